Source: an optimization exercise on an open RTL-to-GDS flow (aim: small area, a short achievable clock period and few clock cycles per item). Production flows keep margins and buffers that such runs may drop.
At most, simulation tests tie the RTL to the original design; equivalence was not proved.
Order is by start time. A run may have started before the one above it ended, and the first run may already hold edits.
Some runs may be left out. An edit can pass the tests and still lose a function that they never use.
The RTL of run 15 was laid out without a check of its function.

--- flow/config.mk ---
export PLATFORM = sky130hd
export DESIGN_NAME = fft_top
export DESIGN_NICKNAME = fft_top
export VERILOG_FILES = /design/flow/design.v
export SDC_FILE = /design/flow/constraint.sdc
export NUM_CORES = 4
export LEC_CHECK = 0
export CAP_MARGIN = 20
export CORE_MARGIN = 2
export CORE_UTILIZATION = 40
export SLEW_MARGIN = 20
--- flow/constraint.sdc ---
create_clock -name core_clock -period 12.0 [get_ports {clk}]
set_input_delay 2.4000 -clock core_clock [delete_from_list [all_inputs] [get_ports {clk}]]
set_output_delay 2.4000 -clock core_clock [all_outputs]
set_load 0.01 [all_outputs]
--- flow/design.v ---
package fft_pkg;
    localparam int N_POINTS   = 16;
    localparam int N_LEVELS   = 4;
    localparam int IN_W       = 12;
    localparam int DATA_W     = 16;
    localparam int CREDIT_MAX = 4;
    typedef logic signed [IN_W-1:0]   in_word_t;
    typedef logic signed [DATA_W-1:0] data_t;
    typedef logic [3:0] point_t;
    typedef logic [2:0] angle_t;
    typedef logic [2:0] credit_t;
    typedef struct packed {
        in_word_t re;
        in_word_t im;
    } in_sample_t;
    typedef struct packed {
        data_t re;
        data_t im;
    } cplx_t;
    typedef enum logic [1:0] {
        IDLE,
        RUN,
        FLUSH
    } ctrl_state_e;
endpackage
module delay_line
#(
    parameter int unsigned DEPTH = 1
)
(
    input  logic           clk,
    input  logic           rst_n,
    input  fft_pkg::cplx_t d_i,
    output fft_pkg::cplx_t q_o
);
    logic [31:0] sr_q [DEPTH];
    assign q_o = sr_q[DEPTH-1];
    always_ff @(posedge clk or negedge rst_n)
    begin
        if (!rst_n)
        begin
            for (int i = 0; i < DEPTH; i++)
                sr_q[i] <= '0;
        end
        else
        begin
            sr_q[0] <= d_i;
            for (int i = 1; i < DEPTH; i++)
                sr_q[i] <= sr_q[i-1];
        end
    end
endmodule
module twiddle_rotator
(
    input  fft_pkg::cplx_t  x_i,
    input  fft_pkg::angle_t angle_i,
    output fft_pkg::cplx_t  y_o
);
    fft_pkg::data_t c22_re, c22_im;
    fft_pkg::data_t s22_re, s22_im;
    fft_pkg::data_t c45_re, c45_im;
    function automatic logic signed [fft_pkg::DATA_W-1:0] cos22(input fft_pkg::data_t v);
        cos22 = v - (v >>> 4) - (v >>> 6);
    endfunction
    function automatic logic signed [fft_pkg::DATA_W-1:0] sin22(input fft_pkg::data_t v);
        sin22 = (v >>> 1) - (v >>> 3);
    endfunction
    function automatic logic signed [fft_pkg::DATA_W-1:0] cos45(input fft_pkg::data_t v);
        cos45 = v - (v >>> 2) - (v >>> 4) + (v >>> 6);
    endfunction
    assign c22_re = cos22(x_i.re);
    assign c22_im = cos22(x_i.im);
    assign s22_re = sin22(x_i.re);
    assign s22_im = sin22(x_i.im);
    assign c45_re = cos45(x_i.re);
    assign c45_im = cos45(x_i.im);
    always_comb
    begin
        y_o = x_i;
        case (angle_i)
            3'd1:
            begin
                y_o.re = c22_re + s22_im;
                y_o.im = c22_im - s22_re;
            end
            3'd2:
            begin
                y_o.re = c45_re + c45_im;
                y_o.im = c45_im - c45_re;
            end
            3'd3:
            begin
                y_o.re = s22_re + c22_im;
                y_o.im = s22_im - c22_re;
            end
            3'd4:
            begin
                y_o.re = x_i.im;
                y_o.im = -x_i.re;
            end
            3'd5:
            begin
                y_o.re = c22_im - s22_re;
                y_o.im = -s22_im - c22_re;
            end
            3'd6:
            begin
                y_o.re = c45_im - c45_re;
                y_o.im = -c45_im - c45_re;
            end
            3'd7:
            begin
                y_o.re = s22_im - c22_re;
                y_o.im = -c22_im - s22_re;
            end
            default:
                y_o = x_i;
        endcase
    end
endmodule
module mdc_stage
#(
    parameter int unsigned LEVEL = 0
)
(
    input  logic            clk,
    input  logic            rst_n,
    input  fft_pkg::point_t pos_i,
    input  fft_pkg::cplx_t  upper_i,
    input  fft_pkg::cplx_t  lower_i,
    output fft_pkg::cplx_t  upper_o,
    output fft_pkg::cplx_t  lower_o
);
    fft_pkg::cplx_t  lower_dly;
    fft_pkg::cplx_t  to_dly;
    fft_pkg::cplx_t  bfly_a;
    fft_pkg::cplx_t  bfly_b;
    fft_pkg::cplx_t  diff;
    fft_pkg::point_t pos_low;
    fft_pkg::angle_t angle;
    logic            swap;
    delay_line #(.DEPTH(2 ** LEVEL)) u_lower_dly
    (
        .clk   (clk),
        .rst_n (rst_n),
        .d_i   (lower_i),
        .q_o   (lower_dly)
    );
    assign swap   = pos_i[LEVEL];
    assign to_dly = swap ? lower_dly : upper_i;
    assign bfly_b = swap ? upper_i : lower_dly;
    delay_line #(.DEPTH(2 ** LEVEL)) u_upper_dly
    (
        .clk   (clk),
        .rst_n (rst_n),
        .d_i   (to_dly),
        .q_o   (bfly_a)
    );
    assign upper_o = {bfly_a.re + bfly_b.re, bfly_a.im + bfly_b.im};
    assign diff    = {bfly_a.re - bfly_b.re, bfly_a.im - bfly_b.im};
    assign pos_low = pos_i & 4'((1 << LEVEL) - 1);
    assign angle   = 3'(pos_low << (fft_pkg::N_LEVELS - 1 - LEVEL));
    twiddle_rotator u_twiddle
    (
        .x_i     (diff),
        .angle_i (angle),
        .y_o     (lower_o)
    );
endmodule
module fft_ctrl
(
    input  logic            clk,
    input  logic            rst_n,
    input  logic            in_valid_i,
    input  logic            frame_done_i,
    output fft_pkg::point_t pos_o,
    output logic            results_valid_o,
    output logic            in_ready_o
);
    fft_pkg::ctrl_state_e state_q, state_d;
    fft_pkg::point_t      pos_q, pos_d;
    fft_pkg::point_t      pair_cnt_q, pair_cnt_d;
    assign pos_o      = pos_q;
    assign in_ready_o = (state_q == fft_pkg::IDLE);
    assign results_valid_o = (state_q == fft_pkg::FLUSH)
        && (pair_cnt_q != 4'(fft_pkg::N_POINTS / 2));
    always_comb
    begin
        state_d    = state_q;
        pos_d      = pos_q;
        pair_cnt_d = pair_cnt_q;
        case (state_q)
            fft_pkg::IDLE:
            begin
                pos_d      = '0;
                pair_cnt_d = '0;
                if (in_valid_i)
                    state_d = fft_pkg::RUN;
            end
            fft_pkg::RUN:
            begin
                pos_d = pos_q + 1'b1;
                if (pos_q == 4'(fft_pkg::N_POINTS - 2))
                    state_d = fft_pkg::FLUSH;
            end
            default:
            begin
                pos_d = pos_q + 1'b1;
                if (results_valid_o)
                    pair_cnt_d = pair_cnt_q + 1'b1;
                if (frame_done_i)
                    state_d = fft_pkg::IDLE;
            end
        endcase
    end
    always_ff @(posedge clk or negedge rst_n)
    begin
        if (!rst_n)
        begin
            state_q    <= fft_pkg::IDLE;
            pos_q      <= '0;
            pair_cnt_q <= '0;
        end
        else
        begin
            state_q    <= state_d;
            pos_q      <= pos_d;
            pair_cnt_q <= pair_cnt_d;
        end
    end
endmodule
module reorder_buffer
(
    input  logic                 clk,
    input  logic                 rst_n,
    input  logic                 wr_en_i,
    input  fft_pkg::point_t      wr_pos_i,
    input  logic [63:0]          pair_i,
    input  logic                 credit_i,
    output logic                 frame_done_o,
    output logic                 out_valid_o,
    output fft_pkg::cplx_t       dout_o
);
    logic [31:0]      mem [fft_pkg::N_POINTS];
    fft_pkg::cplx_t   dout_q;
    fft_pkg::point_t  wr_pos_odd;
    fft_pkg::point_t  rd_ptr_q;
    fft_pkg::credit_t credit_q, credit_d;
    logic             filled_q;
    logic             last_wr;
    logic             last_rd;
    logic             send;
    logic             credit_take;
    logic             out_valid_q;
    logic             done_q;
    function automatic logic [3:0] bit_rev(input logic [3:0] p);
        logic [3:0] r;
        for (int b = 0; b < $bits(p); b++)
            r[b] = p[$bits(p) - 1 - b];
        bit_rev = r;
    endfunction
    assign wr_pos_odd = wr_pos_i + 4'(1);
    assign last_wr    = wr_en_i && (wr_pos_i == 4'(fft_pkg::N_POINTS - 2));
    assign send       = filled_q && (credit_q != '0);
    assign last_rd    = send && (rd_ptr_q == 4'(fft_pkg::N_POINTS - 1));
    assign credit_take = credit_i
        && ((credit_q != 3'(fft_pkg::CREDIT_MAX)) || send);
    always_comb
    begin
        credit_d = credit_q;
        if (credit_take)
            credit_d = credit_d + 1'b1;
        if (send)
            credit_d = credit_d - 1'b1;
    end
    always_ff @(posedge clk or negedge rst_n)
    begin
        if (!rst_n)
        begin
            filled_q    <= 1'b0;
            rd_ptr_q    <= '0;
            credit_q    <= '0;
            out_valid_q <= 1'b0;
            done_q      <= 1'b0;
        end
        else
        begin
            credit_q    <= credit_d;
            out_valid_q <= send;
            done_q      <= last_rd;
            if (send)
                rd_ptr_q <= rd_ptr_q + 1'b1;
            if (last_wr)
                filled_q <= 1'b1;
            else if (last_rd)
                filled_q <= 1'b0;
        end
    end
    always_ff @(posedge clk)
    begin
        if (wr_en_i)
        begin
            mem[bit_rev(wr_pos_i)]   <= pair_i[63:32];
            mem[bit_rev(wr_pos_odd)] <= pair_i[31:0];
        end
        if (send)
            dout_q <= mem[rd_ptr_q];
    end
    assign out_valid_o  = out_valid_q;
    assign dout_o       = dout_q;
    assign frame_done_o = done_q;
endmodule
module fft_top
(
    input  logic                clk,
    input  logic                rst_n,
    input  logic                in_valid_i,
    input  logic [23:0]         din_i,
    output logic                in_ready_o,
    input  logic                credit_i,
    output logic                out_valid_o,
    output logic [31:0]         dout_o
);
    fft_pkg::in_sample_t din_q;
    fft_pkg::cplx_t      dout;
    assign dout_o = dout;
    logic [31:0]         upper [fft_pkg::N_LEVELS + 1];
    logic [31:0]         lower [fft_pkg::N_LEVELS + 1];
    fft_pkg::point_t     pos;
    fft_pkg::point_t     wr_pos;
    logic                results_valid;
    logic                frame_done;
    always_ff @(posedge clk)
    begin
        din_q <= in_valid_i ? din_i : '0;
    end
    assign upper[fft_pkg::N_LEVELS] = {{{4{din_q.re[11]}}, din_q.re},
                                       {{4{din_q.im[11]}}, din_q.im}};
    assign lower[fft_pkg::N_LEVELS] = '0;
    assign wr_pos = 4'({pos + 4'(1), 1'b0});
    fft_ctrl u_ctrl
    (
        .clk             (clk),
        .rst_n           (rst_n),
        .in_valid_i      (in_valid_i),
        .frame_done_i    (frame_done),
        .pos_o           (pos),
        .results_valid_o (results_valid),
        .in_ready_o      (in_ready_o)
    );
    for (genvar g = 0; g < fft_pkg::N_LEVELS; g++)
    begin : g_stage
        mdc_stage #(.LEVEL(g)) u_stage
        (
            .clk     (clk),
            .rst_n   (rst_n),
            .pos_i   (pos),
            .upper_i (upper[g + 1]),
            .lower_i (lower[g + 1]),
            .upper_o (upper[g]),
            .lower_o (lower[g])
        );
    end
    reorder_buffer u_reorder
    (
        .clk          (clk),
        .rst_n        (rst_n),
        .wr_en_i      (results_valid),
        .wr_pos_i     (wr_pos),
        .pair_i       ({upper[0], lower[0]}),
        .credit_i     (credit_i),
        .frame_done_o (frame_done),
        .out_valid_o  (out_valid_o),
        .dout_o       (dout)
    );
endmodule
--- flow/run.sh ---
#!/bin/bash
# synth_recipe.tcl (not shown) runs the flow's synth.tcl, then flattens the netlist and writes it again
# the make line also repeats each setting of config.mk as NAME=value (left out here)
make -C /OpenROAD-flow-scripts/flow DESIGN_CONFIG=/design/flow/config.mk WORK_HOME=/design/flow/orfs CLKGATE_MAP_FILE= SYNTH_SCRIPT=/design/flow/synth_recipe.tcl finish
==> run_results.csv, run 1 <==
group,metric,value,unit
status,status,"complete, no violations",
global_route,antenna_found_initial,7,
logic_synthesis,netlist_area,0.07024,sq mm
floorplanning,die-area,0.1790,sq mm
setup_path,r2r_end,"g_stage[1].u_stage.u_lower_dly.sr_q[0][28]",
global_route,grt_max_degree,172,
logic_synthesis,async_flop_share,0.5446,
setup_path,cp-start-kind,"flip-flop",
global_route,grt_usage,0.2017,
place,dpl.cell_count,8366,
sta,skew,0.06503,ns
clock_network,postCtsSetupRepairBufs,0,
setup_path,required,12.54,ns
global_route,grt_pass1_vias,46185,
setup_path,rr_worst_depth,38,
sta,fin_crit,9.739,ns
sta,setup_tns,0,ns
clock_network,numCtsBuffers,120,
sta,drv_slew,0,
logic_synthesis,synth.mux.area_fraction,0.07674,
sta,rsz0062_at_grt,"false",
sta,slew_headroom,0.2535,
detailed_routing,wire_per_inst,21.12,um
clock_network,clock_latency,0.76,ns
place,hpwl,135400,um
detailed_routing,wl,181500,um
sta,setup_viol,0,
setup_path,rrSetupSlack,2.26,ns
hold_path,hold_path_startpoint,"g_stage[1].u_stage.u_lower_dly.sr_q[0][15]",
floorplanning,core,0.1742,sq mm
setup_path,critPathMaxStageDelay,0.67,ns
sta,final_hold_viol_count,0,
place,gp_congestion,0.9403,
setup_path,crit_path_top_delay_cell,"xor2_1",
logic_synthesis,yosysSeqAreaShare,0.4677,
job,maxCapViolations,0,
place,port_buffers,61,
logic_synthesis,ys_types,90,
logic_synthesis,synth-compound-area-share,0.1120,
floorplanning,rows,153,
clock_network,cts_tree,"done",
clock_network,cts_root_buf,"clkbuf_16",
floorplanning,ioPinCount,62,
detailed_routing,drtIter0Drc,3354,
global_route,grt_overflow,0,
clock_network,cts.clk_slew.worst_paths,0.06,ns
floorplanning,initial_core_util,0.4032,
logic_synthesis,synth_top_area_share,0.2351,
logic_synthesis,synth_cells,6103,
logic_synthesis,synth_simple_gate_area_share,0.08317,
global_route,grt_pass1_wl,279000,um
final_layout,fin_cells,8593,
clock_network,h-tree-depth,3,
hold_path,hp-class,"flip-flop to flip-flop",
setup_path,critPathArrivalTime,10.28,ns
logic_synthesis,synth-edff-count,528,
floorplanning,fp.dieH,423.1,um
detailed_routing,drc,0,
floorplanning,die_w,423.1,um
setup_path,endpoint,"g_stage[1].u_stage.u_lower_dly.sr_q[0][28]",
detailed_routing,vias,45891,
sta,holdWs,0.2925,ns
detailed_routing,vias_per_cell,5.341,
logic_synthesis,synth-main-ff-cell,"dfrtp_1",
final_layout,final_core_util,0.4468,
final_layout,syn_to_final_growth,10.81,%
detailed_routing,detail-route-antenna-nets,0,
logic_synthesis,yosys-top-cells-area,"dfrtp_1 24%, edfxtp_1 23%, ha_1 11%, mux4_2 4.9%, xnor2_1 4.5%",
logic_synthesis,synth_fa_ha_area_frac,0.1510,
setup_path,r2r-start,"u_ctrl.pos_q[3]",
clock_network,cts.repair.resized,0,
sta,tightest_slew,1.120,ns
logic_synthesis,synth_top_area_cell,"dfrtp_1",
sta,finalCritPeriodShare,0.8116,
setup_path,crit_start,"u_ctrl.pos_q[3]",
logic_synthesis,syn_area_per_cell,11.51,sq um
final_layout,fin_nets,6948,
clock_network,clk_path_buf_depth,3,
logic_synthesis,yosysWarnings,16,
detailed_routing,drt_pre_antenna_iters,9,
setup_path,critPathCaptureType,"flip-flop",
logic_synthesis,synth_nets,6888,
setup_path,crit_fanout,17,
final_layout,drive_gt1_frac,0.09941,
setup_path,critical_path_class,"flip-flop to flip-flop",
clock_network,hold_buffers,0,
logic_synthesis,yosys.area_share.xor_xnor,0.06250,
logic_synthesis,synth-seq-cells,1212,
sta,fmax,0.1027,GHz
logic_synthesis,synth_comb_area_leader,"adder cells",
clock_network,cts.sinks,1212,
==> Yosys cell counts (134+ instances only) <==
| cell | n |
|---|---|
| inv_1 | 675 |
| edfxtp_1 | 528 |
| xnor2_1 | 359 |
| dfrtp_1 | 660 |
| xor2_1 | 134 |
| fa_1 | 147 |
| o21ai_0 | 188 |
| clkbuf_1 | 159 |
| mux4_2 | 154 |
| a21oi_1 | 393 |
| ha_1 | 610 |
| nand2_1 | 279 |
| nor2_1 | 429 |
==> sequential cells by signal, summed over array words and instances (netlist names), 2 cells and up <==
| signal | flops |
|---|---|
| u_ctrl.pos_q | 4 |
| g_stage.u_stage.u_lower_dly.sr_q | 224 |
| u_reorder.rd_ptr_q | 4 |
| u_ctrl.pair_cnt_q | 4 |
| g_stage.u_stage.u_upper_dly.sr_q | 416 |
| u_ctrl.state_q | 2 |
| u_reorder.credit_q | 3 |
| u_reorder.mem | 496 |
| din_q | 24 |
| u_reorder.dout_q | 32 |
==> worst min-delay path by stage <==
stage,depth (start not counted),end
2_1_floorplan,0,g_stage[1].u_stage.u_lower_dly.sr_q[1][0]
3_3_place_gp,0,g_stage[1].u_stage.u_upper_dly.sr_q[1][24]
3_5_place_dp,0,g_stage[1].u_stage.u_lower_dly.sr_q[1][6]
4_1_cts,0,g_stage[1].u_stage.u_lower_dly.sr_q[1][15]
5_1_grt,0,g_stage[1].u_stage.u_lower_dly.sr_q[1][15]
6_report,0,g_stage[1].u_stage.u_lower_dly.sr_q[1][15]
==> cells in the final DEF (no fill, tap or decap), types with 78 or more instances in the layout <==
cell type	n
nor3_1	102
ha_1	609
edfxtp_1	528
o21ai_0	188
fa_1	147
nor2b_1	92
clkbuf_16	120
o21bai_1	78
dfrtp_1	652
nor2_1	421
inv_1	673
xnor2_1	359
xor2_1	134
mux4_2	154
mux2_2	119
nand2_1	279
a21oi_1	392
==> critical path: cells and delay by family (launching register included) <==
| kind | cells | cell delay (ns) |
|---|---|---|
| xor+xnor | 5 | 1.36 |
| mux | 1 | 0.30 |
| flops | 1 | 0.52 |
| compound gates | 17 | 3.58 |
| fa+ha+maj | 7 | 2.64 |
| buf+inv | 2 | 0.10 |
| simple gates | 6 | 1.04 |
==> metrics by stage <==
step | area, sq um | setup WS (ns)
4_1_cts | 77840 | 2.273
2_1_floorplan | 70240 | 3.266
5_1_grt | 77840 | 1.615
3_5_place_dp | 73730 | 2.336
3_3_place_gp | 73730 | 2.453
6_report | 77840 | 2.261
==> metal layers <==
| metal | vias to the layer above | GRT usage | share of wire |
|---|---|---|---|
| li1 | 21553 | - | - |
| met1 | 22870 | 0.2594 | 0.42 |
| met2 | 1149 | 0.3420 | 0.49 |
| met3 | 315 | 0.02299 | 0.041 |
| met4 | 4 | 0.09039 | 0.048 |
| met5 | - | 0 | 0.00012 |
==> cells by family (layout without fill, tap and decap cells) <==
logic type	count (synthesis)	after routing
AO/OA/AOI/OAI	1196	1196
XOR/XNOR	497	497
adder cells (fa/ha/maj)	760	760
buffers and inverters	876	1040
flip-flops	1212	1212
multiplexers	331	331
other	0	1
AND/OR/NAND/NOR	1231	1231
==> area by class of cell <==
class	instances	area [sq um]
diodes	1	2.502
clock buffers	159	3289
clock inverters	67	817.0
fillers	16035	96370
inverters	679	2549
multi-input cells	4015	34190
flip-flops and latches	1212	32870
well taps	2325	2909
repair buffers	135	1209
Testbench counts, summed over its fixed seeds: cycles 7,872, frames 192.
Power of run 1 is not shown: default switching activity piles up to over one toggle a cycle in this logic, so the estimate is an artifact.
==> inputs of run 2 (changes only) <==
==> flow/design.v (replaced) <==
package fft_pkg;
    localparam int N_POINTS   = 16;
    localparam int CREDIT_MAX = 4;
    localparam int SKID_DEPTH = 13;
    localparam int STALL_LEN  = 56;
endpackage
module twiddle_rotator
#(
    parameter int WI = 13,
    parameter int WO = 14
)
(
    input  logic [2*WI-1:0] x_i,
    input  logic [2:0]      m_i,
    output logic [2*WO-1:0] y_o
);
    logic signed [WO-1:0] re, im;
    logic signed [WO-1:0] c22_re, c22_im, s22_re, s22_im, c45_re, c45_im;
    logic signed [WO-1:0] yr, yi;
    assign re = {{(WO-WI){x_i[2*WI-1]}}, x_i[2*WI-1:WI]};
    assign im = {{(WO-WI){x_i[WI-1]}}, x_i[WI-1:0]};
    assign c22_re = re - (re >>> 4) - (re >>> 6);
    assign c22_im = im - (im >>> 4) - (im >>> 6);
    assign s22_re = (re >>> 1) - (re >>> 3);
    assign s22_im = (im >>> 1) - (im >>> 3);
    assign c45_re = re - (re >>> 2) - (re >>> 4) + (re >>> 6);
    assign c45_im = im - (im >>> 2) - (im >>> 4) + (im >>> 6);
    always_comb
    begin
        case (m_i)
            3'd1: begin yr = c22_re + s22_im; yi = c22_im - s22_re; end
            3'd2: begin yr = c45_re + c45_im; yi = c45_im - c45_re; end
            3'd3: begin yr = s22_re + c22_im; yi = s22_im - c22_re; end
            3'd4: begin yr = im;              yi = -re;             end
            3'd5: begin yr = c22_im - s22_re; yi = -s22_im - c22_re; end
            3'd6: begin yr = c45_im - c45_re; yi = -c45_im - c45_re; end
            3'd7: begin yr = s22_im - c22_re; yi = -c22_im - s22_re; end
            default: begin yr = re; yi = im; end
        endcase
    end
    assign y_o = {yr, yi};
endmodule
module fft_top
(
    input  logic                clk,
    input  logic                rst_n,
    input  logic                in_valid_i,
    input  logic [23:0]         din_i,
    output logic                in_ready_o,
    input  logic                credit_i,
    output logic                out_valid_o,
    output logic [31:0]         dout_o
);
    localparam int SK = fft_pkg::SKID_DEPTH;
    logic        adv;            
    logic [3:0]  pp;             
    logic [2:0]  fv;             
    logic [2:0]  cc;             
    logic [5:0]  st;             
    logic        vb;             
    logic        ov;             
    logic        ir;             
    logic [3:0]  sb;             
    logic [23:0] din_q;
    logic        dv_q;
    logic [23:0] sk [SK];
    logic        push, pop;
    logic [23:0] xin;
    logic        xv;
    always_ff @(posedge clk)
        din_q <= din_i;
    assign push = dv_q && (!adv || (sb != 4'd0));
    assign pop  = adv && (sb != 4'd0);
    always_ff @(posedge clk)
    begin
        if (push)
        begin
            sk[0] <= din_q;
            for (int i = 1; i < SK; i++)
                sk[i] <= sk[i-1];
        end
    end
    assign xin = (sb != 4'd0) ? sk[sb - 4'd1] : din_q;
    assign xv  = (sb != 4'd0) || dv_q;
    logic [25:0] l3 [8];
    logic [25:0] l3_in, o3;
    logic signed [12:0] x3r, x3i, a3r, a3i;
    logic [25:0] p3;
    logic [2:0]  m3;
    logic [27:0] r3, q3;
    assign x3r = {xin[23], xin[23:12]};
    assign x3i = {xin[11], xin[11:0]};
    assign a3r = l3[7][25:13];
    assign a3i = l3[7][12:0];
    always_comb
    begin
        if (!adv)
            l3_in = l3[7];
        else if (!pp[3])
            l3_in = {x3r, x3i};
        else
            l3_in = {a3r - x3r, a3i - x3i};
    end
    assign o3 = pp[3] ? {a3r + x3r, a3i + x3i} : l3[7];
    always_ff @(posedge clk)
    begin
        l3[0] <= l3_in;
        for (int i = 1; i < 8; i++)
            l3[i] <= l3[i-1];
        if (adv)
        begin
            p3 <= o3;
            m3 <= pp[3] ? 3'd0 : pp[2:0];
            q3 <= r3;
        end
    end
    twiddle_rotator #(.WI(13), .WO(14)) u_rot3 (.x_i(p3), .m_i(m3), .y_o(r3));
    logic [3:0]  i2;
    logic [29:0] l2 [4];
    logic [29:0] l2_in, o2;
    logic signed [14:0] y2r, y2i, a2r, a2i;
    logic [29:0] p2, r2, q2;
    logic [2:0]  m2;
    assign i2  = pp + 4'd6;
    assign y2r = {q3[27], q3[27:14]};
    assign y2i = {q3[13], q3[13:0]};
    assign a2r = l2[3][29:15];
    assign a2i = l2[3][14:0];
    always_comb
    begin
        if (!adv)
            l2_in = l2[3];
        else if (!i2[2])
            l2_in = {y2r, y2i};
        else
            l2_in = {a2r - y2r, a2i - y2i};
    end
    assign o2 = i2[2] ? {a2r + y2r, a2i + y2i} : l2[3];
    always_ff @(posedge clk)
    begin
        l2[0] <= l2_in;
        for (int i = 1; i < 4; i++)
            l2[i] <= l2[i-1];
        if (adv)
        begin
            p2 <= o2;
            m2 <= i2[2] ? 3'd0 : {i2[1:0], 1'b0};
            q2 <= r2;
        end
    end
    twiddle_rotator #(.WI(15), .WO(15)) u_rot2 (.x_i(p2), .m_i(m2), .y_o(r2));
    logic [31:0] l1 [2];
    logic [31:0] l1_in, o1, p1;
    logic signed [15:0] y1r, y1i, a1r, a1i;
    assign y1r = {q2[29], q2[29:15]};
    assign y1i = {q2[14], q2[14:0]};
    assign a1r = l1[1][31:16];
    assign a1i = l1[1][15:0];
    always_comb
    begin
        if (!adv)
            l1_in = l1[1];
        else if (!pp[1])
            l1_in = {y1r, y1i};
        else if (pp[0])
            l1_in = {a1i - y1i, y1r - a1r};
        else
            l1_in = {a1r - y1r, a1i - y1i};
    end
    assign o1 = pp[1] ? {a1r + y1r, a1i + y1i} : l1[1];
    always_ff @(posedge clk)
    begin
        l1[0] <= l1_in;
        l1[1] <= l1[0];
        if (adv)
            p1 <= o1;
    end
    logic [3:0]  i0;
    logic [31:0] l0, l0_in, o0, p0;
    logic [15:0] y0r, y0i, a0r, a0i;
    assign i0  = pp + 4'd13;
    assign y0r = p1[31:16];
    assign y0i = p1[15:0];
    assign a0r = l0[31:16];
    assign a0i = l0[15:0];
    always_comb
    begin
        if (!adv)
            l0_in = l0;
        else if (!i0[0])
            l0_in = p1;
        else
            l0_in = {a0r - y0r, a0i - y0i};
    end
    assign o0 = i0[0] ? {a0r + y0r, a0i + y0i} : l0;
    always_ff @(posedge clk)
    begin
        l0 <= l0_in;
        if (adv)
            p0 <= o0;
    end
    logic [3:0]  ta, ub;
    logic        ca, cb;
    logic [31:0] la [7];
    logic [31:0] lb [2];
    logic [31:0] oa, ob, dout_q;
    assign ta = pp + 4'd11;
    assign ca = ta[3] && !ta[0];
    assign oa = ca ? p0 : la[6];
    assign ub = pp + 4'd4;
    assign cb = ub[2] && !ub[1];
    assign ob = cb ? oa : lb[1];
    always_ff @(posedge clk)
    begin
        la[0] <= (!adv || ca) ? la[6] : p0;
        for (int i = 1; i < 7; i++)
            la[i] <= la[i-1];
        lb[0] <= (!adv || cb) ? lb[1] : oa;
        lb[1] <= lb[0];
        if (adv)
            dout_q <= ob;
    end
    assign dout_o = dout_q;
    logic [3:0] pp_n, sb_n;
    logic [2:0] fv_n, cc_n;
    logic [5:0] st_n;
    logic       vb_n, adv_n;
    always_comb
    begin
        pp_n = pp + {3'd0, adv};
        fv_n = fv;
        if (adv && (pp == 4'd15))
            fv_n = {fv[1], fv[0], 1'b0};
        else if (adv && (pp == 4'd0))
            fv_n = {fv[2:1], xv};
        vb_n  = (pp_n == 4'd15) ? fv_n[1] : fv_n[2];
        cc_n  = cc + {2'd0, credit_i} - {2'd0, ov};
        if (st != 6'd0)
            st_n = st - 6'd1;
        else if (!adv)
            st_n = 6'(fft_pkg::STALL_LEN - 1);
        else
            st_n = 6'd0;
        adv_n = (st_n == 6'd0) && !(vb_n && (cc_n == 3'd0));
        sb_n  = sb + {3'd0, push} - {3'd0, pop};
    end
    always_ff @(posedge clk or negedge rst_n)
    begin
        if (!rst_n)
        begin
            dv_q <= 1'b0;
            sb   <= '0;
            pp   <= '0;
            fv   <= '0;
            cc   <= '0;
            st   <= '0;
            adv  <= 1'b1;
            vb   <= 1'b0;
            ov   <= 1'b0;
            ir   <= 1'b0;
        end
        else
        begin
            dv_q <= in_valid_i;
            sb   <= sb_n;
            pp   <= pp_n;
            fv   <= fv_n;
            cc   <= cc_n;
            st   <= st_n;
            adv  <= adv_n;
            vb   <= vb_n;
            ov   <= vb_n && adv_n;
            ir   <= adv_n && (pp_n == 4'd15) && (sb_n == 4'd0)
                    && ((cc_n == 3'(fft_pkg::CREDIT_MAX)) || (fv_n[1:0] == 2'b00));
        end
    end
    assign out_valid_o = ov;
    assign in_ready_o  = ir;
endmodule
==> run 2 against run 1 <==
Compared with the run above: still clean; die area decreased by 4.6%; final area decreased by 4.4%; clock skew down 0.013 ns; global-route usage fell by 0.76 points; sequential cell count rose by 75; critical path type unchanged; highest routed layer unchanged.
==> run_results.csv, run 2 <==
group,metric,value,unit
setup_path,critPathMaxStageDelay,0.55,ns
setup_path,cp_common_cell,"inv_1",
setup_path,r2r-start,"p3[17]",
global_route,antenna_found_initial,2,
clock_network,numCtsBuffers,138,
sta,slew_headroom,0.2503,
setup_path,critical_path_class,"flip-flop to flip-flop",
detailed_routing,vias,46088,
place,hpwl,119400,um
floorplanning,core,0.1668,sq mm
final_layout,regMostFlops,"sk",
logic_synthesis,yosysSeqAreaShare,0.4698,
sta,fin_crit,7.178,ns
detailed_routing,drt_pre_antenna_iters,6,
job,maxCapViolations,0,
sta,worst_slack,4.822,ns
floorplanning,ioPinCount,62,
final_layout,ff_latch_area,0.03150,sq mm
final_layout,fillerInstances,15492,
sta,finalCritPeriodShare,0.5982,
clock_network,cts.repair.resized,0,
sta,setup_viol,0,
final_layout,fin_cells,8773,
status,status,"complete, no violations",
logic_synthesis,synth_cells,6471,
detailed_routing,detail-route-antenna-nets,0,
final_layout,fin_nets,7212,
detailed_routing,top_layer,"met5",
clock_network,cts.sinks,1287,
logic_synthesis,async_flop_share,0.01865,
detailed_routing,wl_met3,8454,um
final_layout,mostFrequentLayoutCell,"dfxtp_1",
sta,rsz0062_at_grt,"false",
clock_network,postCtsSetupRepairBufs,0,
logic_synthesis,ys_types,94,
place,place_ws,4.878,ns
final_layout,multi_input_area,0.03228,sq mm
logic_synthesis,synth-edff-count,559,
hold_path,hp-class,"flip-flop to flip-flop",
logic_synthesis,yosys-top-cells-area,"edfxtp_1 25%, dfxtp_1 21%, ha_1 11%, xnor2_1 4.4%, fa_1 4.3%",
final_layout,final_cell_mix,"704 x dfxtp_1, 605 x inv_1, 585 x ha_1",
place,gp_congestion,0.9560,
clock_network,clk_path_buf_depth,3,
detailed_routing,drtIter0Drc,3683,
final_layout,diodes,0,
global_route,grt_usage,0.1942,
logic_synthesis,netlist_area,0.06701,sq mm
setup_path,crit_start,"p3[17]",
final_layout,top_regs,"sk x312, la x224, l3 x208",
floorplanning,initial_core_util,0.4016,
final_layout,largest_reg_flops,312,
floorplanning,fp.dieH,413.3,um
setup_path,crit_fanout,9,
setup_path,critPathCaptureType,"flip-flop",
setup_path,crit_path_top_delay_cell,"edfxtp_1",
setup_path,cp-start-kind,"flip-flop",
logic_synthesis,yosysWarnings,9,
floorplanning,rows,150,
sta,drv_slew,0,
global_route,grt_pass1_vias,45372,
global_route,grt_pass1_wl,260900,um
sta,fmax,0.1393,GHz
logic_synthesis,synth_nets,7230,
final_layout,drive_gt1_frac,0.05861,
logic_synthesis,synth-seq-cells,1287,
hold_path,hold_path_startpoint,"l3[3][21]",
setup_path,critPathArrivalTime,7.70,ns
sta,skew,0.05185,ns
logic_synthesis,synth_top_area_cell,"edfxtp_1",
detailed_routing,wire_per_inst,19.04,um
sta,final_hold_viol_count,0,
final_layout,syn_to_final_growth,11.06,%
clock_network,hold_buffers,0,
sta,setup_tns,0,ns
detailed_routing,met2WireLength,77120,um
clock_network,cts_root_buf,"clkbuf_16",
detailed_routing,wl_met1,75680,um
clock_network,cts_tree,"done",
place,port_buffers,61,
setup_path,required,12.52,ns
sta,tightest_slew,1.125,ns
clock_network,clock_latency,0.77,ns
logic_synthesis,synth_most_common_cell,"dfxtp_1",
clock_network,h-tree-depth,4,
logic_synthesis,syn_area_per_cell,10.36,sq um
clock_network,cts.clk_slew.worst_paths,0.07,ns
floorplanning,die-area,0.1708,sq mm
detailed_routing,vias_per_cell,5.253,
detailed_routing,drc,0,
floorplanning,die_w,413.3,um
logic_synthesis,synth_common_cells,"704 x dfxtp_1, 607 x inv_1, 586 x ha_1",
global_route,grt_overflow,0,
logic_synthesis,synth-main-ff-cell,"dfxtp_1",
detailed_routing,wl,167000,um
place,dpl.cell_count,8517,
global_route,grt_max_degree,186,
logic_synthesis,synth_top_area_share,0.2505,
-- run 2: cell count changes in the layout (fill, tap and decap cells not counted), sizes merged, moves of 32 or more --
cell    previous run  this run
and2              44        10
a21oi            393       523
dfxtp             24       704
nor2             429       501
nand2            279       400
mux4             154         6
a211oi            30        67
mux2i             57       105
buf               75        43
inv              682       624
dfrtp            660        23
mux2             120        52
o21ai            201       360
-- run 2: cell families after synthesis --
logic type | after synthesis | synth area share
and+or+nand+nor | 1378 | 0.09287
muxes | 163 | 0.02644
xor gates and xnor gates | 457 | 0.06007
DFF | 1287 | 0.4698
adders and majority gates | 731 | 0.1527
buffers and inverters | 873 | 0.04928
AOI/OAI and AO/OA | 1582 | 0.1488
-- run 2: final cells by class --
cell class | count | area share
inverter | 612 | 0.03097
tap | 2204 | 0.03706
clock inverter | 69 | 0.009919
clock buffer | 187 | 0.05219
multi-input combinational | 4311 | 0.4338
sequential | 1287 | 0.4232
timing repair buffer | 103 | 0.01288
-- run 2: per-layer routing --
metal,vias up,GRT usage
met3,302,0.03232
met2,1130,0.3162
met5,-,0
met1,22136,0.2607
met4,4,0.06759
li1,22516,-
-- run 2: stage by stage --
step	cell area (sq um)	util	hold slack, ns
global route	74420	0.4460	0.3032
floorplan	67010	-	0.3096
global placement	69800	0.4184	0.3098
detailed placement	69800	0.4184	0.3121
finish	74420	0.4460	0.3000
CTS	74430	0.4461	0.2930
-- run 2: worst max-delay path, delay by kind of cell (launching register included) --
family	cells	cell delay (ns)
DFF	1	0.55
AOI/OAI and AO/OA	8	1.30
buffers and inverters	5	0.70
and+or+nand+nor	6	1.54
adders and majority gates	6	2.37
xor gates and xnor gates	3	0.50
-- run 2: worst paths after layout --
| kind | to | slack, ns | cells after the start |
|---|---|---|---|
| worst max-delay path | q3[13] | 4.82 | 28 |
| worst min-delay path | l3[4][21] | 0.30 | 0 |
| worst max register to register | q3[13] | 4.82 | 28 |
| worst min register to register | l3[4][21] | 0.30 | 0 |
| max in group asynchronous | pp[3] | 9.98 | 1 |
| min in group asynchronous | dv_q | 1.61 | 1 |
Testbench counts for the RTL of run 2, summed over its fixed seeds: cycles 3,264, frames 192.
Power of run 2 is not shown: the default activity estimate is doubtful for this run.
==> inputs of run 3 (changes only) <==
==> flow/design.v (replaced) <==
package fft_pkg;
    localparam int N_POINTS   = 16;
    localparam int CREDIT_MAX = 4;
    localparam int SKID_DEPTH = 13;
    localparam int STALL_LEN  = 56;
endpackage
module add_bk
#(
    parameter int W = 16
)
(
    input  logic [W-1:0] a,
    input  logic [W-1:0] b,
    input  logic         ci,
    output logic [W-1:0] s
);
    logic [W-1:0] g0, p0, gg, pg;
    logic [W:0]   c;
    assign g0 = a & b;
    assign p0 = a ^ b;
    always_comb
    begin
        gg = g0;
        pg = p0;
        gg[0] = g0[0] | (p0[0] & ci);
        for (int l = 0; (1 << l) < W; l++)
            for (int i = (2 << l) - 1; i < W; i += (2 << l))
            begin
                gg[i] = gg[i] | (pg[i] & gg[i - (1 << l)]);
                pg[i] = pg[i] & pg[i - (1 << l)];
            end
        for (int l = 4; l >= 0; l--)
            for (int i = (3 << l) - 1; i < W; i += (2 << l))
                if ((1 << l) < W)
                begin
                    gg[i] = gg[i] | (pg[i] & gg[i - (1 << l)]);
                    pg[i] = pg[i] & pg[i - (1 << l)];
                end
        c[0] = ci;
        for (int i = 0; i < W; i++)
            c[i + 1] = gg[i];
    end
    assign s = p0 ^ c[W-1:0];
endmodule
module csa_row
#(
    parameter int W = 16
)
(
    input  logic [W-1:0] a,
    input  logic [W-1:0] b,
    input  logic [W-1:0] c,
    input  logic         cin,
    output logic [W-1:0] s,
    output logic [W-1:0] co
);
    logic [W-1:0] maj;
    assign s   = a ^ b ^ c;
    assign maj = (a & b) | (a & c) | (b & c);
    assign co  = {maj[W-2:0], cin};
endmodule
module cos_mult
#(
    parameter int W = 14
)
(
    input  logic [W-1:0] t,
    input  logic [1:0]   mode,
    output logic [W-1:0] p
);
    logic [W-1:0] t2, t4, t6, x1, x2, x3, s1, c1, s2, c2;
    logic         on;
    assign t2 = {{2{t[W-1]}}, t[W-1:2]};
    assign t4 = {{4{t[W-1]}}, t[W-1:4]};
    assign t6 = {{6{t[W-1]}}, t[W-1:6]};
    assign on = (mode != 2'd0);
    assign x1 = on ? ~t4 : '0;
    assign x2 = (mode == 2'd2) ? ~t2 : '0;
    assign x3 = (mode == 2'd2) ? t6 : ((mode == 2'd1) ? ~t6 : '0);
    csa_row #(.W(W)) u_r1 (.a(t),  .b(x1), .c(x2), .cin(on),   .s(s1), .co(c1));
    csa_row #(.W(W)) u_r2 (.a(s1), .b(c1), .c(x3), .cin(1'b0), .s(s2), .co(c2));
    add_bk  #(.W(W)) u_add (.a(s2), .b(c2), .ci(on), .s(p));
endmodule
module sin_mult
#(
    parameter int W = 14
)
(
    input  logic [W-1:0] t,
    output logic [W-1:0] s
);
    logic [W-1:0] t1, t3;
    assign t1 = {t[W-1], t[W-1:1]};
    assign t3 = {{3{t[W-1]}}, t[W-1:3]};
    add_bk #(.W(W)) u_add (.a(t1), .b(~t3), .ci(1'b1), .s(s));
endmodule
module rot_combine
#(
    parameter int W = 14
)
(
    input  logic [W-1:0] al,
    input  logic [W-1:0] be,
    input  logic [W-1:0] ga,
    input  logic [W-1:0] de,
    input  logic         m2,
    output logic [W-1:0] yr,
    output logic [W-1:0] yi
);
    logic [W-1:0] s, d, n;
    add_bk #(.W(W)) u_s (.a(al), .b(be),  .ci(1'b0), .s(s));
    add_bk #(.W(W)) u_d (.a(ga), .b(~de), .ci(1'b1), .s(d));
    add_bk #(.W(W)) u_n (.a(m2 ? ~s : d), .b('0), .ci(m2), .s(n));
    assign yr = m2 ? d : s;
    assign yi = n;
endmodule
module fft_top
(
    input  logic                clk,
    input  logic                rst_n,
    input  logic                in_valid_i,
    input  logic [23:0]         din_i,
    output logic                in_ready_o,
    input  logic                credit_i,
    output logic                out_valid_o,
    output logic [31:0]         dout_o
);
    localparam int SK = fft_pkg::SKID_DEPTH;
    logic        adv;            
    logic [3:0]  pp;             
    logic [2:0]  fv;             
    logic [2:0]  cc;             
    logic [5:0]  st;             
    logic        vb;             
    logic        ov;             
    logic        ir;             
    logic [3:0]  sb;             
    logic [23:0] din_q;
    logic        dv_q;
    logic [23:0] sk [SK];
    logic        push, pop;
    logic [23:0] xin;
    logic        xv;
    always_ff @(posedge clk)
        din_q <= din_i;
    assign push = dv_q && (!adv || (sb != 4'd0));
    assign pop  = adv && (sb != 4'd0);
    always_ff @(posedge clk)
    begin
        if (push)
        begin
            sk[0] <= din_q;
            for (int i = 1; i < SK; i++)
                sk[i] <= sk[i-1];
        end
    end
    assign xin = (sb != 4'd0) ? sk[sb - 4'd1] : din_q;
    assign xv  = (sb != 4'd0) || dv_q;
    logic [27:0] l3_0;
    logic [58:0] l3_1;           
    logic [27:0] l3 [2:7];
    logic [3:0]  e3;             
    logic [2:0]  m3a, m3b;
    logic [1:0]  md3;
    logic [13:0] t3r, t3i, p3r, p3i, s3r, s3i;
    logic [13:0] al3, be3, ga3, de3, y3r, y3i;
    logic [12:0] x3r, x3i, a3r, a3i, sum3r, sum3i, dif3r, dif3i;
    logic [27:0] l3_in, o3, p3;
    assign x3r = {xin[23], xin[23:12]};
    assign x3i = {xin[11], xin[11:0]};
    assign a3r = l3[7][26:14];
    assign a3i = l3[7][12:0];
    add_bk #(.W(13)) u_s3r (.a(a3r), .b(x3r),  .ci(1'b0), .s(sum3r));
    add_bk #(.W(13)) u_s3i (.a(a3i), .b(x3i),  .ci(1'b0), .s(sum3i));
    add_bk #(.W(13)) u_d3r (.a(a3r), .b(~x3r), .ci(1'b1), .s(dif3r));
    add_bk #(.W(13)) u_d3i (.a(a3i), .b(~x3i), .ci(1'b1), .s(dif3i));
    always_comb
    begin
        if (!adv)
            l3_in = l3[7];
        else if (!pp[3])
            l3_in = {{2{x3r[12]}}, x3r[11:0], {2{x3i[12]}}, x3i[11:0]};
        else
            l3_in = {dif3r[12], dif3r, dif3i[12], dif3i};
    end
    assign o3 = pp[3] ? {sum3r[12], sum3r, sum3i[12], sum3i} : l3[7];
    assign e3  = pp - 4'd1;
    assign m3a = (adv && e3[3]) ? e3[2:0] : 3'd0;
    assign md3 = (m3a[1:0] == 2'd0) ? 2'd0 : ((m3a[1:0] == 2'd2) ? 2'd2 : 2'd1);
    assign t3r = l3_0[27:14];
    assign t3i = l3_0[13:0];
    cos_mult #(.W(14)) u_c3r (.t(t3r), .mode(md3), .p(p3r));
    cos_mult #(.W(14)) u_c3i (.t(t3i), .mode(md3), .p(p3i));
    sin_mult #(.W(14)) u_n3r (.t(t3r), .s(s3r));
    sin_mult #(.W(14)) u_n3i (.t(t3i), .s(s3i));
    assign m3b = l3_1[2:0];
    always_comb
    begin
        case (m3b[1:0])
            2'd1:    begin al3 = l3_1[58:45]; be3 = l3_1[16:3];  ga3 = l3_1[44:31]; de3 = l3_1[30:17]; end
            2'd2:    begin al3 = l3_1[58:45]; be3 = l3_1[44:31]; ga3 = l3_1[44:31]; de3 = l3_1[58:45]; end
            2'd3:    begin al3 = l3_1[30:17]; be3 = l3_1[44:31]; ga3 = l3_1[16:3];  de3 = l3_1[58:45]; end
            default: begin al3 = l3_1[58:45]; be3 = '0;          ga3 = l3_1[44:31]; de3 = '0;          end
        endcase
    end
    rot_combine #(.W(14)) u_rc3 (.al(al3), .be(be3), .ga(ga3), .de(de3), .m2(m3b[2]), .yr(y3r), .yi(y3i));
    always_ff @(posedge clk)
    begin
        l3_0 <= l3_in;
        l3_1 <= {p3r, p3i, s3r, s3i, m3a};
        l3[2] <= {y3r, y3i};
        for (int i = 3; i < 8; i++)
            l3[i] <= l3[i-1];
        if (adv)
            p3 <= o3;
    end
    logic [3:0]  i2, e2;
    logic [29:0] l2_0, l2_2, l2_3;
    logic [31:0] l2_1;           
    logic [1:0]  m2a, m2b;
    logic [14:0] y2r, y2i, a2r, a2i, sum2r, sum2i, dif2r, dif2i;
    logic [14:0] p2r, p2i, be2, de2, z2r, z2i;
    logic [29:0] l2_in, o2, p2;
    assign i2  = pp + 4'd7;
    assign y2r = {p3[27], p3[27:14]};
    assign y2i = {p3[13], p3[13:0]};
    assign a2r = l2_3[29:15];
    assign a2i = l2_3[14:0];
    add_bk #(.W(15)) u_s2r (.a(a2r), .b(y2r),  .ci(1'b0), .s(sum2r));
    add_bk #(.W(15)) u_s2i (.a(a2i), .b(y2i),  .ci(1'b0), .s(sum2i));
    add_bk #(.W(15)) u_d2r (.a(a2r), .b(~y2r), .ci(1'b1), .s(dif2r));
    add_bk #(.W(15)) u_d2i (.a(a2i), .b(~y2i), .ci(1'b1), .s(dif2i));
    always_comb
    begin
        if (!adv)
            l2_in = l2_3;
        else if (!i2[2])
            l2_in = {y2r, y2i};
        else
            l2_in = {dif2r, dif2i};
    end
    assign o2 = i2[2] ? {sum2r, sum2i} : l2_3;
    assign e2  = i2 - 4'd1;
    assign m2a = (adv && e2[2]) ? e2[1:0] : 2'd0;
    cos_mult #(.W(15)) u_c2r (.t(l2_0[29:15]), .mode({m2a[0], 1'b0}), .p(p2r));
    cos_mult #(.W(15)) u_c2i (.t(l2_0[14:0]),  .mode({m2a[0], 1'b0}), .p(p2i));
    assign m2b = l2_1[1:0];
    assign be2 = m2b[0] ? l2_1[16:2]  : '0;
    assign de2 = m2b[0] ? l2_1[31:17] : '0;
    rot_combine #(.W(15)) u_rc2 (.al(l2_1[31:17]), .be(be2), .ga(l2_1[16:2]), .de(de2), .m2(m2b[1]),
                                 .yr(z2r), .yi(z2i));
    always_ff @(posedge clk)
    begin
        l2_0 <= l2_in;
        l2_1 <= {p2r, p2i, m2a};
        l2_2 <= {z2r, z2i};
        l2_3 <= l2_2;
        if (adv)
            p2 <= o2;
    end
    logic [3:0]  i1;
    logic [31:0] l1 [2];
    logic [31:0] l1_in, o1, p1;
    logic [15:0] y1r, y1i, a1r, a1i, sum1r, sum1i, dif1r, dif1i, u1a, u1b, v1a, v1b;
    assign i1  = pp + 4'd2;
    assign y1r = {p2[29], p2[29:15]};
    assign y1i = {p2[14], p2[14:0]};
    assign a1r = l1[1][31:16];
    assign a1i = l1[1][15:0];
    add_bk #(.W(16)) u_s1r (.a(a1r), .b(y1r), .ci(1'b0), .s(sum1r));
    add_bk #(.W(16)) u_s1i (.a(a1i), .b(y1i), .ci(1'b0), .s(sum1i));
    assign u1a = i1[0] ? a1i : a1r;
    assign u1b = i1[0] ? y1i : y1r;
    assign v1a = i1[0] ? y1r : a1i;
    assign v1b = i1[0] ? a1r : y1i;
    add_bk #(.W(16)) u_d1r (.a(u1a), .b(~u1b), .ci(1'b1), .s(dif1r));
    add_bk #(.W(16)) u_d1i (.a(v1a), .b(~v1b), .ci(1'b1), .s(dif1i));
    always_comb
    begin
        if (!adv)
            l1_in = l1[1];
        else if (!i1[1])
            l1_in = {y1r, y1i};
        else
            l1_in = {dif1r, dif1i};
    end
    assign o1 = i1[1] ? {sum1r, sum1i} : l1[1];
    always_ff @(posedge clk)
    begin
        l1[0] <= l1_in;
        l1[1] <= l1[0];
        if (adv)
            p1 <= o1;
    end
    logic [3:0]  i0;
    logic [31:0] l0, l0_in, o0;
    logic [15:0] sum0r, sum0i, dif0r, dif0i;
    assign i0 = pp + 4'd15;
    add_bk #(.W(16)) u_s0r (.a(l0[31:16]), .b(p1[31:16]),  .ci(1'b0), .s(sum0r));
    add_bk #(.W(16)) u_s0i (.a(l0[15:0]),  .b(p1[15:0]),   .ci(1'b0), .s(sum0i));
    add_bk #(.W(16)) u_d0r (.a(l0[31:16]), .b(~p1[31:16]), .ci(1'b1), .s(dif0r));
    add_bk #(.W(16)) u_d0i (.a(l0[15:0]),  .b(~p1[15:0]),  .ci(1'b1), .s(dif0i));
    always_comb
    begin
        if (!adv)
            l0_in = l0;
        else if (!i0[0])
            l0_in = p1;
        else
            l0_in = {dif0r, dif0i};
    end
    assign o0 = i0[0] ? {sum0r, sum0i} : l0;
    always_ff @(posedge clk)
        l0 <= l0_in;
    logic [3:0]  ta, ub;
    logic        ca, cb;
    logic [31:0] la [7];
    logic [31:0] lb [2];
    logic [31:0] oa, ob, dout_q;
    assign ta = pp + 4'd14;
    assign ca = ta[3] && !ta[0];
    assign oa = ca ? o0 : la[6];
    assign ub = pp + 4'd7;
    assign cb = ub[2] && !ub[1];
    assign ob = cb ? oa : lb[1];
    always_ff @(posedge clk)
    begin
        la[0] <= (!adv || ca) ? la[6] : o0;
        for (int i = 1; i < 7; i++)
            la[i] <= la[i-1];
        lb[0] <= (!adv || cb) ? lb[1] : oa;
        lb[1] <= lb[0];
        if (adv)
            dout_q <= ob;
    end
    assign dout_o = dout_q;
    logic [3:0] pp_n, sb_n;
    logic [2:0] fv_n, cc_n;
    logic [5:0] st_n;
    logic       vb_n, adv_n;
    always_comb
    begin
        pp_n = pp + {3'd0, adv};
        fv_n = fv;
        if (adv && (pp == 4'd15))
            fv_n = {fv[1], fv[0], 1'b0};
        else if (adv && (pp == 4'd0))
            fv_n = {fv[2:1], xv};
        vb_n  = (pp_n >= 4'd12) ? fv_n[1] : fv_n[2];
        cc_n  = cc + {2'd0, credit_i} - {2'd0, ov};
        if (st != 6'd0)
            st_n = st - 6'd1;
        else if (!adv)
            st_n = 6'(fft_pkg::STALL_LEN - 1);
        else
            st_n = 6'd0;
        adv_n = (st_n == 6'd0) && !(vb_n && (cc_n == 3'd0));
        sb_n  = sb + {3'd0, push} - {3'd0, pop};
    end
    always_ff @(posedge clk or negedge rst_n)
    begin
        if (!rst_n)
        begin
            dv_q <= 1'b0;
            sb   <= '0;
            pp   <= '0;
            fv   <= '0;
            cc   <= '0;
            st   <= '0;
            adv  <= 1'b1;
            vb   <= 1'b0;
            ov   <= 1'b0;
            ir   <= 1'b0;
        end
        else
        begin
            dv_q <= in_valid_i;
            sb   <= sb_n;
            pp   <= pp_n;
            fv   <= fv_n;
            cc   <= cc_n;
            st   <= st_n;
            adv  <= adv_n;
            vb   <= vb_n;
            ov   <= vb_n && adv_n;
            ir   <= adv_n && (pp_n == 4'd15) && (sb_n == 4'd0)
                    && ((cc_n == 3'(fft_pkg::CREDIT_MAX)) || (fv_n[1:0] == 2'b00));
        end
    end
    assign out_valid_o = ov;
    assign in_ready_o  = ir;
endmodule
==> run 3 against run 2 <==
Compared with the run above: final cell count fell by 22%; sequential cell count fell by 46; utilization rose by 0.57 points; synthesized cell count fell by 26%; clock skew fell by 0.029 ns; register-to-register slack improved by 0.34 ns; count of clock-buffer cells in the layout rose by 2; final area fell by 14%; first-iteration DRC count fell by 34%; die area fell by 15%; synthesized area fell by 16%; critical endpoint is now l3_1[44]; highest routed layer is now met4.
==> run_results.csv, run 3 <==
group,metric,value,unit
status,status,"complete, no violations",
clock_network,h-tree-depth,4,
clock_network,postCtsSetupRepairBufs,0,
clock_network,cts_tree,"done",
final_layout,top_regs,"sk x312, la x224, l3 x168",
sta,setup_tns,0,ns
global_route,antenna_found_initial,1,
clock_network,cts.clk_slew.worst_paths,0.06,ns
clock_network,clk_path_buf_depth,3,
final_layout,final_area,0.06373,sq mm
final_layout,ff_latch_area,0.02964,sq mm
logic_synthesis,synth-main-ff-cell,"dfxtp_1",
global_route,grt_max_degree,200,
floorplanning,die-area,0.1445,sq mm
setup_path,required,12.66,ns
logic_synthesis,yosysWarnings,10,
sta,rsz0062_at_grt,"false",
logic_synthesis,synth_top_area_share,0.2657,
sta,finalCritPeriodShare,0.5702,
final_layout,fillerInstances,12839,
final_layout,syn_to_final_growth,12.61,%
sta,tightest_slew,1.145,ns
sta,fmax,0.1462,GHz
logic_synthesis,ys_types,83,
detailed_routing,wl,121800,um
clock_network,numCtsBuffers,133,
logic_synthesis,yosysSeqAreaShare,0.5235,
final_layout,largest_reg_flops,312,
final_layout,multi_input_area,0.02495,sq mm
sta,slew_headroom,0.2364,
place,gp_congestion,0.8238,
place,place_ws,5.177,ns
detailed_routing,vias,34220,
floorplanning,die_w,380.1,um
final_layout,fin_nets,5524,
setup_path,critPathMaxStageDelay,0.64,ns
global_route,grt_overflow,0,
final_layout,regMostFlops,"sk",
global_route,grt_usage,0.1700,
clock_network,cts_root_buf,"clkbuf_16",
clock_network,clock_latency,0.75,ns
sta,fin_crit,6.842,ns
setup_path,critPathCaptureType,"flip-flop",
logic_synthesis,synth_top_area_cell,"dfxtp_1",
clock_network,cts.sinks,1241,
final_layout,final_cell_mix,"751 x dfxtp_1, 466 x edfxtp_1, 372 x nor2_1",
clock_network,hold_buffers,0,
logic_synthesis,synth-seq-cells,1241,
setup_path,critPathArrivalTime,7.51,ns
global_route,grt_pass1_wl,194900,um
clock_network,cts.repair.resized,0,
setup_path,crit_path_top_delay_cell,"a21o_1",
floorplanning,core,0.1411,sq mm
detailed_routing,drc,0,
floorplanning,ioPinCount,62,
logic_synthesis,yosys-top-cells-area,"dfxtp_1 27%, edfxtp_1 25%, fa_1 10%, ha_1 7.9%, nor2_1 2.5%",
global_route,grt_pass1_vias,34282,
sta,final_hold_viol_count,0,
logic_synthesis,syn_area_per_cell,11.80,sq um
setup_path,critical_path_class,"flip-flop to flip-flop",
place,port_buffers,61,
job,maxCapViolations,0,
hold_path,hp-class,"flip-flop to flip-flop",
final_layout,drive_gt1_frac,0.08227,
logic_synthesis,async_flop_share,0.01934,
detailed_routing,detail-route-antenna-nets,0,
logic_synthesis,synth_cells,4796,
detailed_routing,drtIter0Drc,2430,
sta,skew,0.02291,ns
floorplanning,rows,138,
place,placed_cell_area,0.05927,sq mm
logic_synthesis,synth_most_common_cell,"dfxtp_1",
detailed_routing,vias_per_cell,4.996,
logic_synthesis,netlist_area,0.05659,sq mm
floorplanning,initial_core_util,0.4012,
sta,drv_slew,0,
logic_synthesis,synth_nets,5471,
setup_path,crit_fanout,19,
logic_synthesis,synth-edff-count,466,
logic_synthesis,synth_common_cells,"751 x dfxtp_1, 466 x edfxtp_1, 372 x nor2_1",
sta,worst_slack,5.158,ns
detailed_routing,drt_pre_antenna_iters,6,
detailed_routing,wire_per_inst,17.78,um
sta,setup_viol,0,
place,hpwl,85040,um
setup_path,cp-start-kind,"flip-flop",
floorplanning,fp.dieH,380.1,um
final_layout,mostFrequentLayoutCell,"dfxtp_1",
## run 3: area by class of cell
class | instances | area share
antenna | 1 | 0.00003926
inverter | 363 | 0.02150
tap | 1890 | 0.03710
multi-input combinational | 3005 | 0.3915
clock inverter | 56 | 0.009463
clock buffer | 189 | 0.06033
sequential | 1241 | 0.4651
timing repair buffer | 105 | 0.01496
## run 3: kinds of logic (layout without fill, tap and decap cells)
| group | count (synthesis) | after routing | synth area share |
|---|---|---|---|
| AOI/OAI and AO/OA | 913 | 913 | 0.1034 |
| xor gates and xnor gates | 220 | 220 | 0.03453 |
| adders and majority gates | 647 | 647 | 0.1812 |
| buffers and inverters | 550 | 713 | 0.03694 |
| DFF | 1241 | 1241 | 0.5235 |
| muxes | 218 | 218 | 0.04068 |
| other | 0 | 1 | 0 |
| and+or+nand+nor | 1007 | 1007 | 0.07970 |
## run 3: critical path: cells and delay by family, from the launching register on
family                   cells  cell delay (ns)
XOR/XNOR                     4             0.62
AO/OA/AOI/OAI                8             2.14
flip-flops                   1             0.56
buffers and inverters        3             0.42
adder cells (fa/ha/maj)      6             2.37
AND/OR/NAND/NOR              4             0.65
## run 3: worst paths after layout
path / to / depth (start not counted) / slack [ns] / startpoint
setup / recovery: l3_1[44] / 25 / 5.16 / pp[1]
hold / removal: la[5][4] / 0 / 0.31 / la[4][4]
setup reg to reg: l3_1[44] / 25 / 5.16 / pp[1]
hold reg to reg: la[5][4] / 0 / 0.31 / la[4][4]
max in group asynchronous: adv / 2 / 9.65 / rst_n
min in group asynchronous: ov / 2 / 2.03 / rst_n
## run 3: metal layers
metal	vias up	GRT usage	wire length, um
li1	16710	-	-
met2	705	0.2652	55140
met1	16644	0.2414	57860
met3	161	0.02873	5760
met4	0	0.05284	3028
met5	-	0	0
## run 3: through the flow
step	utilization	instances	hold WS (ns)
floorplan	-	4796	0.3096
global placement	0.4201	6604	0.3096
detailed placement	0.4201	6604	0.3121
CTS	0.4517	6849	0.3131
global route	0.4518	6849	0.3099
finish	0.4518	6850	0.3102
Testbench counts for the RTL of run 3, summed over its fixed seeds: cycles 3,246, frames 192.
Power of run 3 is not shown: the default activity estimate is doubtful for this run.
==> inputs of run 4 (changes only) <==
--- a/flow/design.v
+++ b/flow/design.v
@@ -107,12 +107,15 @@
     output logic [W-1:0] yr,
     output logic [W-1:0] yi
 );
-    logic [W-1:0] s, d, n;
-    add_bk #(.W(W)) u_s (.a(al), .b(be),  .ci(1'b0), .s(s));
-    add_bk #(.W(W)) u_d (.a(ga), .b(~de), .ci(1'b1), .s(d));
-    add_bk #(.W(W)) u_n (.a(m2 ? ~s : d), .b('0), .ci(m2), .s(n));
-    assign yr = m2 ? d : s;
-    assign yi = n;
+    logic [W-1:0] ua, ub, va, vb, k, s1, c1;
+    assign ua = m2 ? ga  : al;
+    assign ub = m2 ? ~de : be;
+    add_bk #(.W(W)) u_r (.a(ua), .b(ub), .ci(m2), .s(yr));
+    assign va = m2 ? ~al : ga;
+    assign vb = m2 ? ~be : ~de;
+    assign k  = {{(W-2){1'b0}}, m2, !m2};
+    csa_row #(.W(W)) u_k (.a(va), .b(vb), .c(k), .cin(1'b0), .s(s1), .co(c1));
+    add_bk  #(.W(W)) u_i (.a(s1), .b(c1), .ci(1'b0), .s(yi));
 endmodule
 module fft_top
 (
@@ -138,6 +141,7 @@
     logic [23:0] din_q;
     logic        dv_q;
     logic [23:0] sk [SK];
+    logic [3:0]  sh, sh_n;
     logic        push, pop;
     logic [23:0] xin;
     logic        xv;
@@ -147,22 +151,30 @@
     assign pop  = adv && (sb != 4'd0);
     always_ff @(posedge clk)
     begin
-        if (push)
-        begin
-            sk[0] <= din_q;
-            for (int i = 1; i < SK; i++)
-                sk[i] <= sk[i-1];
-        end
+        sk[0] <= push ? din_q : sk[SK-1];
+        for (int i = 1; i < SK; i++)
+            sk[i] <= sk[i-1];
+    end
+    always_comb
+    begin
+        if ((sb == 4'd0) || ((sb == 4'd1) && pop))
+            sh_n = 4'd0;
+        else if (pop)
+            sh_n = sh;
+        else if (sh == 4'(SK - 1))
+            sh_n = 4'd0;
+        else
+            sh_n = sh + 4'd1;
     end
-    assign xin = (sb != 4'd0) ? sk[sb - 4'd1] : din_q;
+    assign xin = (sb != 4'd0) ? sk[sh] : din_q;
     assign xv  = (sb != 4'd0) || dv_q;
     logic [27:0] l3_0;
-    logic [58:0] l3_1;           
-    logic [27:0] l3 [2:7];
-    logic [3:0]  e3;             
-    logic [2:0]  m3a, m3b;
-    logic [1:0]  md3;
-    logic [13:0] t3r, t3i, p3r, p3i, s3r, s3i;
+    logic [44:0] l3_1;           
+    logic [58:0] l3_2;           
+    logic [27:0] l3 [3:7];
+    logic [2:0]  tg3;            
+    logic [2:0]  m3a, m3b, m3c;
+    logic [13:0] p3r, p3i, s3r, s3i;
     logic [13:0] al3, be3, ga3, de3, y3r, y3i;
     logic [12:0] x3r, x3i, a3r, a3i, sum3r, sum3i, dif3r, dif3i;
     logic [27:0] l3_in, o3, p3;
@@ -184,40 +196,42 @@
             l3_in = {dif3r[12], dif3r, dif3i[12], dif3i};
     end
     assign o3 = pp[3] ? {sum3r[12], sum3r, sum3i[12], sum3i} : l3[7];
-    assign e3  = pp - 4'd1;
-    assign m3a = (adv && e3[3]) ? e3[2:0] : 3'd0;
-    assign md3 = (m3a[1:0] == 2'd0) ? 2'd0 : ((m3a[1:0] == 2'd2) ? 2'd2 : 2'd1);
-    assign t3r = l3_0[27:14];
-    assign t3i = l3_0[13:0];
-    cos_mult #(.W(14)) u_c3r (.t(t3r), .mode(md3), .p(p3r));
-    cos_mult #(.W(14)) u_c3i (.t(t3i), .mode(md3), .p(p3i));
-    sin_mult #(.W(14)) u_n3r (.t(t3r), .s(s3r));
-    sin_mult #(.W(14)) u_n3i (.t(t3i), .s(s3i));
+    assign m3a = adv ? tg3 : 3'd0;
     assign m3b = l3_1[2:0];
+    assign m3c = l3_2[2:0];
+    cos_mult #(.W(14)) u_c3r (.t(l3_0[27:14]), .mode({m3a[1] && !m3a[0], m3a[0]}), .p(p3r));
+    sin_mult #(.W(14)) u_n3r (.t(l3_0[27:14]), .s(s3r));
+    cos_mult #(.W(14)) u_c3i (.t(l3_1[16:3]),  .mode({m3b[1] && !m3b[0], m3b[0]}), .p(p3i));
+    sin_mult #(.W(14)) u_n3i (.t(l3_1[16:3]),  .s(s3i));
     always_comb
     begin
-        case (m3b[1:0])
-            2'd1:    begin al3 = l3_1[58:45]; be3 = l3_1[16:3];  ga3 = l3_1[44:31]; de3 = l3_1[30:17]; end
-            2'd2:    begin al3 = l3_1[58:45]; be3 = l3_1[44:31]; ga3 = l3_1[44:31]; de3 = l3_1[58:45]; end
-            2'd3:    begin al3 = l3_1[30:17]; be3 = l3_1[44:31]; ga3 = l3_1[16:3];  de3 = l3_1[58:45]; end
-            default: begin al3 = l3_1[58:45]; be3 = '0;          ga3 = l3_1[44:31]; de3 = '0;          end
+        case (m3c[1:0])
+            2'd1:    begin al3 = l3_2[58:45]; be3 = l3_2[16:3];  ga3 = l3_2[30:17]; de3 = l3_2[44:31]; end
+            2'd2:    begin al3 = l3_2[58:45]; be3 = l3_2[30:17]; ga3 = l3_2[30:17]; de3 = l3_2[58:45]; end
+            2'd3:    begin al3 = l3_2[44:31]; be3 = l3_2[30:17]; ga3 = l3_2[16:3];  de3 = l3_2[58:45]; end
+            default: begin al3 = l3_2[58:45]; be3 = '0;          ga3 = l3_2[30:17]; de3 = '0;          end
         endcase
     end
-    rot_combine #(.W(14)) u_rc3 (.al(al3), .be(be3), .ga(ga3), .de(de3), .m2(m3b[2]), .yr(y3r), .yi(y3i));
+    rot_combine #(.W(14)) u_rc3 (.al(al3), .be(be3), .ga(ga3), .de(de3), .m2(m3c[2]), .yr(y3r), .yi(y3i));
     always_ff @(posedge clk)
     begin
         l3_0 <= l3_in;
-        l3_1 <= {p3r, p3i, s3r, s3i, m3a};
-        l3[2] <= {y3r, y3i};
-        for (int i = 3; i < 8; i++)
+        if (adv)
+            tg3 <= pp[3] ? pp[2:0] : 3'd0;
+        l3_1 <= {p3r, s3r, l3_0[13:0], m3a};
+        l3_2 <= {l3_1[44:17], p3i, s3i, m3b};
+        l3[3] <= {y3r, y3i};
+        for (int i = 4; i < 8; i++)
             l3[i] <= l3[i-1];
         if (adv)
             p3 <= o3;
     end
-    logic [3:0]  i2, e2;
-    logic [29:0] l2_0, l2_2, l2_3;
+    logic [3:0]  i2;
+    logic [1:0]  tg2;            
+    logic [29:0] l2_0, l2_3;
     logic [31:0] l2_1;           
-    logic [1:0]  m2a, m2b;
+    logic [31:0] l2_2;           
+    logic [1:0]  m2a, m2b, m2c;
     logic [14:0] y2r, y2i, a2r, a2i, sum2r, sum2i, dif2r, dif2i;
     logic [14:0] p2r, p2i, be2, de2, z2r, z2i;
     logic [29:0] l2_in, o2, p2;
@@ -240,21 +254,23 @@
             l2_in = {dif2r, dif2i};
     end
     assign o2 = i2[2] ? {sum2r, sum2i} : l2_3;
-    assign e2  = i2 - 4'd1;
-    assign m2a = (adv && e2[2]) ? e2[1:0] : 2'd0;
-    cos_mult #(.W(15)) u_c2r (.t(l2_0[29:15]), .mode({m2a[0], 1'b0}), .p(p2r));
-    cos_mult #(.W(15)) u_c2i (.t(l2_0[14:0]),  .mode({m2a[0], 1'b0}), .p(p2i));
+    assign m2a = adv ? tg2 : 2'd0;
     assign m2b = l2_1[1:0];
-    assign be2 = m2b[0] ? l2_1[16:2]  : '0;
-    assign de2 = m2b[0] ? l2_1[31:17] : '0;
-    rot_combine #(.W(15)) u_rc2 (.al(l2_1[31:17]), .be(be2), .ga(l2_1[16:2]), .de(de2), .m2(m2b[1]),
+    assign m2c = l2_2[1:0];
+    cos_mult #(.W(15)) u_c2r (.t(l2_0[29:15]), .mode({m2a[0], 1'b0}), .p(p2r));
+    cos_mult #(.W(15)) u_c2i (.t(l2_1[16:2]),  .mode({m2b[0], 1'b0}), .p(p2i));
+    assign be2 = m2c[0] ? l2_2[16:2]  : '0;
+    assign de2 = m2c[0] ? l2_2[31:17] : '0;
+    rot_combine #(.W(15)) u_rc2 (.al(l2_2[31:17]), .be(be2), .ga(l2_2[16:2]), .de(de2), .m2(m2c[1]),
                                  .yr(z2r), .yi(z2i));
     always_ff @(posedge clk)
     begin
         l2_0 <= l2_in;
-        l2_1 <= {p2r, p2i, m2a};
-        l2_2 <= {z2r, z2i};
-        l2_3 <= l2_2;
+        if (adv)
+            tg2 <= i2[2] ? i2[1:0] : 2'd0;
+        l2_1 <= {p2r, l2_0[14:0], m2a};
+        l2_2 <= {l2_1[31:17], p2i, m2b};
+        l2_3 <= {z2r, z2i};
         if (adv)
             p2 <= o2;
     end
@@ -363,6 +379,7 @@
         begin
             dv_q <= 1'b0;
             sb   <= '0;
+            sh   <= '0;
             pp   <= '0;
             fv   <= '0;
             cc   <= '0;
@@ -376,6 +393,7 @@
         begin
             dv_q <= in_valid_i;
             sb   <= sb_n;
+            sh   <= sh_n;
             pp   <= pp_n;
             fv   <= fv_n;
             cc   <= cc_n;
==> run 4 against run 3 <==
Compared with the run above: sequential share of layout area decreased by 2.7 points; worst hold slack about the same; utilization about the same; final cell count increased by 0.85%; first-iteration DRC count decreased by 13%; critical endpoint is now p3[11].
==> run_results.csv, run 4 <==
group,metric,value,unit
status,status,"complete, no violations",
logic_synthesis,async_flop_share,0.02208,
setup_path,critPathArrivalTime,6.55,ns
final_layout,syn_to_final_growth,12.52,%
clock_network,postCtsSetupRepairBufs,0,
floorplanning,ioPinCount,62,
detailed_routing,vias,34547,
logic_synthesis,ys_types,82,
logic_synthesis,syn_area_per_cell,11.04,sq um
detailed_routing,drc,0,
sta,final_hold_viol_count,0,
setup_path,crit_fanout,37,
setup_path,rrSetupSlack,5.95,ns
logic_synthesis,synth_top_area_share,0.3932,
setup_path,cp-start-kind,"flip-flop",
detailed_routing,drtIter0Drc,2120,
global_route,antenna_found_initial,7,
logic_synthesis,yosysWarnings,10,
logic_synthesis,netlist_area,0.05504,sq mm
detailed_routing,wl,119700,um
final_layout,final_cell_mix,"1080 x dfxtp_1, 395 x inv_1, 364 x ha_1",
global_route,grt_usage,0.1724,
sta,drv_slew,0,
floorplanning,die_w,374.9,um
hold_path,hp-class,"flip-flop to flip-flop",
clock_network,cts.sinks,1268,
clock_network,clk_path_buf_depth,3,
sta,slew_headroom,0.2581,
setup_path,endpoint,"p3[11]",
sta,fmax,0.1652,GHz
detailed_routing,drt_pre_antenna_iters,6,
logic_synthesis,synth_common_cells,"1081 x dfxtp_1, 395 x inv_1, 368 x ha_1",
logic_synthesis,synth_cells,4984,
final_layout,drive_gt1_frac,0.08312,
place,port_buffers,61,
clock_network,h-tree-depth,4,
global_route,grt_max_degree,133,
setup_path,critPathCaptureType,"flip-flop",
sta,setup_tns,0,ns
detailed_routing,wire_per_inst,17.33,um
job,maxCapViolations,0,
logic_synthesis,synth-seq-cells,1268,
global_route,grt_pass1_vias,34990,
logic_synthesis,synth_most_common_cell,"dfxtp_1",
logic_synthesis,synth-edff-count,159,
final_layout,top_regs,"sk x312, la x224, l3 x140",
setup_path,critical_path_class,"flip-flop to flip-flop",
final_layout,fillerInstances,12625,
place,hpwl,84310,um
clock_network,cts.repair.resized,0,
setup_path,required,12.50,ns
logic_synthesis,synth_top_area_cell,"dfxtp_1",
floorplanning,die-area,0.1406,sq mm
sta,fin_crit,6.053,ns
logic_synthesis,synth-main-ff-cell,"dfxtp_1",
global_route,grt_pass1_wl,193700,um
setup_path,rr_worst_depth,18,
sta,rsz0062_at_grt,"false",
final_layout,regMostFlops,"sk",
sta,finalCritPeriodShare,0.5044,
sta,skew,0.02352,ns
clock_network,cts_root_buf,"clkbuf_16",
sta,tightest_slew,1.108,ns
logic_synthesis,synth_nets,5669,
final_layout,fin_nets,5690,
logic_synthesis,yosys-top-cells-area,"dfxtp_1 39%, fa_1 11%, edfxtp_1 8.7%, ha_1 8.4%, a21oi_1 3.0%",
detailed_routing,detail-route-antenna-nets,0,
floorplanning,initial_core_util,0.4018,
setup_path,crit_start,"sh[0]",
clock_network,cts.clk_slew.worst_paths,0.06,ns
floorplanning,core,0.1370,sq mm
setup_path,r2r-start,"sh[0]",
setup_path,r2r_end,"p3[11]",
clock_network,numCtsBuffers,132,
clock_network,cts_tree,"done",
global_route,grt_overflow,0,
clock_network,hold_buffers,0,
final_layout,largest_reg_flops,312,
sta,setup_viol,0,
floorplanning,rows,136,
logic_synthesis,yosysSeqAreaShare,0.4927,
floorplanning,fp.dieH,374.9,um
place,gp_congestion,0.8420,
final_layout,mostFrequentLayoutCell,"dfxtp_1",
clock_network,clock_latency,0.75,ns
detailed_routing,vias_per_cell,5.001,
-- run 4: cell types whose count changed after synthesis, moves of 24 or more --
cell | previous run | this run
a22oi_1 | 16 | 62
buf_2 | 15 | 48
a22o_1 | 71 | 12
nor3_1 | 56 | 27
nor2_1 | 372 | 348
mux2_2 | 95 | 124
nand3_1 | 16 | 45
dfxtp_1 | 751 | 1081
edfxtp_1 | 466 | 159
a21oi_1 | 247 | 329
inv_1 | 362 | 395
-- run 4: worst min path at each step --
| stage | slack, ns | startpoint | depth (start not counted) | to |
|---|---|---|---|---|
| final | 0.31 | l3[5][10] | 0 | l3[6][10] |
| after global routing | 0.32 | l3[3][8] | 0 | l3[4][8] |
| after CTS | 0.31 | l3[5][10] | 0 | l3[6][10] |
| after detailed placement | 0.31 | l3_0[13] | 0 | l3_1[16] |
| after global placement | 0.31 | la[5][6] | 0 | la[6][6] |
| after floorplan | 0.31 | l1[0][0] | 0 | l1[1][0] |
-- run 4: worst max-delay path, cell delays in order, from the launching register on --
cell and delay, ns:
dfrtp_1 0.44, inv_1 0.12, ha_2 0.65, buf_4 0.54, o21ai_0 0.26, o2bb2ai_2 0.30
buf_4 0.29, a222oi_1 0.28, o21ai_0 0.22, ha_1 0.28, fa_1 0.49, a211oi_1 0.25
o21bai_1 0.17, or4_1 0.45, a31o_2 0.26, a21oi_1 0.22, fa_1 0.23, xnor2_1 0.06
mux2_2 0.26
-- run 4: layout make-up --
class,instances,area [sq um],area share
Timing Repair Buffer,100,915.9,0.01479
Tap cell,1794,2245,0.03625
Multi-Input combinational cell,3104,25610,0.4135
Sequential cell,1268,27130,0.4381
Antenna cell,1,2.502,0.00004041
Clock buffer,183,3842,0.06205
Inverter,399,1498,0.02418
Clock inverter,59,681.9,0.01101
-- run 4: kinds of logic (layout without fill, tap and decap cells) --
family                     after synthesis  in the layout  synth area share
AOI/OAI and AO/OA                     1072           1072            0.1221
xor gates and xnor gates               212            212           0.03374
adders and majority gates              657            657            0.1888
buffers and inverters                  612            741           0.04315
DFF                                   1268           1268            0.4927
muxes                                  248            248           0.04792
other                                    0              1                 0
and+or+nand+nor                        915            915           0.07163
-- run 4: layer usage --
layer / vias to the layer above / track usage / part of all wire
li1: 17043 / - / -
met1: 16762 / 0.2322 / 0.47
met2: 589 / 0.2871 / 0.47
met3: 153 / 0.02486 / 0.040
met4: 0 / 0.05166 / 0.022
met5: - / 0 / 0
-- run 4: per-stage QoR --
step	worst slack (ns)	hold slack (ns)	cells	utilization	area (sq um)
CTS	5.933	0.3145	6907	0.4521	61930
floorplan	4.805	0.3096	4984	-	55040
detailed placement	5.950	0.3121	6665	0.4191	57400
global placement	5.962	0.3096	6665	0.4190	57400
global route	5.556	0.3184	6907	0.4521	61930
finish	5.947	0.3106	6908	0.4521	61930
Testbench counts for the RTL of run 4, summed over its fixed seeds: cycles 3,246, frames 192.
Power of run 4 is not shown: the default activity estimate is doubtful for this run.
==> inputs of run 5 (changes only) <==
--- a/flow/design.v
+++ b/flow/design.v
@@ -1,7 +1,7 @@
 package fft_pkg;
     localparam int N_POINTS   = 16;
     localparam int CREDIT_MAX = 4;
-    localparam int SKID_DEPTH = 13;
+    localparam int SKID_DEPTH = 14;
     localparam int STALL_LEN  = 56;
 endpackage
 module add_bk
@@ -141,7 +141,6 @@
     logic [23:0] din_q;
     logic        dv_q;
     logic [23:0] sk [SK];
-    logic [3:0]  sh, sh_n;
     logic        push, pop;
     logic [23:0] xin;
     logic        xv;
@@ -155,18 +154,7 @@
         for (int i = 1; i < SK; i++)
             sk[i] <= sk[i-1];
     end
-    always_comb
-    begin
-        if ((sb == 4'd0) || ((sb == 4'd1) && pop))
-            sh_n = 4'd0;
-        else if (pop)
-            sh_n = sh;
-        else if (sh == 4'(SK - 1))
-            sh_n = 4'd0;
-        else
-            sh_n = sh + 4'd1;
-    end
-    assign xin = (sb != 4'd0) ? sk[sh] : din_q;
+    assign xin = (sb != 4'd0) ? sk[SK-1] : din_q;
     assign xv  = (sb != 4'd0) || dv_q;
     logic [27:0] l3_0;
     logic [44:0] l3_1;           
@@ -379,7 +367,6 @@
         begin
             dv_q <= 1'b0;
             sb   <= '0;
-            sh   <= '0;
             pp   <= '0;
             fv   <= '0;
             cc   <= '0;
@@ -393,7 +380,6 @@
         begin
             dv_q <= in_valid_i;
             sb   <= sb_n;
-            sh   <= sh_n;
             pp   <= pp_n;
             fv   <= fv_n;
             cc   <= cc_n;
==> run 5 against run 4 <==
Compared with the run above: still clean; global-route usage fell by 1.5 points; first-iteration DRC count shrank 27%; setup slack gained 0.88 ns; sequential cell count is 20 higher; die area fell by 3.2%; synthesized cell count is 5.9% lower; sequential share of layout area increased by 1.7 points; count of clock-buffer cells in the layout is 12 higher; clock skew fell by 0.0026 ns; fmax increased by 17%; via count shrank 10%; synthesized area is 3.3% lower.
==> run_results.csv, run 5 <==
group,metric,value,unit
final_layout,fin_nets,5445,
detailed_routing,wl,104500,um
detailed_routing,wl_met3,3487,um
place,place_ws,6.817,ns
clock_network,h-tree-depth,4,
sta,final_hold_viol_count,0,
clock_network,clock_latency,0.75,ns
final_layout,top_regs,"sk x336, la x224, l3 x140",
sta,fmax,0.1932,GHz
global_route,grt_overflow,0,
floorplanning,initial_core_util,0.4040,
setup_path,crit_cells,19,
clock_network,cts.repair.resized,0,
place,port_buffers,61,
clock_network,postCtsSetupRepairBufs,0,
logic_synthesis,synth-main-ff-cell,"dfxtp_1",
detailed_routing,top_layer,"met4",
setup_path,crit_path_top_delay_cell,"dfstp_4",
floorplanning,fp.dieH,368.8,um
final_layout,final_cell_mix,"1104 x dfxtp_1, 467 x inv_1, 363 x ha_1",
final_layout,diodes,0,
setup_path,rrSetupSlack,6.82,ns
setup_path,r2r-start,"adv",
setup_path,cp_common_cell,"fa_1",
final_layout,drive_gt1_frac,0.08135,
logic_synthesis,synth_top_area_share,0.4155,
logic_synthesis,synth_top_area_cell,"dfxtp_1",
setup_path,critPathCaptureType,"flip-flop",
setup_path,critPathArrivalTime,5.82,ns
detailed_routing,wire_per_inst,15.75,um
sta,fin_crit,5.176,ns
clock_network,cts_root_buf,"clkbuf_16",
sta,skew,0.02096,ns
clock_network,numCtsBuffers,136,
setup_path,r2r_end,"l3_1[44]",
final_layout,fillerInstances,12145,
detailed_routing,drc,0,
logic_synthesis,yosysWarnings,10,
sta,slew_headroom,0.3088,
floorplanning,die_w,368.8,um
global_route,antenna_found_initial,0,
floorplanning,rows,133,
logic_synthesis,syn_area_per_cell,11.35,sq um
floorplanning,ioPinCount,62,
logic_synthesis,synth-seq-cells,1288,
logic_synthesis,yosys-top-cells-area,"dfxtp_1 42%, fa_1 11%, edfxtp_1 9.0%, ha_1 8.5%, inv_1 3.3%",
status,status,"complete, no violations",
logic_synthesis,netlist_area,0.05324,sq mm
logic_synthesis,ys_types,77,
logic_synthesis,synth_common_cells,"1105 x dfxtp_1, 468 x inv_1, 363 x ha_1",
detailed_routing,vias,31052,
place,hpwl,75880,um
logic_synthesis,synth_cells,4690,
sta,setup_tns,0,ns
sta,rsz0062_at_grt,"false",
sta,worst_slack,6.824,ns
final_layout,largest_reg_flops,336,
setup_path,path_cells,"nand2_1, inv_2, nor2_1, nor2_1, fa_1, fa_1, ha_1, fa_1, a21o_1, a21oi_1, o21bai_1, a21oi_1, o2bb2ai_1, o211ai_1, o211a_1, fa_1, xor2_1, xnor2_1, xnor2_1",
floorplanning,core,0.1318,sq mm
final_layout,mostFrequentLayoutCell,"dfxtp_1",
setup_path,required,12.64,ns
place,gp_congestion,0.8348,
setup_path,critPathTopFamily,"adder cells",
logic_synthesis,synth_nets,5368,
sta,tightest_slew,1.032,ns
global_route,grt_pass1_wl,170500,um
setup_path,endpoint,"l3_1[44]",
setup_path,crit_start,"adv",
final_layout,regMostFlops,"sk",
setup_path,cp_num_buf_inv,1,
hold_path,hp-class,"flip-flop to flip-flop",
setup_path,critical_path_class,"flip-flop to flip-flop",
logic_synthesis,synth-edff-count,159,
setup_path,rr_worst_depth,19,
detailed_routing,wl_met1,49790,um
floorplanning,die-area,0.1360,sq mm
clock_network,hold_buffers,0,
global_route,grt_pass1_vias,31460,
detailed_routing,detail-route-antenna-nets,0,
sta,setup_viol,0,
job,maxCapViolations,0,
setup_path,crit_fanout,12,
setup_path,cp-start-kind,"flip-flop",
sta,finalCritPeriodShare,0.4313,
setup_path,critPathMaxStageDelay,0.71,ns
clock_network,cts_tree,"done",
sta,drv_slew,0,
clock_network,cts.sinks,1288,
clock_network,cts.clk_slew.worst_paths,0.06,ns
final_layout,syn_to_final_growth,13.54,%
logic_synthesis,yosysSeqAreaShare,0.5165,
global_route,grt_max_degree,90,
detailed_routing,drtIter0Drc,1548,
detailed_routing,vias_per_cell,4.680,
global_route,grt_usage,0.1573,
logic_synthesis,synth_most_common_cell,"dfxtp_1",
detailed_routing,drt_pre_antenna_iters,5,
clock_network,clk_path_buf_depth,3,
detailed_routing,met2WireLength,48440,um
logic_synthesis,async_flop_share,0.01863,
-- run 5: cell count changes after synthesis, moves of 21 or more --
cell	before	now
a222oi_1	29	0
o21ai_0	302	191
buf_2	48	15
nand3_1	45	14
mux2_1	0	21
nor2_1	348	280
a22oi_1	62	22
o21ai_1	2	94
inv_1	395	468
dfxtp_1	1081	1105
a21oi_1	329	272
a221oi_1	28	5
-- run 5: worst reg2reg max path: cells and delay by family, from the launching register on --
family,cells,cell delay [ns]
buf+inv,1,0.13
flops,1,0.71
fa+ha+maj,5,2.02
compound gates,7,1.36
xor+xnor,3,0.41
simple gates,3,0.44
-- run 5: cells by family after synthesis --
| group | share of synthesized area |
|---|---|
| AOI/OAI and AO/OA | 0.09337 |
| xor gates and xnor gates | 0.03539 |
| adders and majority gates | 0.1932 |
| buffers and inverters | 0.04456 |
| DFF | 0.5165 |
| muxes | 0.05069 |
| and+or+nand+nor | 0.06627 |
-- run 5: layer usage --
metal,up-vias,global-route usage
li1,15700,-
met2,405,0.2545
met5,-,0
met3,158,0.02700
met1,14789,0.2130
met4,0,0.05220
-- run 5: worst min path at each step --
| stage | slack [ns] | startpoint | cells past startpoint | end |
|---|---|---|---|---|
| 4_1_cts | 0.31 | la[2][13] | 0 | la[3][13] |
| 2_1_floorplan | 0.31 | l1[0][0] | 0 | l1[1][0] |
| 6_report | 0.31 | la[2][13] | 0 | la[3][13] |
| 5_1_grt | 0.32 | la[2][13] | 0 | la[3][13] |
| 3_5_place_dp | 0.31 | l3_0[10] | 0 | l3_1[13] |
| 3_3_place_gp | 0.31 | l3[4][13] | 0 | l3[5][13] |
-- run 5: cell type report --
cell class / instances / area [sq um] / area share
clock buffers: 195 / 4029 / 0.06665
clock inverters: 56 / 648.1 / 0.01072
inverters: 476 / 1787 / 0.02956
multi-input cells: 2775 / 23440 / 0.3877
flip-flops and latches: 1288 / 27510 / 0.4552
well taps: 1755 / 2196 / 0.03633
repair buffers: 90 / 840.8 / 0.01391
-- run 5: metrics by stage --
stage,hold slack [ns],util,area [sq um],cells
6_report,0.3102,0.4587,60450,6635
5_1_grt,0.3168,0.4587,60450,6635
4_1_cts,0.3087,0.4585,60430,6634
3_5_place_dp,0.3121,0.4230,55750,6383
3_3_place_gp,0.3097,0.4230,55750,6383
2_1_floorplan,0.3096,-,53240,4690
Testbench counts for the RTL of run 5, summed over its fixed seeds: cycles 3,246, frames 192.
Power of run 5 is not shown: the default activity estimate is doubtful for this run.
==> inputs of run 6 (changes only) <==
--- a/flow/design.v
+++ b/flow/design.v
@@ -138,6 +138,12 @@
     logic        ov;             
     logic        ir;             
     logic [3:0]  sb;             
+    logic [3:0]  pp_n, sb_n;
+    logic [2:0]  fv_n, cc_n;
+    logic [5:0]  st_n;
+    logic        vb_n, adv_n;
+    logic        h3, h2, h1, r1, h0, ca, cb;
+    logic [3:0]  pp7_n, pp2_n, pp15_n, pp14_n;
     logic [23:0] din_q;
     logic        dv_q;
     logic [23:0] sk [SK];
@@ -157,11 +163,10 @@
     assign xin = (sb != 4'd0) ? sk[SK-1] : din_q;
     assign xv  = (sb != 4'd0) || dv_q;
     logic [27:0] l3_0;
-    logic [44:0] l3_1;           
-    logic [58:0] l3_2;           
-    logic [27:0] l3 [3:7];
-    logic [2:0]  tg3;            
-    logic [2:0]  m3a, m3b, m3c;
+    logic [59:0] l3_1;           
+    logic [27:0] l3 [2:7];
+    logic [2:0]  tg3, tg3_n;     
+    logic [2:0]  m3a, m3c;       
     logic [13:0] p3r, p3i, s3r, s3i;
     logic [13:0] al3, be3, ga3, de3, y3r, y3i;
     logic [12:0] x3r, x3i, a3r, a3i, sum3r, sum3i, dif3r, dif3i;
@@ -178,48 +183,44 @@
     begin
         if (!adv)
             l3_in = l3[7];
-        else if (!pp[3])
+        else if (!h3)
             l3_in = {{2{x3r[12]}}, x3r[11:0], {2{x3i[12]}}, x3i[11:0]};
         else
             l3_in = {dif3r[12], dif3r, dif3i[12], dif3i};
     end
-    assign o3 = pp[3] ? {sum3r[12], sum3r, sum3i[12], sum3i} : l3[7];
-    assign m3a = adv ? tg3 : 3'd0;
-    assign m3b = l3_1[2:0];
-    assign m3c = l3_2[2:0];
+    assign o3 = h3 ? {sum3r[12], sum3r, sum3i[12], sum3i} : l3[7];
+    assign tg3_n = adv ? (pp[3] ? pp[2:0] : 3'd0) : tg3;
     cos_mult #(.W(14)) u_c3r (.t(l3_0[27:14]), .mode({m3a[1] && !m3a[0], m3a[0]}), .p(p3r));
     sin_mult #(.W(14)) u_n3r (.t(l3_0[27:14]), .s(s3r));
-    cos_mult #(.W(14)) u_c3i (.t(l3_1[16:3]),  .mode({m3b[1] && !m3b[0], m3b[0]}), .p(p3i));
-    sin_mult #(.W(14)) u_n3i (.t(l3_1[16:3]),  .s(s3i));
-    always_comb
-    begin
-        case (m3c[1:0])
-            2'd1:    begin al3 = l3_2[58:45]; be3 = l3_2[16:3];  ga3 = l3_2[30:17]; de3 = l3_2[44:31]; end
-            2'd2:    begin al3 = l3_2[58:45]; be3 = l3_2[30:17]; ga3 = l3_2[30:17]; de3 = l3_2[58:45]; end
-            2'd3:    begin al3 = l3_2[44:31]; be3 = l3_2[30:17]; ga3 = l3_2[16:3];  de3 = l3_2[58:45]; end
-            default: begin al3 = l3_2[58:45]; be3 = '0;          ga3 = l3_2[30:17]; de3 = '0;          end
-        endcase
-    end
+    cos_mult #(.W(14)) u_c3i (.t(l3_0[13:0]),  .mode({m3a[1] && !m3a[0], m3a[0]}), .p(p3i));
+    sin_mult #(.W(14)) u_n3i (.t(l3_0[13:0]),  .s(s3i));
+    logic       q3a, q3e, q3s;
+    assign q3a = l3_1[2];
+    assign q3e = l3_1[1];
+    assign q3s = l3_1[0];
+    assign m3c = {l3_1[3], 2'b00};
+    assign al3 = q3a ? l3_1[45:32] : l3_1[59:46];
+    assign ga3 = q3a ? l3_1[17:4]  : l3_1[31:18];
+    assign be3 = !q3e ? '0 : (q3s ? l3_1[17:4]  : l3_1[31:18]);
+    assign de3 = !q3e ? '0 : (q3s ? l3_1[45:32] : l3_1[59:46]);
     rot_combine #(.W(14)) u_rc3 (.al(al3), .be(be3), .ga(ga3), .de(de3), .m2(m3c[2]), .yr(y3r), .yi(y3i));
     always_ff @(posedge clk)
     begin
         l3_0 <= l3_in;
-        if (adv)
-            tg3 <= pp[3] ? pp[2:0] : 3'd0;
-        l3_1 <= {p3r, s3r, l3_0[13:0], m3a};
-        l3_2 <= {l3_1[44:17], p3i, s3i, m3b};
-        l3[3] <= {y3r, y3i};
-        for (int i = 4; i < 8; i++)
+        tg3 <= tg3_n;
+        m3a <= adv_n ? tg3_n : 3'd0;
+        l3_1 <= {p3r, s3r, p3i, s3i, m3a[2], m3a[1:0] == 2'd3, m3a[1:0] != 2'd0, m3a[1:0] == 2'd1};
+        l3[2] <= {y3r, y3i};
+        for (int i = 3; i < 8; i++)
             l3[i] <= l3[i-1];
         if (adv)
             p3 <= o3;
     end
     logic [3:0]  i2;
-    logic [1:0]  tg2;            
-    logic [29:0] l2_0, l2_3;
+    logic [1:0]  tg2, tg2_n;     
+    logic [29:0] l2_0, l2_2, l2_3;
     logic [31:0] l2_1;           
-    logic [31:0] l2_2;           
-    logic [1:0]  m2a, m2b, m2c;
+    logic [1:0]  m2a, m2c;
     logic [14:0] y2r, y2i, a2r, a2i, sum2r, sum2i, dif2r, dif2i;
     logic [14:0] p2r, p2i, be2, de2, z2r, z2i;
     logic [29:0] l2_in, o2, p2;
@@ -236,59 +237,56 @@
     begin
         if (!adv)
             l2_in = l2_3;
-        else if (!i2[2])
+        else if (!h2)
             l2_in = {y2r, y2i};
         else
             l2_in = {dif2r, dif2i};
     end
-    assign o2 = i2[2] ? {sum2r, sum2i} : l2_3;
-    assign m2a = adv ? tg2 : 2'd0;
-    assign m2b = l2_1[1:0];
-    assign m2c = l2_2[1:0];
+    assign o2 = h2 ? {sum2r, sum2i} : l2_3;
+    assign tg2_n = adv ? (i2[2] ? i2[1:0] : 2'd0) : tg2;
+    assign m2c = l2_1[1:0];
     cos_mult #(.W(15)) u_c2r (.t(l2_0[29:15]), .mode({m2a[0], 1'b0}), .p(p2r));
-    cos_mult #(.W(15)) u_c2i (.t(l2_1[16:2]),  .mode({m2b[0], 1'b0}), .p(p2i));
-    assign be2 = m2c[0] ? l2_2[16:2]  : '0;
-    assign de2 = m2c[0] ? l2_2[31:17] : '0;
-    rot_combine #(.W(15)) u_rc2 (.al(l2_2[31:17]), .be(be2), .ga(l2_2[16:2]), .de(de2), .m2(m2c[1]),
+    cos_mult #(.W(15)) u_c2i (.t(l2_0[14:0]),  .mode({m2a[0], 1'b0}), .p(p2i));
+    assign be2 = m2c[0] ? l2_1[16:2]  : '0;
+    assign de2 = m2c[0] ? l2_1[31:17] : '0;
+    rot_combine #(.W(15)) u_rc2 (.al(l2_1[31:17]), .be(be2), .ga(l2_1[16:2]), .de(de2), .m2(m2c[1]),
                                  .yr(z2r), .yi(z2i));
     always_ff @(posedge clk)
     begin
         l2_0 <= l2_in;
-        if (adv)
-            tg2 <= i2[2] ? i2[1:0] : 2'd0;
-        l2_1 <= {p2r, l2_0[14:0], m2a};
-        l2_2 <= {l2_1[31:17], p2i, m2b};
-        l2_3 <= {z2r, z2i};
+        tg2 <= tg2_n;
+        m2a <= adv_n ? tg2_n : 2'd0;
+        l2_1 <= {p2r, p2i, m2a};
+        l2_2 <= {z2r, z2i};
+        l2_3 <= l2_2;
         if (adv)
             p2 <= o2;
     end
-    logic [3:0]  i1;
     logic [31:0] l1 [2];
     logic [31:0] l1_in, o1, p1;
     logic [15:0] y1r, y1i, a1r, a1i, sum1r, sum1i, dif1r, dif1i, u1a, u1b, v1a, v1b;
-    assign i1  = pp + 4'd2;
     assign y1r = {p2[29], p2[29:15]};
     assign y1i = {p2[14], p2[14:0]};
     assign a1r = l1[1][31:16];
     assign a1i = l1[1][15:0];
     add_bk #(.W(16)) u_s1r (.a(a1r), .b(y1r), .ci(1'b0), .s(sum1r));
     add_bk #(.W(16)) u_s1i (.a(a1i), .b(y1i), .ci(1'b0), .s(sum1i));
-    assign u1a = i1[0] ? a1i : a1r;
-    assign u1b = i1[0] ? y1i : y1r;
-    assign v1a = i1[0] ? y1r : a1i;
-    assign v1b = i1[0] ? a1r : y1i;
+    assign u1a = r1 ? a1i : a1r;
+    assign u1b = r1 ? y1i : y1r;
+    assign v1a = r1 ? y1r : a1i;
+    assign v1b = r1 ? a1r : y1i;
     add_bk #(.W(16)) u_d1r (.a(u1a), .b(~u1b), .ci(1'b1), .s(dif1r));
     add_bk #(.W(16)) u_d1i (.a(v1a), .b(~v1b), .ci(1'b1), .s(dif1i));
     always_comb
     begin
         if (!adv)
             l1_in = l1[1];
-        else if (!i1[1])
+        else if (!h1)
             l1_in = {y1r, y1i};
         else
             l1_in = {dif1r, dif1i};
     end
-    assign o1 = i1[1] ? {sum1r, sum1i} : l1[1];
+    assign o1 = h1 ? {sum1r, sum1i} : l1[1];
     always_ff @(posedge clk)
     begin
         l1[0] <= l1_in;
@@ -296,10 +294,8 @@
         if (adv)
             p1 <= o1;
     end
-    logic [3:0]  i0;
     logic [31:0] l0, l0_in, o0;
     logic [15:0] sum0r, sum0i, dif0r, dif0i;
-    assign i0 = pp + 4'd15;
     add_bk #(.W(16)) u_s0r (.a(l0[31:16]), .b(p1[31:16]),  .ci(1'b0), .s(sum0r));
     add_bk #(.W(16)) u_s0i (.a(l0[15:0]),  .b(p1[15:0]),   .ci(1'b0), .s(sum0i));
     add_bk #(.W(16)) u_d0r (.a(l0[31:16]), .b(~p1[31:16]), .ci(1'b1), .s(dif0r));
@@ -308,24 +304,18 @@
     begin
         if (!adv)
             l0_in = l0;
-        else if (!i0[0])
+        else if (!h0)
             l0_in = p1;
         else
             l0_in = {dif0r, dif0i};
     end
-    assign o0 = i0[0] ? {sum0r, sum0i} : l0;
+    assign o0 = h0 ? {sum0r, sum0i} : l0;
     always_ff @(posedge clk)
         l0 <= l0_in;
-    logic [3:0]  ta, ub;
-    logic        ca, cb;
     logic [31:0] la [7];
     logic [31:0] lb [2];
     logic [31:0] oa, ob, dout_q;
-    assign ta = pp + 4'd14;
-    assign ca = ta[3] && !ta[0];
     assign oa = ca ? o0 : la[6];
-    assign ub = pp + 4'd7;
-    assign cb = ub[2] && !ub[1];
     assign ob = cb ? oa : lb[1];
     always_ff @(posedge clk)
     begin
@@ -338,10 +328,6 @@
             dout_q <= ob;
     end
     assign dout_o = dout_q;
-    logic [3:0] pp_n, sb_n;
-    logic [2:0] fv_n, cc_n;
-    logic [5:0] st_n;
-    logic       vb_n, adv_n;
     always_comb
     begin
         pp_n = pp + {3'd0, adv};
@@ -360,6 +346,33 @@
             st_n = 6'd0;
         adv_n = (st_n == 6'd0) && !(vb_n && (cc_n == 3'd0));
         sb_n  = sb + {3'd0, push} - {3'd0, pop};
+        pp7_n  = pp_n + 4'd7;
+        pp2_n  = pp_n + 4'd2;
+        pp15_n = pp_n + 4'd15;
+        pp14_n = pp_n + 4'd14;
+    end
+    always_ff @(posedge clk or negedge rst_n)
+    begin
+        if (!rst_n)
+        begin
+            h3 <= 1'b0;
+            h2 <= 1'b1;
+            h1 <= 1'b1;
+            r1 <= 1'b0;
+            h0 <= 1'b1;
+            ca <= 1'b1;
+            cb <= 1'b0;
+        end
+        else
+        begin
+            h3 <= pp_n[3];
+            h2 <= pp7_n[2];
+            h1 <= pp2_n[1];
+            r1 <= pp2_n[0];
+            h0 <= pp15_n[0];
+            ca <= pp14_n[3] && !pp14_n[0];
+            cb <= pp7_n[2] && !pp7_n[1];
+        end
     end
     always_ff @(posedge clk or negedge rst_n)
     begin
==> run 6 against run 5 <==
Compared with the run above: still clean; utilization down 0.63 points; register-to-register slack worse by 0.79 ns; routed wire length down 1.8%; via count down 1.1%; worst hold slack better by 0.0017 ns; non-clock buffer count down 2; largest cell class unchanged.
==> run_results.csv, run 6 <==
group,metric,value,unit
place,gp_congestion,0.8118,
global_route,grt_max_degree,85,
clock_network,cts.clk_slew.worst_paths,0.07,ns
detailed_routing,vias,30705,
sta,drv_slew,0,
final_layout,mostFrequentLayoutCell,"dfxtp_1",
clock_network,h-tree-depth,3,
floorplanning,initial_core_util,0.4033,
final_layout,diodes,0,
detailed_routing,drc,0,
floorplanning,core,0.1335,sq mm
sta,fmax,0.1676,GHz
clock_network,hold_buffers,0,
sta,setup_viol,0,
logic_synthesis,synth-seq-cells,1281,
global_route,grt_pass1_wl,167700,um
final_layout,fin_nets,5385,
floorplanning,rows,134,
sta,setup_tns,0,ns
sta,fin_crit,5.966,ns
logic_synthesis,syn_area_per_cell,11.54,sq um
global_route,antenna_found_initial,2,
logic_synthesis,synth-main-ff-cell,"dfxtp_1",
place,port_buffers,61,
sta,rsz0062_at_grt,"false",
final_layout,top_regs,"sk x336, la x224, l3 x168",
detailed_routing,wire_per_inst,15.59,um
detailed_routing,detail-route-antenna-nets,0,
global_route,grt_pass1_vias,30991,
floorplanning,die_w,370.8,um
place,place_ws,6.074,ns
detailed_routing,drtIter0Drc,1536,
setup_path,critPathCaptureType,"flip-flop",
final_layout,final_area,0.06037,sq mm
detailed_routing,drt_pre_antenna_iters,5,
setup_path,cp-start-kind,"flip-flop",
sta,worst_slack,6.034,ns
sta,final_hold_viol_count,0,
clock_network,cts.sinks,1281,
logic_synthesis,async_flop_share,0.02264,
hold_path,hp-class,"flip-flop to flip-flop",
logic_synthesis,synth_most_common_cell,"dfxtp_1",
final_layout,syn_to_final_growth,12.18,%
logic_synthesis,synth_common_cells,"1098 x dfxtp_1, 547 x inv_1, 367 x ha_1",
clock_network,cts_tree,"done",
logic_synthesis,yosysSeqAreaShare,0.5080,
detailed_routing,vias_per_cell,4.666,
logic_synthesis,yosys-top-cells-area,"dfxtp_1 41%, fa_1 11%, edfxtp_1 8.6%, ha_1 8.5%, inv_1 3.8%",
detailed_routing,wl,102600,um
logic_synthesis,ys_types,72,
clock_network,cts.repair.resized,0,
setup_path,critical_path_class,"flip-flop to flip-flop",
logic_synthesis,yosysWarnings,10,
global_route,grt_usage,0.1530,
floorplanning,ioPinCount,62,
final_layout,regMostFlops,"sk",
logic_synthesis,synth_cells,4664,
setup_path,required,12.68,ns
clock_network,postCtsSetupRepairBufs,0,
sta,finalCritPeriodShare,0.4972,
sta,slew_headroom,0.3083,
clock_network,clk_path_buf_depth,3,
job,maxCapViolations,0,
clock_network,cts_root_buf,"clkbuf_16",
setup_path,critPathArrivalTime,6.64,ns
final_layout,final_cell_mix,"1094 x dfxtp_1, 547 x inv_1, 367 x ha_1",
final_layout,ff_latch_area,0.02737,sq mm
floorplanning,fp.dieH,370.8,um
clock_network,clock_latency,0.75,ns
logic_synthesis,synth_nets,5343,
place,placed_cell_area,0.05622,sq mm
floorplanning,die-area,0.1375,sq mm
final_layout,multi_input_area,0.02377,sq mm
logic_synthesis,synth_top_area_share,0.4084,
final_layout,largest_reg_flops,336,
status,status,"complete, no violations",
sta,tightest_slew,1.038,ns
final_layout,drive_gt1_frac,0.09121,
logic_synthesis,netlist_area,0.05382,sq mm
global_route,grt_overflow,0,
logic_synthesis,synth_top_area_cell,"dfxtp_1",
place,hpwl,74120,um
final_layout,fillerInstances,12378,
setup_path,crit_fanout,21,
logic_synthesis,synth-edff-count,154,
sta,skew,0.03317,ns
clock_network,numCtsBuffers,120,
run 6: path summary, 6_finish.rpt:
check,start,end,slack [ns],depth (start not counted)
worst max-delay path,m3a[0],l3_1[59],6.03,17
worst min-delay path,l1[0][14],l1[1][14],0.31,0
worst max register to register,m3a[0],l3_1[59],6.03,17
worst min register to register,l1[0][14],l1[1][14],0.31,0
max in group asynchronous,rst_n,pp[0],9.56,2
min in group asynchronous,rst_n,dv_q,2.08,2
run 6: layout make-up:
type | count | share of cell area
flip-flops and latches | 1281 | 0.4533
clock inverters | 58 | 0.01011
multi-input cells | 2667 | 0.3938
inverters | 548 | 0.03407
clock buffers | 171 | 0.05865
repair buffers | 88 | 0.01347
well taps | 1768 | 0.03664
run 6: logic make-up after synthesis:
group	count (synthesis)	share of synthesized area
AO/OA/AOI/OAI	730	0.08121
XOR/XNOR	211	0.03434
adder cells (fa/ha/maj)	651	0.1910
buffers and inverters	716	0.05075
flip-flops	1281	0.5080
multiplexers	355	0.07563
AND/OR/NAND/NOR	720	0.05915
run 6: critical path, stage by stage, from the launching register on:
cell	delay, ns
dfxtp_1	0.86
nand2b_1	0.80
nor2_1	0.14
fa_1	0.57
fa_1	0.42
ha_1	0.24
fa_1	0.45
a21o_1	0.17
a21oi_1	0.24
o21bai_1	0.10
a21oi_1	0.28
nand2_1	0.14
a41oi_1	0.35
o21ai_0	0.21
fa_1	0.46
xor2_1	0.16
xnor2_1	0.17
xnor2_1	0.14
run 6: layer usage:
| layer | routed length (um) | share of wire | vias to the layer above | track usage |
|---|---|---|---|---|
| li1 | - | - | 15478 | - |
| met2 | 47380 | 0.46 | 361 | 0.2483 |
| met4 | 2725 | 0.027 | 0 | 0.04656 |
| met3 | 3582 | 0.035 | 145 | 0.02919 |
| met1 | 48900 | 0.48 | 14721 | 0.2065 |
| met5 | 0 | 0 | - | 0 |
run 6: metrics by stage:
stage | utilization | instances | hold WS, ns
detailed placement | 0.4212 | 6352 | 0.3120
global placement | 0.4212 | 6352 | 0.3096
floorplan | - | 4664 | 0.3096
CTS | 0.4524 | 6581 | 0.3007
finish | 0.4524 | 6581 | 0.3119
global route | 0.4524 | 6581 | 0.3094
Testbench counts for the RTL of run 6, summed over its fixed seeds: cycles 3,246, frames 192.
Power of run 6 is not shown: the default activity estimate is doubtful for this run.
==> inputs of run 7 (changes only) <==
==> flow/config.mk (replaced) <==
export PLATFORM = sky130hd
export DESIGN_NAME = fft_top
export DESIGN_NICKNAME = fft_top
export VERILOG_FILES = /design/flow/design.v
export SDC_FILE = /design/flow/constraint.sdc
export NUM_CORES = 4
export LEC_CHECK = 0
export CAP_MARGIN = 50
export CORE_MARGIN = 2
export CORE_UTILIZATION = 60
export SLEW_MARGIN = 60
==> run 7 against run 6 <==
Compared with the run above: register-to-register slack improved by 0.60 ns; global-route usage grew 8.1 points; via count increased by 0.53%; final area decreased by 0.44%; largest cell class unchanged; sequential share of layout area rose by 0.20 points; non-clock buffer count increased by 6; critical path depth unchanged; utilization increased by 23 points; die area shrank 33%; synthesized area stayed put; still clean on timing, DRC and antenna; final cell count fell by 9.0%.
==> run_results.csv, run 7 <==
group,metric,value,unit
logic_synthesis,synth_top_area_share,0.4084,
final_layout,mostFrequentLayoutCell,"dfxtp_1",
clock_network,cts_root_buf,"clkbuf_16",
sta,slew_headroom,0.6226,
final_layout,regMostFlops,"sk",
sta,rsz0062_at_grt,"false",
clock_network,cts.clk_slew.worst_paths,0.07,ns
sta,worst_slack,6.630,ns
clock_network,clock_latency,0.74,ns
final_layout,drive_gt1_frac,0.09627,
global_route,grt_pass1_wl,166700,um
detailed_routing,drt_pre_antenna_iters,7,
logic_synthesis,async_flop_share,0.02264,
setup_path,cp-start-kind,"flip-flop",
floorplanning,die_w,303.5,um
detailed_routing,detail-route-antenna-nets,0,
setup_path,critPathArrivalTime,6.03,ns
sta,final_hold_viol_count,0,
final_layout,ff_latch_area,0.02737,sq mm
floorplanning,fp.dieH,303.5,um
logic_synthesis,synth_most_common_cell,"dfxtp_1",
setup_path,crit_fanout,21,
sta,fin_crit,5.370,ns
detailed_routing,vias_per_cell,5.157,
hold_path,hold_path_startpoint,"sk[0][18]",
global_route,antenna_found_initial,4,
setup_path,r2r-start,"m3a[0]",
global_route,grt_overflow,0,
setup_path,crit_start,"m3a[0]",
floorplanning,core,0.08865,sq mm
setup_path,required,12.66,ns
clock_network,clk_path_buf_depth,3,
global_route,grt_pass1_vias,30490,
place,port_buffers,61,
floorplanning,initial_core_util,0.6071,
place,gp_congestion,0.8449,
logic_synthesis,synth_nets,5343,
sta,tightest_slew,0.5642,ns
setup_path,critPathCaptureType,"flip-flop",
sta,finalCritPeriodShare,0.4475,
floorplanning,rows,109,
detailed_routing,wl,104800,um
logic_synthesis,yosysWarnings,10,
logic_synthesis,ys_types,72,
clock_network,cts_tree,"done",
final_layout,fillerInstances,6752,
sta,fmax,0.1862,GHz
logic_synthesis,yosysSeqAreaShare,0.5080,
clock_network,h-tree-depth,3,
logic_synthesis,synth_common_cells,"1098 x dfxtp_1, 547 x inv_1, 367 x ha_1",
place,hpwl,77400,um
place,place_ws,6.622,ns
floorplanning,die-area,0.09211,sq mm
logic_synthesis,synth-main-ff-cell,"dfxtp_1",
detailed_routing,vias,30868,
clock_network,hold_buffers,0,
detailed_routing,drtIter0Drc,1896,
job,maxCapViolations,0,
clock_network,cts.repair.resized,0,
clock_network,cts.sinks,1281,
sta,skew,0.05089,ns
sta,drv_slew,0,
final_layout,top_regs,"sk x336, la x224, l3 x168",
detailed_routing,drc,0,
sta,setup_viol,0,
logic_synthesis,synth-edff-count,154,
hold_path,hp-class,"flip-flop to flip-flop",
final_layout,syn_to_final_growth,11.69,%
status,status,"complete, no violations",
detailed_routing,wire_per_inst,17.51,um
logic_synthesis,synth_cells,4664,
final_layout,final_cell_mix,"1094 x dfxtp_1, 545 x inv_1, 367 x ha_1",
clock_network,numCtsBuffers,121,
clock_network,postCtsSetupRepairBufs,0,
logic_synthesis,synth-seq-cells,1281,
logic_synthesis,syn_area_per_cell,11.54,sq um
logic_synthesis,netlist_area,0.05382,sq mm
floorplanning,ioPinCount,62,
final_layout,largest_reg_flops,336,
logic_synthesis,yosys-top-cells-area,"dfxtp_1 41%, fa_1 11%, edfxtp_1 8.6%, ha_1 8.5%, inv_1 3.8%",
global_route,grt_usage,0.2336,
final_layout,fin_nets,5392,
final_layout,multi_input_area,0.02381,sq mm
logic_synthesis,synth_top_area_cell,"dfxtp_1",
global_route,grt_max_degree,79,
sta,setup_tns,0,ns
setup_path,critical_path_class,"flip-flop to flip-flop",
## run 7: cell counts after synthesis
No cell type changed its count.
## run 7: through the flow
stage / utilization / cell area (sq um) / hold slack (ns) / std cells
after floorplan: - / 53820 / 0.3096 / 4664
after global placement: 0.6255 / 55450 / 0.3095 / 5747
after detailed placement: 0.6279 / 55660 / 0.3121 / 5753
after CTS: 0.6775 / 60060 / 0.3012 / 5983
after global routing: 0.6780 / 60110 / 0.3066 / 5985
final: 0.6781 / 60110 / 0.2925 / 5986
## run 7: critical path: stages (launching register included)
cell and delay [ns]:
dfxtp_2 0.63, nand2b_2 0.47, nor2_1 0.11, fa_1 0.55
fa_1 0.42, ha_1 0.23, fa_1 0.44, a21o_1 0.17
a21oi_1 0.26, o21bai_1 0.10, a21oi_1 0.28, nand2_1 0.13
a41oi_1 0.40, o21ai_0 0.22, fa_1 0.46, xor2_1 0.16
xnor2_1 0.18, xnor2_1 0.14
## run 7: kinds of logic (layout without fill, tap and decap cells)
| group | after synthesis | count (layout) | share of synthesized area |
|---|---|---|---|
| AO/OA/AOI/OAI | 730 | 730 | 0.08121 |
| XOR/XNOR | 211 | 211 | 0.03434 |
| adder cells (fa/ha/maj) | 651 | 651 | 0.1910 |
| buffers and inverters | 716 | 872 | 0.05075 |
| flip-flops | 1281 | 1281 | 0.5080 |
| multiplexers | 355 | 355 | 0.07563 |
| other | 0 | 1 | 0 |
| AND/OR/NAND/NOR | 720 | 720 | 0.05915 |
## run 7: final timing paths
path                                   to  slack [ns]  depth (start not counted)
worst max-delay path             l3_1[59]        6.63                         17
min in group asynchronous            dv_q        2.09                          2
worst min register to register  sk[1][18]        0.29                          0
worst max register to register   l3_1[59]        6.63                         17
worst min-delay path            sk[1][18]        0.29                          0
max in group asynchronous             adv        9.59                          2
## run 7: layout make-up
type                       count  area share
sequential                  1281      0.4553
multi-input combinational   2667      0.3961
clock buffer                 163     0.05910
inverter                     548     0.03422
tap                         1165     0.02425
timing repair buffer          94     0.01697
clock inverter                67     0.01401
antenna                        1  0.00004163
## run 7: layer usage
metal  vias to the layer above  GRT usage  wire length, um
met5                         -          0                0
met4                         0    0.06734             2815
met3                       152    0.02970             3026
met2                       398     0.3778            48570
met1                     14808     0.3315            50380
li1                      15510          -                -
Power of run 7 is not shown: the default activity estimate is doubtful for this run.
==> inputs of run 8 (changes only) <==
--- a/flow/design.v
+++ b/flow/design.v
@@ -65,18 +65,18 @@
 )
 (
     input  logic [W-1:0] t,
-    input  logic [1:0]   mode,
+    input  logic         on,
+    input  logic         c22,
+    input  logic         c45,
     output logic [W-1:0] p
 );
     logic [W-1:0] t2, t4, t6, x1, x2, x3, s1, c1, s2, c2;
-    logic         on;
     assign t2 = {{2{t[W-1]}}, t[W-1:2]};
     assign t4 = {{4{t[W-1]}}, t[W-1:4]};
     assign t6 = {{6{t[W-1]}}, t[W-1:6]};
-    assign on = (mode != 2'd0);
-    assign x1 = on ? ~t4 : '0;
-    assign x2 = (mode == 2'd2) ? ~t2 : '0;
-    assign x3 = (mode == 2'd2) ? t6 : ((mode == 2'd1) ? ~t6 : '0);
+    assign x1 = on  ? ~t4 : '0;
+    assign x2 = c45 ? ~t2 : '0;
+    assign x3 = c45 ? t6 : (c22 ? ~t6 : '0);
     csa_row #(.W(W)) u_r1 (.a(t),  .b(x1), .c(x2), .cin(on),   .s(s1), .co(c1));
     csa_row #(.W(W)) u_r2 (.a(s1), .b(c1), .c(x3), .cin(1'b0), .s(s2), .co(c2));
     add_bk  #(.W(W)) u_add (.a(s2), .b(c2), .ci(on), .s(p));
@@ -133,6 +133,7 @@
     logic [3:0]  pp;             
     logic [2:0]  fv;             
     logic [2:0]  cc;             
+    logic        cr;             
     logic [5:0]  st;             
     logic        vb;             
     logic        ov;             
@@ -167,6 +168,8 @@
     logic [27:0] l3 [2:7];
     logic [2:0]  tg3, tg3_n;     
     logic [2:0]  m3a, m3c;       
+    logic [2:0]  m3_n;
+    logic [2:0]  k3r, k3i_b;
     logic [13:0] p3r, p3i, s3r, s3i;
     logic [13:0] al3, be3, ga3, de3, y3r, y3i;
     logic [12:0] x3r, x3i, a3r, a3i, sum3r, sum3i, dif3r, dif3i;
@@ -190,9 +193,10 @@
     end
     assign o3 = h3 ? {sum3r[12], sum3r, sum3i[12], sum3i} : l3[7];
     assign tg3_n = adv ? (pp[3] ? pp[2:0] : 3'd0) : tg3;
-    cos_mult #(.W(14)) u_c3r (.t(l3_0[27:14]), .mode({m3a[1] && !m3a[0], m3a[0]}), .p(p3r));
+    assign m3_n  = adv_n ? tg3_n : 3'd0;
+    cos_mult #(.W(14)) u_c3r (.t(l3_0[27:14]), .on(k3r[2]), .c22(k3r[1]), .c45(k3r[0]), .p(p3r));
     sin_mult #(.W(14)) u_n3r (.t(l3_0[27:14]), .s(s3r));
-    cos_mult #(.W(14)) u_c3i (.t(l3_0[13:0]),  .mode({m3a[1] && !m3a[0], m3a[0]}), .p(p3i));
+    cos_mult #(.W(14)) u_c3i (.t(l3_0[13:0]),  .on(!k3i_b[2]), .c22(!k3i_b[1]), .c45(!k3i_b[0]), .p(p3i));
     sin_mult #(.W(14)) u_n3i (.t(l3_0[13:0]),  .s(s3i));
     logic       q3a, q3e, q3s;
     assign q3a = l3_1[2];
@@ -208,7 +212,9 @@
     begin
         l3_0 <= l3_in;
         tg3 <= tg3_n;
-        m3a <= adv_n ? tg3_n : 3'd0;
+        m3a   <= m3_n;
+        k3r   <= {m3_n[1:0] != 2'd0, m3_n[0], m3_n[1:0] == 2'd2};
+        k3i_b <= ~{m3_n[1:0] != 2'd0, m3_n[0], m3_n[1:0] == 2'd2};
         l3_1 <= {p3r, s3r, p3i, s3i, m3a[2], m3a[1:0] == 2'd3, m3a[1:0] != 2'd0, m3a[1:0] == 2'd1};
         l3[2] <= {y3r, y3i};
         for (int i = 3; i < 8; i++)
@@ -220,7 +226,8 @@
     logic [1:0]  tg2, tg2_n;     
     logic [29:0] l2_0, l2_2, l2_3;
     logic [31:0] l2_1;           
-    logic [1:0]  m2a, m2c;
+    logic [1:0]  m2a, m2c, m2_n;
+    logic        k2r, k2i_b;     
     logic [14:0] y2r, y2i, a2r, a2i, sum2r, sum2i, dif2r, dif2i;
     logic [14:0] p2r, p2i, be2, de2, z2r, z2i;
     logic [29:0] l2_in, o2, p2;
@@ -244,9 +251,10 @@
     end
     assign o2 = h2 ? {sum2r, sum2i} : l2_3;
     assign tg2_n = adv ? (i2[2] ? i2[1:0] : 2'd0) : tg2;
+    assign m2_n  = adv_n ? tg2_n : 2'd0;
     assign m2c = l2_1[1:0];
-    cos_mult #(.W(15)) u_c2r (.t(l2_0[29:15]), .mode({m2a[0], 1'b0}), .p(p2r));
-    cos_mult #(.W(15)) u_c2i (.t(l2_0[14:0]),  .mode({m2a[0], 1'b0}), .p(p2i));
+    cos_mult #(.W(15)) u_c2r (.t(l2_0[29:15]), .on(k2r),    .c22(1'b0), .c45(k2r),    .p(p2r));
+    cos_mult #(.W(15)) u_c2i (.t(l2_0[14:0]),  .on(!k2i_b), .c22(1'b0), .c45(!k2i_b), .p(p2i));
     assign be2 = m2c[0] ? l2_1[16:2]  : '0;
     assign de2 = m2c[0] ? l2_1[31:17] : '0;
     rot_combine #(.W(15)) u_rc2 (.al(l2_1[31:17]), .be(be2), .ga(l2_1[16:2]), .de(de2), .m2(m2c[1]),
@@ -255,7 +263,9 @@
     begin
         l2_0 <= l2_in;
         tg2 <= tg2_n;
-        m2a <= adv_n ? tg2_n : 2'd0;
+        m2a   <= m2_n;
+        k2r   <= m2_n[0];
+        k2i_b <= !m2_n[0];
         l2_1 <= {p2r, p2i, m2a};
         l2_2 <= {z2r, z2i};
         l2_3 <= l2_2;
@@ -337,7 +347,7 @@
         else if (adv && (pp == 4'd0))
             fv_n = {fv[2:1], xv};
         vb_n  = (pp_n >= 4'd12) ? fv_n[1] : fv_n[2];
-        cc_n  = cc + {2'd0, credit_i} - {2'd0, ov};
+        cc_n  = cc + {2'd0, cr} - {2'd0, ov};
         if (st != 6'd0)
             st_n = st - 6'd1;
         else if (!adv)
@@ -383,6 +393,7 @@
             pp   <= '0;
             fv   <= '0;
             cc   <= '0;
+            cr   <= 1'b0;
             st   <= '0;
             adv  <= 1'b1;
             vb   <= 1'b0;
@@ -396,12 +407,13 @@
             pp   <= pp_n;
             fv   <= fv_n;
             cc   <= cc_n;
+            cr   <= credit_i;
             st   <= st_n;
             adv  <= adv_n;
             vb   <= vb_n;
             ov   <= vb_n && adv_n;
             ir   <= adv_n && (pp_n == 4'd15) && (sb_n == 4'd0)
-                    && ((cc_n == 3'(fft_pkg::CREDIT_MAX)) || (fv_n[1:0] == 2'b00));
+                    && ((cc_n >= 3'(fft_pkg::CREDIT_MAX - 1)) || (fv_n[1:0] == 2'b00));
         end
     end
     assign out_valid_o = ov;
==> run 8 against run 7 <==
Compared with the run above: setup slack improved by 0.63 ns; critical path depth increased by 1; worst hold slack improved by 0.014 ns; final cell count increased by 2.2%; utilization decreased by 0.28 points; clock skew decreased by 0.016 ns; synthesized area increased by 1.2%; count of clock-buffer cells in the layout increased by 19.
==> run_results.csv, run 8 <==
group,metric,value,unit
final_layout,largest_reg_flops,336,
clock_network,cts_root_buf,"clkbuf_16",
setup_path,cp-start-kind,"flip-flop",
final_layout,mostFrequentLayoutCell,"dfxtp_1",
logic_synthesis,synth_top_area_share,0.4060,
place,gp_congestion,0.8600,
setup_path,required,12.59,ns
logic_synthesis,synth_top_area_cell,"dfxtp_1",
floorplanning,die_w,305.2,um
status,status,"complete, no violations",
setup_path,critPathCaptureType,"flip-flop",
floorplanning,die-area,0.09315,sq mm
final_layout,syn_to_final_growth,11.66,%
global_route,antenna_found_initial,4,
job,maxCapViolations,0,
sta,skew,0.03481,ns
place,place_ws,7.309,ns
sta,rsz0062_at_grt,"false",
detailed_routing,drc,0,
global_route,grt_max_degree,92,
detailed_routing,drt_pre_antenna_iters,5,
logic_synthesis,synth_nets,5461,
sta,worst_slack,7.263,ns
detailed_routing,wl,109200,um
clock_network,numCtsBuffers,131,
logic_synthesis,yosysWarnings,10,
setup_path,critPathArrivalTime,5.33,ns
final_layout,regMostFlops,"sk",
sta,setup_tns,0,ns
detailed_routing,wire_per_inst,17.85,um
sta,final_hold_viol_count,0,
sta,slew_headroom,0.5901,
logic_synthesis,async_flop_share,0.02329,
global_route,grt_usage,0.2409,
clock_network,clk_path_buf_depth,3,
clock_network,postCtsSetupRepairBufs,0,
final_layout,top_regs,"sk x336, la x224, l3 x168",
sta,tightest_slew,0.6069,ns
setup_path,critical_path_class,"flip-flop to flip-flop",
floorplanning,initial_core_util,0.6048,
clock_network,h-tree-depth,4,
final_layout,drive_gt1_frac,0.09387,
logic_synthesis,synth_most_common_cell,"dfxtp_1",
floorplanning,rows,110,
clock_network,cts.sinks,1288,
sta,holdWs,0.3062,ns
detailed_routing,detail-route-antenna-nets,0,
logic_synthesis,synth-edff-count,154,
sta,fmax,0.2111,GHz
clock_network,cts.clk_slew.worst_paths,0.07,ns
logic_synthesis,synth-main-ff-cell,"dfxtp_1",
logic_synthesis,yosys-top-cells-area,"dfxtp_1 41%, fa_1 10%, edfxtp_1 8.5%, ha_1 8.4%, inv_1 3.6%",
floorplanning,fp.dieH,305.2,um
sta,drv_slew,0,
place,hpwl,79800,um
logic_synthesis,netlist_area,0.05444,sq mm
global_route,grt_pass1_vias,31705,
sta,fin_crit,4.737,ns
logic_synthesis,syn_area_per_cell,11.36,sq um
global_route,grt_overflow,0,
logic_synthesis,synth-seq-cells,1288,
logic_synthesis,ys_types,78,
logic_synthesis,yosysSeqAreaShare,0.5048,
clock_network,hold_buffers,0,
floorplanning,ioPinCount,62,
floorplanning,core,0.09001,sq mm
setup_path,crit_fanout,10,
sta,setup_viol,0,
detailed_routing,drtIter0Drc,1897,
clock_network,cts_tree,"done",
logic_synthesis,synth_cells,4790,
setup_path,rrSetupSlack,7.26,ns
global_route,grt_pass1_wl,174900,um
clock_network,cts.repair.resized,0,
logic_synthesis,synth_common_cells,"1104 x dfxtp_1, 516 x inv_1, 402 x nand2_1",
final_layout,fin_nets,5505,
place,port_buffers,61,
clock_network,clock_latency,0.74,ns
detailed_routing,vias_per_cell,5.198,
detailed_routing,vias,31813,
final_layout,final_cell_mix,"1099 x dfxtp_1, 514 x inv_1, 402 x nand2_1",
hold_path,hp-class,"flip-flop to flip-flop",
sta,finalCritPeriodShare,0.3948,
==> run 8: worst max-delay path, stage by stage, from the launching register on <==
cell	delay, ns
dfxtp_1	0.42
inv_1	0.22
nor2_1	0.09
fa_1	0.49
inv_1	0.05
fa_1	0.47
inv_1	0.05
ha_1	0.19
fa_1	0.47
a21o_1	0.17
a21oi_1	0.25
nor2b_1	0.08
o21a_1	0.19
o221a_2	0.24
o41a_1	0.33
fa_1	0.44
xnor2_1	0.17
xnor2_1	0.16
xnor2_1	0.09
==> run 8: per-layer routing <==
metal  part of all wire  vias up  track usage
met4              0.035        2      0.09348
met2               0.46      493       0.3827
met3              0.037      191      0.03848
met1               0.47    15189       0.3332
met5            0.00012        -            0
li1                   -    15938            -
==> run 8: worst paths after layout <==
path | cells after the start | from | to
max | 18 | k3r[2] | l3_1[59]
min | 0 | l1[0][17] | l1[1][17]
max reg2reg | 18 | k3r[2] | l3_1[59]
min reg2reg | 0 | l1[0][17] | l1[1][17]
max in group asynchronous | 1 | rst_n | pp[0]
min in group asynchronous | 1 | rst_n | st[3]
==> run 8: cell families after synthesis <==
| kind of cell | Yosys count | synth area share |
|---|---|---|
| adder cells (fa/ha/maj) | 644 | 0.1860 |
| buffers and inverters | 697 | 0.04843 |
| AO/OA/AOI/OAI | 773 | 0.08578 |
| multiplexers | 336 | 0.07095 |
| flip-flops | 1288 | 0.5048 |
| XOR/XNOR | 225 | 0.03671 |
| AND/OR/NAND/NOR | 827 | 0.06725 |
==> run 8: final cells by class <==
class                      count  area [sq um]
fill                        6870         29230
sequential                  1288         27520
multi-input combinational   2805         24390
clock buffer                 182          3776
inverter                     520          1958
tap                         1176          1471
timing repair buffer          88         937.1
clock inverter                60         735.7
antenna                        1         2.502
==> run 8: through the flow <==
stage	std cells	area (sq um)	utilization
global route	6119	60780	0.6753
detailed placement	5874	56190	0.6242
global placement	5871	56040	0.6225
finish	6120	60780	0.6753
CTS	6116	60700	0.6743
floorplan	4790	54440	-
Testbench counts for the RTL of run 8, summed over its fixed seeds: cycles 3,246, frames 192.
Power of run 8 is not shown: the default activity estimate is doubtful for this run.
==> inputs of run 9 (changes only) <==
==> flow/config.mk (replaced) <==
export PLATFORM = sky130hd
export DESIGN_NAME = fft_top
export DESIGN_NICKNAME = fft_top
export VERILOG_FILES = /design/flow/design.v
export SDC_FILE = /design/flow/constraint.sdc
export NUM_CORES = 4
export LEC_CHECK = 0
export CAP_MARGIN = 70
export CORE_MARGIN = 2
export CORE_UTILIZATION = 65
export SLEW_MARGIN = 80
==> run 9 against run 8 <==
Compared with the run above: sequential share of layout area shrank 1.4 points; still clean on timing, DRC and antenna; utilization grew 8.0 points; final area grew 3.5%; synthesized area is the same; worst hold slack lost 0.038 ns.
==> run_results.csv, run 9 <==
group,metric,value,unit
sta,tightest_slew,0.3251,ns
sta,setup_viol,0,
final_layout,syn_to_final_growth,15.52,%
detailed_routing,vias,32691,
logic_synthesis,yosys-top-cells-area,"dfxtp_1 41%, fa_1 10%, edfxtp_1 8.5%, ha_1 8.4%, inv_1 3.6%",
logic_synthesis,syn_area_per_cell,11.36,sq um
clock_network,clk_path_buf_depth,3,
sta,setup_tns,0,ns
final_layout,fin_nets,5593,
global_route,antenna_found_initial,1,
floorplanning,die_w,293.4,um
floorplanning,ioPinCount,62,
final_layout,final_cell_mix,"1068 x dfxtp_1, 513 x inv_1, 402 x nand2_1",
sta,final_hold_viol_count,0,
setup_path,crit_start,"l3_1[0]",
setup_path,rrSetupSlack,6.43,ns
place,gp_congestion,0.8792,
sta,drv_slew,0,
sta,fin_crit,5.571,ns
setup_path,cp-start-kind,"flip-flop",
sta,skew,0.07172,ns
final_layout,top_regs,"sk x336, la x224, l3 x168",
detailed_routing,detail-route-antenna-nets,0,
floorplanning,rows,106,
hold_path,hp-class,"flip-flop to flip-flop",
logic_synthesis,netlist_area,0.05444,sq mm
clock_network,cts.clk_slew.worst_paths,0.06,ns
logic_synthesis,yosysSeqAreaShare,0.5048,
global_route,grt_max_degree,49,
detailed_routing,drt_pre_antenna_iters,7,
setup_path,crit_fanout,42,
global_route,grt_pass1_vias,32697,
clock_network,cts_root_buf,"clkbuf_16",
place,dpl.cell_count,5872,
logic_synthesis,yosysWarnings,10,
logic_synthesis,ys_types,78,
logic_synthesis,synth_most_common_cell,"dfxtp_1",
final_layout,fillerInstances,5563,
floorplanning,core,0.08329,sq mm
detailed_routing,drtIter0Drc,1791,
floorplanning,initial_core_util,0.6536,
final_layout,mostFrequentLayoutCell,"dfxtp_1",
global_route,grt_overflow,0,
setup_path,critPathCaptureType,"flip-flop",
global_route,grt_usage,0.2633,
final_layout,regMostFlops,"sk",
setup_path,r2r-start,"l3_1[0]",
sta,slew_headroom,0.7810,
floorplanning,fp.dieH,293.4,um
clock_network,cts.repair.resized,0,
setup_path,r2r_end,"l3[2][27]",
place,hpwl,82760,um
clock_network,cts_tree,"done",
clock_network,h-tree-depth,3,
logic_synthesis,synth_top_area_cell,"dfxtp_1",
place,port_buffers,61,
logic_synthesis,async_flop_share,0.02329,
detailed_routing,vias_per_cell,5.351,
floorplanning,die-area,0.08608,sq mm
setup_path,critical_path_class,"flip-flop to flip-flop",
logic_synthesis,synth_common_cells,"1104 x dfxtp_1, 516 x inv_1, 402 x nand2_1",
clock_network,numCtsBuffers,119,
final_layout,drive_gt1_frac,0.1462,
logic_synthesis,synth-seq-cells,1288,
detailed_routing,drc,0,
setup_path,rr_worst_depth,18,
final_layout,fin_cells,6109,
detailed_routing,wl,111300,um
clock_network,clock_latency,0.72,ns
setup_path,endpoint,"l3[2][27]",
setup_path,required,12.61,ns
status,status,"complete, no violations",
clock_network,postCtsSetupRepairBufs,0,
logic_synthesis,synth_nets,5461,
sta,finalCritPeriodShare,0.4643,
job,maxCapViolations,0,
logic_synthesis,synth-edff-count,154,
logic_synthesis,synth-main-ff-cell,"dfxtp_1",
setup_path,critPathArrivalTime,6.18,ns
detailed_routing,wire_per_inst,18.21,um
final_layout,largest_reg_flops,336,
logic_synthesis,synth_top_area_share,0.4060,
sta,fmax,0.1795,GHz
clock_network,hold_buffers,0,
clock_network,cts.sinks,1288,
sta,rsz0062_at_grt,"false",
global_route,grt_pass1_wl,177900,um
logic_synthesis,synth_cells,4790,
## run 9: cell count changes in the layout (fill, tap and decap cells not counted), sizes merged
| cell | previous run | this run |
|---|---|---|
| clkdlybuf4s15 | 0 | 3 |
| inv | 529 | 532 |
| clkbuf | 183 | 151 |
| clkdlybuf4s18 | 0 | 7 |
| clkdlybuf4s25 | 0 | 2 |
| clkdlybuf4s50 | 60 | 68 |
| clkinv | 41 | 42 |
| buf | 27 | 104 |
| bufinv | 6 | 15 |
| clkinvlp | 4 | 11 |
## run 9: worst min-delay path by stage
stage	from	endpoint	slack, ns	cells past startpoint
after detailed placement	l2_2[14]	l2_3[14]	0.31	0
final	l1[0][22]	l1[1][22]	0.27	0
after CTS	l1[0][22]	l1[1][22]	0.26	0
after floorplan	l1[0][0]	l1[1][0]	0.31	0
after global routing	l1[0][22]	l1[1][22]	0.26	0
after global placement	la[2][9]	la[3][9]	0.31	0
## run 9: cell families after synthesis
group / count (synthesis) / synth area share
adder cells (fa/ha/maj): 644 / 0.1860
AO/OA/AOI/OAI: 773 / 0.08578
AND/OR/NAND/NOR: 827 / 0.06725
buffers and inverters: 697 / 0.04843
flip-flops: 1288 / 0.5048
XOR/XNOR: 225 / 0.03671
multiplexers: 336 / 0.07095
## run 9: metrics by stage
stage	utilization	hold slack, ns	setup WS [ns]	cell area (sq um)
2_1_floorplan	-	0.3096	7.332	54440
4_1_cts	0.7500	0.2623	6.429	62470
5_1_grt	0.7550	0.2638	6.173	62880
6_report	0.7550	0.2681	6.429	62890
3_3_place_gp	0.6715	0.3096	7.221	55930
3_5_place_dp	0.6981	0.3120	6.425	58150
## run 9: cell type report
type	instances	area (sq um)	share of cell area
Timing Repair Buffer	188	2296	0.03651
Clock inverter	80	985.9	0.01568
Inverter	520	1968	0.03130
Multi-Input combinational cell	2805	25380	0.4037
Sequential cell	1288	27570	0.4383
Antenna cell	1	2.502	0.00003979
Tap cell	1080	1351	0.02149
Clock buffer	147	3333	0.05300
## run 9: layer usage
metal  track usage  vias to the layer above  part of all wire  wire (um)
li1              -                    16131                 -          -
met5             0                        -                 0          0
met2        0.4390                      537              0.48      53500
met1        0.3641                    15848              0.46      50660
met4       0.08138                        0             0.028       3116
met3       0.02837                      175             0.036       3977
## run 9: worst max-delay path, stage by stage (launching register included)
cell,delay [ns]
dfxtp_1,0.34
buf_8,0.27
mux2_2,0.38
a21oi_1,0.14
a31oi_1,0.08
fa_1,0.46
fa_1,0.49
a21o_1,0.18
a21o_1,0.22
a2111oi_4,0.35
clkdlybuf4s50_1,0.59
clkdlybuf4s50_1,0.50
clkdlybuf4s50_1,0.52
o31ai_4,0.10
nand3_1,0.10
nand2_1,0.07
fa_1,0.43
xor2_1,0.18
xnor2_1,0.12
Power of run 9 is not shown: the default activity estimate is doubtful for this run.
==> inputs of run 10 (changes only) <==
--- a/flow/design.v
+++ b/flow/design.v
@@ -70,16 +70,14 @@
     input  logic         c45,
     output logic [W-1:0] p
 );
-    logic [W-1:0] t2, t4, t6, x1, x2, x3, s1, c1, s2, c2;
+    logic [W-1:0] t2, t4, t6, x1, x2, x3;
     assign t2 = {{2{t[W-1]}}, t[W-1:2]};
     assign t4 = {{4{t[W-1]}}, t[W-1:4]};
     assign t6 = {{6{t[W-1]}}, t[W-1:6]};
     assign x1 = on  ? ~t4 : '0;
     assign x2 = c45 ? ~t2 : '0;
     assign x3 = c45 ? t6 : (c22 ? ~t6 : '0);
-    csa_row #(.W(W)) u_r1 (.a(t),  .b(x1), .c(x2), .cin(on),   .s(s1), .co(c1));
-    csa_row #(.W(W)) u_r2 (.a(s1), .b(c1), .c(x3), .cin(1'b0), .s(s2), .co(c2));
-    add_bk  #(.W(W)) u_add (.a(s2), .b(c2), .ci(on), .s(p));
+    assign p = t + x1 + x2 + x3 + {{(W-2){1'b0}}, on, 1'b0};
 endmodule
 module sin_mult
 #(
@@ -107,15 +105,14 @@
     output logic [W-1:0] yr,
     output logic [W-1:0] yi
 );
-    logic [W-1:0] ua, ub, va, vb, k, s1, c1;
+    logic [W-1:0] ua, ub, va, vb, k;
     assign ua = m2 ? ga  : al;
     assign ub = m2 ? ~de : be;
-    add_bk #(.W(W)) u_r (.a(ua), .b(ub), .ci(m2), .s(yr));
+    assign yr = ua + ub + {{(W-1){1'b0}}, m2};
     assign va = m2 ? ~al : ga;
     assign vb = m2 ? ~be : ~de;
     assign k  = {{(W-2){1'b0}}, m2, !m2};
-    csa_row #(.W(W)) u_k (.a(va), .b(vb), .c(k), .cin(1'b0), .s(s1), .co(c1));
-    add_bk  #(.W(W)) u_i (.a(s1), .b(c1), .ci(1'b0), .s(yi));
+    assign yi = va + vb + k;
 endmodule
 module fft_top
 (
@@ -139,6 +136,7 @@
     logic        ov;             
     logic        ir;             
     logic [3:0]  sb;             
+    logic        sbz;            
     logic [3:0]  pp_n, sb_n;
     logic [2:0]  fv_n, cc_n;
     logic [5:0]  st_n;
@@ -153,16 +151,16 @@
     logic        xv;
     always_ff @(posedge clk)
         din_q <= din_i;
-    assign push = dv_q && (!adv || (sb != 4'd0));
-    assign pop  = adv && (sb != 4'd0);
+    assign push = dv_q && (!adv || !sbz);
+    assign pop  = adv && !sbz;
     always_ff @(posedge clk)
     begin
         sk[0] <= push ? din_q : sk[SK-1];
         for (int i = 1; i < SK; i++)
             sk[i] <= sk[i-1];
     end
-    assign xin = (sb != 4'd0) ? sk[SK-1] : din_q;
-    assign xv  = (sb != 4'd0) || dv_q;
+    assign xin = sbz ? din_q : sk[SK-1];
+    assign xv  = !sbz || dv_q;
     logic [27:0] l3_0;
     logic [59:0] l3_1;           
     logic [27:0] l3 [2:7];
@@ -390,6 +388,7 @@
         begin
             dv_q <= 1'b0;
             sb   <= '0;
+            sbz  <= 1'b1;
             pp   <= '0;
             fv   <= '0;
             cc   <= '0;
@@ -404,6 +403,7 @@
         begin
             dv_q <= in_valid_i;
             sb   <= sb_n;
+            sbz  <= (sb_n == 4'd0);
             pp   <= pp_n;
             fv   <= fv_n;
             cc   <= cc_n;
==> flow/config.mk (replaced) <==
export PLATFORM = sky130hd
export DESIGN_NAME = fft_top
export DESIGN_NICKNAME = fft_top
export VERILOG_FILES = /design/flow/design.v
export SDC_FILE = /design/flow/constraint.sdc
export NUM_CORES = 4
export LEC_CHECK = 0
export CAP_MARGIN = 50
export CORE_MARGIN = 2
export CORE_UTILIZATION = 60
export SLEW_MARGIN = 60
==> run 10 against run 9 <==
Compared with the run above: still clean on timing, DRC and antenna; sequential share of layout area grew 1.7 points; sequential cell count grew 1; utilization shrank 8.1 points; routed wire length shrank 5.2%; die area grew 7.6%; non-clock buffer count shrank 97.
==> run_results.csv, run 10 <==
group,metric,value,unit
sta,setup_viol,0,
setup_path,critical_path_class,"flip-flop to flip-flop",
clock_network,cts_tree,"done",
detailed_routing,top_layer,"met4",
setup_path,crit_path_top_delay_cell,"o41ai_1",
status,status,"complete, no violations",
setup_path,critPathMaxStageDelay,0.55,ns
detailed_routing,drc,0,
logic_synthesis,yosys-top-cells-area,"dfxtp_1 41%, fa_1 8.9%, ha_1 8.7%, edfxtp_1 8.5%, mux2i_1 4.0%",
clock_network,clock_latency,0.72,ns
detailed_routing,drt_pre_antenna_iters,6,
final_layout,drive_gt1_frac,0.1049,
hold_path,hp-class,"flip-flop to flip-flop",
final_layout,diodes,0,
setup_path,critPathCaptureType,"flip-flop",
logic_synthesis,synth-seq-cells,1289,
detailed_routing,drtIter0Drc,1889,
sta,setup_tns,0,ns
setup_path,cp-start-kind,"flip-flop",
detailed_routing,wire_per_inst,17.28,um
final_layout,top_regs,"sk x336, la x224, l3 x168",
clock_network,numCtsBuffers,121,
floorplanning,core,0.08974,sq mm
floorplanning,ioPinCount,62,
global_route,grt_pass1_vias,31662,
detailed_routing,wl,105500,um
global_route,antenna_found_initial,2,
detailed_routing,vias_per_cell,5.182,
setup_path,path_cells,"ha_1, inv_1, fa_1, o21ba_2, o21bai_1, a21oi_1, o31ai_1, nor4_1, o41ai_1, a21oi_1, o21bai_1, fa_1, xor2_1, nand2_1, xor2_1, a21oi_1, mux2_2",
floorplanning,rows,110,
clock_network,hold_buffers,0,
sta,fmax,0.2372,GHz
clock_network,cts.sinks,1289,
final_layout,fin_nets,5464,
logic_synthesis,netlist_area,0.05414,sq mm
sta,final_hold_viol_count,0,
detailed_routing,wl_met3,2827,um
logic_synthesis,synth-main-ff-cell,"dfxtp_1",
clock_network,clk_path_buf_depth,3,
logic_synthesis,async_flop_share,0.02405,
floorplanning,die_w,304.4,um
sta,skew,0.04556,ns
setup_path,required,12.46,ns
place,gp_congestion,0.8349,
logic_synthesis,ys_types,74,
global_route,grt_max_degree,96,
sta,drv_slew,0,
logic_synthesis,synth_top_area_share,0.4082,
setup_path,cp_common_cell,"a21oi_1",
sta,finalCritPeriodShare,0.3513,
floorplanning,initial_core_util,0.6033,
logic_synthesis,yosysWarnings,10,
floorplanning,fp.dieH,304.4,um
clock_network,cts.repair.resized,0,
logic_synthesis,synth_top_area_cell,"dfxtp_1",
clock_network,cts.clk_slew.worst_paths,0.06,ns
setup_path,crit_fanout,3,
detailed_routing,wl_met1,48970,um
detailed_routing,vias,31623,
logic_synthesis,yosysSeqAreaShare,0.5081,
floorplanning,die-area,0.09265,sq mm
logic_synthesis,syn_area_per_cell,11.37,sq um
job,maxCapViolations,0,
final_layout,largest_reg_flops,336,
final_layout,mostFrequentLayoutCell,"dfxtp_1",
clock_network,postCtsSetupRepairBufs,0,
final_layout,regMostFlops,"sk",
logic_synthesis,synth_common_cells,"1104 x dfxtp_1, 517 x inv_1, 377 x ha_1",
logic_synthesis,synth_most_common_cell,"dfxtp_1",
place,hpwl,76860,um
detailed_routing,met2WireLength,51030,um
place,port_buffers,61,
clock_network,h-tree-depth,3,
sta,rsz0062_at_grt,"false",
logic_synthesis,synth-edff-count,154,
sta,tightest_slew,0.5463,ns
global_route,grt_usage,0.2323,
sta,slew_headroom,0.6310,
logic_synthesis,synth_cells,4761,
detailed_routing,detail-route-antenna-nets,0,
clock_network,cts_root_buf,"clkbuf_16",
global_route,grt_overflow,0,
logic_synthesis,synth_nets,5407,
global_route,grt_pass1_wl,170600,um
setup_path,critPathArrivalTime,4.68,ns
final_layout,syn_to_final_growth,11.66,%
sta,fin_crit,4.216,ns
final_layout,final_cell_mix,"1099 x dfxtp_1, 516 x inv_1, 377 x ha_1",
-- run 10: cell types whose count changed in the layout (fill, tap and decap cells not counted), moves of 27 or more --
cell	before	now
nand2_1	402	303
mux2i_1	131	208
a21oi_1	198	268
o21ai_1	58	5
mux2_2	139	180
xnor2_1	163	199
fa_1	276	241
o21ai_0	189	221
dfxtp_1	1068	1099
buf_2	29	0
dfxtp_2	31	3
buf_8	30	3
-- run 10: path summary, 6_finish.rpt --
path / to / from / depth (start not counted) / slack (ns)
worst max-delay path: dout_q[31] / p1[16] / 17 / 7.78
worst min-delay path: l3[6][16] / l3[5][16] / 0 / 0.29
worst max register to register: dout_q[31] / p1[16] / 17 / 7.78
worst min register to register: l3[6][16] / l3[5][16] / 0 / 0.29
max in group asynchronous: pp[0] / rst_n / 1 / 10.00
min in group asynchronous: cr / rst_n / 1 / 1.61
-- run 10: cells by family after synthesis --
logic type | synth area share
muxes | 0.07756
and+or+nand+nor | 0.05835
buffers and inverters | 0.04708
DFF | 0.5081
AOI/OAI and AO/OA | 0.09076
xor gates and xnor gates | 0.04190
adders and majority gates | 0.1762
-- run 10: area by class of cell --
cell class                 instances  area [sq um]
fill                            6864         29280
sequential                      1289         27540
multi-input combinational       2795         24200
clock buffer                     157          3502
inverter                         520          1954
tap                             1176          1471
timing repair buffer              91          1033
clock inverter                    75         748.2
-- run 10: metrics by stage --
step | util | setup slack, ns | cell area, sq um | std cells | hold slack (ns)
floorplan | - | 7.063 | 54140 | 4761 | 0.3096
global placement | 0.6218 | 7.270 | 55800 | 5860 | 0.3095
detailed placement | 0.6245 | 7.670 | 56040 | 5866 | 0.3121
CTS | 0.6718 | 7.664 | 60290 | 6098 | 0.2889
global route | 0.6737 | 7.464 | 60450 | 6103 | 0.2962
finish | 0.6737 | 7.784 | 60450 | 6103 | 0.2947
-- run 10: critical path, delay by kind of cell (launching register included) --
family	cells	cell delay, ns
fa+ha+maj	3	0.75
compound gates	8	1.97
flops	1	0.38
buf+inv	1	0.05
simple gates	2	0.22
mux	1	0.29
xor+xnor	2	0.34
-- run 10: per-layer routing --
| metal | up-vias | global-route usage |
|---|---|---|
| met1 | 15124 | 0.3154 |
| met3 | 150 | 0.02925 |
| li1 | 15974 | - |
| met4 | 0 | 0.06217 |
| met5 | - | 0 |
| met2 | 375 | 0.3941 |
Testbench counts for the RTL of run 10, summed over its fixed seeds: cycles 3,246, frames 192.
Power of run 10 is not shown: the default activity estimate is doubtful for this run.
==> inputs of run 11 (changes only) <==
--- a/flow/config.mk
+++ b/flow/config.mk
@@ -8,4 +8,5 @@
 export CAP_MARGIN = 50
 export CORE_MARGIN = 2
 export CORE_UTILIZATION = 60
+export CTS_BUF_LIST = sky130_fd_sc_hd__clkbuf_8
 export SLEW_MARGIN = 60
==> run 11 against run 10 <==
Compared with the run above: die area unchanged; final area up 0.60%; worst hold slack worse by 0.0078 ns; fmax down 2.6%; sequential cell count is the same; routed wire length is essentially flat; register-to-register slack worse by 0.05 ns; clock skew rose by 0.0050 ns; first-iteration DRC count shrank 0.64%.
==> run_results.csv, run 11 <==
group,metric,value,unit
clock_network,numCtsBuffers,193,
global_route,grt_usage,0.2333,
setup_path,cp_num_buf_inv,1,
sta,tightest_slew,0.5478,ns
logic_synthesis,synth-main-ff-cell,"dfxtp_1",
sta,fmax,0.2310,GHz
global_route,antenna_found_initial,4,
setup_path,cp-start-kind,"flip-flop",
logic_synthesis,synth-seq-cells,1289,
job,maxCapViolations,0,
setup_path,critPathTopFamily,"buffers and inverters",
setup_path,critPathMaxStageDelay,0.60,ns
detailed_routing,wl,105400,um
setup_path,critical_path_class,"flip-flop to output port",
setup_path,critPathCaptureType,"output port",
logic_synthesis,yosysSeqAreaShare,0.5081,
logic_synthesis,netlist_area,0.05414,sq mm
final_layout,syn_to_final_growth,12.33,%
clock_network,clock_latency,0.87,ns
final_layout,top_regs,"sk x336, la x224, l3 x168",
clock_network,cts_root_buf,"clkbuf_8",
clock_network,cts.repair.resized,0,
logic_synthesis,synth_common_cells,"1104 x dfxtp_1, 517 x inv_1, 377 x ha_1",
floorplanning,ioPinCount,62,
sta,setup_viol,0,
floorplanning,rows,110,
floorplanning,initial_core_util,0.6033,
sta,slew_headroom,0.6300,
detailed_routing,wire_per_inst,16.89,um
setup_path,crit_fanout,1,
setup_path,crit_path_top_delay_cell,"clkdlybuf4s50_1",
clock_network,h-tree-depth,4,
sta,drv_slew,0,
logic_synthesis,synth_top_area_share,0.4082,
global_route,grt_max_degree,96,
floorplanning,fp.dieH,304.4,um
clock_network,cts.clk_slew.worst_paths,0.06,ns
global_route,grt_pass1_wl,170500,um
logic_synthesis,async_flop_share,0.02405,
global_route,grt_overflow,0,
final_layout,final_cell_mix,"1099 x dfxtp_1, 563 x inv_1, 377 x ha_1",
detailed_routing,vias_per_cell,5.109,
floorplanning,die_w,304.4,um
place,port_buffers,61,
final_layout,largest_reg_flops,336,
status,status,"complete, no violations",
detailed_routing,drtIter0Drc,1877,
logic_synthesis,ys_types,74,
sta,rsz0062_at_grt,"false",
sta,skew,0.05058,ns
hold_path,hp-class,"flip-flop to flip-flop",
sta,setup_tns,0,ns
sta,final_hold_viol_count,0,
clock_network,cts.sinks,1289,
sta,finalCritPeriodShare,0.3607,
floorplanning,die-area,0.09265,sq mm
logic_synthesis,syn_area_per_cell,11.37,sq um
logic_synthesis,synth_most_common_cell,"dfxtp_1",
floorplanning,core,0.08974,sq mm
setup_path,critPathArrivalTime,1.93,ns
clock_network,hold_buffers,0,
place,gp_congestion,0.8349,
detailed_routing,vias,31879,
setup_path,path_cells,"clkdlybuf4s50_1",
clock_network,postCtsSetupRepairBufs,0,
clock_network,cts_tree,"done",
logic_synthesis,synth_top_area_cell,"dfxtp_1",
clock_network,clk_path_buf_depth,3,
final_layout,mostFrequentLayoutCell,"dfxtp_1",
logic_synthesis,synth-edff-count,154,
sta,fin_crit,4.329,ns
setup_path,required,9.60,ns
logic_synthesis,synth_cells,4761,
detailed_routing,drt_pre_antenna_iters,5,
final_layout,fin_nets,5535,
logic_synthesis,yosysWarnings,10,
place,hpwl,76860,um
logic_synthesis,yosys-top-cells-area,"dfxtp_1 41%, fa_1 8.9%, ha_1 8.7%, edfxtp_1 8.5%, mux2i_1 4.0%",
global_route,grt_pass1_vias,32197,
detailed_routing,drc,0,
detailed_routing,detail-route-antenna-nets,0,
final_layout,regMostFlops,"sk",
final_layout,drive_gt1_frac,0.1206,
logic_synthesis,synth_nets,5407,
[run 11: cell type report]
class	instances	area [sq um]
multi-input combinational	2795	24200
antenna	5	12.51
timing repair buffer	90	1013
clock buffer	252	3468
clock inverter	113	1152
tap	1176	1471
sequential	1289	27540
inverter	520	1954
fill	6879	28920
[run 11: path summary, 6_finish.rpt]
kind | from | to | slack (ns) | cells after the start
worst min register to register | l3[6][27] | l3[7][27] | 0.29 | 0
worst max-delay path | ir | in_ready_o | 7.67 | 1
worst min-delay path | l3[6][27] | l3[7][27] | 0.29 | 0
worst max register to register | p1[16] | dout_q[31] | 7.73 | 17
min in group asynchronous | rst_n | cr | 1.48 | 1
max in group asynchronous | rst_n | pp[0] | 10.15 | 1
[run 11: logic make-up after synthesis]
logic type	Yosys count	share of synthesized area
AOI/OAI and AO/OA	805	0.09076
xor gates and xnor gates	259	0.04190
adders and majority gates	618	0.1762
buffers and inverters	677	0.04708
DFF	1289	0.5081
muxes	397	0.07756
and+or+nand+nor	716	0.05835
[run 11: stage by stage]
step / setup WS, ns / instance area, sq um / cells / util / hold WS [ns]
floorplan: 7.063 / 54140 / 4761 / - / 0.3096
global placement: 7.270 / 55800 / 5860 / 0.6218 / 0.3095
detailed placement: 7.670 / 56040 / 5866 / 0.6245 / 0.3121
CTS: 7.623 / 60660 / 6231 / 0.6760 / 0.2810
global route: 7.404 / 60810 / 6238 / 0.6777 / 0.3017
finish: 7.671 / 60820 / 6240 / 0.6777 / 0.2869
[run 11: layer usage]
metal / track usage / vias to the layer above / share of wire
met5: 0 / - / 0.00012
met4: 0.08876 / 2 / 0.030
met3: 0.03942 / 178 / 0.033
met2: 0.3831 / 413 / 0.48
met1: 0.3105 / 15135 / 0.46
li1: - / 16151 / -
Power of run 11 is not shown: the default activity estimate is doubtful for this run.
==> inputs of run 12 (changes only) <==
==> flow/flow/run.sh (new file) <==
#!/bin/bash
set -euo pipefail
export SETUP_SLACK_MARGIN=8.2
bash standard.sh > standard.log 2>&1
==> flow/standard.sh (new file) <==
#!/bin/bash
# synth_recipe.tcl (not shown) runs the flow's synth.tcl, then flattens the netlist and writes it again
# the make line also repeats each setting of config.mk as NAME=value (left out here)
make -C /OpenROAD-flow-scripts/flow DESIGN_CONFIG=/design/flow/config.mk WORK_HOME=/design/flow/orfs CLKGATE_MAP_FILE= SYNTH_SCRIPT=/design/flow/synth_recipe.tcl "${@:-finish}"
--- a/flow/config.mk
+++ b/flow/config.mk
@@ -8,5 +8,4 @@
 export CAP_MARGIN = 50
 export CORE_MARGIN = 2
 export CORE_UTILIZATION = 60
-export CTS_BUF_LIST = sky130_fd_sc_hd__clkbuf_8
 export SLEW_MARGIN = 60
removed: flow/run.sh
==> run 12 against run 11 <==
Compared with the run above: final cell count shrank 1.4%; highest routed layer is now met4; non-clock buffer count up 55; critical endpoint is now l2_1[16]; via count is 0.32% lower.
==> run_results.csv, run 12 <==
group,metric,value,unit
status,status,"complete, no violations",
place,port_buffers,61,
logic_synthesis,ys_types,74,
sta,final_hold_viol_count,0,
detailed_routing,drt_pre_antenna_iters,6,
clock_network,cts.sinks,1289,
floorplanning,ioPinCount,62,
clock_network,cts.clk_slew.worst_paths,0.07,ns
logic_synthesis,synth_top_area_cell,"dfxtp_1",
logic_synthesis,synth-seq-cells,1289,
clock_network,clock_latency,0.73,ns
detailed_routing,drc,0,
hold_path,hp-class,"flip-flop to flip-flop",
floorplanning,core,0.08974,sq mm
final_layout,diodes,0,
sta,skew,0.03985,ns
global_route,grt_max_degree,96,
sta,worst_slack,8.212,ns
job,maxCapViolations,0,
clock_network,cts_tree,"done",
setup_path,rrSetupSlack,8.21,ns
place,gp_congestion,0.8362,
hold_path,hold_end,"sk[7][23]",
final_layout,top_regs,"sk x336, la x224, l3 x168",
detailed_routing,detail-route-antenna-nets,0,
clock_network,numCtsBuffers,121,
logic_synthesis,yosysSeqAreaShare,0.5081,
detailed_routing,vias_per_cell,5.163,
floorplanning,fp.dieH,304.4,um
final_layout,fillerInstances,6793,
setup_path,r2r-start,"k2i_b",
logic_synthesis,synth_common_cells,"1104 x dfxtp_1, 517 x inv_1, 377 x ha_1",
logic_synthesis,synth-main-ff-cell,"dfxtp_1",
final_layout,drive_gt1_frac,0.1305,
detailed_routing,vias,31777,
logic_synthesis,synth_top_area_share,0.4082,
logic_synthesis,yosysWarnings,10,
final_layout,mostFrequentLayoutCell,"dfxtp_1",
sta,finalCritPeriodShare,0.3157,
floorplanning,die-area,0.09265,sq mm
place,place_ws,7.694,ns
setup_path,crit_fanout,4,
global_route,grt_overflow,0,
sta,drv_slew,0,
logic_synthesis,async_flop_share,0.02405,
logic_synthesis,yosys-top-cells-area,"dfxtp_1 41%, fa_1 8.9%, ha_1 8.7%, edfxtp_1 8.5%, mux2i_1 4.0%",
clock_network,hold_buffers,0,
logic_synthesis,netlist_area,0.05414,sq mm
setup_path,critPathArrivalTime,4.42,ns
sta,setup_tns,0,ns
sta,setup_viol,0,
setup_path,critical_path_class,"flip-flop to flip-flop",
setup_path,required,12.63,ns
clock_network,clk_path_buf_depth,3,
floorplanning,initial_core_util,0.6033,
hold_path,hold_path_startpoint,"sk[6][23]",
floorplanning,rows,110,
detailed_routing,wl,107500,um
setup_path,rr_worst_depth,15,
global_route,grt_pass1_vias,31948,
hold_path,hold_depth,0,
final_layout,syn_to_final_growth,13.33,%
clock_network,cts_root_buf,"clkbuf_16",
final_layout,final_core_util,0.6838,
global_route,grt_pass1_wl,171100,um
sta,fin_crit,3.788,ns
final_layout,fin_nets,5518,
logic_synthesis,syn_area_per_cell,11.37,sq um
detailed_routing,drtIter0Drc,1724,
clock_network,h-tree-depth,3,
sta,rsz0062_at_grt,"true",
setup_path,cp-start-kind,"flip-flop",
logic_synthesis,synth_nets,5407,
final_layout,regMostFlops,"sk",
global_route,grt_usage,0.2339,
floorplanning,die_w,304.4,um
sta,slew_headroom,0.6303,
logic_synthesis,synth_most_common_cell,"dfxtp_1",
global_route,antenna_found_initial,0,
sta,tightest_slew,0.5487,ns
setup_path,r2r_end,"l2_1[16]",
logic_synthesis,synth-edff-count,154,
final_layout,largest_reg_flops,336,
logic_synthesis,synth_cells,4761,
setup_path,critPathCaptureType,"flip-flop",
place,hpwl,76530,um
sta,fmax,0.2640,GHz
detailed_routing,wire_per_inst,17.47,um
final_layout,final_cell_mix,"1088 x dfxtp_1, 512 x inv_1, 372 x ha_1",
-- run 12: cells by family after synthesis --
family,Yosys count,synth area share
compound gates,805,0.09076
buf+inv,677,0.04708
simple gates,716,0.05835
flops,1289,0.5081
mux,397,0.07756
xor+xnor,259,0.04190
fa+ha+maj,618,0.1762
-- run 12: cell type report --
cell class | instances | area (sq um) | share of cell area
timing repair buffer | 145 | 1524 | 0.02484
multi-input combinational | 2795 | 24590 | 0.4008
tap | 1176 | 1471 | 0.02398
clock buffer | 180 | 3617 | 0.05895
inverter | 520 | 1962 | 0.03197
clock inverter | 50 | 620.6 | 0.01011
sequential | 1289 | 27570 | 0.4493
-- run 12: how the worst max path moves through the flow --
stage          startpoint          to  slack [ns]  cells after the start
5_1_grt             k2i_b    l2_1[16]        8.08                     15
3_3_place_gp      l3_1[3]   l3[2][13]        7.24                     13
3_5_place_dp       k3r[0]    l3_1[56]        7.69                     17
4_1_cts            p1[16]  dout_q[31]        8.11                     17
2_1_floorplan         adv          ir        8.16                     12
6_report            k2i_b    l2_1[16]        8.21                     15
-- run 12: critical path, cell delays in order, from the launching register on --
cell and delay [ns]:
dfxtp_4 0.39, nor2_2 0.05, fa_1 0.49, inv_1 0.05, fa_1 0.53, inv_1 0.04
ha_2 0.19, fa_2 0.39, a21o_1 0.17, a21oi_2 0.13, o21bai_1 0.10, a31o_1 0.25
or4_4 0.43, a31o_1 0.21, a21oi_2 0.14, xor2_1 0.15
-- run 12: per-layer routing --
metal / vias to the layer above / track usage / wire length, um
met5: - / 0 / 0
met4: 0 / 0.07368 / 2795
met3: 147 / 0.02800 / 3283
met2: 399 / 0.3968 / 52070
met1: 15197 / 0.3140 / 49380
li1: 16034 / - / -
-- run 12: what timing repair did --
item / in CTS / in global routing
endpoints found under the setup margin: 92 / 52
cloned: 1 / 4
setup buffers: 17 / 35
pin swaps: 15 / 30
resized for setup: 166 / 63
-- run 12: per-stage QoR --
stage	hold slack [ns]	cells	cell area (sq um)
after CTS	0.3039	6114	60690
after global routing	0.3043	6155	61360
after global placement	0.3095	5863	55850
final	0.3102	6155	61360
after detailed placement	0.3121	5866	56080
after floorplan	0.3096	4761	54270
Power of run 12 is not shown: the default activity estimate is doubtful for this run.
==> inputs of run 13 (changes only) <==
--- a/flow/config.mk
+++ b/flow/config.mk
@@ -7,5 +7,6 @@
 export LEC_CHECK = 0
 export CAP_MARGIN = 50
 export CORE_MARGIN = 2
-export CORE_UTILIZATION = 60
+export CORE_UTILIZATION = 70
+export CTS_CLUSTER_SIZE = 40
 export SLEW_MARGIN = 60
==> run 13 against run 12 <==
Compared with the run above: still clean on timing, DRC and antenna; sequential cell count unchanged; via count rose by 3.1%; routed wire length up 2.5%; clock skew rose by 0.025 ns; synthesized cell count unchanged; global-route usage grew 4.7 points.
==> run_results.csv, run 13 <==
group,metric,value,unit
status,status,"complete, no violations",
logic_synthesis,synth-compound-area-share,0.09076,
final_layout,final_cell_mix,"1088 x dfxtp_1, 512 x inv_1, 373 x ha_1",
setup_path,rr_worst_depth,15,
global_route,antenna_found_initial,0,
logic_synthesis,synth_simple_gate_area_share,0.05835,
clock_network,cts.sinks,1289,
logic_synthesis,synth.mux.area_fraction,0.07756,
final_layout,final_core_util,0.7991,
detailed_routing,drtIter0Drc,1919,
place,gp_congestion,0.8628,
detailed_routing,detail-route-antenna-nets,0,
logic_synthesis,synth_most_common_cell,"dfxtp_1",
setup_path,critPathMaxStageDelay,0.52,ns
setup_path,crit_fanout,4,
sta,fmax,0.2626,GHz
logic_synthesis,synth-seq-cells,1289,
sta,slew_headroom,0.6145,
setup_path,crit_path_top_delay_cell,"fa_1",
logic_synthesis,synth_fa_ha_area_frac,0.1762,
final_layout,largest_reg_flops,336,
setup_path,critPathArrivalTime,4.38,ns
setup_path,critPathCaptureType,"flip-flop",
floorplanning,rows,101,
clock_network,cts_root_buf,"clkbuf_16",
logic_synthesis,yosysWarnings,10,
logic_synthesis,synth_nets,5407,
job,maxCapViolations,0,
detailed_routing,vias,32771,
clock_network,hold_buffers,0,
setup_path,path_cells,"nor2_2, fa_1, inv_1, fa_1, inv_1, ha_2, fa_2, a21o_1, a21oi_2, o21bai_2, a31o_1, or4_4, a31o_1, a21oi_2, xor2_1",
sta,fin_crit,3.808,ns
sta,rsz0062_at_grt,"true",
setup_path,crit_cells,15,
logic_synthesis,yosysSeqAreaShare,0.5081,
sta,holdWs,0.2773,ns
sta,setup_viol,0,
setup_path,critPathTopFamily,"adder cells",
setup_path,cp-start-kind,"flip-flop",
logic_synthesis,yosys.area_share.xor_xnor,0.04190,
sta,skew,0.06493,ns
global_route,grt_overflow,0,
logic_synthesis,async_flop_share,0.02405,
final_layout,syn_to_final_growth,12.48,%
final_layout,regMostFlops,"sk",
logic_synthesis,netlist_area,0.05414,sq mm
clock_network,h-tree-depth,3,
place,port_buffers,61,
floorplanning,die-area,0.07958,sq mm
final_layout,drive_gt1_frac,0.1246,
logic_synthesis,synth_common_cells,"1104 x dfxtp_1, 517 x inv_1, 377 x ha_1",
setup_path,cp_num_buf_inv,2,
clock_network,clk_path_buf_depth,3,
hold_path,hold_depth,0,
logic_synthesis,yosys-top-cells-area,"dfxtp_1 41%, fa_1 8.9%, ha_1 8.7%, edfxtp_1 8.5%, mux2i_1 4.0%",
sta,final_hold_viol_count,0,
logic_synthesis,synth-main-ff-cell,"dfxtp_1",
final_layout,fin_nets,5507,
sta,setup_tns,0,ns
sta,tightest_slew,0.5734,ns
place,hpwl,75480,um
logic_synthesis,syn_area_per_cell,11.37,sq um
place,place_ws,7.707,ns
logic_synthesis,ys_types,74,
final_layout,top_regs,"sk x336, la x224, l3 x168",
detailed_routing,wire_per_inst,18.41,um
floorplanning,die_w,282.1,um
detailed_routing,wl,110300,um
logic_synthesis,synth_top_area_share,0.4082,
sta,worst_slack,8.192,ns
logic_synthesis,synth_cells,4761,
detailed_routing,drc,0,
clock_network,cts.clk_slew.worst_paths,0.07,ns
setup_path,critical_path_class,"flip-flop to flip-flop",
logic_synthesis,synth_top_area_cell,"dfxtp_1",
setup_path,required,12.57,ns
clock_network,cts_tree,"done",
detailed_routing,vias_per_cell,5.472,
floorplanning,ioPinCount,62,
floorplanning,fp.dieH,282.1,um
global_route,grt_pass1_vias,33160,
global_route,grt_max_degree,80,
global_route,grt_pass1_wl,174700,um
hold_path,hp-class,"flip-flop to flip-flop",
clock_network,numCtsBuffers,117,
sta,drv_slew,0,
floorplanning,core,0.07620,sq mm
logic_synthesis,synth-edff-count,154,
detailed_routing,drt_pre_antenna_iters,5,
logic_synthesis,synth_comb_area_leader,"adder cells",
sta,finalCritPeriodShare,0.3173,
final_layout,fillerInstances,4685,
clock_network,clock_latency,0.70,ns
final_layout,mostFrequentLayoutCell,"dfxtp_1",
global_route,grt_usage,0.2806,
floorplanning,initial_core_util,0.7105,
## run 13: area by class of cell
| class | instances | area [sq um] | share of cell area |
|---|---|---|---|
| Inverter | 520 | 1967 | 0.03230 |
| Multi-Input combinational cell | 2795 | 24580 | 0.4037 |
| Tap cell | 1030 | 1289 | 0.02116 |
| Clock inverter | 49 | 520.5 | 0.008547 |
| Sequential cell | 1289 | 27570 | 0.4527 |
| Timing Repair Buffer | 138 | 1448 | 0.02377 |
| Antenna cell | 1 | 2.502 | 0.00004109 |
| Clock buffer | 167 | 3516 | 0.05774 |
## run 13: metal layers
| metal | GRT usage | wire, um | part of all wire | up-vias |
|---|---|---|---|---|
| li1 | - | - | - | 16048 |
| met1 | 0.3618 | 47220 | 0.43 | 15874 |
| met2 | 0.4870 | 54750 | 0.50 | 640 |
| met3 | 0.03304 | 4295 | 0.039 | 209 |
| met4 | 0.1056 | 3989 | 0.036 | 0 |
| met5 | 0 | 0 | 0 | - |
## run 13: cell families after synthesis
logic type	after synthesis
AOI/OAI and AO/OA	805
and+or+nand+nor	716
muxes	397
buffers and inverters	677
xor gates and xnor gates	259
adders and majority gates	618
DFF	1289
## run 13: path summary, 6_finish.rpt
check / slack, ns / to / from
worst max-delay path: 8.19 / l2_1[16] / k2i_b
worst min-delay path: 0.28 / l2_3[28] / l2_2[28]
worst max register to register: 8.19 / l2_1[16] / k2i_b
worst min register to register: 0.28 / l2_3[28] / l2_2[28]
max in group asynchronous: 9.49 / pp[0] / rst_n
min in group asynchronous: 2.11 / st[3] / rst_n
## run 13: what timing repair did
action,4_1_cts,5_1_grt
setup buffers,22,28
gates resized for setup,94,84
cloned,0,1
endpoints found under the setup margin,94,54
pin swaps,13,23
## run 13: worst register-to-register path: stages, from the launching register on
cell	delay, ns
dfxtp_4	0.41
nor2_2	0.06
fa_1	0.49
inv_1	0.05
fa_1	0.52
inv_1	0.05
ha_2	0.20
fa_2	0.36
a21o_1	0.17
a21oi_2	0.15
o21bai_2	0.10
a31o_1	0.23
or4_4	0.42
a31o_1	0.20
a21oi_2	0.14
xor2_1	0.14
## run 13: per-stage QoR
stage | cells | cell area [sq um]
finish | 5989 | 60900
global route | 5988 | 60890
CTS | 5958 | 60300
detailed placement | 5720 | 55930
global placement | 5713 | 55640
floorplan | 4761 | 54270
Power of run 13 is not shown: the default activity estimate is doubtful for this run.
==> inputs of run 14 (changes only) <==
--- a/flow/design.v
+++ b/flow/design.v
@@ -170,26 +170,24 @@
     logic [2:0]  k3r, k3i_b;
     logic [13:0] p3r, p3i, s3r, s3i;
     logic [13:0] al3, be3, ga3, de3, y3r, y3i;
-    logic [12:0] x3r, x3i, a3r, a3i, sum3r, sum3i, dif3r, dif3i;
+    logic [13:0] x3r, x3i, a3r, a3i, sum3r, sum3i, dif3r, dif3i;
     logic [27:0] l3_in, o3, p3;
-    assign x3r = {xin[23], xin[23:12]};
-    assign x3i = {xin[11], xin[11:0]};
-    assign a3r = l3[7][26:14];
-    assign a3i = l3[7][12:0];
-    add_bk #(.W(13)) u_s3r (.a(a3r), .b(x3r),  .ci(1'b0), .s(sum3r));
-    add_bk #(.W(13)) u_s3i (.a(a3i), .b(x3i),  .ci(1'b0), .s(sum3i));
-    add_bk #(.W(13)) u_d3r (.a(a3r), .b(~x3r), .ci(1'b1), .s(dif3r));
-    add_bk #(.W(13)) u_d3i (.a(a3i), .b(~x3i), .ci(1'b1), .s(dif3i));
+    assign x3r = adv ? {{2{xin[23]}}, xin[23:12]} : '0;
+    assign x3i = adv ? {{2{xin[11]}}, xin[11:0]}  : '0;
+    assign a3r = l3[7][27:14];
+    assign a3i = l3[7][13:0];
+    add_bk #(.W(14)) u_s3r (.a(a3r), .b(x3r),  .ci(1'b0), .s(sum3r));
+    add_bk #(.W(14)) u_s3i (.a(a3i), .b(x3i),  .ci(1'b0), .s(sum3i));
+    add_bk #(.W(14)) u_d3r (.a(a3r), .b(~x3r), .ci(1'b1), .s(dif3r));
+    add_bk #(.W(14)) u_d3i (.a(a3i), .b(~x3i), .ci(1'b1), .s(dif3i));
     always_comb
     begin
-        if (!adv)
-            l3_in = l3[7];
-        else if (!h3)
-            l3_in = {{2{x3r[12]}}, x3r[11:0], {2{x3i[12]}}, x3i[11:0]};
+        if (!h3)
+            l3_in = {x3r, x3i};
         else
-            l3_in = {dif3r[12], dif3r, dif3i[12], dif3i};
+            l3_in = {dif3r, dif3i};
     end
-    assign o3 = h3 ? {sum3r[12], sum3r, sum3i[12], sum3i} : l3[7];
+    assign o3 = h3 ? {sum3r, sum3i} : l3[7];
     assign tg3_n = adv ? (pp[3] ? pp[2:0] : 3'd0) : tg3;
     assign m3_n  = adv_n ? tg3_n : 3'd0;
     cos_mult #(.W(14)) u_c3r (.t(l3_0[27:14]), .on(k3r[2]), .c22(k3r[1]), .c45(k3r[0]), .p(p3r));
@@ -230,8 +228,8 @@
     logic [14:0] p2r, p2i, be2, de2, z2r, z2i;
     logic [29:0] l2_in, o2, p2;
     assign i2  = pp + 4'd7;
-    assign y2r = {p3[27], p3[27:14]};
-    assign y2i = {p3[13], p3[13:0]};
+    assign y2r = adv ? {p3[27], p3[27:14]} : '0;
+    assign y2i = adv ? {p3[13], p3[13:0]}  : '0;
     assign a2r = l2_3[29:15];
     assign a2i = l2_3[14:0];
     add_bk #(.W(15)) u_s2r (.a(a2r), .b(y2r),  .ci(1'b0), .s(sum2r));
@@ -240,9 +238,7 @@
     add_bk #(.W(15)) u_d2i (.a(a2i), .b(~y2i), .ci(1'b1), .s(dif2i));
     always_comb
     begin
-        if (!adv)
-            l2_in = l2_3;
-        else if (!h2)
+        if (!h2)
             l2_in = {y2r, y2i};
         else
             l2_in = {dif2r, dif2i};
@@ -273,8 +269,8 @@
     logic [31:0] l1 [2];
     logic [31:0] l1_in, o1, p1;
     logic [15:0] y1r, y1i, a1r, a1i, sum1r, sum1i, dif1r, dif1i, u1a, u1b, v1a, v1b;
-    assign y1r = {p2[29], p2[29:15]};
-    assign y1i = {p2[14], p2[14:0]};
+    assign y1r = adv ? {p2[29], p2[29:15]} : '0;
+    assign y1i = adv ? {p2[14], p2[14:0]}  : '0;
     assign a1r = l1[1][31:16];
     assign a1i = l1[1][15:0];
     add_bk #(.W(16)) u_s1r (.a(a1r), .b(y1r), .ci(1'b0), .s(sum1r));
@@ -287,9 +283,7 @@
     add_bk #(.W(16)) u_d1i (.a(v1a), .b(~v1b), .ci(1'b1), .s(dif1i));
     always_comb
     begin
-        if (!adv)
-            l1_in = l1[1];
-        else if (!h1)
+        if (!h1)
             l1_in = {y1r, y1i};
         else
             l1_in = {dif1r, dif1i};
@@ -302,18 +296,17 @@
         if (adv)
             p1 <= o1;
     end
-    logic [31:0] l0, l0_in, o0;
+    logic [31:0] l0, l0_in, o0, y0;
     logic [15:0] sum0r, sum0i, dif0r, dif0i;
-    add_bk #(.W(16)) u_s0r (.a(l0[31:16]), .b(p1[31:16]),  .ci(1'b0), .s(sum0r));
-    add_bk #(.W(16)) u_s0i (.a(l0[15:0]),  .b(p1[15:0]),   .ci(1'b0), .s(sum0i));
-    add_bk #(.W(16)) u_d0r (.a(l0[31:16]), .b(~p1[31:16]), .ci(1'b1), .s(dif0r));
-    add_bk #(.W(16)) u_d0i (.a(l0[15:0]),  .b(~p1[15:0]),  .ci(1'b1), .s(dif0i));
+    assign y0 = adv ? p1 : '0;
+    add_bk #(.W(16)) u_s0r (.a(l0[31:16]), .b(y0[31:16]),  .ci(1'b0), .s(sum0r));
+    add_bk #(.W(16)) u_s0i (.a(l0[15:0]),  .b(y0[15:0]),   .ci(1'b0), .s(sum0i));
+    add_bk #(.W(16)) u_d0r (.a(l0[31:16]), .b(~y0[31:16]), .ci(1'b1), .s(dif0r));
+    add_bk #(.W(16)) u_d0i (.a(l0[15:0]),  .b(~y0[15:0]),  .ci(1'b1), .s(dif0i));
     always_comb
     begin
-        if (!adv)
-            l0_in = l0;
-        else if (!h0)
-            l0_in = p1;
+        if (!h0)
+            l0_in = y0;
         else
             l0_in = {dif0r, dif0i};
     end
@@ -373,11 +366,11 @@
         end
         else
         begin
-            h3 <= pp_n[3];
-            h2 <= pp7_n[2];
-            h1 <= pp2_n[1];
-            r1 <= pp2_n[0];
-            h0 <= pp15_n[0];
+            h3 <= pp_n[3] || !adv_n;
+            h2 <= pp7_n[2] || !adv_n;
+            h1 <= pp2_n[1] || !adv_n;
+            r1 <= pp2_n[0] && adv_n;
+            h0 <= pp15_n[0] || !adv_n;
             ca <= pp14_n[3] && !pp14_n[0];
             cb <= pp7_n[2] && !pp7_n[1];
         end
==> flow/flow/run.sh (replaced) <==
#!/bin/bash
set -euo pipefail
export SETUP_SLACK_MARGIN=8.4
bash standard.sh > standard.log 2>&1
==> run 14 against run 13 <==
Compared with the run above: still clean on timing, DRC and antenna; first-iteration DRC count is 6.9% higher; routed wire length is 15% higher; utilization is 4.5 points higher; fmax is 7.3% lower; count of clock-buffer cells in the layout is 4 higher; sequential share of layout area is 2.7 points lower; register-to-register slack worse by 0.30 ns; synthesized cell count is 2.7% higher; worst hold slack worse by 0.0019 ns; critical endpoint is now dout_q[31]; via count is 6.4% higher; non-clock buffer count is 155 higher; critical path type unchanged.
==> run_results.csv, run 14 <==
group,metric,value,unit
final_layout,ff_latch_area,0.02731,sq mm
setup_path,critPathCaptureType,"flip-flop",
logic_synthesis,synth_top_area_share,0.4232,
sta,setup_viol,0,
setup_path,critPathTopFamily,"compound AO/OA/AOI/OAI gates",
global_route,antenna_found_initial,5,
floorplanning,rows,101,
setup_path,cp-start-kind,"flip-flop",
clock_network,cts_root_buf,"clkbuf_16",
logic_synthesis,synth-edff-count,122,
logic_synthesis,synth_top_area_cell,"dfxtp_1",
sta,finalCritPeriodShare,0.3422,
detailed_routing,wire_per_inst,20.14,um
setup_path,cp_num_buf_inv,4,
place,hpwl,76650,um
detailed_routing,detail-route-antenna-nets,0,
final_layout,multi_input_area,0.02627,sq mm
final_layout,fin_nets,5797,
final_layout,top_regs,"sk x336, la x224, l3 x168",
clock_network,h-tree-depth,3,
sta,worst_slack,7.893,ns
place,port_buffers,61,
status,status,"complete, no violations",
final_layout,syn_to_final_growth,19.36,%
logic_synthesis,yosysSeqAreaShare,0.5068,
final_layout,drive_gt1_frac,0.2111,
global_route,met1_usage,0.3910,
sta,rsz0062_at_grt,"true",
clock_network,cts.sinks,1291,
global_route,busiest_layer,"met2",
detailed_routing,vias,34862,
final_layout,final_cell_mix,"1115 x dfxtp_1, 495 x inv_1, 418 x nand2_1",
detailed_routing,drtIter0Drc,2051,
logic_synthesis,async_flop_share,0.02556,
setup_path,critPathMaxStageDelay,0.50,ns
floorplanning,core,0.07595,sq mm
logic_synthesis,synth-main-ff-cell,"dfxtp_1",
detailed_routing,drt_pre_antenna_iters,5,
logic_synthesis,synth_common_cells,"1136 x dfxtp_1, 537 x inv_1, 475 x nand2_1",
sta,fmax,0.2435,GHz
clock_network,cts_tree,"done",
floorplanning,die_w,281.1,um
detailed_routing,drc,0,
sta,final_hold_viol_count,0,
sta,tightest_slew,0.6124,ns
sta,setup_tns,0,ns
sta,skew,0.1080,ns
final_layout,largest_reg_flops,336,
sta,slew_headroom,0.5917,
clock_network,clock_latency,0.74,ns
floorplanning,die-area,0.07901,sq mm
logic_synthesis,yosys-top-cells-area,"dfxtp_1 42%, fa_1 9.1%, ha_1 8.8%, edfxtp_1 6.8%, inv_1 3.8%",
floorplanning,ioPinCount,62,
hold_path,hp-class,"flip-flop to flip-flop",
setup_path,critical_path_class,"flip-flop to flip-flop",
logic_synthesis,synth_most_common_cell,"dfxtp_1",
setup_path,critPathArrivalTime,4.53,ns
global_route,grt_pass1_wl,189000,um
global_route,grt_usage,0.3067,
clock_network,hold_buffers,0,
detailed_routing,wl,126500,um
final_layout,mostFrequentLayoutCell,"dfxtp_1",
setup_path,path_cells,"buf_12, buf_16, nand2_8, inv_4, ha_4, inv_2, fa_2, o21bai_4, a21oi_4, o21ai_2, a21oi_2, nor2_1, a211o_1, a221o_1, fa_2, xnor2_2, nand2_2, xor2_2, a21oi_2, mux2_4",
logic_synthesis,synth_nets,5538,
logic_synthesis,ys_types,72,
global_route,grt_max_degree,91,
logic_synthesis,netlist_area,0.05374,sq mm
logic_synthesis,syn_area_per_cell,10.99,sq um
place,place_ws,7.122,ns
logic_synthesis,synth_cells,4888,
place,gp_congestion,0.8684,
sta,drv_slew,0,
floorplanning,initial_core_util,0.7076,
clock_network,numCtsBuffers,119,
final_layout,fillerInstances,3863,
global_route,grtUsageMet3,0.04356,
clock_network,cts.clk_slew.worst_paths,0.07,ns
setup_path,rrSetupSlack,7.89,ns
detailed_routing,vias_per_cell,5.550,
final_layout,regMostFlops,"sk",
logic_synthesis,synth-seq-cells,1291,
global_route,grt_pass1_vias,34958,
floorplanning,fp.dieH,281.1,um
setup_path,crit_path_top_delay_cell,"dfstp_4",
setup_path,required,12.43,ns
final_layout,final_core_util,0.8446,
setup_path,crit_fanout,5,
global_route,met2_usage,0.5300,
clock_network,clk_path_buf_depth,3,
global_route,grt_overflow,0,
job,maxCapViolations,0,
logic_synthesis,yosysWarnings,9,
sta,fin_crit,4.107,ns
run 14: cell count changes after synthesis, sizes merged, moves of 12 or more:
| cell | change |
|---|---|
| nand2 | +172 |
| o21ai | +81 |
| a21oi | -61 |
| mux2i | -43 |
| dfxtp | +32 |
| edfxtp | -32 |
| mux2 | -25 |
| inv | +22 |
| nor2 | +17 |
| nor3 | +15 |
| o211ai | -14 |
| xnor2 | -12 |
run 14: worst paths after layout:
| kind | start | end | cells past startpoint |
|---|---|---|---|
| worst max-delay path | adv | dout_q[31] | 20 |
| worst min register to register | la[5][14] | la[6][14] | 0 |
| min in group asynchronous | rst_n | cc[0] | 1 |
| max in group asynchronous | rst_n | r1 | 1 |
| worst min-delay path | la[5][14] | la[6][14] | 0 |
| worst max register to register | adv | dout_q[31] | 20 |
run 14: final cells by class:
class	count	share of cell area
Timing Repair Buffer	293	0.04802
Antenna cell	2	0.00007802
Tap cell	1030	0.02009
Inverter	540	0.03236
Multi-Input combinational cell	2902	0.4095
Clock inverter	52	0.009187
Clock buffer	171	0.05509
Sequential cell	1291	0.4257
run 14: worst register-to-register path, stage by stage (launching register included):
cell and delay [ns]:
dfstp_4 0.50, buf_12 0.16, buf_16 0.15, nand2_8 0.07
inv_4 0.05, ha_4 0.14, inv_2 0.05, fa_2 0.23
o21bai_4 0.07, a21oi_4 0.16, o21ai_2 0.09, a21oi_2 0.17
nor2_1 0.07, a211o_1 0.33, a221o_1 0.36, fa_2 0.38
xnor2_2 0.18, nand2_2 0.09, xor2_2 0.22, a21oi_2 0.08
mux2_4 0.28
run 14: repair_timing:
item	4_1_cts	5_1_grt
gates resized for setup	362	392
setup buffers	82	109
endpoints found under the setup margin	237	166
pin swaps	84	234
hold endpoints to repair	0	0
gates cloned	11	3
run 14: metal layers:
metal,vias to the layer above,part of all wire
li1,16569,-
met1,17078,0.42
met2,930,0.50
met3,283,0.044
met4,2,0.039
met5,-,0.000079
run 14: logic make-up (layout without fill, tap and decap cells):
| group | Yosys count | in the layout | share of synthesized area |
|---|---|---|---|
| other | 0 | 2 | 0 |
| multiplexers | 329 | 329 | 0.06489 |
| XOR/XNOR | 253 | 253 | 0.04123 |
| flip-flops | 1291 | 1291 | 0.5068 |
| buffers and inverters | 695 | 1056 | 0.04915 |
| AND/OR/NAND/NOR | 922 | 922 | 0.07324 |
| adder cells (fa/ha/maj) | 622 | 622 | 0.1788 |
| AO/OA/AOI/OAI | 776 | 776 | 0.08589 |
run 14: through the flow:
stage                     instance area (sq um)  hold slack [ns]  std cells
after floorplan                           54280           0.3096       4888
after global placement                    55580           0.3095       5842
after detailed placement                  55780           0.3121       5849
after CTS                                 61620           0.2664       6165
after global routing                      64140           0.2646       6280
final                                     64140           0.2754       6281
Testbench counts for the RTL of run 14, summed over its fixed seeds: cycles 3,246, frames 192.
Power of run 14 is not shown: the default activity estimate is doubtful for this run.
==> inputs of run 15 (changes only) <==
--- a/flow/design.v
+++ b/flow/design.v
@@ -142,6 +142,7 @@
     logic [5:0]  st_n;
     logic        vb_n, adv_n;
     logic        h3, h2, h1, r1, h0, ca, cb;
+    logic        zr;             
     logic [3:0]  pp7_n, pp2_n, pp15_n, pp14_n;
     logic [23:0] din_q;
     logic        dv_q;
@@ -162,7 +163,7 @@
     assign xin = sbz ? din_q : sk[SK-1];
     assign xv  = !sbz || dv_q;
     logic [27:0] l3_0;
-    logic [59:0] l3_1;           
+    logic [55:0] l3_1;           
     logic [27:0] l3 [2:7];
     logic [2:0]  tg3, tg3_n;     
     logic [2:0]  m3a, m3c;       
@@ -170,14 +171,15 @@
     logic [2:0]  k3r, k3i_b;
     logic [13:0] p3r, p3i, s3r, s3i;
     logic [13:0] al3, be3, ga3, de3, y3r, y3i;
-    logic [13:0] x3r, x3i, a3r, a3i, sum3r, sum3i, dif3r, dif3i;
+    logic [13:0] x3r, x3i, a3r, a3i, dif3r, dif3i;
+    logic [12:0] sum3r, sum3i;
     logic [27:0] l3_in, o3, p3;
-    assign x3r = adv ? {{2{xin[23]}}, xin[23:12]} : '0;
-    assign x3i = adv ? {{2{xin[11]}}, xin[11:0]}  : '0;
+    assign x3r = zr ? '0 : {{2{xin[23]}}, xin[23:12]};
+    assign x3i = zr ? '0 : {{2{xin[11]}}, xin[11:0]};
     assign a3r = l3[7][27:14];
     assign a3i = l3[7][13:0];
-    add_bk #(.W(14)) u_s3r (.a(a3r), .b(x3r),  .ci(1'b0), .s(sum3r));
-    add_bk #(.W(14)) u_s3i (.a(a3i), .b(x3i),  .ci(1'b0), .s(sum3i));
+    add_bk #(.W(13)) u_s3r (.a(a3r[12:0]), .b(x3r[12:0]), .ci(1'b0), .s(sum3r));
+    add_bk #(.W(13)) u_s3i (.a(a3i[12:0]), .b(x3i[12:0]), .ci(1'b0), .s(sum3i));
     add_bk #(.W(14)) u_d3r (.a(a3r), .b(~x3r), .ci(1'b1), .s(dif3r));
     add_bk #(.W(14)) u_d3i (.a(a3i), .b(~x3i), .ci(1'b1), .s(dif3i));
     always_comb
@@ -187,7 +189,7 @@
         else
             l3_in = {dif3r, dif3i};
     end
-    assign o3 = h3 ? {sum3r, sum3i} : l3[7];
+    assign o3 = h3 ? {sum3r[12], sum3r, sum3i[12], sum3i} : l3[7];
     assign tg3_n = adv ? (pp[3] ? pp[2:0] : 3'd0) : tg3;
     assign m3_n  = adv_n ? tg3_n : 3'd0;
     cos_mult #(.W(14)) u_c3r (.t(l3_0[27:14]), .on(k3r[2]), .c22(k3r[1]), .c45(k3r[0]), .p(p3r));
@@ -199,10 +201,13 @@
     assign q3e = l3_1[1];
     assign q3s = l3_1[0];
     assign m3c = {l3_1[3], 2'b00};
-    assign al3 = q3a ? l3_1[45:32] : l3_1[59:46];
-    assign ga3 = q3a ? l3_1[17:4]  : l3_1[31:18];
-    assign be3 = !q3e ? '0 : (q3s ? l3_1[17:4]  : l3_1[31:18]);
-    assign de3 = !q3e ? '0 : (q3s ? l3_1[45:32] : l3_1[59:46]);
+    logic [13:0] s3r_q, s3i_q;
+    assign s3r_q = {{2{l3_1[41]}}, l3_1[41:30]};
+    assign s3i_q = {{2{l3_1[15]}}, l3_1[15:4]};
+    assign al3 = q3a ? s3r_q : l3_1[55:42];
+    assign ga3 = q3a ? s3i_q : l3_1[29:16];
+    assign be3 = !q3e ? '0 : (q3s ? s3i_q : l3_1[29:16]);
+    assign de3 = !q3e ? '0 : (q3s ? s3r_q : l3_1[55:42]);
     rot_combine #(.W(14)) u_rc3 (.al(al3), .be(be3), .ga(ga3), .de(de3), .m2(m3c[2]), .yr(y3r), .yi(y3i));
     always_ff @(posedge clk)
     begin
@@ -211,7 +216,7 @@
         m3a   <= m3_n;
         k3r   <= {m3_n[1:0] != 2'd0, m3_n[0], m3_n[1:0] == 2'd2};
         k3i_b <= ~{m3_n[1:0] != 2'd0, m3_n[0], m3_n[1:0] == 2'd2};
-        l3_1 <= {p3r, s3r, p3i, s3i, m3a[2], m3a[1:0] == 2'd3, m3a[1:0] != 2'd0, m3a[1:0] == 2'd1};
+        l3_1 <= {p3r, s3r[11:0], p3i, s3i[11:0], m3a[2], m3a[1:0] == 2'd3, m3a[1:0] != 2'd0, m3a[1:0] == 2'd1};
         l3[2] <= {y3r, y3i};
         for (int i = 3; i < 8; i++)
             l3[i] <= l3[i-1];
@@ -228,8 +233,8 @@
     logic [14:0] p2r, p2i, be2, de2, z2r, z2i;
     logic [29:0] l2_in, o2, p2;
     assign i2  = pp + 4'd7;
-    assign y2r = adv ? {p3[27], p3[27:14]} : '0;
-    assign y2i = adv ? {p3[13], p3[13:0]}  : '0;
+    assign y2r = zr ? '0 : {p3[27], p3[27:14]};
+    assign y2i = zr ? '0 : {p3[13], p3[13:0]};
     assign a2r = l2_3[29:15];
     assign a2i = l2_3[14:0];
     add_bk #(.W(15)) u_s2r (.a(a2r), .b(y2r),  .ci(1'b0), .s(sum2r));
@@ -269,8 +274,8 @@
     logic [31:0] l1 [2];
     logic [31:0] l1_in, o1, p1;
     logic [15:0] y1r, y1i, a1r, a1i, sum1r, sum1i, dif1r, dif1i, u1a, u1b, v1a, v1b;
-    assign y1r = adv ? {p2[29], p2[29:15]} : '0;
-    assign y1i = adv ? {p2[14], p2[14:0]}  : '0;
+    assign y1r = zr ? '0 : {p2[29], p2[29:15]};
+    assign y1i = zr ? '0 : {p2[14], p2[14:0]};
     assign a1r = l1[1][31:16];
     assign a1i = l1[1][15:0];
     add_bk #(.W(16)) u_s1r (.a(a1r), .b(y1r), .ci(1'b0), .s(sum1r));
@@ -298,7 +303,7 @@
     end
     logic [31:0] l0, l0_in, o0, y0;
     logic [15:0] sum0r, sum0i, dif0r, dif0i;
-    assign y0 = adv ? p1 : '0;
+    assign y0 = zr ? '0 : p1;
     add_bk #(.W(16)) u_s0r (.a(l0[31:16]), .b(y0[31:16]),  .ci(1'b0), .s(sum0r));
     add_bk #(.W(16)) u_s0i (.a(l0[15:0]),  .b(y0[15:0]),   .ci(1'b0), .s(sum0i));
     add_bk #(.W(16)) u_d0r (.a(l0[31:16]), .b(~y0[31:16]), .ci(1'b1), .s(dif0r));
@@ -356,6 +361,7 @@
     begin
         if (!rst_n)
         begin
+            zr <= 1'b0;
             h3 <= 1'b0;
             h2 <= 1'b1;
             h1 <= 1'b1;
@@ -366,6 +372,7 @@
         end
         else
         begin
+            zr <= !adv_n;
             h3 <= pp_n[3] || !adv_n;
             h2 <= pp7_n[2] || !adv_n;
             h1 <= pp2_n[1] || !adv_n;
==> flow/flow/run.sh (replaced) <==
#!/bin/bash
set -euo pipefail
export SETUP_SLACK_MARGIN=8.2
bash standard.sh > standard.log 2>&1
--- a/flow/config.mk
+++ b/flow/config.mk
@@ -7,6 +7,5 @@
 export LEC_CHECK = 0
 export CAP_MARGIN = 50
 export CORE_MARGIN = 2
-export CORE_UTILIZATION = 70
-export CTS_CLUSTER_SIZE = 40
+export CORE_UTILIZATION = 60
 export SLEW_MARGIN = 60
==> run 15 against run 14 <==
Compared with the run above: sequential share of layout area grew 1.2 points; critical endpoint is now dout_q[15]; first-iteration DRC count shrank 12%; still clean; largest cell class unchanged; utilization shrank 14 points; sequential cell count shrank 1; via count shrank 6.9%.
==> run_results.csv, run 15 <==
group,metric,value,unit
sta,rsz0062_at_grt,"true",
setup_path,critPathTopFamily,"compound AO/OA/AOI/OAI gates",
sta,setup_tns,0,ns
setup_path,critPathMaxStageDelay,0.49,ns
detailed_routing,wl,110100,um
setup_path,critPathArrivalTime,4.73,ns
place,gp_congestion,0.8408,
logic_synthesis,syn_area_per_cell,11.15,sq um
final_layout,fin_cells,6281,
sta,setup_viol,0,
place,port_buffers,61,
floorplanning,ioPinCount,62,
floorplanning,fp.dieH,303.6,um
sta,worst_slack,7.745,ns
final_layout,final_core_util,0.7034,
sta,tightest_slew,0.5526,ns
global_route,grt_pass1_vias,32614,
floorplanning,die_w,303.6,um
setup_path,required,12.48,ns
final_layout,drive_gt1_frac,0.1579,
detailed_routing,detail-route-antenna-nets,0,
detailed_routing,vias_per_cell,5.169,
global_route,antenna_found_initial,3,
sta,fin_crit,4.255,ns
place,hpwl,77290,um
sta,skew,0.02555,ns
logic_synthesis,synth_top_area_cell,"dfxtp_1",
place,dpl.cell_count,5928,
setup_path,crit_path_top_delay_cell,"dfrtp_4",
logic_synthesis,netlist_area,0.05386,sq mm
setup_path,cp-start-kind,"flip-flop",
clock_network,clock_latency,0.74,ns
clock_network,cts.sinks,1290,
setup_path,cp_num_buf_inv,2,
job,maxCapViolations,0,
detailed_routing,wire_per_inst,17.53,um
logic_synthesis,synth_nets,5477,
hold_path,hp-class,"flip-flop to flip-flop",
sta,drv_slew,0,
detailed_routing,drtIter0Drc,1798,
setup_path,cp_common_cell,"a21oi_2",
logic_synthesis,synth_common_cells,"1134 x dfxtp_1, 551 x inv_1, 376 x ha_1",
final_layout,mostFrequentLayoutCell,"dfxtp_1",
logic_synthesis,synth_most_common_cell,"dfxtp_1",
final_layout,diodes,0,
logic_synthesis,synth-main-ff-cell,"dfxtp_1",
clock_network,cts_root_buf,"clkbuf_16",
floorplanning,core,0.08865,sq mm
logic_synthesis,synth_cells,4831,
global_route,grt_usage,0.2407,
logic_synthesis,yosys-top-cells-area,"dfxtp_1 42%, fa_1 9.0%, ha_1 8.7%, edfxtp_1 6.8%, inv_1 3.8%",
final_layout,fillerInstances,6568,
logic_synthesis,yosysWarnings,10,
global_route,grt_pass1_wl,174800,um
setup_path,path_cells,"buf_4, buf_12, nand2b_4, ha_4, nor2_2, nor2_1, o21bai_2, a21oi_2, a21oi_2, o41a_1, a221o_1, a221o_1, fa_2, xor2_1, nand2_1, xor2_2, a21oi_2, mux2_4",
setup_path,crit_fanout,7,
clock_network,clk_path_buf_depth,3,
place,place_ws,7.038,ns
final_layout,largest_reg_flops,336,
floorplanning,rows,109,
clock_network,cts.clk_slew.worst_paths,0.06,ns
floorplanning,die-area,0.09218,sq mm
global_route,grt_overflow,0,
sta,final_hold_viol_count,0,
final_layout,fin_nets,5660,
detailed_routing,drt_pre_antenna_iters,5,
sta,slew_headroom,0.6210,
setup_path,critical_path_class,"flip-flop to flip-flop",
final_layout,syn_to_final_growth,15.78,%
floorplanning,initial_core_util,0.6076,
detailed_routing,vias,32468,
global_route,grt_max_degree,92,
logic_synthesis,synth_top_area_share,0.4215,
clock_network,h-tree-depth,4,
clock_network,cts_tree,"done",
clock_network,numCtsBuffers,130,
status,status,"complete, no violations",
sta,fmax,0.2350,GHz
final_layout,regMostFlops,"sk",
detailed_routing,drc,0,
final_layout,final_cell_mix,"1120 x dfxtp_1, 534 x inv_1, 350 x ha_1",
logic_synthesis,async_flop_share,0.02636,
setup_path,critPathCaptureType,"flip-flop",
logic_synthesis,yosysSeqAreaShare,0.5055,
logic_synthesis,ys_types,80,
sta,finalCritPeriodShare,0.3546,
logic_synthesis,synth-seq-cells,1290,
final_layout,top_regs,"sk x336, la x224, l3 x168",
logic_synthesis,synth-edff-count,122,
[run 15: changes by cell type after synthesis, moves of 11 or more]
| cell | delta |
|---|---|
| or2_2 | +22 |
| mux2i_1 | +18 |
| xor2_1 | -15 |
| nor2_1 | -30 |
| inv_1 | +14 |
| nor2b_1 | +34 |
| buf_2 | -11 |
| o21ai_0 | -38 |
| a21o_1 | -12 |
| xnor2_1 | +17 |
| nand2b_1 | +84 |
| nand2_1 | -136 |
| nand3_1 | -13 |
[run 15: cells by family (layout without fill, tap and decap cells)]
family / Yosys count / count (layout) / synth area share
buffers and inverters: 710 / 995 / 0.04962
muxes: 341 / 341 / 0.06684
and+or+nand+nor: 871 / 871 / 0.07515
DFF: 1290 / 1290 / 0.5055
adders and majority gates: 618 / 618 / 0.1773
xor gates and xnor gates: 255 / 255 / 0.04147
AOI/OAI and AO/OA: 746 / 746 / 0.08415
[run 15: what timing repair did]
item | in CTS | in global routing
gates resized for setup | 226 | 174
pin swaps | 35 | 92
endpoints found under the setup margin | 168 | 88
setup buffers | 53 | 58
hold endpoints to repair | 0 | 0
hold buffers | 0 | 0
gates cloned | 7 | 1
[run 15: path summary, 6_finish.rpt]
path                                    to  cells past startpoint  startpoint  slack (ns)
worst max register to register  dout_q[15]                     18          zr        7.75
worst max-delay path            dout_q[15]                     18          zr        7.75
worst min register to register   l1[1][27]                      0   l1[0][27]        0.31
max in group asynchronous               ca                      1       rst_n       10.08
worst min-delay path             l1[1][27]                      0   l1[0][27]        0.31
min in group asynchronous            st[2]                      1       rst_n        1.57
[run 15: metal layers]
metal	up-vias	routed length [um]	GRT usage
met5	-	0	0
met4	0	3384	0.08978
met3	180	3947	0.03979
met2	486	52120	0.3972
met1	15563	50640	0.3201
li1	16239	-	-
[run 15: layout make-up]
class | instances | area, sq um | area share
timing repair buffer | 207 | 2090 | 0.03351
inverter | 554 | 2092 | 0.03355
clock inverter | 47 | 473.0 | 0.007585
sequential | 1290 | 27280 | 0.4374
tap | 1165 | 1458 | 0.02338
multi-input combinational | 2831 | 25100 | 0.4025
clock buffer | 187 | 3869 | 0.06204
[run 15: per-stage QoR]
stage / hold slack [ns] / area, sq um
detailed placement: 0.3121 / 55860
global route: 0.3134 / 62360
floorplan: 0.3096 / 54090
global placement: 0.3095 / 55640
CTS: 0.3108 / 61200
finish: 0.3094 / 62360
Power of run 15 is not shown: the default activity estimate is doubtful for this run.
==> inputs of run 16 (changes only) <==
==> flow/design.v: back to that of run 10 <==
==> flow/flow/run.sh (replaced) <==
#!/bin/bash
set -euo pipefail
export SETUP_SLACK_MARGIN=8.0
bash standard.sh > standard.log 2>&1
==> run 16 against run 15 <==
Compared with the run above: worst hold slack improved by 0.0053 ns; via count down 1.9%; still clean; sequential cell count decreased by 1; critical endpoint is now out_valid_o; final cell count fell by 2.2%; clock skew about the same; die area grew 0.51%; synthesized area rose by 0.52%.
==> run_results.csv, run 16 <==
group,metric,value,unit
status,status,"complete, no violations",
setup_path,critical_path_class,"flip-flop to output port",
logic_synthesis,yosys-top-cells-area,"dfxtp_1 41%, fa_1 8.9%, ha_1 8.7%, edfxtp_1 8.5%, mux2i_1 4.0%",
clock_network,cts.clk_slew.worst_paths,0.06,ns
logic_synthesis,synth-seq-cells,1289,
sta,drv_slew,0,
global_route,grt_pass1_wl,171700,um
final_layout,fillerInstances,6835,
final_layout,top_regs,"sk x336, la x224, l3 x168",
final_layout,drive_gt1_frac,0.1178,
final_layout,regMostFlops,"sk",
floorplanning,die_w,304.4,um
setup_path,critPathCaptureType,"output port",
logic_synthesis,ys_types,74,
sta,fin_crit,3.921,ns
sta,fmax,0.2550,GHz
setup_path,rr_worst_depth,13,
setup_path,crit_path_top_delay_cell,"dfrtp_2",
logic_synthesis,yosysSeqAreaShare,0.5081,
final_layout,mostFrequentLayoutCell,"dfxtp_1",
job,maxCapViolations,0,
logic_synthesis,yosysWarnings,10,
logic_synthesis,synth_cells,4761,
detailed_routing,drc,0,
place,hpwl,77760,um
logic_synthesis,synth_simple_gate_area_share,0.05835,
sta,setup_tns,0,ns
global_route,antenna_found_initial,3,
floorplanning,core,0.08974,sq mm
logic_synthesis,synth_comb_area_leader,"adder cells",
detailed_routing,wl,107500,um
sta,tightest_slew,0.5049,ns
logic_synthesis,synth-main-ff-cell,"dfxtp_1",
setup_path,critPathTopFamily,"flip-flops",
logic_synthesis,synth_most_common_cell,"dfxtp_1",
setup_path,crit_fanout,2,
sta,slew_headroom,0.6538,
final_layout,syn_to_final_growth,13.26,%
final_layout,final_cell_mix,"1093 x dfxtp_1, 513 x inv_1, 373 x ha_1",
global_route,grt_usage,0.2358,
clock_network,clock_latency,0.75,ns
hold_path,hold_path_startpoint,"l3[5][9]",
logic_synthesis,syn_area_per_cell,11.37,sq um
detailed_routing,vias,31838,
clock_network,h-tree-depth,4,
hold_path,hold_end,"l3[6][9]",
setup_path,r2r_end,"l2_1[31]",
logic_synthesis,synth_fa_ha_area_frac,0.1762,
final_layout,diodes,0,
sta,skew,0.02553,ns
setup_path,critPathArrivalTime,1.52,ns
logic_synthesis,async_flop_share,0.02405,
clock_network,cts_tree,"done",
logic_synthesis,yosys.area_share.xor_xnor,0.04190,
setup_path,rrSetupSlack,8.16,ns
place,port_buffers,61,
logic_synthesis,synth-compound-area-share,0.09076,
global_route,grt_overflow,0,
place,place_ws,7.730,ns
final_layout,fin_nets,5504,
detailed_routing,vias_per_cell,5.185,
sta,final_hold_viol_count,0,
hold_path,hp-class,"flip-flop to flip-flop",
sta,finalCritPeriodShare,0.3267,
floorplanning,rows,110,
logic_synthesis,synth_top_area_cell,"dfxtp_1",
floorplanning,fp.dieH,304.4,um
place,gp_congestion,0.8317,
floorplanning,ioPinCount,62,
detailed_routing,drt_pre_antenna_iters,4,
floorplanning,initial_core_util,0.6033,
setup_path,critPathMaxStageDelay,0.47,ns
logic_synthesis,netlist_area,0.05414,sq mm
clock_network,clk_path_buf_depth,3,
clock_network,numCtsBuffers,131,
clock_network,hold_buffers,0,
clock_network,cts.sinks,1289,
logic_synthesis,synth_top_area_share,0.4082,
setup_path,cp-start-kind,"flip-flop",
setup_path,path_cells,"dlygate4sd2_1",
sta,worst_slack,8.079,ns
setup_path,required,9.60,ns
detailed_routing,detail-route-antenna-nets,0,
final_layout,largest_reg_flops,336,
detailed_routing,drtIter0Drc,1686,
sta,rsz0062_at_grt,"true",
clock_network,cts_root_buf,"clkbuf_16",
global_route,grt_pass1_vias,31540,
logic_synthesis,synth.mux.area_fraction,0.07756,
floorplanning,die-area,0.09265,sq mm
sta,setup_viol,0,
setup_path,cp_num_buf_inv,1,
logic_synthesis,synth_common_cells,"1104 x dfxtp_1, 517 x inv_1, 377 x ha_1",
global_route,grt_max_degree,74,
hold_path,hold_depth,0,
logic_synthesis,synth_nets,5407,
setup_path,r2r-start,"m2a[0]",
logic_synthesis,synth-edff-count,154,
detailed_routing,wire_per_inst,17.51,um
-- run 16: final cells by class --
class                           count  area [sq um]  area share
Clock inverter                     53         684.4     0.01116
Inverter                          520          1967     0.03208
Clock buffer                      186          3872     0.06316
Multi-Input combinational cell   2795         24390      0.3978
Timing Repair Buffer              121          1370     0.02234
Tap cell                         1176          1471     0.02400
Sequential cell                  1289         27560      0.4495
-- run 16: kinds of logic after synthesis --
logic type      after synthesis
xor+xnor                    259
mux                         397
flops                      1289
buf+inv                     677
simple gates                716
fa+ha+maj                   618
compound gates              805
-- run 16: worst max path at each step --
| stage | from | end | cells past startpoint |
|---|---|---|---|
| after global routing | l3_1[0] | l3[2][13] | 16 |
| after floorplan | adv | ir | 12 |
| after CTS | l2_0[6] | l2_1[16] | 16 |
| after global placement | l3_1[3] | l3[2][13] | 13 |
| after detailed placement | k3r[0] | l3_1[56] | 17 |
| final | ov | out_valid_o | 1 |
-- run 16: metal layers --
| layer | vias up | wire, um | GRT usage |
|---|---|---|---|
| li1 | 16035 | - | - |
| met1 | 15257 | 50390 | 0.3214 |
| met2 | 378 | 50910 | 0.3887 |
| met3 | 168 | 3223 | 0.03287 |
| met4 | 0 | 2982 | 0.07898 |
| met5 | - | 0 | 0 |
-- run 16: timing repair --
| item | CTS | global route |
|---|---|---|
| resized for setup | 58 | 59 |
| setup endpoints to repair | 67 | 37 |
| setup buffers | 6 | 18 |
| pin swaps | 3 | 24 |
| cloned | 1 | 1 |
-- run 16: metrics by stage --
| step | hold slack [ns] | std cells | instance area, sq um | util |
|---|---|---|---|---|
| floorplan | 0.3096 | 4761 | 54170 | - |
| global placement | 0.3096 | 5858 | 55800 | 0.6219 |
| detailed placement | 0.3121 | 5871 | 56160 | 0.6258 |
| CTS | 0.3180 | 6117 | 60850 | 0.6781 |
| global route | 0.3247 | 6140 | 61320 | 0.6833 |
| finish | 0.3147 | 6140 | 61320 | 0.6833 |
Testbench counts for the RTL of run 16, summed over its fixed seeds: cycles 3,246, frames 192.
Power of run 16 is not shown: the default activity estimate is doubtful for this run.
==> inputs of run 17 (changes only) <==
==> flow/flow/run.sh (replaced) <==
#!/bin/bash
set -euo pipefail
export SETUP_SLACK_MARGIN=8.2
bash standard.sh > standard.log 2>&1
--- a/flow/config.mk
+++ b/flow/config.mk
@@ -5,7 +5,7 @@
 export SDC_FILE = /design/flow/constraint.sdc
 export NUM_CORES = 4
 export LEC_CHECK = 0
-export CAP_MARGIN = 50
+export CAP_MARGIN = 20
 export CORE_MARGIN = 2
 export CORE_UTILIZATION = 60
-export SLEW_MARGIN = 60
+export SLEW_MARGIN = 20
==> run 17 against run 16 <==
Compared with the run above: fmax up 3.2%; synthesized cell count unchanged; via count up 0.35%; count of clock-buffer cells in the layout unchanged; final area up 0.33%; global-route usage about the same; critical endpoint is now l2_1[16]; clock skew up 0.0023 ns; sequential share of layout area down 0.13 points; worst hold slack worse by 0.0094 ns; critical path type is now flip-flop to flip-flop.
==> run_results.csv, run 17 <==
group,metric,value,unit
sta,finalCritPeriodShare,0.3167,
final_layout,syn_to_final_growth,13.63,%
clock_network,clk_path_buf_depth,3,
setup_path,critPathArrivalTime,4.47,ns
logic_synthesis,synth_nets,5407,
sta,final_hold_viol_count,0,
final_layout,drive_gt1_frac,0.1339,
final_layout,final_cell_mix,"1087 x dfxtp_1, 512 x inv_1, 371 x ha_1",
floorplanning,initial_core_util,0.6033,
detailed_routing,vias,31948,
logic_synthesis,synth_top_area_cell,"dfxtp_1",
global_route,grt_usage,0.2358,
setup_path,rrSetupSlack,8.20,ns
place,placed_cell_area,0.05585,sq mm
logic_synthesis,async_flop_share,0.02405,
detailed_routing,drtIter0Drc,1715,
clock_network,cts_tree,"done",
detailed_routing,drt_pre_antenna_iters,5,
setup_path,critPathCaptureType,"flip-flop",
sta,rsz0062_at_grt,"true",
logic_synthesis,synth_cells,4761,
setup_path,crit_fanout,4,
logic_synthesis,synth_most_common_cell,"dfxtp_1",
setup_path,required,12.67,ns
floorplanning,die_w,304.4,um
logic_synthesis,syn_area_per_cell,11.37,sq um
final_layout,fin_nets,5529,
sta,tightest_slew,1.010,ns
final_layout,regMostFlops,"sk",
logic_synthesis,synth_common_cells,"1104 x dfxtp_1, 517 x inv_1, 377 x ha_1",
place,dpl.cell_count,5863,
floorplanning,core,0.08974,sq mm
sta,skew,0.02784,ns
global_route,grt_pass1_vias,31841,
logic_synthesis,synth-compound-area-share,0.09076,
logic_synthesis,synth_top_area_share,0.4082,
job,maxCapViolations,0,
floorplanning,die-area,0.09265,sq mm
clock_network,cts.clk_slew.worst_paths,0.06,ns
clock_network,hold_buffers,0,
logic_synthesis,yosys-top-cells-area,"dfxtp_1 41%, fa_1 8.9%, ha_1 8.7%, edfxtp_1 8.5%, mux2i_1 4.0%",
logic_synthesis,synth_comb_area_leader,"adder cells",
final_layout,largest_reg_flops,336,
logic_synthesis,yosysWarnings,10,
sta,worst_slack,8.200,ns
floorplanning,fp.dieH,304.4,um
place,gp_congestion,0.8362,
sta,fin_crit,3.800,ns
detailed_routing,drc,0,
clock_network,cts.sinks,1289,
setup_path,critical_path_class,"flip-flop to flip-flop",
logic_synthesis,synth_fa_ha_area_frac,0.1762,
global_route,antenna_found_initial,3,
final_layout,fin_cells,6165,
detailed_routing,wire_per_inst,17.52,um
detailed_routing,detail-route-antenna-nets,0,
sta,slew_headroom,0.3263,
logic_synthesis,synth_simple_gate_area_share,0.05835,
floorplanning,rows,110,
logic_synthesis,netlist_area,0.05414,sq mm
setup_path,cp-start-kind,"flip-flop",
logic_synthesis,synth.mux.area_fraction,0.07756,
place,port_buffers,61,
logic_synthesis,synth-main-ff-cell,"dfxtp_1",
sta,setup_tns,0,ns
place,place_ws,7.213,ns
global_route,grt_pass1_wl,170900,um
detailed_routing,wl,108000,um
sta,fmax,0.2631,GHz
status,status,"complete, no violations",
logic_synthesis,ys_types,74,
global_route,grt_max_degree,96,
global_route,grt_overflow,0,
detailed_routing,vias_per_cell,5.182,
logic_synthesis,synth-edff-count,154,
floorplanning,ioPinCount,62,
final_layout,mostFrequentLayoutCell,"dfxtp_1",
hold_path,hp-class,"flip-flop to flip-flop",
sta,setup_viol,0,
logic_synthesis,yosysSeqAreaShare,0.5081,
clock_network,h-tree-depth,4,
sta,drv_slew,0,
clock_network,clock_latency,0.75,ns
logic_synthesis,yosys.area_share.xor_xnor,0.04190,
clock_network,cts_root_buf,"clkbuf_16",
final_layout,final_area,0.06152,sq mm
clock_network,numCtsBuffers,130,
logic_synthesis,synth-seq-cells,1289,
final_layout,top_regs,"sk x336, la x224, l3 x168",
place,hpwl,76120,um
## run 17: cells by family after synthesis
logic type / after synthesis
and+or+nand+nor: 716
adders and majority gates: 618
buffers and inverters: 677
DFF: 1289
AOI/OAI and AO/OA: 805
muxes: 397
xor gates and xnor gates: 259
## run 17: final cells by class
type | instances | area, sq um
Timing Repair Buffer | 146 | 1360
Tap cell | 1176 | 1471
Timing Repair inverter | 1 | 5.005
Clock buffer | 186 | 3832
Clock inverter | 51 | 705.7
Sequential cell | 1289 | 27570
Inverter | 520 | 1963
Fill cell | 6817 | 28220
Antenna cell | 1 | 2.502
Multi-Input combinational cell | 2795 | 24610
## run 17: path summary, 6_finish.rpt
kind | start | endpoint | cells past startpoint
setup / recovery | k2i_b | l2_1[16] | 15
hold / removal | l1[0][17] | l1[1][17] | 0
setup reg to reg | k2i_b | l2_1[16] | 15
min in group asynchronous | rst_n | cr | 1
max in group asynchronous | rst_n | pp[3] | 1
hold reg to reg | l1[0][17] | l1[1][17] | 0
## run 17: repair_timing
action,in CTS,in global routing
pin swaps,17,37
setup buffers,17,41
resized for setup,203,85
gates cloned,3,3
setup endpoints to repair,130,53
## run 17: routing by layer
metal	up-vias	share of wire	GRT usage	routed length [um]
li1	16073	-	-	-
met1	15279	0.46	0.3127	49540
met2	422	0.48	0.3901	51650
met3	170	0.030	0.03461	3241
met4	4	0.033	0.09464	3571
met5	-	0.00025	0	27
## run 17: critical path, cell delays in order (launching register included)
cell and delay [ns]:
dfxtp_4 0.39, nor2_1 0.07, fa_1 0.50, inv_1 0.05
fa_1 0.53, inv_1 0.04, ha_2 0.19, fa_2 0.39
a21o_1 0.17, a21oi_2 0.13, o21bai_1 0.11, a31o_1 0.24
or4_4 0.43, a31o_1 0.21, a21oi_2 0.14, xor2_1 0.15
## run 17: through the flow
step           utilization  hold WS, ns
4_1_cts             0.6774       0.3055
3_3_place_gp        0.6224       0.3095
6_report            0.6856       0.3053
3_5_place_dp        0.6224       0.3121
2_1_floorplan            -       0.3096
5_1_grt             0.6855       0.3227
Power of run 17 is not shown: the default activity estimate is doubtful for this run.
==> inputs of run 18 (changes only) <==
==> flow/flow/run.sh (replaced) <==
#!/bin/bash
set -euo pipefail
export SETUP_SLACK_MARGIN=8.3
bash standard.sh > standard.log 2>&1
--- a/flow/config.mk
+++ b/flow/config.mk
@@ -5,7 +5,7 @@
 export SDC_FILE = /design/flow/constraint.sdc
 export NUM_CORES = 4
 export LEC_CHECK = 0
-export CAP_MARGIN = 20
+export CAP_MARGIN = 50
 export CORE_MARGIN = 2
 export CORE_UTILIZATION = 60
-export SLEW_MARGIN = 20
+export SLEW_MARGIN = 60
==> run 18 against run 17 <==
Compared with the run above: global-route usage hardly changed; first-iteration DRC count is 5.7% higher; register-to-register slack better by 0.05 ns; worst hold slack worse by 0.015 ns; sequential cell count stayed put; non-clock buffer count is 25 higher; setup slack better by 0.050 ns; critical path depth is 2 higher; synthesized area stayed put; count of clock-buffer cells in the layout is 37 lower.
==> run_results.csv, run 18 <==
group,metric,value,unit
floorplanning,fp.dieH,304.4,um
final_layout,fin_nets,5544,
final_layout,fillerInstances,6766,
global_route,grt_pass1_wl,172800,um
global_route,grt_max_degree,77,
logic_synthesis,synth_top_area_cell,"dfxtp_1",
clock_network,h-tree-depth,3,
setup_path,cp_common_cell,"fa_2",
job,maxCapViolations,0,
final_layout,top_regs,"sk x336, la x224, l3 x168",
clock_network,cts_tree,"done",
final_layout,largest_reg_flops,336,
clock_network,cts_root_buf,"clkbuf_16",
sta,fin_crit,3.751,ns
global_route,antenna_found_initial,1,
detailed_routing,wl,108000,um
clock_network,hold_buffers,0,
logic_synthesis,synth_top_area_share,0.4082,
detailed_routing,detail-route-antenna-nets,0,
logic_synthesis,syn_area_per_cell,11.37,sq um
place,port_buffers,61,
place,gp_congestion,0.8260,
detailed_routing,drc,0,
sta,slew_headroom,0.6146,
logic_synthesis,ys_types,74,
setup_path,path_cells,"ha_1, inv_1, fa_2, o21ba_2, o21bai_4, a21oi_4, o31ai_4, nor4_2, o41ai_2, a21oi_1, o21bai_1, fa_2, xor2_1, nand2_1, xor2_2, a21oi_2, mux2_2",
logic_synthesis,synth_common_cells,"1104 x dfxtp_1, 517 x inv_1, 377 x ha_1",
sta,fmax,0.2666,GHz
sta,drv_slew,0,
sta,skew,0.05990,ns
final_layout,diodes,0,
sta,rsz0062_at_grt,"true",
floorplanning,die-area,0.09265,sq mm
clock_network,cts.clk_slew.worst_paths,0.07,ns
detailed_routing,drt_pre_antenna_iters,7,
setup_path,required,12.48,ns
floorplanning,rows,110,
clock_network,clk_path_buf_depth,3,
setup_path,critPathArrivalTime,4.23,ns
clock_network,clock_latency,0.74,ns
logic_synthesis,synth-main-ff-cell,"dfxtp_1",
global_route,grt_overflow,0,
logic_synthesis,synth_nets,5407,
logic_synthesis,synth-seq-cells,1289,
logic_synthesis,synth-edff-count,154,
setup_path,cp_num_buf_inv,1,
global_route,grt_pass1_vias,32108,
setup_path,critPathCaptureType,"flip-flop",
final_layout,final_cell_mix,"1082 x dfxtp_1, 505 x inv_1, 367 x ha_1",
floorplanning,core,0.08974,sq mm
final_layout,drive_gt1_frac,0.1516,
setup_path,critical_path_class,"flip-flop to flip-flop",
final_layout,regMostFlops,"sk",
sta,setup_viol,0,
logic_synthesis,yosys-top-cells-area,"dfxtp_1 41%, fa_1 8.9%, ha_1 8.7%, edfxtp_1 8.5%, mux2i_1 4.0%",
final_layout,syn_to_final_growth,14.31,%
global_route,grt_usage,0.2356,
detailed_routing,vias,32010,
setup_path,critPathMaxStageDelay,0.38,ns
setup_path,crit_fanout,3,
floorplanning,initial_core_util,0.6033,
logic_synthesis,async_flop_share,0.02405,
final_layout,mostFrequentLayoutCell,"dfxtp_1",
hold_path,hp-class,"flip-flop to flip-flop",
detailed_routing,drtIter0Drc,1813,
status,status,"complete, no violations",
logic_synthesis,yosysSeqAreaShare,0.5081,
floorplanning,ioPinCount,62,
place,hpwl,76900,um
sta,final_hold_viol_count,0,
sta,finalCritPeriodShare,0.3126,
setup_path,cp-start-kind,"flip-flop",
clock_network,numCtsBuffers,121,
clock_network,cts.sinks,1289,
setup_path,critPathTopFamily,"compound AO/OA/AOI/OAI gates",
sta,tightest_slew,0.5750,ns
place,placed_cell_area,0.05614,sq mm
sta,setup_tns,0,ns
detailed_routing,wire_per_inst,17.48,um
logic_synthesis,synth_most_common_cell,"dfxtp_1",
final_layout,final_area,0.06189,sq mm
floorplanning,die_w,304.4,um
logic_synthesis,yosysWarnings,10,
detailed_routing,vias_per_cell,5.178,
logic_synthesis,synth_cells,4761,
setup_path,crit_path_top_delay_cell,"edfxtp_1",
logic_synthesis,netlist_area,0.05414,sq mm
==> run 18: per-layer routing <==
| layer | vias to the layer above | track usage | wire (um) |
|---|---|---|---|
| met5 | - | 0 | 0 |
| met4 | 0 | 0.07702 | 3147 |
| met3 | 166 | 0.03322 | 3467 |
| met2 | 399 | 0.3948 | 51830 |
| met1 | 15331 | 0.3160 | 49600 |
| li1 | 16114 | - | - |
==> run 18: repair_timing <==
| item | 4_1_cts | 5_1_grt |
|---|---|---|
| setup buffers | 39 | 41 |
| pin swaps | 20 | 64 |
| endpoints found under the setup margin | 109 | 86 |
| gates cloned | 4 | 1 |
| resized for setup | 217 | 121 |
==> run 18: cell type report <==
cell class	instances	area (sq um)	area share
clock inverters	82	924.6	0.01494
multi-input cells	2795	24900	0.4024
inverters	520	1976	0.03192
flip-flops and latches	1289	27590	0.4458
clock buffers	149	3359	0.05428
well taps	1176	1471	0.02377
repair buffers	171	1663	0.02687
==> run 18: per-stage QoR <==
step / cells / util / hold WS, ns / worst slack (ns)
floorplan: 4761 / - / 0.3096 / 8.271
global placement: 5859 / 0.6225 / 0.3096 / 7.286
detailed placement: 5866 / 0.6257 / 0.3121 / 7.768
CTS: 6140 / 0.6802 / 0.2842 / 8.092
global route: 6182 / 0.6897 / 0.2838 / 8.041
finish: 6182 / 0.6897 / 0.2898 / 8.249
==> run 18: worst paths after layout <==
path                            slack (ns)  cells past startpoint        from    endpoint
worst max-delay path                  8.25                     17       p1[0]  dout_q[15]
worst min-delay path                  0.29                      0  sk[12][14]  sk[13][14]
worst max register to register        8.25                     17       p1[0]  dout_q[15]
worst min register to register        0.29                      0  sk[12][14]  sk[13][14]
max in group asynchronous            10.01                      1       rst_n       pp[0]
min in group asynchronous             1.60                      1       rst_n       st[1]
==> run 18: worst reg2reg max path, cell delays in order (launching register included) <==
cell	delay, ns
edfxtp_1	0.38
ha_1	0.16
inv_1	0.05
fa_2	0.33
o21ba_2	0.22
o21bai_4	0.16
a21oi_4	0.09
o31ai_4	0.25
nor4_2	0.08
o41ai_2	0.38
a21oi_1	0.12
o21bai_1	0.22
fa_2	0.24
xor2_1	0.13
nand2_1	0.10
xor2_2	0.22
a21oi_2	0.09
mux2_2	0.29
==> run 18: kinds of logic after synthesis <==
kind of cell,share of synthesized area
buffers and inverters,0.04708
AND/OR/NAND/NOR,0.05835
adder cells (fa/ha/maj),0.1762
XOR/XNOR,0.04190
AO/OA/AOI/OAI,0.09076
flip-flops,0.5081
multiplexers,0.07756
Power of run 18 is not shown: the default activity estimate is doubtful for this run.
==> inputs of run 19 (changes only) <==
==> flow/flow/run.sh (replaced) <==
#!/bin/bash
set -euo pipefail
export SETUP_SLACK_MARGIN=8.2
bash standard.sh > standard.log 2>&1
--- a/flow/config.mk
+++ b/flow/config.mk
@@ -8,4 +8,6 @@
 export CAP_MARGIN = 50
 export CORE_MARGIN = 2
 export CORE_UTILIZATION = 60
+export CTS_CLUSTER_DIAMETER = 110
+export CTS_CLUSTER_SIZE = 30
 export SLEW_MARGIN = 60
==> run 19 against run 18 <==
Compared with the run above: setup slack lost 0.014 ns; synthesized area unchanged; non-clock buffer count decreased by 23; register-to-register slack about the same; critical endpoint is now l2_1[16]; highest routed layer unchanged; worst hold slack improved by 0.032 ns; global-route usage fell by 0.93 points; largest cell class unchanged; sequential cell count stayed put; via count shrank 2.6%; count of clock-buffer cells in the layout down 78; first-iteration DRC count decreased by 1.8%; synthesized cell count stayed put.
==> run_results.csv, run 19 <==
group,metric,value,unit
floorplanning,die_w,304.4,um
final_layout,fin_nets,5451,
floorplanning,fp.dieH,304.4,um
sta,slew_headroom,0.6364,
setup_path,critPathArrivalTime,4.34,ns
setup_path,critPathTopFamily,"adder cells",
final_layout,top_regs,"sk x336, la x224, l3 x168",
clock_network,cts.clk_slew.worst_paths,0.11,ns
logic_synthesis,synth-seq-cells,1289,
floorplanning,die-area,0.09265,sq mm
detailed_routing,drtIter0Drc,1780,
detailed_routing,detail-route-antenna-nets,0,
logic_synthesis,synth_simple_gate_area_share,0.05835,
logic_synthesis,ys_types,74,
detailed_routing,wl,104400,um
sta,worst_slack,8.235,ns
sta,finalCritPeriodShare,0.3137,
setup_path,required,12.58,ns
job,maxCapViolations,0,
logic_synthesis,yosysWarnings,10,
logic_synthesis,synth_top_area_cell,"dfxtp_1",
sta,tightest_slew,0.5397,ns
sta,fin_crit,3.765,ns
final_layout,mostFrequentLayoutCell,"dfxtp_1",
sta,drv_slew,0,
logic_synthesis,synth-compound-area-share,0.09076,
sta,holdWs,0.3221,ns
setup_path,path_cells,"nor2_4, fa_1, inv_1, fa_1, inv_1, ha_2, fa_2, a21o_1, a21oi_2, o21bai_1, a31o_1, or4_4, a31o_1, a21oi_2, xor2_1",
place,port_buffers,61,
final_layout,regMostFlops,"sk",
clock_network,cts_root_buf,"clkbuf_16",
detailed_routing,vias,31166,
global_route,grt_usage,0.2263,
logic_synthesis,yosys.area_share.xor_xnor,0.04190,
setup_path,crit_path_top_delay_cell,"fa_1",
sta,setup_viol,0,
setup_path,cp_num_buf_inv,2,
final_layout,final_cell_mix,"1084 x dfxtp_1, 511 x inv_1, 371 x ha_1",
status,status,"complete, no violations",
setup_path,cp-start-kind,"flip-flop",
global_route,antenna_found_initial,1,
logic_synthesis,async_flop_share,0.02405,
global_route,grt_pass1_wl,166500,um
place,gp_congestion,0.8362,
clock_network,h-tree-depth,2,
place,hpwl,76530,um
clock_network,clk_path_buf_depth,3,
final_layout,largest_reg_flops,336,
floorplanning,rows,110,
logic_synthesis,synth.mux.area_fraction,0.07756,
global_route,grt_pass1_vias,30866,
detailed_routing,vias_per_cell,5.187,
floorplanning,core,0.08974,sq mm
clock_network,hold_buffers,0,
global_route,grt_overflow,0,
final_layout,syn_to_final_growth,8.509,%
clock_network,clock_latency,0.66,ns
logic_synthesis,yosysSeqAreaShare,0.5081,
logic_synthesis,yosys-top-cells-area,"dfxtp_1 41%, fa_1 8.9%, ha_1 8.7%, edfxtp_1 8.5%, mux2i_1 4.0%",
clock_network,cts.sinks,1289,
sta,rsz0062_at_grt,"true",
detailed_routing,drt_pre_antenna_iters,5,
clock_network,cts_tree,"done",
sta,final_hold_viol_count,0,
setup_path,crit_fanout,4,
setup_path,critical_path_class,"flip-flop to flip-flop",
logic_synthesis,synth_nets,5407,
hold_path,hp-class,"flip-flop to flip-flop",
final_layout,fin_cells,6009,
setup_path,critPathMaxStageDelay,0.53,ns
final_layout,drive_gt1_frac,0.1043,
logic_synthesis,synth-main-ff-cell,"dfxtp_1",
logic_synthesis,synth_comb_area_leader,"adder cells",
global_route,grt_max_degree,96,
logic_synthesis,syn_area_per_cell,11.37,sq um
setup_path,critPathCaptureType,"flip-flop",
place,dpl.cell_count,5866,
logic_synthesis,synth_most_common_cell,"dfxtp_1",
logic_synthesis,synth_cells,4761,
floorplanning,ioPinCount,62,
clock_network,numCtsBuffers,51,
detailed_routing,drc,0,
final_layout,fillerInstances,7103,
sta,fmax,0.2656,GHz
final_layout,diodes,0,
detailed_routing,wire_per_inst,17.38,um
logic_synthesis,synth_fa_ha_area_frac,0.1762,
logic_synthesis,netlist_area,0.05414,sq mm
sta,setup_tns,0,ns
sta,skew,0.02402,ns
place,place_ws,7.694,ns
logic_synthesis,synth_common_cells,"1104 x dfxtp_1, 517 x inv_1, 377 x ha_1",
logic_synthesis,synth_top_area_share,0.4082,
logic_synthesis,synth-edff-count,154,
floorplanning,initial_core_util,0.6033,
-- run 19: cell counts after synthesis --
No cell type changed its count.
-- run 19: worst paths after layout --
kind / to / cells past startpoint / startpoint / slack [ns]
worst min-delay path: l2_3[20] / 0 / l2_2[20] / 0.32
worst min register to register: l2_3[20] / 0 / l2_2[20] / 0.32
worst max-delay path: l2_1[16] / 15 / k2i_b / 8.24
worst max register to register: l2_1[16] / 15 / k2i_b / 8.24
max in group asynchronous: pp[0] / 1 / rst_n / 9.98
min in group asynchronous: cc[1] / 1 / rst_n / 1.67
-- run 19: layout make-up --
cell class,instances,area (sq um),area share
Inverter,520,1967,0.03348
Clock inverter,10,156.4,0.002662
Multi-Input combinational cell,2795,24620,0.4191
Tap cell,1176,1471,0.02505
Clock buffer,71,1383,0.02353
Sequential cell,1289,27580,0.4694
Timing Repair Buffer,148,1574,0.02679
-- run 19: per-layer routing --
metal / vias to the layer above / share of wire / global-route usage
met5: - / 0 / 0
met2: 310 / 0.48 / 0.3866
li1: 15828 / - / -
met4: 0 / 0.025 / 0.05296
met3: 105 / 0.023 / 0.02006
met1: 14923 / 0.47 / 0.3136
-- run 19: what timing repair did --
action | CTS | global route
setup buffers | 18 | 37
pin swaps | 19 | 30
setup endpoints to repair | 94 | 57
gates cloned | 2 | 3
gates resized for setup | 115 | 77
-- run 19: kinds of logic (layout without fill, tap and decap cells) --
logic type      Yosys count  count (layout)
compound gates          805             805
xor+xnor                259             259
fa+ha+maj               618             618
buf+inv                 677             749
flops                  1289            1289
mux                     397             397
simple gates            716             716
-- run 19: stage by stage --
stage          cell area [sq um]    util
2_1_floorplan              54270       -
3_3_place_gp               55850  0.6224
3_5_place_dp               56080  0.6250
4_1_cts                    58070  0.6471
5_1_grt                    58750  0.6547
6_report                   58750  0.6547
Power of run 19 is not shown: the default activity estimate is doubtful for this run.
==> inputs of run 20 (changes only) <==
--- a/flow/config.mk
+++ b/flow/config.mk
@@ -8,6 +8,6 @@
 export CAP_MARGIN = 50
 export CORE_MARGIN = 2
 export CORE_UTILIZATION = 60
-export CTS_CLUSTER_DIAMETER = 110
-export CTS_CLUSTER_SIZE = 30
+export CTS_CLUSTER_DIAMETER = 95
+export CTS_CLUSTER_SIZE = 26
 export SLEW_MARGIN = 60
==> run 20 against run 19 <==
Compared with the run above: count of clock-buffer cells in the layout grew 9; critical endpoint unchanged; die area is the same; fmax shrank 0.29%; sequential cell count is the same; final area grew 0.32%; largest cell class unchanged; setup slack lost 0.011 ns; register-to-register slack is essentially flat; global-route usage grew 0.086 points; synthesized area is the same; non-clock buffer count grew 5; routed wire length is essentially flat.
==> run_results.csv, run 20 <==
group,metric,value,unit
final_layout,final_cell_mix,"1084 x dfxtp_1, 509 x inv_1, 370 x ha_1",
sta,final_hold_viol_count,0,
sta,skew,0.02974,ns
place,gp_congestion,0.8362,
logic_synthesis,async_flop_share,0.02405,
setup_path,critical_path_class,"flip-flop to flip-flop",
logic_synthesis,synth_nets,5407,
logic_synthesis,synth-seq-cells,1289,
place,place_ws,7.694,ns
detailed_routing,wl,104400,um
logic_synthesis,syn_area_per_cell,11.37,sq um
logic_synthesis,yosys-top-cells-area,"dfxtp_1 41%, fa_1 8.9%, ha_1 8.7%, edfxtp_1 8.5%, mux2i_1 4.0%",
global_route,grt_overflow,0,
logic_synthesis,synth_cells,4761,
logic_synthesis,netlist_area,0.05414,sq mm
detailed_routing,vias_per_cell,5.180,
clock_network,numCtsBuffers,58,
logic_synthesis,yosysWarnings,10,
final_layout,final_core_util,0.6567,
floorplanning,ioPinCount,62,
sta,slew_headroom,0.5787,
clock_network,clk_path_buf_depth,3,
floorplanning,fp.dieH,304.4,um
logic_synthesis,synth_top_area_cell,"dfxtp_1",
sta,setup_tns,0,ns
floorplanning,die-area,0.09265,sq mm
final_layout,regMostFlops,"sk",
setup_path,crit_fanout,4,
clock_network,cts.clk_slew.worst_paths,0.10,ns
logic_synthesis,synth_common_cells,"1104 x dfxtp_1, 517 x inv_1, 377 x ha_1",
logic_synthesis,ys_types,74,
setup_path,critPathCaptureType,"flip-flop",
final_layout,drive_gt1_frac,0.1084,
sta,fmax,0.2649,GHz
global_route,antenna_found_initial,1,
floorplanning,rows,110,
sta,tightest_slew,0.6253,ns
sta,worst_slack,8.224,ns
setup_path,rr_worst_depth,15,
logic_synthesis,yosysSeqAreaShare,0.5081,
final_layout,largest_reg_flops,336,
job,maxCapViolations,0,
final_layout,syn_to_final_growth,8.851,%
clock_network,h-tree-depth,2,
sta,fin_crit,3.776,ns
detailed_routing,drt_pre_antenna_iters,5,
sta,finalCritPeriodShare,0.3146,
detailed_routing,drtIter0Drc,1843,
sta,setup_viol,0,
floorplanning,die_w,304.4,um
clock_network,cts_tree,"done",
detailed_routing,vias,31218,
clock_network,cts.sinks,1289,
detailed_routing,drc,0,
global_route,grt_usage,0.2272,
final_layout,fin_nets,5463,
logic_synthesis,synth_most_common_cell,"dfxtp_1",
setup_path,cp-start-kind,"flip-flop",
final_layout,diodes,0,
hold_path,hold_depth,0,
setup_path,critPathArrivalTime,4.40,ns
global_route,grt_max_degree,96,
sta,rsz0062_at_grt,"true",
setup_path,required,12.62,ns
final_layout,mostFrequentLayoutCell,"dfxtp_1",
global_route,grt_pass1_wl,166700,um
setup_path,r2r_end,"l2_1[16]",
hold_path,hp-class,"flip-flop to flip-flop",
detailed_routing,detail-route-antenna-nets,0,
setup_path,crit_start,"k2i_b",
floorplanning,initial_core_util,0.6033,
sta,drv_slew,0,
global_route,grt_pass1_vias,30813,
clock_network,hold_buffers,0,
floorplanning,core,0.08974,sq mm
place,hpwl,76530,um
logic_synthesis,synth-edff-count,154,
sta,holdWs,0.3217,ns
logic_synthesis,synth-main-ff-cell,"dfxtp_1",
setup_path,r2r-start,"k2i_b",
place,port_buffers,61,
status,status,"complete, no violations",
logic_synthesis,synth_top_area_share,0.4082,
clock_network,clock_latency,0.70,ns
setup_path,endpoint,"l2_1[16]",
clock_network,cts_root_buf,"clkbuf_16",
final_layout,top_regs,"sk x336, la x224, l3 x168",
detailed_routing,wire_per_inst,17.33,um
setup_path,rrSetupSlack,8.22,ns
-- run 20: cell counts after synthesis --
Identical to the previous run, type by type.
-- run 20: kinds of logic after synthesis --
kind of cell | after synthesis | share of synthesized area
XOR/XNOR | 259 | 0.04190
adder cells (fa/ha/maj) | 618 | 0.1762
buffers and inverters | 677 | 0.04708
flip-flops | 1289 | 0.5081
AND/OR/NAND/NOR | 716 | 0.05835
AO/OA/AOI/OAI | 805 | 0.09076
multiplexers | 397 | 0.07756
-- run 20: worst max-delay path, stage by stage, from the launching register on --
cell	delay, ns
dfxtp_4	0.41
nor2_1	0.07
fa_1	0.49
inv_1	0.05
fa_1	0.53
inv_1	0.04
ha_2	0.18
fa_2	0.35
a21o_1	0.17
a21oi_2	0.13
o21bai_1	0.10
a31o_1	0.25
or4_4	0.43
a31o_1	0.24
a21oi_2	0.13
xor2_1	0.15
-- run 20: worst min path at each step --
stage	end	from	slack (ns)
floorplan	l1[1][0]	l1[0][0]	0.31
CTS	la[2][18]	la[1][18]	0.33
global placement	l3[7][17]	l3[6][17]	0.31
detailed placement	sk[13][19]	sk[12][19]	0.31
global route	l2_3[15]	l2_2[15]	0.33
finish	la[5][0]	la[4][0]	0.32
-- run 20: repair_timing --
item | CTS | global route
setup buffers | 18 | 43
cloned | 2 | 2
pin swaps | 18 | 37
endpoints found under the setup margin | 95 | 56
gates resized for setup | 139 | 75
-- run 20: area by class of cell --
cell class                 instances  area [sq um]
timing repair buffer             153          1613
multi-input combinational       2795         24590
inverter                         520          1971
clock buffer                      80          1565
tap                             1176          1471
clock inverter                    14         140.1
sequential                      1289         27580
fill                            7100         30800
-- run 20: stage by stage --
step	cell area [sq um]	instances
global placement	55850	5863
CTS	58250	5980
finish	58930	6027
global route	58930	6027
detailed placement	56080	5866
floorplan	54270	4761
-- run 20: layer usage --
layer | vias up | share of wire | GRT usage
met2 | 316 | 0.48 | 0.3851
li1 | 15873 | - | -
met3 | 110 | 0.025 | 0.02319
met1 | 14919 | 0.47 | 0.3147
met4 | 0 | 0.024 | 0.05480
met5 | - | 0 | 0
Power of run 20 is not shown: the default activity estimate is doubtful for this run.

==> port drivers added, routing unchanged <==
No port has a modelled driver above. Below, the same layouts with a new extraction and two added sets of constraints.
Step 1, drivers: a clkbuf_16 drives clk and a buf_2 each remaining input, both assumed.
Step 2 times the ports against the registers' clock, not the clock port: input delays grow and output delays shrink by t, the midpoint of the rising clock arrivals with the driver on.
Slacks: no drivers / after step 1 / after step 2; pairs: no drivers / after step 1.
run | t, ns | setup WS [ns] | cell pins on the clock port's net
run 1 | 0.805 | 2.261 / 2.261 / 2.261 | 1
run 2 | 0.831 | 4.822 / 4.822 / 4.822 | 1
run 3 | 0.817 | 5.158 / 5.158 / 5.158 | 1
run 4 | 0.810 | 5.947 / 5.947 / 5.947 | 1
run 5 | 0.817 | 6.824 / 6.824 / 6.824 | 1
run 6 | 0.805 | 6.034 / 6.034 / 6.034 | 1
run 7 | 0.779 | 6.630 / 6.630 / 6.630 | 1
run 8 | 0.792 | 7.263 / 7.263 / 7.263 | 1
run 9 | 0.751 | 6.429 / 6.429 / 6.429 | 1
run 10 | 0.764 | 7.784 / 7.784 / 7.784 | 1
run 11 | 0.907 | 7.671 / 7.610 / 7.734 | 1
run 12 | 0.774 | 8.212 / 8.201 / 8.212 | 1
run 13 | 0.738 | 8.192 / 8.191 / 8.192 | 1
run 14 | 0.762 | 7.893 / 7.893 / 7.893 | 1
run 15 | 0.799 | 7.745 / 7.745 / 7.745 | 1
run 16 | 0.801 | 8.079 / 8.014 / 8.163 | 1
run 17 | 0.796 | 8.200 / 8.182 / 8.200 | 1
run 18 | 0.776 | 8.249 / 8.227 / 8.249 | 1
run 19 | 0.712 | 8.235 / 8.201 / 8.235 | 1
run 20 | 0.748 | 8.224 / 8.194 / 8.224 | 1
After both steps setup and hold are still met in every run listed.
